Source: an optimization exercise on an open RTL-to-GDS flow (aim: small area, a short achievable clock period and few clock cycles per item). Production flows keep margins and buffers that such runs may drop. In this exercise RTL edits were held to simulation tests only and were not proved equivalent to the original. Runs are listed by start time; runs that overlapped did not see each other's results, and the first one shown may already differ from the original design. The series may have gaps, and a smaller design here may also do less where the tests do not look. No activity file was given, so power comes from the tool's default toggle rates.

File: flow/design.v
package lpit_pkg;
  localparam int unsigned DEF_TABLE_DEPTH = 64;
  localparam int unsigned LEN_W           = 7;
  localparam int unsigned ID_W            = 32;
  localparam int unsigned SLOT_W          = 6;
  localparam int unsigned ADDR_W          = 3;
  localparam int unsigned DATA_W          = 32;
  localparam logic [LEN_W-1:0] LEN_RESET  = 7'd64;
  localparam logic [1:0] REQ_LOOKUP    = 2'd0;
  localparam logic [1:0] REQ_ALLOC     = 2'd1;
  localparam logic [1:0] REQ_NEXT_UUID = 2'd2;
  localparam logic [1:0] REQ_RELEASE   = 2'd3;
  localparam logic REG_TABLE_LENGTH = 1'b0;
  typedef struct packed {
    logic            probe_en;
    logic            free_ok;
    logic            wr_alloc;
    logic            wr_release;
    logic [ID_W-1:0] key;
  } cell_cmd_t;
endpackage
module lpit_cell
#(
  parameter int unsigned SLOT_BITS = 6,
  parameter int unsigned CELL_IDX  = 0
) (
  input  logic                 clk,
  input  logic                 rst_n,
  input  logic                 start,
  input  logic [SLOT_BITS-1:0] start_slot,
  input  logic [SLOT_BITS-1:0] last_slot,
  input  logic                 tok_in,
  input  lpit_pkg::cell_cmd_t  cmd,
  output logic                 tok_fwd,
  output logic                 tok_wrap,
  output logic                 hit,
  output logic                 hit_valid
);
  logic            tok_r, tok_nxt;
  logic            valid_r, valid_nxt;
  logic [lpit_pkg::ID_W-1:0] id_r, id_nxt;
  logic            is_last;
  assign is_last  = (last_slot == SLOT_BITS'(CELL_IDX));
  assign tok_fwd  = tok_r & ~is_last;
  assign tok_wrap = tok_r & is_last;
  assign hit = cmd.probe_en & tok_r &
               ((cmd.free_ok & ~valid_r) | (valid_r & (id_r == cmd.key)));
  assign hit_valid = hit & valid_r;
  always_comb begin
    tok_nxt   = tok_r;
    valid_nxt = valid_r;
    id_nxt    = id_r;
    if (start) begin
      tok_nxt = (start_slot == SLOT_BITS'(CELL_IDX));
    end else if (cmd.probe_en) begin
      tok_nxt = tok_in;
    end
    if (hit && cmd.wr_alloc) begin
      valid_nxt = 1'b1;
      id_nxt    = cmd.key;
    end else if (hit && cmd.wr_release) begin
      valid_nxt = 1'b0;
    end
  end
  always_ff @(posedge clk) begin
    if (!rst_n) begin
      tok_r   <= 1'b0;
      valid_r <= 1'b0;
    end else begin
      tok_r   <= tok_nxt;
      valid_r <= valid_nxt;
    end
    id_r <= id_nxt;
  end
endmodule
module linear_probe_id_table
#(
  parameter int unsigned TABLE_DEPTH = lpit_pkg::DEF_TABLE_DEPTH
) (
  input  logic              clk,
  input  logic              rst_n,
  input  logic              in_valid,
  output logic              in_stall,
  input  logic [1:0]        in_req_type,
  input  logic [lpit_pkg::ID_W-1:0]   in_identifier,
  output logic              out_valid,
  input  logic              out_stall,
  output logic              out_status,
  output logic [lpit_pkg::SLOT_W-1:0] out_slot,
  output logic [lpit_pkg::ID_W-1:0]   out_uuid,
  output logic              out_was_present,
  input  logic              psel,
  input  logic              penable,
  input  logic              pwrite,
  input  logic [lpit_pkg::ADDR_W-1:0] paddr,
  input  logic [lpit_pkg::DATA_W-1:0] pwdata,
  output logic [lpit_pkg::DATA_W-1:0] prdata,
  output logic              pready
);
  localparam int unsigned LW = $clog2(TABLE_DEPTH + 1);
  localparam int unsigned SW = (TABLE_DEPTH > 1) ? $clog2(TABLE_DEPTH) : 1;
  localparam logic [2:0] ST_IDLE  = 3'd0;
  localparam logic [2:0] ST_DIV   = 3'd1;
  localparam logic [2:0] ST_LOAD  = 3'd2;
  localparam logic [2:0] ST_PROBE = 3'd3;
  localparam logic [2:0] ST_DONE  = 3'd4;
  logic [2:0]        state_r, state_nxt;
  logic [lpit_pkg::LEN_W-1:0]  len_r, len_nxt;
  logic [1:0]        req_r, req_nxt;
  logic [lpit_pkg::ID_W-1:0]   id_r, id_nxt;
  logic [lpit_pkg::ID_W-1:0]   base_r, base_nxt;
  logic [LW-1:0]     rem_r, rem_nxt;
  logic [4:0]        bit_r, bit_nxt;
  logic [SW-1:0]     pos_r, pos_nxt;
  logic [LW-1:0]     cnt_r, cnt_nxt;
  logic              status_r, status_nxt;
  logic [lpit_pkg::SLOT_W-1:0] slot_r, slot_nxt;
  logic [lpit_pkg::ID_W-1:0]   uuid_r, uuid_nxt;
  logic              pres_r, pres_nxt;
  logic [31:0]       len32, n32;
  logic [LW-1:0]     n_len, n_m1;
  logic [LW:0]       div_t;
  logic [SW-1:0]     start_slot, last_slot;
  logic              cell_start;
  lpit_pkg::cell_cmd_t         cmd;
  logic [TABLE_DEPTH-1:0] tok_in, tok_fwd, tok_wrap, hit, hit_valid;
  logic              any_hit, any_present, cfg_wr;
  assign len32 = {{(32-lpit_pkg::LEN_W){1'b0}}, len_r};
  always_comb begin
    n32 = len32;
    if (len32 == 32'd0) n32 = 32'd1;
    if (len32 > TABLE_DEPTH) n32 = TABLE_DEPTH;
  end
  assign n_len     = n32[LW-1:0];
  assign n_m1      = n_len - LW'(1);
  assign last_slot = n_m1[SW-1:0];
  assign cfg_wr = psel & penable & pwrite & pready;
  assign pready = 1'b1;
  assign prdata = (paddr[2] == lpit_pkg::REG_TABLE_LENGTH) ?
                  {{(lpit_pkg::DATA_W-lpit_pkg::LEN_W){1'b0}}, len_r} : '0;
  assign len_nxt = (cfg_wr && paddr[2] == lpit_pkg::REG_TABLE_LENGTH) ? pwdata[lpit_pkg::LEN_W-1:0] : len_r;
  assign in_stall  = (state_r != ST_IDLE);
  assign out_valid = (state_r == ST_DONE);
  assign out_status      = status_r;
  assign out_slot        = slot_r;
  assign out_uuid        = uuid_r;
  assign out_was_present = pres_r;
  assign div_t = {rem_r, id_r[bit_r]};
  assign cell_start   = (state_r == ST_LOAD);
  assign start_slot   = (req_r == lpit_pkg::REQ_NEXT_UUID) ? '0 : rem_r[SW-1:0];
  assign cmd.probe_en   = (state_r == ST_PROBE);
  assign cmd.free_ok    = (req_r == lpit_pkg::REQ_ALLOC) || (req_r == lpit_pkg::REQ_NEXT_UUID);
  assign cmd.wr_alloc   = (req_r == lpit_pkg::REQ_ALLOC);
  assign cmd.wr_release = (req_r == lpit_pkg::REQ_RELEASE);
  assign cmd.key        = (req_r == lpit_pkg::REQ_NEXT_UUID) ? base_r : id_r;
  assign any_hit     = |hit;
  assign any_present = |hit_valid;
  genvar gi;
  generate
    for (gi = 0; gi < TABLE_DEPTH; gi++) begin : g_cell
      if (gi == 0) begin : g_head
        assign tok_in[gi] = |tok_wrap;
      end else begin : g_body
        assign tok_in[gi] = tok_fwd[gi-1];
      end
      lpit_cell #(
        .SLOT_BITS (SW),
        .CELL_IDX  (gi)
      ) u_cell (
        .clk        (clk),
        .rst_n      (rst_n),
        .start      (cell_start),
        .start_slot (start_slot),
        .last_slot  (last_slot),
        .tok_in     (tok_in[gi]),
        .cmd        (cmd),
        .tok_fwd    (tok_fwd[gi]),
        .tok_wrap   (tok_wrap[gi]),
        .hit        (hit[gi]),
        .hit_valid  (hit_valid[gi])
      );
    end
  endgenerate
  always_comb begin
    state_nxt  = state_r;
    req_nxt    = req_r;
    id_nxt     = id_r;
    base_nxt   = base_r;
    rem_nxt    = rem_r;
    bit_nxt    = bit_r;
    pos_nxt    = pos_r;
    cnt_nxt    = cnt_r;
    status_nxt = status_r;
    slot_nxt   = slot_r;
    uuid_nxt   = uuid_r;
    pres_nxt   = pres_r;
    case (state_r)
      ST_IDLE: begin
        if (in_valid) begin
          req_nxt   = in_req_type;
          id_nxt    = in_identifier;
          rem_nxt   = '0;
          bit_nxt   = 5'd31;
          state_nxt = ST_DIV;
        end
      end
      ST_DIV: begin
        if (div_t >= {1'b0, n_len}) rem_nxt = LW'(div_t - {1'b0, n_len});
        else rem_nxt = div_t[LW-1:0];
        bit_nxt = bit_r - 5'd1;
        if (bit_r == 5'd0) state_nxt = ST_LOAD;
      end
      ST_LOAD: begin
        base_nxt  = id_r - {{(lpit_pkg::ID_W-LW){1'b0}}, rem_r};
        pos_nxt   = start_slot;
        cnt_nxt   = '0;
        state_nxt = ST_PROBE;
      end
      ST_PROBE: begin
        if (any_hit) begin
          status_nxt = 1'b0;
          slot_nxt   = lpit_pkg::SLOT_W'({{(32-SW){1'b0}}, pos_r});
          pres_nxt   = any_present;
          uuid_nxt   = (req_r == lpit_pkg::REQ_NEXT_UUID) ?
                       base_r + {{(lpit_pkg::ID_W-SW){1'b0}}, pos_r} : id_r;
          state_nxt  = ST_DONE;
        end else if (cnt_r == n_m1) begin
          status_nxt = 1'b1;
          slot_nxt   = '0;
          pres_nxt   = 1'b0;
          uuid_nxt   = (req_r == lpit_pkg::REQ_NEXT_UUID) ? base_r : id_r;
          state_nxt  = ST_DONE;
        end else begin
          pos_nxt = (LW'(pos_r) == n_m1) ? '0 : pos_r + SW'(1);
          cnt_nxt = cnt_r + LW'(1);
        end
      end
      ST_DONE: begin
        if (!out_stall) state_nxt = ST_IDLE;
      end
      default: state_nxt = ST_IDLE;
    endcase
  end
  always_ff @(posedge clk) begin
    if (!rst_n) begin
      state_r <= ST_IDLE;
      len_r   <= lpit_pkg::LEN_RESET;
    end else begin
      state_r <= state_nxt;
      len_r   <= len_nxt;
    end
    req_r    <= req_nxt;
    id_r     <= id_nxt;
    base_r   <= base_nxt;
    rem_r    <= rem_nxt;
    bit_r    <= bit_nxt;
    pos_r    <= pos_nxt;
    cnt_r    <= cnt_nxt;
    status_r <= status_nxt;
    slot_r   <= slot_nxt;
    uuid_r   <= uuid_nxt;
    pres_r   <= pres_nxt;
  end
endmodule
File: flow/run.sh
#!/bin/bash
# synth_recipe.tcl (not shown) runs the flow's synth.tcl, then flattens the netlist and writes it again
# the make line also repeats each setting of config.mk as NAME=value (left out here)
make -C /OpenROAD-flow-scripts/flow DESIGN_CONFIG=/design/flow/config.mk WORK_HOME=/design/flow/orfs CLKGATE_MAP_FILE= SYNTH_SCRIPT=/design/flow/synth_recipe.tcl finish
File: flow/config.mk
export PLATFORM = sky130hd
export DESIGN_NAME = linear_probe_id_table
export DESIGN_NICKNAME = linear_probe_id_table
export VERILOG_FILES = /design/flow/design.v
export SDC_FILE = /design/flow/constraint.sdc
export NUM_CORES = 4
export LEC_CHECK = 0
export CAP_MARGIN = 20
export CORE_MARGIN = 2
export CORE_UTILIZATION = 40
export SLEW_MARGIN = 20
File: flow/constraint.sdc
create_clock -name core_clock -period 6.0 [get_ports {clk}]
set_input_delay 1.2000 -clock core_clock [delete_from_list [all_inputs] [get_ports {clk}]]
set_output_delay 1.2000 -clock core_clock [all_outputs]
set_load 0.01 [all_outputs]
==> results by group, run 1 <==
Status
  • Status: complete, no violations

Timing
  • Slew @ Worst Pin: 1250 ps
  • Final hold slack: 533 ps
  • Final count of negative-setup-slack endpoints: 0
  • Highest clock rate: 171 MHz
  • Max-slew violations: 0
  • Setup_tns: 0 ps
  • Slew HR: 0.168
  • Crit share post-route: 0.972
  • Clock Skew: 69.4 ps
  • RSZ-0062 raised after global routing: false
  • Final hold violations: 0
  • Final min period: 5830 ps

GRT
  • Vias in the first global route: 59971
  • GR Util met3: 0.0412
  • Congestion Overflow GR: 0
  • Met1 Usage GRT: 0.376
  • Initial antenna violation count: 27
  • Most used routing layer: met2
  • Largest net degree at the start of global routing: 111
  • GRT Total Usage: 0.271
  • First-pass GRT wire length: 488 mm
  • Met2 Track Usage GR: 0.436

Worst hold path
  • Worst hold start: g_cell[7].u_cell.valid_r
  • Min-Delay Endpoint: g_cell[7].u_cell.valid_r
  • Hold depth: 2
  • HP Class: reg -> reg

Floorplanning
  • Die Height: 509 um
  • Die W: 509 um
  • Total core area: 0.254 sq mm
  • Num rows: 185
  • Initial Utilization: 0.402
  • Die area: 0.259 sq mm
  • I/O pins: 151

Power and ir drop
  • Total net switching power: 10.6 mW
  • Int Pwr: 27.7 mW
  • PD cells: 327 mW/mm^2
  • Switching Share: 0.277
  • Total Power: 38.3 mW
  • Flop pwr share: 0.480
  • Clock Power Share: 0.370
  • Logic gate share of total power: 0.150
  • Leak: 36.8 nW
  • VDD IR max: 0.342 mV

Setup path
  • Data required time at the worst endpoint: 6610 ps
  • Setup CP Type: reg -> reg
  • Setup crit start kind: flip-flop
  • Max incr delay on CP: 650 ps
  • R2r endpoint: cnt_r[3]
  • Crit path cell chain: inv_1 > ha_2 > buf_4 > mux2i_4 > buf_12 > buf_4 > xnor2_1 > nor4_1 > nand4_1 > nor3_1 > buf_4 > nor4_1 > nand4_1 > nor4_4 > buf_12 > nand2_4 > inv_2 > nand2_1 > a21oi_1 > buf_4
  • CP Max Fanout: 20
  • Reg2reg setup slack: 170 ps
  • CP max-delay cell: nand4_1
  • CP startpoint: req_r[0]
  • R2R depth: 20
  • WP data arrival: 6440 ps
  • Crit. End Element: flip-flop
  • Cell mode on critical path: buf_4
  • Worst r2r src: req_r[0]

Final layout
  • Final nets: 7454
  • Area growth syn-to-layout: 15.0%
  • Register area: 0.0682 sq mm
  • Filler cell count: 21974
  • Multi-input logic area: 0.0319 sq mm
  • Share of layout cells above drive strength 1: 0.119

CTS
  • Post-CTS Setup Inserts: 0
  • Clock root buffer master: clkbuf_16
  • CTS max path bufs: 3
  • Worst skew pair latency: 920 ps
  • Clock transition at path regs: 60 ps
  • # hold bufs at CTS: 0
  • CTS H-Tree Depth: 4
  • CTS Buf Count: 235
  • Sink Count: 2317
  • # resized after CTS: 0
  • CTS tree: done

Yosys
  • Cell taking the most area after synthesis: edfxtp_1
  • Flops & latches, synth: 2317
  • Ys flop type: edfxtp_1
  • Syn Inst Count: 6929
  • Share of the synthesized area in the top cell type: 0.641
  • Post-synth EDFFs: 2179
  • Yosys cell types: 76
  • Synthesis Warnings: 65
  • Synth area leaders: edfxtp_1 (64%), xnor2_1 (12%), xor2_1 (5.8%), dfxtp_1 (2.7%), nor4_1 (2.3%)
  • Async S/R FF share, synth: 0
  • Syn_area_per_cell: 14.7 sq um
  • Cell Area, Synth: 0.102 sq mm
  • Sequential area share after synthesis: 0.668

Routing
  • Final ANT Viol Nets: 0
  • Drt pass-1 iters: 9
  • Routed wire length: 358 mm
  • DRC viols: 0
  • Detailed router's first-iteration violation count: 9964
  • DR WL/cell: 32.7 um
  • DR vias: 63571
  • Via density: 5.82

Place
  • Post-DP HPWL: 208 mm
  • Port Buf Inserts: 97
  • Routability cong.: 0.947

Job
  • Max cap viols: 0
kinds of logic (layout without fill, tap and decap cells):
group | count (synthesis) | count (layout) | share of synthesized area
xor+xnor | 2122 | 2122 | 0.182
simple gates | 1483 | 1483 | 0.0796
other cells | 2 | 42 | 0.0000736
buf+inv | 461 | 1051 | 0.0257
flops | 2317 | 2317 | 0.668
compound gates | 453 | 453 | 0.0321
mux | 57 | 57 | 0.00800
fa+ha+maj | 34 | 34 | 0.00439
through the flow:
stage / utilization / cells / area (sq um) / setup slack, ps
2_1_floorplan: - / 6953 / 102000 / 234
3_3_place_gp: 0.433 / 10472 / 110000 / 210
3_5_place_dp: 0.433 / 10472 / 110000 / 200
4_1_cts: 0.462 / 10908 / 117000 / 184
5_1_grt: 0.462 / 10910 / 117000 / 89.5
6_report: 0.462 / 10925 / 117000 / 166
synthesized netlist by cell type (all sizes together) (69+ instances only):
cell type     n
nand3       104
xnor2      1445
nand2       235
inv          89
nand4       265
clkbuf      101
nor2        205
dfxtp       138
nor3         78
a21oi        69
buf         269
edfxtp     2179
nor4        384
xor2        677
layout make-up:
type / count / area share
flip-flops and latches: 2317 / 0.581
multi-input cells: 4175 / 0.272
clock buffers: 337 / 0.0549
repair buffers: 524 / 0.0453
well taps: 3366 / 0.0359
clock inverters: 99 / 0.00698
inverters: 91 / 0.00393
diodes: 16 / 0.000341
flip-flops by register name, summed over array words and instances (netlist names):
| register | count |
|---|---|
| req_r | 2 |
| g_cell.u_cell.tok_r | 64 |
| cnt_r | 7 |
| pres_r | 1 |
| base_r | 32 |
| bit_r | 5 |
| id_r | 32 |
| state_r | 3 |
| g_cell.u_cell.id_r | 2048 |
| slot_r | 6 |
| rem_r | 7 |
| pos_r | 6 |
| uuid_r | 32 |
| g_cell.u_cell.valid_r | 64 |
| status_r | 1 |
| len_r | 7 |
cell usage in the layout, fill, tap and decap left out, types with 55 or more instances in the layout:
master	instances
clkbuf_1	86
nand4_1	264
nand2_1	234
o21ai_0	59
nor3_1	78
nand3_1	104
buf_4	336
nor2_1	146
clkdlybuf4s50_1	96
edfxtp_1	2179
dfxtp_1	138
nor2_2	57
buf_12	91
o21a_1	61
inv_1	55
xor2_1	677
clkbuf_16	237
a21oi_1	68
nor4_1	378
xnor2_1	1444
critical path, delay by kind of cell, from the launching register on:
kind                       cells  cell delay, ps
buffers and inverters          8            1790
AOI/OAI and AO/OA              1             150
xor gates and xnor gates       1             160
muxes                          1             270
and+or+nand+nor                8            2100
DFF                            1             430
adders and majority gates      1             470
power by group through the flow:
stage | registers (mW) | clock network, mW | logic, mW
after detailed placement | 18.7 | 0 | 5.66
after CTS | 18.4 | 14.3 | 5.69
final | 18.4 | 14.2 | 5.76
after floorplan | 18.6 | 0 | 2.95
after global routing | 18.4 | 14.9 | 5.93
after global placement | 18.7 | 0 | 5.63
worst max-delay path by stage:
stage                     to  slack [ps]  depth (start not counted)
detailed placement  cnt_r[5]         200                         20
finish              cnt_r[3]         170                         20
CTS                 cnt_r[3]         180                         20
global placement    cnt_r[6]         210                         20
global route        cnt_r[1]          90                         20
floorplan             pres_r         230                         16
layer usage:
metal	routed length, um	vias to the layer above
li1	-	26246
met1	143000	32998
met2	167000	3764
met3	35600	557
met4	12200	6
met5	28	-
Testbench counts, summed over its fixed seeds: cycles 336,414, items 7,200.
==> run 2: changes to the inputs <==
==> flow/design.v (replaced) <==
package lpit_pkg;
  localparam int unsigned DEF_TABLE_DEPTH = 64;
  localparam int unsigned LEN_W           = 7;
  localparam int unsigned ID_W            = 32;
  localparam int unsigned SLOT_W          = 6;
  localparam int unsigned ADDR_W          = 3;
  localparam int unsigned DATA_W          = 32;
  localparam logic [LEN_W-1:0] LEN_RESET  = 7'd64;
  localparam logic [1:0] REQ_LOOKUP    = 2'd0;
  localparam logic [1:0] REQ_ALLOC     = 2'd1;
  localparam logic [1:0] REQ_NEXT_UUID = 2'd2;
  localparam logic [1:0] REQ_RELEASE   = 2'd3;
  localparam logic REG_TABLE_LENGTH = 1'b0;
  typedef struct packed {
    logic            probe_en;
    logic            free_ok;
    logic            wr_alloc;
    logic            wr_release;
    logic [ID_W-1:0] key;
  } cell_cmd_t;
endpackage
module lpit_cell (
  input  logic                      clk,
  input  logic                      rst_n,
  input  logic                      set_valid,
  input  logic                      clr_valid,
  input  logic                      wr_id,
  input  logic [lpit_pkg::ID_W-1:0] wr_key,
  input  logic [lpit_pkg::ID_W-1:0] cmp_key,
  output logic                      valid,
  output logic                      eq
);
  logic [lpit_pkg::ID_W-1:0] id_r;
  logic                      valid_r;
  assign valid = valid_r;
  assign eq    = (id_r == cmp_key);
  always_ff @(posedge clk) begin
    if (!rst_n)         valid_r <= 1'b0;
    else if (set_valid) valid_r <= 1'b1;
    else if (clr_valid) valid_r <= 1'b0;
    if (wr_id) id_r <= wr_key;
  end
endmodule
module lpit_residues (
  input  logic [5:0]   m,
  input  logic [6:0]   len,
  output logic [191:0] r
);
  localparam logic [63:0] T0_0 = 64'hfffffffffffffffe;
  assign r[0] = T0_0[m];
  localparam logic [63:0] T0_1 = 64'h0000000000000000;
  assign r[1] = T0_1[m];
  localparam logic [63:0] T0_2 = 64'h0000000000000000;
  assign r[2] = T0_2[m];
  localparam logic [63:0] T0_3 = 64'h0000000000000000;
  assign r[3] = T0_3[m];
  localparam logic [63:0] T0_4 = 64'h0000000000000000;
  assign r[4] = T0_4[m];
  localparam logic [63:0] T0_5 = 64'h0000000000000000;
  assign r[5] = T0_5[m];
  localparam logic [63:0] T1_0 = 64'h0000000000000000;
  assign r[6] = T1_0[m];
  localparam logic [63:0] T1_1 = 64'hfffffffffffffffc;
  assign r[7] = T1_1[m];
  localparam logic [63:0] T1_2 = 64'h0000000000000000;
  assign r[8] = T1_2[m];
  localparam logic [63:0] T1_3 = 64'h0000000000000000;
  assign r[9] = T1_3[m];
  localparam logic [63:0] T1_4 = 64'h0000000000000000;
  assign r[10] = T1_4[m];
  localparam logic [63:0] T1_5 = 64'h0000000000000000;
  assign r[11] = T1_5[m];
  localparam logic [63:0] T2_0 = 64'h0000000000000004;
  assign r[12] = T2_0[m];
  localparam logic [63:0] T2_1 = 64'h0000000000000000;
  assign r[13] = T2_1[m];
  localparam logic [63:0] T2_2 = 64'hfffffffffffffff0;
  assign r[14] = T2_2[m];
  localparam logic [63:0] T2_3 = 64'h0000000000000000;
  assign r[15] = T2_3[m];
  localparam logic [63:0] T2_4 = 64'h0000000000000000;
  assign r[16] = T2_4[m];
  localparam logic [63:0] T2_5 = 64'h0000000000000000;
  assign r[17] = T2_5[m];
  localparam logic [63:0] T3_0 = 64'h0000000000000050;
  assign r[18] = T3_0[m];
  localparam logic [63:0] T3_1 = 64'h0000000000000034;
  assign r[19] = T3_1[m];
  localparam logic [63:0] T3_2 = 64'h0000000000000000;
  assign r[20] = T3_2[m];
  localparam logic [63:0] T3_3 = 64'hffffffffffffff00;
  assign r[21] = T3_3[m];
  localparam logic [63:0] T3_4 = 64'h0000000000000000;
  assign r[22] = T3_4[m];
  localparam logic [63:0] T3_5 = 64'h0000000000000000;
  assign r[23] = T3_5[m];
  localparam logic [63:0] T4_0 = 64'h0000000000005514;
  assign r[24] = T4_0[m];
  localparam logic [63:0] T4_1 = 64'h0000000000003340;
  assign r[25] = T4_1[m];
  localparam logic [63:0] T4_2 = 64'h0000000000000f20;
  assign r[26] = T4_2[m];
  localparam logic [63:0] T4_3 = 64'h0000000000000000;
  assign r[27] = T4_3[m];
  localparam logic [63:0] T4_4 = 64'hffffffffffff0000;
  assign r[28] = T4_4[m];
  localparam logic [63:0] T4_5 = 64'h0000000000000000;
  assign r[29] = T4_5[m];
  localparam logic [63:0] T5_0 = 64'h0000000055550100;
  assign r[30] = T5_0[m];
  localparam logic [63:0] T5_1 = 64'h0000000033335634;
  assign r[31] = T5_1[m];
  localparam logic [63:0] T5_2 = 64'h000000000f0f3140;
  assign r[32] = T5_2[m];
  localparam logic [63:0] T5_3 = 64'h0000000000ff0c00;
  assign r[33] = T5_3[m];
  localparam logic [63:0] T5_4 = 64'h0000000000000000;
  assign r[34] = T5_4[m];
  localparam logic [63:0] T5_5 = 64'hffffffff00000000;
  assign r[35] = T5_5[m];
  localparam logic [63:0] T6_0 = 64'h5555555500150544;
  assign r[36] = T6_0[m];
  localparam logic [63:0] T6_1 = 64'h3333333355460000;
  assign r[37] = T6_1[m];
  localparam logic [63:0] T6_2 = 64'h0f0f0f0f332d5a30;
  assign r[38] = T6_2[m];
  localparam logic [63:0] T6_3 = 64'h00ff00ff0f033400;
  assign r[39] = T6_3[m];
  localparam logic [63:0] T6_4 = 64'h0000ffff00e00000;
  assign r[40] = T6_4[m];
  localparam logic [63:0] T6_5 = 64'h0000000000000000;
  assign r[41] = T6_5[m];
  localparam logic [63:0] T7_0 = 64'h0000015501411410;
  assign r[42] = T7_0[m];
  localparam logic [63:0] T7_1 = 64'h5555566601363574;
  assign r[43] = T7_1[m];
  localparam logic [63:0] T7_2 = 64'h3333312d54440400;
  assign r[44] = T7_2[m];
  localparam logic [63:0] T7_3 = 64'h0f0f0ce332cd5a00;
  assign r[45] = T7_3[m];
  localparam logic [63:0] T7_4 = 64'h00ff001f0e200000;
  assign r[46] = T7_4[m];
  localparam logic [63:0] T7_5 = 64'h0000fc0000000000;
  assign r[47] = T7_5[m];
  localparam logic [63:0] T8_0 = 64'h0005540504455414;
  assign r[48] = T8_0[m];
  localparam logic [63:0] T8_1 = 64'h0003315603600600;
  assign r[49] = T8_1[m];
  localparam logic [63:0] T8_2 = 64'h55525a680f322b60;
  assign r[50] = T8_2[m];
  localparam logic [63:0] T8_3 = 64'h3331352554241000;
  assign r[51] = T8_3[m];
  localparam logic [63:0] T8_4 = 64'h0f08f0e332880000;
  assign r[52] = T8_4[m];
  localparam logic [63:0] T8_5 = 64'h00f80c1000000000;
  assign r[53] = T8_5[m];
  localparam logic [63:0] T9_0 = 64'h0050145110001040;
  assign r[54] = T9_0[m];
  localparam logic [63:0] T9_1 = 64'h0035643636654634;
  assign r[55] = T9_1[m];
  localparam logic [63:0] T9_2 = 64'h000b2d5401681400;
  assign r[56] = T9_2[m];
  localparam logic [63:0] T9_3 = 64'h55aa4a180d9a2900;
  assign r[57] = T9_3[m];
  localparam logic [63:0] T9_4 = 64'h3361193556040000;
  assign r[58] = T9_4[m];
  localparam logic [63:0] T9_5 = 64'h0f18c48000000000;
  assign r[59] = T9_5[m];
  localparam logic [63:0] T10_0 = 64'h0510441554040504;
  assign r[60] = T10_0[m];
  localparam logic [63:0] T10_1 = 64'h0340144002003140;
  assign r[61] = T10_1[m];
  localparam logic [63:0] T10_2 = 64'h0f2d682220694b30;
  assign r[62] = T10_2[m];
  localparam logic [63:0] T10_3 = 64'h000329d417601000;
  assign r[63] = T10_3[m];
  localparam logic [63:0] T10_4 = 64'h55b282980d960000;
  assign r[64] = T10_4[m];
  localparam logic [63:0] T10_5 = 64'h3369552000000000;
  assign r[65] = T10_5[m];
  localparam logic [63:0] T11_0 = 64'h1141551005541110;
  assign r[66] = T11_0[m];
  localparam logic [63:0] T11_1 = 64'h3631552555361434;
  assign r[67] = T11_1[m];
  localparam logic [63:0] T11_2 = 64'h014911500f063140;
  assign r[68] = T11_2[m];
  localparam logic [63:0] T11_3 = 64'h0c446c92209f4a00;
  assign r[69] = T11_3[m];
  localparam logic [63:0] T11_4 = 64'h032a7c4417000000;
  assign r[70] = T11_4[m];
  localparam logic [63:0] T11_5 = 64'h55b3832800000000;
  assign r[71] = T11_5[m];
  localparam logic [63:0] T12_0 = 64'h5511554415145154;
  assign r[72] = T12_0[m];
  localparam logic [63:0] T12_1 = 64'h0072663016460200;
  assign r[73] = T12_1[m];
  localparam logic [63:0] T12_2 = 64'h22334b2953200e20;
  assign r[74] = T12_2[m];
  localparam logic [63:0] T12_3 = 64'h14fb04380a062000;
  assign r[75] = T12_3[m];
  localparam logic [63:0] T12_4 = 64'h0d4582ba25890000;
  assign r[76] = T12_4[m];
  localparam logic [63:0] T12_5 = 64'h032a010000000000;
  assign r[77] = T12_5[m];
  localparam logic [63:0] T13_0 = 64'h0101011005050000;
  assign r[78] = T13_0[m];
  localparam logic [63:0] T13_1 = 64'h5632567436177374;
  assign r[79] = T13_1[m];
  localparam logic [63:0] T13_2 = 64'h0278643810490000;
  assign r[80] = T13_2[m];
  localparam logic [63:0] T13_3 = 64'h231b481154a90c00;
  assign r[81] = T13_3[m];
  localparam logic [63:0] T13_4 = 64'h14d8042809000000;
  assign r[82] = T13_4[m];
  localparam logic [63:0] T13_5 = 64'h0d66818200000000;
  assign r[83] = T13_5[m];
  localparam logic [63:0] T14_0 = 64'h0554050001010404;
  assign r[84] = T14_0[m];
  localparam logic [63:0] T14_1 = 64'h0033003204040000;
  assign r[85] = T14_1[m];
  localparam logic [63:0] T14_2 = 64'h5a3c527e3e1f7f70;
  assign r[86] = T14_2[m];
  localparam logic [63:0] T14_3 = 64'h0704619211410000;
  assign r[87] = T14_3[m];
  localparam logic [63:0] T14_4 = 64'h2361c99354a00000;
  assign r[88] = T14_4[m];
  localparam logic [63:0] T14_5 = 64'h14c2000000000000;
  assign r[89] = T14_5[m];
  localparam logic [63:0] T15_0 = 64'h1440411054010050;
  assign r[90] = T15_0[m];
  localparam logic [63:0] T15_1 = 64'h1556041211200434;
  assign r[91] = T15_1[m];
  localparam logic [63:0] T15_2 = 64'h0431003000040000;
  assign r[92] = T15_2[m];
  localparam logic [63:0] T15_3 = 64'h5afc53ee3abf7f00;
  assign r[93] = T15_3[m];
  localparam logic [63:0] T15_4 = 64'h0706201215400000;
  assign r[94] = T15_4[m];
  localparam logic [63:0] T15_5 = 64'h2361880100000000;
  assign r[95] = T15_5[m];
  localparam logic [127:0] T16_0 = 128'h0000000000000000028a00222a8aaa28;
  assign r[96] = T16_0[len];
  localparam logic [127:0] T16_1 = 128'h00000000000000006ec282068a006680;
  assign r[97] = T16_1[len];
  localparam logic [127:0] T16_2 = 128'h00000000000000002ca6180208481640;
  assign r[98] = T16_2[len];
  localparam logic [127:0] T16_3 = 128'h00000000000000000aa0006222800800;
  assign r[99] = T16_3[len];
  localparam logic [127:0] T16_4 = 128'h0000000000000000b5b3b7de75740000;
  assign r[100] = T16_4[len];
  localparam logic [127:0] T16_5 = 128'h00000000000000000e44400000000000;
  assign r[101] = T16_5[len];
  localparam logic [127:0] T17_0 = 128'h00000000000000000aa0000220200a00;
  assign r[102] = T17_0[len];
  localparam logic [127:0] T17_1 = 128'h000000000000000004ee40644eeeac68;
  assign r[103] = T17_1[len];
  localparam logic [127:0] T17_2 = 128'h000000000000000062c68202be146a80;
  assign r[104] = T17_2[len];
  localparam logic [127:0] T17_3 = 128'h000000000000000022421842093c1000;
  assign r[105] = T17_3[len];
  localparam logic [127:0] T17_4 = 128'h00000000000000000604402222c00000;
  assign r[106] = T17_4[len];
  localparam logic [127:0] T17_5 = 128'h0000000000000000bd13b79800000000;
  assign r[107] = T17_5[len];
  localparam logic [127:0] T18_0 = 128'h0000000000000000aa02a28a2aa80a88;
  assign r[108] = T18_0[len];
  localparam logic [127:0] T18_1 = 128'h00000000000000002ca2260002440800;
  assign r[109] = T18_1[len];
  localparam logic [127:0] T18_2 = 128'h000000000000000018fc567c64d2b460;
  assign r[110] = T18_2[len];
  localparam logic [127:0] T18_3 = 128'h000000000000000065d6839ab4c46000;
  assign r[111] = T18_3[len];
  localparam logic [127:0] T18_4 = 128'h00000000000000002041afda03000000;
  assign r[112] = T18_4[len];
  localparam logic [127:0] T18_5 = 128'h00000000000000000406502000000000;
  assign r[113] = T18_5[len];
  localparam logic [127:0] T19_0 = 128'h0000000000000000000282aa02802020;
  assign r[114] = T19_0[len];
  localparam logic [127:0] T19_1 = 128'h0000000000000000ae44e4e828ec6ae8;
  assign r[115] = T19_1[len];
  localparam logic [127:0] T19_2 = 128'h000000000000000028a6321802400800;
  assign r[116] = T19_2[len];
  localparam logic [127:0] T19_3 = 128'h00000000000000001cb851846712b400;
  assign r[117] = T19_3[len];
  localparam logic [127:0] T19_4 = 128'h00000000000000006590521ab4000000;
  assign r[118] = T19_4[len];
  localparam logic [127:0] T19_5 = 128'h00000000000000002007282000000000;
  assign r[119] = T19_5[len];
  localparam logic [127:0] T20_0 = 128'h000000000000000020822a2aa200a828;
  assign r[120] = T20_0[len];
  localparam logic [127:0] T20_1 = 128'h00000000000000002004e08824800400;
  assign r[121] = T20_1[len];
  localparam logic [127:0] T20_2 = 128'h0000000000000000ae40fcd03cec56c0;
  assign r[122] = T20_2[len];
  localparam logic [127:0] T20_3 = 128'h00000000000000002826300800402000;
  assign r[123] = T20_3[len];
  localparam logic [127:0] T20_4 = 128'h00000000000000001c3f298465120000;
  assign r[124] = T20_4[len];
  localparam logic [127:0] T20_5 = 128'h00000000000000006510002000000000;
  assign r[125] = T20_5[len];
  localparam logic [127:0] T21_0 = 128'h0000000000000000200220a020022080;
  assign r[126] = T21_0[len];
  localparam logic [127:0] T21_1 = 128'h000000000000000044840a0ac6428c68;
  assign r[127] = T21_1[len];
  localparam logic [127:0] T21_2 = 128'h00000000000000000410c0a800922000;
  assign r[128] = T21_2[len];
  localparam logic [127:0] T21_3 = 128'h00000000000000008f50dc7019be5200;
  assign r[129] = T21_3[len];
  localparam logic [127:0] T21_4 = 128'h00000000000000000820302824000000;
  assign r[130] = T21_4[len];
  localparam logic [127:0] T21_5 = 128'h00000000000000003c39090400000000;
  assign r[131] = T21_5[len];
  localparam logic [127:0] T22_0 = 128'h00000000000000002828082820820208;
  assign r[132] = T22_0[len];
  localparam logic [127:0] T22_1 = 128'h00000000000000000422208404006280;
  assign r[133] = T22_1[len];
  localparam logic [127:0] T22_2 = 128'h0000000000000000789c1226e2529e60;
  assign r[134] = T22_2[len];
  localparam logic [127:0] T22_3 = 128'h00000000000000000028c98c04022000;
  assign r[135] = T22_3[len];
  localparam logic [127:0] T22_4 = 128'h00000000000000008b41c574192c0000;
  assign r[136] = T22_4[len];
  localparam logic [127:0] T22_5 = 128'h00000000000000000c30280000000000;
  assign r[137] = T22_5[len];
  localparam logic [127:0] T23_0 = 128'h00000000000000000820a820082a2220;
  assign r[138] = T23_0[len];
  localparam logic [127:0] T23_1 = 128'h00000000000000002c08680c20a42068;
  assign r[139] = T23_1[len];
  localparam logic [127:0] T23_2 = 128'h0000000000000000081228a01c0c6280;
  assign r[140] = T23_2[len];
  localparam logic [127:0] T23_3 = 128'h00000000000000007c8c1306e37e9c00;
  assign r[141] = T23_3[len];
  localparam logic [127:0] T23_4 = 128'h00000000000000000018208c04000000;
  assign r[142] = T23_4[len];
  localparam logic [127:0] T23_5 = 128'h00000000000000008b610c5000000000;
  assign r[143] = T23_5[len];
  localparam logic [127:0] T24_0 = 128'h00000000000000008a282888002aaaa8;
  assign r[144] = T24_0[len];
  localparam logic [127:0] T24_1 = 128'h00000000000000000a408c640c0c0400;
  assign r[145] = T24_1[len];
  localparam logic [127:0] T24_2 = 128'h00000000000000002620441024881c40;
  assign r[146] = T24_2[len];
  localparam logic [127:0] T24_3 = 128'h0000000000000000017200701c044000;
  assign r[147] = T24_3[len];
  localparam logic [127:0] T24_4 = 128'h000000000000000074851756e3500000;
  assign r[148] = T24_4[len];
  localparam logic [127:0] T24_5 = 128'h00000000000000000810080000000000;
  assign r[149] = T24_5[len];
  localparam logic [127:0] T25_0 = 128'h000000000000000008000800a2000000;
  assign r[150] = T25_0[len];
  localparam logic [127:0] T25_1 = 128'h00000000000000008a282ccc666eeee8;
  assign r[151] = T25_1[len];
  localparam logic [127:0] T25_2 = 128'h0000000000000000025080700a180000;
  assign r[152] = T25_2[len];
  localparam logic [127:0] T25_3 = 128'h00000000000000002e30484021d81800;
  assign r[153] = T25_3[len];
  localparam logic [127:0] T25_4 = 128'h00000000000000000172083018000000;
  assign r[154] = T25_4[len];
  localparam logic [127:0] T25_5 = 128'h00000000000000007485130200000000;
  assign r[155] = T25_5[len];
  localparam logic [127:0] T26_0 = 128'h000000000000000020800a2208080808;
  assign r[156] = T26_0[len];
  localparam logic [127:0] T26_1 = 128'h00000000000000006c040a22a2000000;
  assign r[157] = T26_1[len];
  localparam logic [127:0] T26_2 = 128'h00000000000000009e3c36de7e76f6e0;
  assign r[158] = T26_2[len];
  localparam logic [127:0] T26_3 = 128'h000000000000000002c489420a080800;
  assign r[159] = T26_3[len];
  localparam logic [127:0] T26_4 = 128'h00000000000000002e21534221c00000;
  assign r[160] = T26_4[len];
  localparam logic [127:0] T26_5 = 128'h00000000000000000162000000000000;
  assign r[161] = T26_5[len];
  localparam logic [127:0] T27_0 = 128'h000000000000000000220202228008a0;
  assign r[162] = T27_0[len];
  localparam logic [127:0] T27_1 = 128'h000000000000000020e208602a480868;
  assign r[163] = T27_1[len];
  localparam logic [127:0] T27_2 = 128'h00000000000000006c060a22a0000800;
  assign r[164] = T27_2[len];
  localparam logic [127:0] T27_3 = 128'h00000000000000009f5e359e7db6f600;
  assign r[165] = T27_3[len];
  localparam logic [127:0] T27_4 = 128'h000000000000000002e4884208480000;
  assign r[166] = T27_4[len];
  localparam logic [127:0] T27_5 = 128'h00000000000000002e21500000000000;
  assign r[167] = T27_5[len];
  localparam logic [127:0] T28_0 = 128'h00000000000000002a2008022808aa28;
  assign r[168] = T28_0[len];
  localparam logic [127:0] T28_1 = 128'h00000000000000002606420002c06e80;
  assign r[169] = T28_1[len];
  localparam logic [127:0] T28_2 = 128'h00000000000000002ec6106002401640;
  assign r[170] = T28_2[len];
  localparam logic [127:0] T28_3 = 128'h00000000000000006c02022288400000;
  assign r[171] = T28_3[len];
  localparam logic [127:0] T28_4 = 128'h00000000000000009f7b659e5dbe0000;
  assign r[172] = T28_4[len];
  localparam logic [127:0] T28_5 = 128'h000000000000000002e0904000000000;
  assign r[173] = T28_5[len];
  localparam logic [127:0] T29_0 = 128'h000000000000000002a2800208aa0200;
  assign r[174] = T29_0[len];
  localparam logic [127:0] T29_1 = 128'h00000000000000002c4208406c6eac68;
  assign r[175] = T29_1[len];
  localparam logic [127:0] T29_2 = 128'h0000000000000000222452001ede6a80;
  assign r[176] = T29_2[len];
  localparam logic [127:0] T29_3 = 128'h00000000000000002826102003be1000;
  assign r[177] = T29_3[len];
  localparam logic [127:0] T29_4 = 128'h00000000000000006ac0922288000000;
  assign r[178] = T29_4[len];
  localparam logic [127:0] T29_5 = 128'h00000000000000009b7965dc00000000;
  assign r[179] = T29_5[len];
  localparam logic [127:0] T30_0 = 128'h00000000000000008a2820aa88aa0a88;
  assign r[180] = T30_0[len];
  localparam logic [127:0] T30_1 = 128'h000000000000000000c2e464088c0000;
  assign r[181] = T30_1[len];
  localparam logic [127:0] T30_2 = 128'h0000000000000000347a1c5c6452b460;
  assign r[182] = T30_2[len];
  localparam logic [127:0] T30_3 = 128'h0000000000000000295c53fc164e6000;
  assign r[183] = T30_3[len];
  localparam logic [127:0] T30_4 = 128'h00000000000000002a0765dc0b000000;
  assign r[184] = T30_4[len];
  localparam logic [127:0] T30_5 = 128'h00000000000000006ae0820000000000;
  assign r[185] = T30_5[len];
  localparam logic [127:0] T31_0 = 128'h00000000000000002aa082880a0a2020;
  assign r[186] = T31_0[len];
  localparam logic [127:0] T31_1 = 128'h0000000000000000e84866ee8aec6ae8;
  assign r[187] = T31_1[len];
  localparam logic [127:0] T31_2 = 128'h000000000000000008e2e27802800000;
  assign r[188] = T31_2[len];
  localparam logic [127:0] T31_3 = 128'h0000000000000000369a19846d12b400;
  assign r[189] = T31_3[len];
  localparam logic [127:0] T31_4 = 128'h0000000000000000293c907c16000000;
  assign r[190] = T31_4[len];
  localparam logic [127:0] T31_5 = 128'h00000000000000002a47220000000000;
  assign r[191] = T31_5[len];
endmodule
module linear_probe_id_table
#(
  parameter int unsigned TABLE_DEPTH = lpit_pkg::DEF_TABLE_DEPTH
) (
  input  logic              clk,
  input  logic              rst_n,
  input  logic              in_valid,
  output logic              in_stall,
  input  logic [1:0]        in_req_type,
  input  logic [lpit_pkg::ID_W-1:0]   in_identifier,
  output logic              out_valid,
  input  logic              out_stall,
  output logic              out_status,
  output logic [lpit_pkg::SLOT_W-1:0] out_slot,
  output logic [lpit_pkg::ID_W-1:0]   out_uuid,
  output logic              out_was_present,
  input  logic              psel,
  input  logic              penable,
  input  logic              pwrite,
  input  logic [lpit_pkg::ADDR_W-1:0] paddr,
  input  logic [lpit_pkg::DATA_W-1:0] pwdata,
  output logic [lpit_pkg::DATA_W-1:0] prdata,
  output logic              pready
);
  localparam int unsigned D  = TABLE_DEPTH;
  localparam int unsigned IW = lpit_pkg::ID_W;
  localparam int unsigned K  = 8;                 
  function automatic logic [5:0] mod_step(input logic [6:0] t, input logic [6:0] n);
    logic [6:0] g, p, gg, pp, d;
    logic       ge;
    for (int i = 0; i < 7; i++) begin
      g[i] = ~t[i] & n[i];           
      p[i] = ~(t[i] ^ n[i]);         
    end
    gg = g; pp = p;
    for (int s = 1; s < 7; s = s * 2) begin
      logic [6:0] g2, p2;
      for (int i = 0; i < 7; i++) begin
        if (i >= s) begin
          g2[i] = gg[i] | (pp[i] & gg[i-s]);
          p2[i] = pp[i] & pp[i-s];
        end else begin
          g2[i] = gg[i];
          p2[i] = pp[i];
        end
      end
      gg = g2; pp = p2;
    end
    ge = ~gg[6];
    d[0] = ~p[0];
    for (int i = 1; i < 7; i++) d[i] = ~p[i] ^ gg[i-1];
    mod_step = ge ? d[5:0] : t[5:0];
  endfunction
  function automatic logic [10:0] add11(input logic [10:0] a, input logic [10:0] b);
    logic [10:0] g, p, gg, pp;
    g = a & b; p = a ^ b;
    gg = g; pp = p;
    for (int s = 1; s < 11; s = s * 2) begin
      logic [10:0] g2, p2;
      for (int i = 0; i < 11; i++) begin
        if (i >= s) begin
          g2[i] = gg[i] | (pp[i] & gg[i-s]);
          p2[i] = pp[i] & pp[i-s];
        end else begin
          g2[i] = gg[i];
          p2[i] = pp[i];
        end
      end
      gg = g2; pp = p2;
    end
    add11[0] = p[0];
    for (int i = 1; i < 11; i++) add11[i] = p[i] ^ gg[i-1];
  endfunction
  function automatic logic [63:0] first_set(input logic [63:0] x);
    logic [63:0] o;
    o = x;
    for (int s = 1; s < 64; s = s * 2) begin
      logic [63:0] o2;
      for (int i = 0; i < 64; i++) o2[i] = (i >= s) ? (o[i] | o[i-s]) : o[i];
      o = o2;
    end
    first_set = x & ~{o[62:0], 1'b0};
  endfunction
  function automatic logic [6:0] sub6(input logic [5:0] a, input logic [5:0] b);
    logic [5:0] g, p, gg, pp;
    for (int i = 0; i < 6; i++) begin
      g[i] = ~a[i] & b[i];
      p[i] = ~(a[i] ^ b[i]);
    end
    gg = g; pp = p;
    for (int s = 1; s < 6; s = s * 2) begin
      logic [5:0] g2, p2;
      for (int i = 0; i < 6; i++) begin
        if (i >= s) begin
          g2[i] = gg[i] | (pp[i] & gg[i-s]);
          p2[i] = pp[i] & pp[i-s];
        end else begin
          g2[i] = gg[i];
          p2[i] = pp[i];
        end
      end
      gg = g2; pp = p2;
    end
    sub6[0] = ~p[0];
    for (int i = 1; i < 6; i++) sub6[i] = ~p[i] ^ gg[i-1];
    sub6[6] = gg[5];
  endfunction
  function automatic logic [6:0] add6(input logic [5:0] a, input logic [5:0] b);
    logic [5:0] g, p, gg, pp;
    g = a & b; p = a ^ b;
    gg = g; pp = p;
    for (int s = 1; s < 6; s = s * 2) begin
      logic [5:0] g2, p2;
      for (int i = 0; i < 6; i++) begin
        if (i >= s) begin
          g2[i] = gg[i] | (pp[i] & gg[i-s]);
          p2[i] = pp[i] & pp[i-s];
        end else begin
          g2[i] = gg[i];
          p2[i] = pp[i];
        end
      end
      gg = g2; pp = p2;
    end
    add6[0] = p[0];
    for (int i = 1; i < 6; i++) add6[i] = p[i] ^ gg[i-1];
    add6[6] = gg[5];
  endfunction
  function automatic logic [25:0] dec26(input logic [25:0] x);
    logic [25:0] z;
    z = ~x;
    for (int s = 1; s < 26; s = s * 2) begin
      logic [25:0] z2;
      for (int i = 0; i < 26; i++) z2[i] = (i >= s) ? (z[i] & z[i-s]) : z[i];
      z = z2;
    end
    dec26 = x ^ {z[24:0], 1'b1};
  endfunction
  function automatic logic [7:0] first_info(input logic [63:0] x, input logic [63:0] v);
    logic [63:0]  f, p;
    logic [383:0] ix;
    f = x; p = v; ix = '0;
    for (int l = 0; l < 6; l++)
      for (int i = 0; i < (64 >> (l + 1)); i++) begin
        logic       fl, fr, pl, pr;
        logic [5:0] il, ir, in;
        fl = f[2*i];  fr = f[2*i+1];
        pl = p[2*i];  pr = p[2*i+1];
        il = ix[6*(2*i) +: 6];  ir = ix[6*(2*i+1) +: 6];
        in = fl ? il : ir;
        in[l] = ~fl;
        f[i] = fl | fr;
        p[i] = fl ? pl : pr;
        ix[6*i +: 6] = in;
      end
    first_info = {f[0], p[0], ix[5:0]};
  endfunction
  logic [lpit_pkg::LEN_W-1:0] len_r;
  logic [6:0]                 n_r;       
  logic [5:0]                 m_r;       
  logic [6:0]                 n_wr;
  logic                       len_wr;
  assign pready = 1'b1;
  assign prdata = (paddr[2] == lpit_pkg::REG_TABLE_LENGTH) ?
                  {{(lpit_pkg::DATA_W-lpit_pkg::LEN_W){1'b0}}, len_r} : '0;
  assign len_wr = psel & penable & pwrite & (paddr[2] == lpit_pkg::REG_TABLE_LENGTH);
  always_comb begin
    n_wr = len_r;
    if (len_r == 7'd0) n_wr = 7'd1;
    if (len_r > 7'd64) n_wr = 7'd64;
  end
  always_ff @(posedge clk) begin
    if (!rst_n) len_r <= lpit_pkg::LEN_RESET;
    else if (len_wr) len_r <= pwdata[lpit_pkg::LEN_W-1:0];
  end
  always_ff @(posedge clk) begin
    n_r <= n_wr;
    m_r <= 6'(n_wr - 7'd1);
  end
  logic hold;            
  logic adv;             
  logic accept;
  logic skid_v;
  logic [1:0]    skid_req;
  logic [IW-1:0] skid_id;
  logic [3:0]    rot;
  assign hold     = out_valid & out_stall;
  assign adv      = ~hold & (rot == 4'd0);
  assign in_stall = skid_v;
  assign accept   = in_valid & ~skid_v;
  always_ff @(posedge clk) begin
    if (!rst_n) rot <= 3'd0;
    else if (!adv) rot <= (rot == 4'(K)) ? 4'd0 : rot + 4'd1;
  end
  logic          sv   [0:K];
  logic [1:0]    sreq [0:K];
  logic [IW-1:0] sid  [0:K];
  always_ff @(posedge clk) begin
    if (!rst_n) begin
      skid_v <= 1'b0;
      for (int j = 0; j <= K; j++) sv[j] <= 1'b0;
    end else begin
      if (adv) begin
        skid_v <= 1'b0;
        sv[0]  <= skid_v | accept;
      end else begin
        if (accept) skid_v <= 1'b1;
        sv[0] <= sv[K];
      end
      for (int j = 1; j <= K; j++) sv[j] <= sv[j-1];
    end
  end
  always_ff @(posedge clk) begin
    if (!adv && accept) begin
      skid_req <= in_req_type;
      skid_id  <= in_identifier;
    end
  end
  always_ff @(posedge clk) begin
    if (adv) begin
      sreq[0] <= skid_v ? skid_req : in_req_type;
      sid[0]  <= skid_v ? skid_id  : in_identifier;
    end else begin
      sreq[0] <= sreq[K];
      sid[0]  <= sid[K];
    end
    for (int j = 1; j <= K; j++) begin
      sreq[j] <= sreq[j-1];
      sid[j]  <= sid[j-1];
    end
  end
  logic [191:0] res;
  logic [5:0]   pp [0:31];
  logic [10:0]  sum_a, sum_b;
  logic [10:0]  s3_sum;
  logic [89:0] cs1;
  logic [25:0] cs2;
  lpit_residues u_res (.m(m_r), .len(len_r), .r(res));
  always_comb
    for (int i = 0; i < 32; i++) pp[i] = sid[0][i] ? res[6*i +: 6] : 6'd0;
  logic c1_s1;
  logic c1_c2;
  logic c1_s3;
  logic c1_c4;
  logic c1_s5;
  logic c1_c6;
  logic c1_s7;
  logic c1_c8;
  logic c1_s9;
  logic c1_c10;
  logic c1_s11;
  logic c1_c12;
  logic c1_s13;
  logic c1_c14;
  logic c1_s15;
  logic c1_c16;
  logic c1_s17;
  logic c1_c18;
  logic c1_s19;
  logic c1_c20;
  logic c1_s21;
  logic c1_c22;
  logic c1_s23;
  logic c1_c24;
  logic c1_s25;
  logic c1_c26;
  logic c1_s27;
  logic c1_c28;
  logic c1_s29;
  logic c1_c30;
  logic c1_s31;
  logic c1_c32;
  logic c1_s33;
  logic c1_c34;
  logic c1_s35;
  logic c1_c36;
  logic c1_s37;
  logic c1_c38;
  logic c1_s39;
  logic c1_c40;
  logic c1_s41;
  logic c1_c42;
  logic c1_s43;
  logic c1_c44;
  logic c1_s45;
  logic c1_c46;
  logic c1_s47;
  logic c1_c48;
  logic c1_s49;
  logic c1_c50;
  logic c1_s51;
  logic c1_c52;
  logic c1_s53;
  logic c1_c54;
  logic c1_s55;
  logic c1_c56;
  logic c1_s57;
  logic c1_c58;
  logic c1_s59;
  logic c1_c60;
  logic c1_s61;
  logic c1_c62;
  logic c1_s63;
  logic c1_c64;
  logic c1_s65;
  logic c1_c66;
  logic c1_s67;
  logic c1_c68;
  logic c1_s69;
  logic c1_c70;
  logic c1_s71;
  logic c1_c72;
  logic c1_s73;
  logic c1_c74;
  logic c1_s75;
  logic c1_c76;
  logic c1_s77;
  logic c1_c78;
  logic c1_s79;
  logic c1_c80;
  logic c1_s81;
  logic c1_c82;
  logic c1_s83;
  logic c1_c84;
  logic c1_s85;
  logic c1_c86;
  logic c1_s87;
  logic c1_c88;
  logic c1_s89;
  logic c1_c90;
  logic c1_s91;
  logic c1_c92;
  logic c1_s93;
  logic c1_c94;
  logic c1_s95;
  logic c1_c96;
  logic c1_s97;
  logic c1_c98;
  logic c1_s99;
  logic c1_c100;
  logic c1_s101;
  logic c1_c102;
  logic c1_s103;
  logic c1_c104;
  logic c1_s105;
  logic c1_c106;
  logic c1_s107;
  logic c1_c108;
  logic c1_s109;
  logic c1_c110;
  logic c1_s111;
  logic c1_c112;
  logic c1_s113;
  logic c1_c114;
  logic c1_s115;
  logic c1_c116;
  logic c1_s117;
  logic c1_c118;
  logic c1_s119;
  logic c1_c120;
  logic c1_s121;
  logic c1_c122;
  logic c1_s123;
  logic c1_c124;
  logic c1_s125;
  logic c1_c126;
  logic c1_s127;
  logic c1_c128;
  logic c1_s129;
  logic c1_c130;
  logic c1_s131;
  logic c1_c132;
  logic c1_s133;
  logic c1_c134;
  logic c1_s135;
  logic c1_c136;
  logic c1_s137;
  logic c1_c138;
  logic c1_s139;
  logic c1_c140;
  logic c1_s141;
  logic c1_c142;
  logic c1_s143;
  logic c1_c144;
  logic c1_s145;
  logic c1_c146;
  logic c1_s147;
  logic c1_c148;
  logic c1_s149;
  logic c1_c150;
  logic c1_s151;
  logic c1_c152;
  logic c1_s153;
  logic c1_c154;
  logic c1_s155;
  logic c1_c156;
  logic c1_s157;
  logic c1_c158;
  logic c1_s159;
  logic c1_c160;
  logic c1_s161;
  logic c1_c162;
  logic c1_s163;
  logic c1_c164;
  logic c1_s165;
  logic c1_c166;
  logic c1_s167;
  logic c1_c168;
  logic c1_s169;
  logic c1_c170;
  logic c1_s171;
  logic c1_c172;
  logic c1_s173;
  logic c1_c174;
  logic c1_s175;
  logic c1_c176;
  logic c1_s177;
  logic c1_c178;
  logic c1_s179;
  logic c1_c180;
  logic c1_s181;
  logic c1_c182;
  logic c1_s183;
  logic c1_c184;
  logic c1_s185;
  logic c1_c186;
  logic c1_s187;
  logic c1_c188;
  logic c1_s189;
  logic c1_c190;
  logic c1_s191;
  logic c1_c192;
  logic c1_s193;
  logic c1_c194;
  logic c1_s195;
  logic c1_c196;
  logic c1_s197;
  logic c1_c198;
  logic c1_s199;
  logic c1_c200;
  logic c1_s201;
  logic c1_c202;
  logic c1_s203;
  logic c1_c204;
  logic c2_s205;
  logic c2_c206;
  logic c2_s207;
  logic c2_c208;
  logic c2_s209;
  logic c2_c210;
  logic c2_s211;
  logic c2_c212;
  logic c2_s213;
  logic c2_c214;
  logic c2_s215;
  logic c2_c216;
  logic c2_s217;
  logic c2_c218;
  logic c2_s219;
  logic c2_c220;
  logic c2_s221;
  logic c2_c222;
  logic c2_s223;
  logic c2_c224;
  logic c2_s225;
  logic c2_c226;
  logic c2_s227;
  logic c2_c228;
  logic c2_s229;
  logic c2_c230;
  logic c2_s231;
  logic c2_c232;
  logic c2_s233;
  logic c2_c234;
  logic c2_s235;
  logic c2_c236;
  logic c2_s237;
  logic c2_c238;
  logic c2_s239;
  logic c2_c240;
  logic c2_s241;
  logic c2_c242;
  logic c2_s243;
  logic c2_c244;
  logic c2_s245;
  logic c2_c246;
  logic c2_s247;
  logic c2_c248;
  logic c2_s249;
  logic c2_c250;
  logic c2_s251;
  logic c2_c252;
  logic c2_s253;
  logic c2_c254;
  logic c2_s255;
  logic c2_c256;
  logic c2_s257;
  logic c2_c258;
  logic c2_s259;
  logic c2_c260;
  logic c2_s261;
  logic c2_c262;
  logic c2_s263;
  logic c2_c264;
  logic c2_s265;
  logic c2_c266;
  logic c2_s267;
  logic c2_c268;
  logic c2_s269;
  logic c2_c270;
  logic c2_s271;
  logic c2_c272;
  logic c2_s273;
  logic c2_c274;
  logic c2_s275;
  logic c2_c276;
  logic c2_s277;
  logic c2_c278;
  logic c2_s279;
  logic c2_c280;
  logic c2_s281;
  logic c2_c282;
  logic c2_s283;
  logic c2_c284;
  logic c2_s285;
  logic c2_c286;
  logic c2_s287;
  logic c2_c288;
  logic c2_s289;
  logic c2_c290;
  logic c2_s291;
  logic c2_c292;
  logic c2_s293;
  logic c2_c294;
  logic c2_s295;
  logic c2_c296;
  logic c2_s297;
  logic c2_c298;
  logic c2_s299;
  logic c2_c300;
  logic c2_s301;
  logic c2_c302;
  logic c2_s303;
  logic c2_c304;
  logic c2_s305;
  logic c2_c306;
  logic c2_s307;
  logic c2_c308;
  logic c2_s309;
  logic c2_c310;
  logic c2_s311;
  logic c2_c312;
  logic c2_s313;
  logic c2_c314;
  logic c2_s315;
  logic c2_c316;
  logic c2_s317;
  logic c2_c318;
  logic c2_s319;
  logic c2_c320;
  logic c2_s321;
  logic c2_c322;
  logic c2_s323;
  logic c2_c324;
  logic c2_s325;
  logic c2_c326;
  logic c2_s327;
  logic c2_c328;
  logic c2_s329;
  logic c2_c330;
  logic c2_s331;
  logic c2_c332;
  logic c3_s333;
  logic c3_c334;
  logic c3_s335;
  logic c3_c336;
  logic c3_s337;
  logic c3_c338;
  logic c3_s339;
  logic c3_c340;
  logic c3_s341;
  logic c3_c342;
  logic c3_s343;
  logic c3_c344;
  logic c3_s345;
  logic c3_c346;
  logic c3_s347;
  logic c3_c348;
  logic c3_s349;
  logic c3_c350;
  logic c3_s351;
  logic c3_c352;
  assign c1_s1 = pp[0][0] ^ pp[1][0] ^ pp[2][0];
  assign c1_c2 = (pp[0][0] & pp[1][0]) | (pp[0][0] & pp[2][0]) | (pp[1][0] & pp[2][0]);
  assign c1_s3 = pp[3][0] ^ pp[4][0] ^ pp[5][0];
  assign c1_c4 = (pp[3][0] & pp[4][0]) | (pp[3][0] & pp[5][0]) | (pp[4][0] & pp[5][0]);
  assign c1_s5 = pp[6][0] ^ pp[7][0] ^ pp[8][0];
  assign c1_c6 = (pp[6][0] & pp[7][0]) | (pp[6][0] & pp[8][0]) | (pp[7][0] & pp[8][0]);
  assign c1_s7 = pp[9][0] ^ pp[10][0] ^ pp[11][0];
  assign c1_c8 = (pp[9][0] & pp[10][0]) | (pp[9][0] & pp[11][0]) | (pp[10][0] & pp[11][0]);
  assign c1_s9 = pp[12][0] ^ pp[13][0] ^ pp[14][0];
  assign c1_c10 = (pp[12][0] & pp[13][0]) | (pp[12][0] & pp[14][0]) | (pp[13][0] & pp[14][0]);
  assign c1_s11 = pp[15][0] ^ pp[16][0] ^ pp[17][0];
  assign c1_c12 = (pp[15][0] & pp[16][0]) | (pp[15][0] & pp[17][0]) | (pp[16][0] & pp[17][0]);
  assign c1_s13 = pp[18][0] ^ pp[19][0] ^ pp[20][0];
  assign c1_c14 = (pp[18][0] & pp[19][0]) | (pp[18][0] & pp[20][0]) | (pp[19][0] & pp[20][0]);
  assign c1_s15 = pp[21][0] ^ pp[22][0] ^ pp[23][0];
  assign c1_c16 = (pp[21][0] & pp[22][0]) | (pp[21][0] & pp[23][0]) | (pp[22][0] & pp[23][0]);
  assign c1_s17 = pp[24][0] ^ pp[25][0] ^ pp[26][0];
  assign c1_c18 = (pp[24][0] & pp[25][0]) | (pp[24][0] & pp[26][0]) | (pp[25][0] & pp[26][0]);
  assign c1_s19 = pp[27][0] ^ pp[28][0] ^ pp[29][0];
  assign c1_c20 = (pp[27][0] & pp[28][0]) | (pp[27][0] & pp[29][0]) | (pp[28][0] & pp[29][0]);
  assign c1_s21 = pp[0][1] ^ pp[1][1] ^ pp[2][1];
  assign c1_c22 = (pp[0][1] & pp[1][1]) | (pp[0][1] & pp[2][1]) | (pp[1][1] & pp[2][1]);
  assign c1_s23 = pp[3][1] ^ pp[4][1] ^ pp[5][1];
  assign c1_c24 = (pp[3][1] & pp[4][1]) | (pp[3][1] & pp[5][1]) | (pp[4][1] & pp[5][1]);
  assign c1_s25 = pp[6][1] ^ pp[7][1] ^ pp[8][1];
  assign c1_c26 = (pp[6][1] & pp[7][1]) | (pp[6][1] & pp[8][1]) | (pp[7][1] & pp[8][1]);
  assign c1_s27 = pp[9][1] ^ pp[10][1] ^ pp[11][1];
  assign c1_c28 = (pp[9][1] & pp[10][1]) | (pp[9][1] & pp[11][1]) | (pp[10][1] & pp[11][1]);
  assign c1_s29 = pp[12][1] ^ pp[13][1] ^ pp[14][1];
  assign c1_c30 = (pp[12][1] & pp[13][1]) | (pp[12][1] & pp[14][1]) | (pp[13][1] & pp[14][1]);
  assign c1_s31 = pp[15][1] ^ pp[16][1] ^ pp[17][1];
  assign c1_c32 = (pp[15][1] & pp[16][1]) | (pp[15][1] & pp[17][1]) | (pp[16][1] & pp[17][1]);
  assign c1_s33 = pp[18][1] ^ pp[19][1] ^ pp[20][1];
  assign c1_c34 = (pp[18][1] & pp[19][1]) | (pp[18][1] & pp[20][1]) | (pp[19][1] & pp[20][1]);
  assign c1_s35 = pp[21][1] ^ pp[22][1] ^ pp[23][1];
  assign c1_c36 = (pp[21][1] & pp[22][1]) | (pp[21][1] & pp[23][1]) | (pp[22][1] & pp[23][1]);
  assign c1_s37 = pp[24][1] ^ pp[25][1] ^ pp[26][1];
  assign c1_c38 = (pp[24][1] & pp[25][1]) | (pp[24][1] & pp[26][1]) | (pp[25][1] & pp[26][1]);
  assign c1_s39 = pp[27][1] ^ pp[28][1] ^ pp[29][1];
  assign c1_c40 = (pp[27][1] & pp[28][1]) | (pp[27][1] & pp[29][1]) | (pp[28][1] & pp[29][1]);
  assign c1_s41 = pp[0][2] ^ pp[1][2] ^ pp[2][2];
  assign c1_c42 = (pp[0][2] & pp[1][2]) | (pp[0][2] & pp[2][2]) | (pp[1][2] & pp[2][2]);
  assign c1_s43 = pp[3][2] ^ pp[4][2] ^ pp[5][2];
  assign c1_c44 = (pp[3][2] & pp[4][2]) | (pp[3][2] & pp[5][2]) | (pp[4][2] & pp[5][2]);
  assign c1_s45 = pp[6][2] ^ pp[7][2] ^ pp[8][2];
  assign c1_c46 = (pp[6][2] & pp[7][2]) | (pp[6][2] & pp[8][2]) | (pp[7][2] & pp[8][2]);
  assign c1_s47 = pp[9][2] ^ pp[10][2] ^ pp[11][2];
  assign c1_c48 = (pp[9][2] & pp[10][2]) | (pp[9][2] & pp[11][2]) | (pp[10][2] & pp[11][2]);
  assign c1_s49 = pp[12][2] ^ pp[13][2] ^ pp[14][2];
  assign c1_c50 = (pp[12][2] & pp[13][2]) | (pp[12][2] & pp[14][2]) | (pp[13][2] & pp[14][2]);
  assign c1_s51 = pp[15][2] ^ pp[16][2] ^ pp[17][2];
  assign c1_c52 = (pp[15][2] & pp[16][2]) | (pp[15][2] & pp[17][2]) | (pp[16][2] & pp[17][2]);
  assign c1_s53 = pp[18][2] ^ pp[19][2] ^ pp[20][2];
  assign c1_c54 = (pp[18][2] & pp[19][2]) | (pp[18][2] & pp[20][2]) | (pp[19][2] & pp[20][2]);
  assign c1_s55 = pp[21][2] ^ pp[22][2] ^ pp[23][2];
  assign c1_c56 = (pp[21][2] & pp[22][2]) | (pp[21][2] & pp[23][2]) | (pp[22][2] & pp[23][2]);
  assign c1_s57 = pp[24][2] ^ pp[25][2] ^ pp[26][2];
  assign c1_c58 = (pp[24][2] & pp[25][2]) | (pp[24][2] & pp[26][2]) | (pp[25][2] & pp[26][2]);
  assign c1_s59 = pp[27][2] ^ pp[28][2] ^ pp[29][2];
  assign c1_c60 = (pp[27][2] & pp[28][2]) | (pp[27][2] & pp[29][2]) | (pp[28][2] & pp[29][2]);
  assign c1_s61 = pp[0][3] ^ pp[1][3] ^ pp[2][3];
  assign c1_c62 = (pp[0][3] & pp[1][3]) | (pp[0][3] & pp[2][3]) | (pp[1][3] & pp[2][3]);
  assign c1_s63 = pp[3][3] ^ pp[4][3] ^ pp[5][3];
  assign c1_c64 = (pp[3][3] & pp[4][3]) | (pp[3][3] & pp[5][3]) | (pp[4][3] & pp[5][3]);
  assign c1_s65 = pp[6][3] ^ pp[7][3] ^ pp[8][3];
  assign c1_c66 = (pp[6][3] & pp[7][3]) | (pp[6][3] & pp[8][3]) | (pp[7][3] & pp[8][3]);
  assign c1_s67 = pp[9][3] ^ pp[10][3] ^ pp[11][3];
  assign c1_c68 = (pp[9][3] & pp[10][3]) | (pp[9][3] & pp[11][3]) | (pp[10][3] & pp[11][3]);
  assign c1_s69 = pp[12][3] ^ pp[13][3] ^ pp[14][3];
  assign c1_c70 = (pp[12][3] & pp[13][3]) | (pp[12][3] & pp[14][3]) | (pp[13][3] & pp[14][3]);
  assign c1_s71 = pp[15][3] ^ pp[16][3] ^ pp[17][3];
  assign c1_c72 = (pp[15][3] & pp[16][3]) | (pp[15][3] & pp[17][3]) | (pp[16][3] & pp[17][3]);
  assign c1_s73 = pp[18][3] ^ pp[19][3] ^ pp[20][3];
  assign c1_c74 = (pp[18][3] & pp[19][3]) | (pp[18][3] & pp[20][3]) | (pp[19][3] & pp[20][3]);
  assign c1_s75 = pp[21][3] ^ pp[22][3] ^ pp[23][3];
  assign c1_c76 = (pp[21][3] & pp[22][3]) | (pp[21][3] & pp[23][3]) | (pp[22][3] & pp[23][3]);
  assign c1_s77 = pp[24][3] ^ pp[25][3] ^ pp[26][3];
  assign c1_c78 = (pp[24][3] & pp[25][3]) | (pp[24][3] & pp[26][3]) | (pp[25][3] & pp[26][3]);
  assign c1_s79 = pp[27][3] ^ pp[28][3] ^ pp[29][3];
  assign c1_c80 = (pp[27][3] & pp[28][3]) | (pp[27][3] & pp[29][3]) | (pp[28][3] & pp[29][3]);
  assign c1_s81 = pp[0][4] ^ pp[1][4] ^ pp[2][4];
  assign c1_c82 = (pp[0][4] & pp[1][4]) | (pp[0][4] & pp[2][4]) | (pp[1][4] & pp[2][4]);
  assign c1_s83 = pp[3][4] ^ pp[4][4] ^ pp[5][4];
  assign c1_c84 = (pp[3][4] & pp[4][4]) | (pp[3][4] & pp[5][4]) | (pp[4][4] & pp[5][4]);
  assign c1_s85 = pp[6][4] ^ pp[7][4] ^ pp[8][4];
  assign c1_c86 = (pp[6][4] & pp[7][4]) | (pp[6][4] & pp[8][4]) | (pp[7][4] & pp[8][4]);
  assign c1_s87 = pp[9][4] ^ pp[10][4] ^ pp[11][4];
  assign c1_c88 = (pp[9][4] & pp[10][4]) | (pp[9][4] & pp[11][4]) | (pp[10][4] & pp[11][4]);
  assign c1_s89 = pp[12][4] ^ pp[13][4] ^ pp[14][4];
  assign c1_c90 = (pp[12][4] & pp[13][4]) | (pp[12][4] & pp[14][4]) | (pp[13][4] & pp[14][4]);
  assign c1_s91 = pp[15][4] ^ pp[16][4] ^ pp[17][4];
  assign c1_c92 = (pp[15][4] & pp[16][4]) | (pp[15][4] & pp[17][4]) | (pp[16][4] & pp[17][4]);
  assign c1_s93 = pp[18][4] ^ pp[19][4] ^ pp[20][4];
  assign c1_c94 = (pp[18][4] & pp[19][4]) | (pp[18][4] & pp[20][4]) | (pp[19][4] & pp[20][4]);
  assign c1_s95 = pp[21][4] ^ pp[22][4] ^ pp[23][4];
  assign c1_c96 = (pp[21][4] & pp[22][4]) | (pp[21][4] & pp[23][4]) | (pp[22][4] & pp[23][4]);
  assign c1_s97 = pp[24][4] ^ pp[25][4] ^ pp[26][4];
  assign c1_c98 = (pp[24][4] & pp[25][4]) | (pp[24][4] & pp[26][4]) | (pp[25][4] & pp[26][4]);
  assign c1_s99 = pp[27][4] ^ pp[28][4] ^ pp[29][4];
  assign c1_c100 = (pp[27][4] & pp[28][4]) | (pp[27][4] & pp[29][4]) | (pp[28][4] & pp[29][4]);
  assign c1_s101 = pp[0][5] ^ pp[1][5] ^ pp[2][5];
  assign c1_c102 = (pp[0][5] & pp[1][5]) | (pp[0][5] & pp[2][5]) | (pp[1][5] & pp[2][5]);
  assign c1_s103 = pp[3][5] ^ pp[4][5] ^ pp[5][5];
  assign c1_c104 = (pp[3][5] & pp[4][5]) | (pp[3][5] & pp[5][5]) | (pp[4][5] & pp[5][5]);
  assign c1_s105 = pp[6][5] ^ pp[7][5] ^ pp[8][5];
  assign c1_c106 = (pp[6][5] & pp[7][5]) | (pp[6][5] & pp[8][5]) | (pp[7][5] & pp[8][5]);
  assign c1_s107 = pp[9][5] ^ pp[10][5] ^ pp[11][5];
  assign c1_c108 = (pp[9][5] & pp[10][5]) | (pp[9][5] & pp[11][5]) | (pp[10][5] & pp[11][5]);
  assign c1_s109 = pp[12][5] ^ pp[13][5] ^ pp[14][5];
  assign c1_c110 = (pp[12][5] & pp[13][5]) | (pp[12][5] & pp[14][5]) | (pp[13][5] & pp[14][5]);
  assign c1_s111 = pp[15][5] ^ pp[16][5] ^ pp[17][5];
  assign c1_c112 = (pp[15][5] & pp[16][5]) | (pp[15][5] & pp[17][5]) | (pp[16][5] & pp[17][5]);
  assign c1_s113 = pp[18][5] ^ pp[19][5] ^ pp[20][5];
  assign c1_c114 = (pp[18][5] & pp[19][5]) | (pp[18][5] & pp[20][5]) | (pp[19][5] & pp[20][5]);
  assign c1_s115 = pp[21][5] ^ pp[22][5] ^ pp[23][5];
  assign c1_c116 = (pp[21][5] & pp[22][5]) | (pp[21][5] & pp[23][5]) | (pp[22][5] & pp[23][5]);
  assign c1_s117 = pp[24][5] ^ pp[25][5] ^ pp[26][5];
  assign c1_c118 = (pp[24][5] & pp[25][5]) | (pp[24][5] & pp[26][5]) | (pp[25][5] & pp[26][5]);
  assign c1_s119 = pp[27][5] ^ pp[28][5] ^ pp[29][5];
  assign c1_c120 = (pp[27][5] & pp[28][5]) | (pp[27][5] & pp[29][5]) | (pp[28][5] & pp[29][5]);
  assign c1_s121 = c1_s1 ^ c1_s3 ^ c1_s5;
  assign c1_c122 = (c1_s1 & c1_s3) | (c1_s1 & c1_s5) | (c1_s3 & c1_s5);
  assign c1_s123 = c1_s7 ^ c1_s9 ^ c1_s11;
  assign c1_c124 = (c1_s7 & c1_s9) | (c1_s7 & c1_s11) | (c1_s9 & c1_s11);
  assign c1_s125 = c1_s13 ^ c1_s15 ^ c1_s17;
  assign c1_c126 = (c1_s13 & c1_s15) | (c1_s13 & c1_s17) | (c1_s15 & c1_s17);
  assign c1_s127 = c1_s19 ^ pp[30][0] ^ pp[31][0];
  assign c1_c128 = (c1_s19 & pp[30][0]) | (c1_s19 & pp[31][0]) | (pp[30][0] & pp[31][0]);
  assign c1_s129 = c1_c2 ^ c1_c4 ^ c1_c6;
  assign c1_c130 = (c1_c2 & c1_c4) | (c1_c2 & c1_c6) | (c1_c4 & c1_c6);
  assign c1_s131 = c1_c8 ^ c1_c10 ^ c1_c12;
  assign c1_c132 = (c1_c8 & c1_c10) | (c1_c8 & c1_c12) | (c1_c10 & c1_c12);
  assign c1_s133 = c1_c14 ^ c1_c16 ^ c1_c18;
  assign c1_c134 = (c1_c14 & c1_c16) | (c1_c14 & c1_c18) | (c1_c16 & c1_c18);
  assign c1_s135 = c1_c20 ^ c1_s21 ^ c1_s23;
  assign c1_c136 = (c1_c20 & c1_s21) | (c1_c20 & c1_s23) | (c1_s21 & c1_s23);
  assign c1_s137 = c1_s25 ^ c1_s27 ^ c1_s29;
  assign c1_c138 = (c1_s25 & c1_s27) | (c1_s25 & c1_s29) | (c1_s27 & c1_s29);
  assign c1_s139 = c1_s31 ^ c1_s33 ^ c1_s35;
  assign c1_c140 = (c1_s31 & c1_s33) | (c1_s31 & c1_s35) | (c1_s33 & c1_s35);
  assign c1_s141 = c1_s37 ^ c1_s39 ^ pp[30][1];
  assign c1_c142 = (c1_s37 & c1_s39) | (c1_s37 & pp[30][1]) | (c1_s39 & pp[30][1]);
  assign c1_s143 = c1_c22 ^ c1_c24 ^ c1_c26;
  assign c1_c144 = (c1_c22 & c1_c24) | (c1_c22 & c1_c26) | (c1_c24 & c1_c26);
  assign c1_s145 = c1_c28 ^ c1_c30 ^ c1_c32;
  assign c1_c146 = (c1_c28 & c1_c30) | (c1_c28 & c1_c32) | (c1_c30 & c1_c32);
  assign c1_s147 = c1_c34 ^ c1_c36 ^ c1_c38;
  assign c1_c148 = (c1_c34 & c1_c36) | (c1_c34 & c1_c38) | (c1_c36 & c1_c38);
  assign c1_s149 = c1_c40 ^ c1_s41 ^ c1_s43;
  assign c1_c150 = (c1_c40 & c1_s41) | (c1_c40 & c1_s43) | (c1_s41 & c1_s43);
  assign c1_s151 = c1_s45 ^ c1_s47 ^ c1_s49;
  assign c1_c152 = (c1_s45 & c1_s47) | (c1_s45 & c1_s49) | (c1_s47 & c1_s49);
  assign c1_s153 = c1_s51 ^ c1_s53 ^ c1_s55;
  assign c1_c154 = (c1_s51 & c1_s53) | (c1_s51 & c1_s55) | (c1_s53 & c1_s55);
  assign c1_s155 = c1_s57 ^ c1_s59 ^ pp[30][2];
  assign c1_c156 = (c1_s57 & c1_s59) | (c1_s57 & pp[30][2]) | (c1_s59 & pp[30][2]);
  assign c1_s157 = c1_c42 ^ c1_c44 ^ c1_c46;
  assign c1_c158 = (c1_c42 & c1_c44) | (c1_c42 & c1_c46) | (c1_c44 & c1_c46);
  assign c1_s159 = c1_c48 ^ c1_c50 ^ c1_c52;
  assign c1_c160 = (c1_c48 & c1_c50) | (c1_c48 & c1_c52) | (c1_c50 & c1_c52);
  assign c1_s161 = c1_c54 ^ c1_c56 ^ c1_c58;
  assign c1_c162 = (c1_c54 & c1_c56) | (c1_c54 & c1_c58) | (c1_c56 & c1_c58);
  assign c1_s163 = c1_c60 ^ c1_s61 ^ c1_s63;
  assign c1_c164 = (c1_c60 & c1_s61) | (c1_c60 & c1_s63) | (c1_s61 & c1_s63);
  assign c1_s165 = c1_s65 ^ c1_s67 ^ c1_s69;
  assign c1_c166 = (c1_s65 & c1_s67) | (c1_s65 & c1_s69) | (c1_s67 & c1_s69);
  assign c1_s167 = c1_s71 ^ c1_s73 ^ c1_s75;
  assign c1_c168 = (c1_s71 & c1_s73) | (c1_s71 & c1_s75) | (c1_s73 & c1_s75);
  assign c1_s169 = c1_s77 ^ c1_s79 ^ pp[30][3];
  assign c1_c170 = (c1_s77 & c1_s79) | (c1_s77 & pp[30][3]) | (c1_s79 & pp[30][3]);
  assign c1_s171 = c1_c62 ^ c1_c64 ^ c1_c66;
  assign c1_c172 = (c1_c62 & c1_c64) | (c1_c62 & c1_c66) | (c1_c64 & c1_c66);
  assign c1_s173 = c1_c68 ^ c1_c70 ^ c1_c72;
  assign c1_c174 = (c1_c68 & c1_c70) | (c1_c68 & c1_c72) | (c1_c70 & c1_c72);
  assign c1_s175 = c1_c74 ^ c1_c76 ^ c1_c78;
  assign c1_c176 = (c1_c74 & c1_c76) | (c1_c74 & c1_c78) | (c1_c76 & c1_c78);
  assign c1_s177 = c1_c80 ^ c1_s81 ^ c1_s83;
  assign c1_c178 = (c1_c80 & c1_s81) | (c1_c80 & c1_s83) | (c1_s81 & c1_s83);
  assign c1_s179 = c1_s85 ^ c1_s87 ^ c1_s89;
  assign c1_c180 = (c1_s85 & c1_s87) | (c1_s85 & c1_s89) | (c1_s87 & c1_s89);
  assign c1_s181 = c1_s91 ^ c1_s93 ^ c1_s95;
  assign c1_c182 = (c1_s91 & c1_s93) | (c1_s91 & c1_s95) | (c1_s93 & c1_s95);
  assign c1_s183 = c1_s97 ^ c1_s99 ^ pp[30][4];
  assign c1_c184 = (c1_s97 & c1_s99) | (c1_s97 & pp[30][4]) | (c1_s99 & pp[30][4]);
  assign c1_s185 = c1_c82 ^ c1_c84 ^ c1_c86;
  assign c1_c186 = (c1_c82 & c1_c84) | (c1_c82 & c1_c86) | (c1_c84 & c1_c86);
  assign c1_s187 = c1_c88 ^ c1_c90 ^ c1_c92;
  assign c1_c188 = (c1_c88 & c1_c90) | (c1_c88 & c1_c92) | (c1_c90 & c1_c92);
  assign c1_s189 = c1_c94 ^ c1_c96 ^ c1_c98;
  assign c1_c190 = (c1_c94 & c1_c96) | (c1_c94 & c1_c98) | (c1_c96 & c1_c98);
  assign c1_s191 = c1_c100 ^ c1_s101 ^ c1_s103;
  assign c1_c192 = (c1_c100 & c1_s101) | (c1_c100 & c1_s103) | (c1_s101 & c1_s103);
  assign c1_s193 = c1_s105 ^ c1_s107 ^ c1_s109;
  assign c1_c194 = (c1_s105 & c1_s107) | (c1_s105 & c1_s109) | (c1_s107 & c1_s109);
  assign c1_s195 = c1_s111 ^ c1_s113 ^ c1_s115;
  assign c1_c196 = (c1_s111 & c1_s113) | (c1_s111 & c1_s115) | (c1_s113 & c1_s115);
  assign c1_s197 = c1_s117 ^ c1_s119 ^ pp[30][5];
  assign c1_c198 = (c1_s117 & c1_s119) | (c1_s117 & pp[30][5]) | (c1_s119 & pp[30][5]);
  assign c1_s199 = c1_c102 ^ c1_c104 ^ c1_c106;
  assign c1_c200 = (c1_c102 & c1_c104) | (c1_c102 & c1_c106) | (c1_c104 & c1_c106);
  assign c1_s201 = c1_c108 ^ c1_c110 ^ c1_c112;
  assign c1_c202 = (c1_c108 & c1_c110) | (c1_c108 & c1_c112) | (c1_c110 & c1_c112);
  assign c1_s203 = c1_c114 ^ c1_c116 ^ c1_c118;
  assign c1_c204 = (c1_c114 & c1_c116) | (c1_c114 & c1_c118) | (c1_c116 & c1_c118);
  assign c2_s205 = cs1[0] ^ cs1[1] ^ cs1[2];
  assign c2_c206 = (cs1[0] & cs1[1]) | (cs1[0] & cs1[2]) | (cs1[1] & cs1[2]);
  assign c2_s207 = cs1[4] ^ cs1[5] ^ cs1[6];
  assign c2_c208 = (cs1[4] & cs1[5]) | (cs1[4] & cs1[6]) | (cs1[5] & cs1[6]);
  assign c2_s209 = cs1[7] ^ cs1[8] ^ cs1[9];
  assign c2_c210 = (cs1[7] & cs1[8]) | (cs1[7] & cs1[9]) | (cs1[8] & cs1[9]);
  assign c2_s211 = cs1[10] ^ cs1[11] ^ cs1[12];
  assign c2_c212 = (cs1[10] & cs1[11]) | (cs1[10] & cs1[12]) | (cs1[11] & cs1[12]);
  assign c2_s213 = cs1[13] ^ cs1[14] ^ cs1[15];
  assign c2_c214 = (cs1[13] & cs1[14]) | (cs1[13] & cs1[15]) | (cs1[14] & cs1[15]);
  assign c2_s215 = cs1[16] ^ cs1[17] ^ cs1[18];
  assign c2_c216 = (cs1[16] & cs1[17]) | (cs1[16] & cs1[18]) | (cs1[17] & cs1[18]);
  assign c2_s217 = cs1[19] ^ cs1[20] ^ cs1[21];
  assign c2_c218 = (cs1[19] & cs1[20]) | (cs1[19] & cs1[21]) | (cs1[20] & cs1[21]);
  assign c2_s219 = cs1[22] ^ cs1[23] ^ cs1[24];
  assign c2_c220 = (cs1[22] & cs1[23]) | (cs1[22] & cs1[24]) | (cs1[23] & cs1[24]);
  assign c2_s221 = cs1[25] ^ cs1[26] ^ cs1[27];
  assign c2_c222 = (cs1[25] & cs1[26]) | (cs1[25] & cs1[27]) | (cs1[26] & cs1[27]);
  assign c2_s223 = cs1[28] ^ cs1[29] ^ cs1[30];
  assign c2_c224 = (cs1[28] & cs1[29]) | (cs1[28] & cs1[30]) | (cs1[29] & cs1[30]);
  assign c2_s225 = cs1[31] ^ cs1[32] ^ cs1[33];
  assign c2_c226 = (cs1[31] & cs1[32]) | (cs1[31] & cs1[33]) | (cs1[32] & cs1[33]);
  assign c2_s227 = cs1[34] ^ cs1[35] ^ cs1[36];
  assign c2_c228 = (cs1[34] & cs1[35]) | (cs1[34] & cs1[36]) | (cs1[35] & cs1[36]);
  assign c2_s229 = cs1[37] ^ cs1[38] ^ cs1[39];
  assign c2_c230 = (cs1[37] & cs1[38]) | (cs1[37] & cs1[39]) | (cs1[38] & cs1[39]);
  assign c2_s231 = cs1[40] ^ cs1[41] ^ cs1[42];
  assign c2_c232 = (cs1[40] & cs1[41]) | (cs1[40] & cs1[42]) | (cs1[41] & cs1[42]);
  assign c2_s233 = cs1[43] ^ cs1[44] ^ cs1[45];
  assign c2_c234 = (cs1[43] & cs1[44]) | (cs1[43] & cs1[45]) | (cs1[44] & cs1[45]);
  assign c2_s235 = cs1[46] ^ cs1[47] ^ cs1[48];
  assign c2_c236 = (cs1[46] & cs1[47]) | (cs1[46] & cs1[48]) | (cs1[47] & cs1[48]);
  assign c2_s237 = cs1[49] ^ cs1[50] ^ cs1[51];
  assign c2_c238 = (cs1[49] & cs1[50]) | (cs1[49] & cs1[51]) | (cs1[50] & cs1[51]);
  assign c2_s239 = cs1[52] ^ cs1[53] ^ cs1[54];
  assign c2_c240 = (cs1[52] & cs1[53]) | (cs1[52] & cs1[54]) | (cs1[53] & cs1[54]);
  assign c2_s241 = cs1[55] ^ cs1[56] ^ cs1[57];
  assign c2_c242 = (cs1[55] & cs1[56]) | (cs1[55] & cs1[57]) | (cs1[56] & cs1[57]);
  assign c2_s243 = cs1[58] ^ cs1[59] ^ cs1[60];
  assign c2_c244 = (cs1[58] & cs1[59]) | (cs1[58] & cs1[60]) | (cs1[59] & cs1[60]);
  assign c2_s245 = cs1[61] ^ cs1[62] ^ cs1[63];
  assign c2_c246 = (cs1[61] & cs1[62]) | (cs1[61] & cs1[63]) | (cs1[62] & cs1[63]);
  assign c2_s247 = cs1[64] ^ cs1[65] ^ cs1[66];
  assign c2_c248 = (cs1[64] & cs1[65]) | (cs1[64] & cs1[66]) | (cs1[65] & cs1[66]);
  assign c2_s249 = cs1[67] ^ cs1[68] ^ cs1[69];
  assign c2_c250 = (cs1[67] & cs1[68]) | (cs1[67] & cs1[69]) | (cs1[68] & cs1[69]);
  assign c2_s251 = cs1[70] ^ cs1[71] ^ cs1[72];
  assign c2_c252 = (cs1[70] & cs1[71]) | (cs1[70] & cs1[72]) | (cs1[71] & cs1[72]);
  assign c2_s253 = cs1[73] ^ cs1[74] ^ cs1[75];
  assign c2_c254 = (cs1[73] & cs1[74]) | (cs1[73] & cs1[75]) | (cs1[74] & cs1[75]);
  assign c2_s255 = cs1[76] ^ cs1[77] ^ cs1[78];
  assign c2_c256 = (cs1[76] & cs1[77]) | (cs1[76] & cs1[78]) | (cs1[77] & cs1[78]);
  assign c2_s257 = cs1[79] ^ cs1[80] ^ cs1[81];
  assign c2_c258 = (cs1[79] & cs1[80]) | (cs1[79] & cs1[81]) | (cs1[80] & cs1[81]);
  assign c2_s259 = cs1[82] ^ cs1[83] ^ cs1[84];
  assign c2_c260 = (cs1[82] & cs1[83]) | (cs1[82] & cs1[84]) | (cs1[83] & cs1[84]);
  assign c2_s261 = cs1[87] ^ cs1[88] ^ cs1[89];
  assign c2_c262 = (cs1[87] & cs1[88]) | (cs1[87] & cs1[89]) | (cs1[88] & cs1[89]);
  assign c2_s263 = c2_c206 ^ c2_s207 ^ c2_s209;
  assign c2_c264 = (c2_c206 & c2_s207) | (c2_c206 & c2_s209) | (c2_s207 & c2_s209);
  assign c2_s265 = c2_c208 ^ c2_c210 ^ c2_c212;
  assign c2_c266 = (c2_c208 & c2_c210) | (c2_c208 & c2_c212) | (c2_c210 & c2_c212);
  assign c2_s267 = c2_c214 ^ c2_s215 ^ c2_s217;
  assign c2_c268 = (c2_c214 & c2_s215) | (c2_c214 & c2_s217) | (c2_s215 & c2_s217);
  assign c2_s269 = c2_s219 ^ c2_s221 ^ c2_s223;
  assign c2_c270 = (c2_s219 & c2_s221) | (c2_s219 & c2_s223) | (c2_s221 & c2_s223);
  assign c2_s271 = c2_c216 ^ c2_c218 ^ c2_c220;
  assign c2_c272 = (c2_c216 & c2_c218) | (c2_c216 & c2_c220) | (c2_c218 & c2_c220);
  assign c2_s273 = c2_c222 ^ c2_c224 ^ c2_s225;
  assign c2_c274 = (c2_c222 & c2_c224) | (c2_c222 & c2_s225) | (c2_c224 & c2_s225);
  assign c2_s275 = c2_s227 ^ c2_s229 ^ c2_s231;
  assign c2_c276 = (c2_s227 & c2_s229) | (c2_s227 & c2_s231) | (c2_s229 & c2_s231);
  assign c2_s277 = c2_c226 ^ c2_c228 ^ c2_c230;
  assign c2_c278 = (c2_c226 & c2_c228) | (c2_c226 & c2_c230) | (c2_c228 & c2_c230);
  assign c2_s279 = c2_c232 ^ c2_c234 ^ c2_s235;
  assign c2_c280 = (c2_c232 & c2_c234) | (c2_c232 & c2_s235) | (c2_c234 & c2_s235);
  assign c2_s281 = c2_s237 ^ c2_s239 ^ c2_s241;
  assign c2_c282 = (c2_s237 & c2_s239) | (c2_s237 & c2_s241) | (c2_s239 & c2_s241);
  assign c2_s283 = c2_c236 ^ c2_c238 ^ c2_c240;
  assign c2_c284 = (c2_c236 & c2_c238) | (c2_c236 & c2_c240) | (c2_c238 & c2_c240);
  assign c2_s285 = c2_c242 ^ c2_c244 ^ c2_s245;
  assign c2_c286 = (c2_c242 & c2_c244) | (c2_c242 & c2_s245) | (c2_c244 & c2_s245);
  assign c2_s287 = c2_s247 ^ c2_s249 ^ c2_s251;
  assign c2_c288 = (c2_s247 & c2_s249) | (c2_s247 & c2_s251) | (c2_s249 & c2_s251);
  assign c2_s289 = c2_c246 ^ c2_c248 ^ c2_c250;
  assign c2_c290 = (c2_c246 & c2_c248) | (c2_c246 & c2_c250) | (c2_c248 & c2_c250);
  assign c2_s291 = c2_c252 ^ c2_c254 ^ c2_s255;
  assign c2_c292 = (c2_c252 & c2_c254) | (c2_c252 & c2_s255) | (c2_c254 & c2_s255);
  assign c2_s293 = c2_s257 ^ c2_s259 ^ cs1[85];
  assign c2_c294 = (c2_s257 & c2_s259) | (c2_s257 & cs1[85]) | (c2_s259 & cs1[85]);
  assign c2_s295 = c2_c256 ^ c2_c258 ^ c2_c260;
  assign c2_c296 = (c2_c256 & c2_c258) | (c2_c256 & c2_c260) | (c2_c258 & c2_c260);
  assign c2_s297 = c2_s263 ^ c2_s211 ^ c2_s213;
  assign c2_c298 = (c2_s263 & c2_s211) | (c2_s263 & c2_s213) | (c2_s211 & c2_s213);
  assign c2_s299 = c2_c264 ^ c2_s265 ^ c2_s267;
  assign c2_c300 = (c2_c264 & c2_s265) | (c2_c264 & c2_s267) | (c2_s265 & c2_s267);
  assign c2_s301 = c2_c266 ^ c2_c268 ^ c2_c270;
  assign c2_c302 = (c2_c266 & c2_c268) | (c2_c266 & c2_c270) | (c2_c268 & c2_c270);
  assign c2_s303 = c2_s271 ^ c2_s273 ^ c2_s275;
  assign c2_c304 = (c2_s271 & c2_s273) | (c2_s271 & c2_s275) | (c2_s273 & c2_s275);
  assign c2_s305 = c2_c272 ^ c2_c274 ^ c2_c276;
  assign c2_c306 = (c2_c272 & c2_c274) | (c2_c272 & c2_c276) | (c2_c274 & c2_c276);
  assign c2_s307 = c2_s277 ^ c2_s279 ^ c2_s281;
  assign c2_c308 = (c2_s277 & c2_s279) | (c2_s277 & c2_s281) | (c2_s279 & c2_s281);
  assign c2_s309 = c2_c278 ^ c2_c280 ^ c2_c282;
  assign c2_c310 = (c2_c278 & c2_c280) | (c2_c278 & c2_c282) | (c2_c280 & c2_c282);
  assign c2_s311 = c2_s283 ^ c2_s285 ^ c2_s287;
  assign c2_c312 = (c2_s283 & c2_s285) | (c2_s283 & c2_s287) | (c2_s285 & c2_s287);
  assign c2_s313 = c2_c284 ^ c2_c286 ^ c2_c288;
  assign c2_c314 = (c2_c284 & c2_c286) | (c2_c284 & c2_c288) | (c2_c286 & c2_c288);
  assign c2_s315 = c2_s289 ^ c2_s291 ^ c2_s293;
  assign c2_c316 = (c2_s289 & c2_s291) | (c2_s289 & c2_s293) | (c2_s291 & c2_s293);
  assign c2_s317 = c2_c290 ^ c2_c292 ^ c2_c294;
  assign c2_c318 = (c2_c290 & c2_c292) | (c2_c290 & c2_c294) | (c2_c292 & c2_c294);
  assign c2_s319 = c2_c298 ^ c2_s299 ^ c2_s269;
  assign c2_c320 = (c2_c298 & c2_s299) | (c2_c298 & c2_s269) | (c2_s299 & c2_s269);
  assign c2_s321 = c2_c300 ^ c2_s301 ^ c2_s303;
  assign c2_c322 = (c2_c300 & c2_s301) | (c2_c300 & c2_s303) | (c2_s301 & c2_s303);
  assign c2_s323 = c2_c302 ^ c2_c304 ^ c2_s305;
  assign c2_c324 = (c2_c302 & c2_c304) | (c2_c302 & c2_s305) | (c2_c304 & c2_s305);
  assign c2_s325 = c2_c306 ^ c2_c308 ^ c2_s309;
  assign c2_c326 = (c2_c306 & c2_c308) | (c2_c306 & c2_s309) | (c2_c308 & c2_s309);
  assign c2_s327 = c2_c310 ^ c2_c312 ^ c2_s313;
  assign c2_c328 = (c2_c310 & c2_c312) | (c2_c310 & c2_s313) | (c2_c312 & c2_s313);
  assign c2_s329 = c2_c314 ^ c2_c316 ^ c2_s317;
  assign c2_c330 = (c2_c314 & c2_c316) | (c2_c314 & c2_s317) | (c2_c316 & c2_s317);
  assign c2_s331 = c2_c318 ^ c2_c296 ^ c2_c262;
  assign c2_c332 = (c2_c318 & c2_c296) | (c2_c318 & c2_c262) | (c2_c296 & c2_c262);
  assign c3_s333 = cs2[4] ^ cs2[5] ^ cs2[6];
  assign c3_c334 = (cs2[4] & cs2[5]) | (cs2[4] & cs2[6]) | (cs2[5] & cs2[6]);
  assign c3_s335 = cs2[7] ^ cs2[8] ^ cs2[9];
  assign c3_c336 = (cs2[7] & cs2[8]) | (cs2[7] & cs2[9]) | (cs2[8] & cs2[9]);
  assign c3_s337 = cs2[11] ^ cs2[12] ^ cs2[13];
  assign c3_c338 = (cs2[11] & cs2[12]) | (cs2[11] & cs2[13]) | (cs2[12] & cs2[13]);
  assign c3_s339 = cs2[15] ^ cs2[16] ^ cs2[17];
  assign c3_c340 = (cs2[15] & cs2[16]) | (cs2[15] & cs2[17]) | (cs2[16] & cs2[17]);
  assign c3_s341 = cs2[19] ^ cs2[20] ^ cs2[21];
  assign c3_c342 = (cs2[19] & cs2[20]) | (cs2[19] & cs2[21]) | (cs2[20] & cs2[21]);
  assign c3_s343 = c3_c334 ^ c3_s335 ^ cs2[10];
  assign c3_c344 = (c3_c334 & c3_s335) | (c3_c334 & cs2[10]) | (c3_s335 & cs2[10]);
  assign c3_s345 = c3_c336 ^ c3_s337 ^ cs2[14];
  assign c3_c346 = (c3_c336 & c3_s337) | (c3_c336 & cs2[14]) | (c3_s337 & cs2[14]);
  assign c3_s347 = c3_c338 ^ c3_s339 ^ cs2[18];
  assign c3_c348 = (c3_c338 & c3_s339) | (c3_c338 & cs2[18]) | (c3_s339 & cs2[18]);
  assign c3_s349 = c3_c340 ^ c3_s341 ^ cs2[22];
  assign c3_c350 = (c3_c340 & c3_s341) | (c3_c340 & cs2[22]) | (c3_s341 & cs2[22]);
  assign c3_s351 = c3_c342 ^ cs2[23] ^ cs2[24];
  assign c3_c352 = (c3_c342 & cs2[23]) | (c3_c342 & cs2[24]) | (cs2[23] & cs2[24]);
  assign sum_a = {1'b0, c3_c352, c3_c350, c3_c348, c3_c346, c3_c344, c3_s343, c3_s333, cs2[3], cs2[2], cs2[0]};
  assign sum_b = {1'b0, cs2[25], c3_s351, c3_s349, c3_s347, c3_s345, 1'b0, 1'b0, 1'b0, 1'b0, cs2[1]};
  always_ff @(posedge clk) begin
    cs1 <= {c1_c204, c1_c202, c1_c200, c1_c120, c1_s203, c1_s201, c1_s199, c1_c198, c1_c196, c1_c194, c1_c192, c1_c190, c1_c188, c1_c186, pp[31][5], c1_s197, c1_s195, c1_s193, c1_s191, c1_s189, c1_s187, c1_s185, c1_c184, c1_c182, c1_c180, c1_c178, c1_c176, c1_c174, c1_c172, pp[31][4], c1_s183, c1_s181, c1_s179, c1_s177, c1_s175, c1_s173, c1_s171, c1_c170, c1_c168, c1_c166, c1_c164, c1_c162, c1_c160, c1_c158, pp[31][3], c1_s169, c1_s167, c1_s165, c1_s163, c1_s161, c1_s159, c1_s157, c1_c156, c1_c154, c1_c152, c1_c150, c1_c148, c1_c146, c1_c144, pp[31][2], c1_s155, c1_s153, c1_s151, c1_s149, c1_s147, c1_s145, c1_s143, c1_c142, c1_c140, c1_c138, c1_c136, c1_c134, c1_c132, c1_c130, pp[31][1], c1_s141, c1_s139, c1_s137, c1_s135, c1_s133, c1_s131, c1_s129, c1_c128, c1_c126, c1_c124, c1_c122, c1_s127, c1_s125, c1_s123, c1_s121};
    cs2 <= {c2_c332, c2_s331, c2_c330, c2_s261, c2_s295, c2_s329, c2_c328, cs1[86], c2_s315, c2_s327, c2_c326, c2_s253, c2_s311, c2_s325, c2_c324, c2_s243, c2_s307, c2_s323, c2_c322, c2_s233, c2_s321, c2_c320, c2_s319, c2_s297, cs1[3], c2_s205};
    s3_sum <= add11(sum_a, sum_b);
  end
  logic [9:0]  s4_rem;
  logic [8:0]  s5_rem;
  logic [7:0]  s6_rem;
  logic [6:0]  s7_rem;
  logic [5:0]  s8_rem;
  always_ff @(posedge clk) begin
    s4_rem <= {mod_step(s3_sum[10:4], n_r), s3_sum[3:0]};
    s5_rem <= {mod_step(s4_rem[9:3], n_r), s4_rem[2:0]};
    s6_rem <= {mod_step(s5_rem[8:2], n_r), s5_rem[1:0]};
    s7_rem <= {mod_step(s6_rem[7:1], n_r), s6_rem[0]};
    s8_rem <= mod_step(s7_rem, n_r);
  end
  logic [5:0]    home;
  logic          k_next;
  logic [6:0]    lo_diff;
  logic [IW-7:0] id_hi, hi_dec;
  logic [IW-1:0] k_key;
  assign home    = s8_rem;
  assign k_next  = (sreq[K] == lpit_pkg::REQ_NEXT_UUID);
  assign lo_diff = sub6(sid[K][5:0], home);
  assign id_hi   = sid[K][IW-1:6];
  assign hi_dec  = dec26(id_hi);
  assign k_key = k_next ? {lo_diff[6] ? hi_dec : id_hi, lo_diff[5:0]} : sid[K];
  logic          pv, p_alloc, p_release, p_next, p_free_ok;
  logic [IW-1:0] pkey;
  logic [5:0]    pstart;
  always_ff @(posedge clk) begin
    if (!rst_n) pv <= 1'b0;
    else if (!hold) pv <= adv & sv[K];
  end
  always_ff @(posedge clk) begin
    if (!hold) begin
      p_alloc   <= (sreq[K] == lpit_pkg::REQ_ALLOC);
      p_release <= (sreq[K] == lpit_pkg::REQ_RELEASE);
      p_next    <= k_next;
      p_free_ok <= (sreq[K] == lpit_pkg::REQ_ALLOC) | k_next;
      pkey      <= k_key;
      pstart    <= k_next ? 6'd0 : home;
    end
  end
  logic          tv, t_alloc, t_release, t_next;
  logic [IW-1:0] tkey;
  logic [D-1:0]  tm_hi, tm_lo;    
  logic [D-1:0]  in_ring, valid, eq_now, eq_c, m0, m_next, from_start;
  logic [D-1:0]  pick, t_w, r_wr, set_valid, clr_valid;
  logic          same_t, same_r, t_new;
  logic          any_hi, any_lo, any_hit, pres_hi, pres_lo;
  logic [5:0]    slot_hi, slot_lo;
  always_ff @(posedge clk)
    for (int s = 0; s < D; s++) in_ring[s] <= (6'(s) <= m_r);
  always_comb
    for (int s = 0; s < D; s++) from_start[s] = (6'(s) >= pstart);
  assign same_t = (pkey == tkey);
  assign same_r = (pkey == rkey);
  assign eq_c   = r_wr & {D{same_r}} | ~r_wr & eq_now;
  assign m0     = in_ring & (valid & eq_c | ~valid & {D{p_free_ok}});
  assign t_new  = t_alloc ? same_t : p_free_ok;
  assign m_next = t_w & {D{t_new}} | ~t_w & m0;
  always_ff @(posedge clk) begin
    if (!rst_n) tv <= 1'b0;
    else if (!hold) tv <= pv;
  end
  always_ff @(posedge clk) begin
    if (!hold) begin
      t_alloc   <= p_alloc;
      t_release <= p_release;
      t_next    <= p_next;
      tkey      <= pkey;
      tm_hi     <= m_next & from_start;
      tm_lo     <= m_next & ~from_start;
    end
  end
  assign any_hi = |tm_hi;
  assign pick   = any_hi ? first_set(tm_hi) : first_set(tm_lo);
  assign t_w    = pick & {D{tv & (t_alloc | t_release)}};
  assign set_valid = pick & {D{tv & t_alloc & ~hold}};
  assign clr_valid = pick & {D{tv & t_release & ~hold}};
  logic unused_hi;
  assign {unused_hi, pres_hi, slot_hi} = first_info(tm_hi, valid);
  assign {any_lo, pres_lo, slot_lo}    = first_info(tm_lo, valid);
  assign any_hit = any_hi | any_lo;
  logic          rv, rwr, rany, rpres, rnext;
  logic [5:0]    rslot;
  logic [IW-1:0] rkey;
  always_ff @(posedge clk) begin
    if (!rst_n) begin
      rv  <= 1'b0;
      rwr <= 1'b0;
    end else if (!hold) begin
      rv  <= tv;
      rwr <= tv & t_alloc & any_hit;
    end
  end
  always_ff @(posedge clk) begin
    if (!hold) begin
      rany  <= any_hit;
      rpres <= any_hi ? pres_hi : pres_lo;
      rnext <= t_next;
      rslot <= any_hi ? slot_hi : slot_lo;
      rkey  <= tkey;
    end
  end
  always_comb
    for (int s = 0; s < D; s++) r_wr[s] = rwr & (rslot == 6'(s));
  genvar gi;
  generate
    for (gi = 0; gi < D; gi++) begin : g_slot
      lpit_cell u_cell (
        .clk       (clk),
        .rst_n     (rst_n),
        .set_valid (set_valid[gi]),
        .clr_valid (clr_valid[gi]),
        .wr_id     (r_wr[gi]),
        .wr_key    (rkey),
        .cmp_key   (pkey),
        .valid     (valid[gi]),
        .eq        (eq_now[gi])
      );
    end
  endgenerate
  logic          o_v, o_status, o_pres;
  logic [5:0]    o_slot;
  logic [IW-1:0] o_uuid;
  logic [6:0]    uuid_lo;
  logic [IW-7:0] hi_inc;
  assign uuid_lo = add6(rkey[5:0], (rnext & rany) ? rslot : 6'd0);
  assign hi_inc  = ~dec26(~rkey[IW-1:6]);
  always_ff @(posedge clk) begin
    if (!rst_n) o_v <= 1'b0;
    else if (!hold) o_v <= rv;
  end
  always_ff @(posedge clk) begin
    if (!hold) begin
      o_status <= ~rany;
      o_slot   <= rany ? rslot : 6'd0;
      o_pres   <= rany & rpres;
      o_uuid   <= {uuid_lo[6] ? hi_inc : rkey[IW-1:6], uuid_lo[5:0]};
    end
  end
  assign out_valid       = o_v;
  assign out_status      = o_status;
  assign out_slot        = o_slot;
  assign out_uuid        = o_uuid;
  assign out_was_present = o_pres;
endmodule
--- a/flow/config.mk
+++ b/flow/config.mk
@@ -9,3 +9,4 @@
 export CORE_MARGIN = 2
-export CORE_UTILIZATION = 40
+export CORE_UTILIZATION = 50
+export SETUP_SLACK_MARGIN = 2.5
 export SLEW_MARGIN = 20
==> run 2 against run 1 <==
  * Via count up 56%
  * Non-clock buffer count up 177
  * Worst hold slack worse by 220 ps
==> results by group, run 2 <==
Status
  • Status: complete, no violations

GRT
  • Largest net degree at the start of global routing: 75
  • Initial antenna violation count: 81
  • Vias in the first global route: 91955
  • Congestion Overflow GR: 0
  • GRT Total Usage: 0.418
  • First-pass GRT wire length: 788 mm

Yosys
  • Syn Inst Count: 10551
  • Cell taking the most area after synthesis: edfxtp_1
  • Flops & latches, synth: 3005
  • Yosys cell types: 101
  • Ys flop type: edfxtp_1
  • Post-synth top cells: edfxtp_1 (2367), xor2_1 (1229), xnor2_1 (972), dfxtp_1 (638), nor2_1 (553)
  • Sequential area share after synthesis: 0.618
  • Synthesis Warnings: 6
  • Cell Area, Synth: 0.136 sq mm
  • Most common cell in the netlist: edfxtp_1
  • Share of the synthesized area in the top cell type: 0.524
  • Async S/R FF share, synth: 0
  • Syn_area_per_cell: 12.9 sq um
  • Post-synth EDFFs: 2367
  • Synth area leaders: edfxtp_1 (52%), dfxtp_1 (9.4%), xor2_1 (7.9%), xnor2_1 (6.3%), fa_1 (2.4%)

Routing
  • Routed wire length: 597 mm
  • DR WL/cell: 40.1 um
  • DRC viols: 0
  • Drt pass-1 iters: 8
  • Via density: 6.65
  • Final ANT Viol Nets: 0
  • DR vias: 98987
  • Detailed router's first-iteration violation count: 17156

Timing
  • Max-slew violations: 0
  • Highest clock rate: 276 MHz
  • Slew @ Worst Pin: 1190 ps
  • RSZ-0062 raised after global routing: true
  • Crit share post-route: 0.603
  • Final min period: 3620 ps
  • Clock Skew: 92.2 ps
  • Final hold violations: 0
  • Final count of negative-setup-slack endpoints: 0
  • Final WS setup: 2380 ps
  • Slew HR: 0.203
  • Setup_tns: 0 ps

Floorplanning
  • Total core area: 0.270 sq mm
  • I/O pins: 151
  • Initial Utilization: 0.502
  • Die Height: 525 um
  • Die area: 0.275 sq mm
  • Num rows: 191
  • Die W: 525 um

CTS
  • CTS Buf Count: 321
  • # hold bufs at CTS: 0
  • CTS H-Tree Depth: 5
  • Sink Count: 3005
  • Clock root buffer master: clkbuf_16
  • CTS max path bufs: 4
  • CTS tree: done
  • Worst skew pair latency: 960 ps
  • Clock transition at path regs: 60 ps

Place
  • Post-DP HPWL: 342 mm
  • Placed Cells: 14056
  • Placed cell area: 0.143 sq mm
  • Port Buf Inserts: 97
  • Pre-CTS setup slack: 1660 ps
  • Routability cong.: 0.980

Final layout
  • Filler cell count: 21507
  • Largest regs: g_slot.u_cell.id_r x2048, sid x288, cs1 x88
  • Share of layout cells above drive strength 1: 0.130
  • Final nets: 11357
  • Finished Cell Area: 0.158 sq mm
  • Register area: 0.0839 sq mm
  • Most common cell after layout, fill and taps aside: edfxtp_1
  • Area growth syn-to-layout: 16.4%
  • Non-filler cells, final: 14881
  • Max reg flops: 2048
  • Most frequent cells in the layout: edfxtp_1 (2367), xor2_1 (1229), xnor2_1 (971), dfxtp_1 (624), nand2_1 (509)
  • Multi-input logic area: 0.0500 sq mm
  • Largest Register: g_slot.u_cell.id_r

Setup path
  • Critical path buffers and inverters: 3
  • CP max-delay cell: nand4_1
  • Crit path cell chain: buf_8 > buf_16 > xor2_1 > nor4_2 > nand4_1 > o221ai_2 > o221ai_1 > buf_4 > a211o_1 > a21oi_2
  • Max incr delay on CP: 630 ps
  • Data required time at the worst endpoint: 6770 ps
  • Setup crit start kind: flip-flop
  • Crit path max-delay family: compound AO/OA/AOI/OAI gates
  • CP Max Fanout: 26
  • Setup CP Type: reg -> reg
  • CP startpoint: pkey[1]
  • Worst r2r src: pkey[1]
  • WP data arrival: 4390 ps
  • Crit. End Element: flip-flop

Power and ir drop
  • VDD IR max: 0.535 mV
  • Total Power: 77.3 mW
  • Leak: 54.3 nW
  • PD cells: 490 mW/mm^2

Worst hold path
  • Worst hold start: sid[6][2]
  • HP Class: reg -> reg

Job
  • Max cap viols: 0
[run 2: layout make-up]
| cell class | count | share of cell area |
|---|---|---|
| sequential | 3005 | 0.532 |
| multi-input combinational | 6680 | 0.317 |
| clock buffer | 426 | 0.0572 |
| timing repair buffer | 701 | 0.0491 |
| tap | 3570 | 0.0283 |
| clock inverter | 159 | 0.00919 |
| inverter | 305 | 0.00756 |
| antenna | 35 | 0.000555 |
[run 2: stage by stage]
| step | utilization | hold slack, ps |
|---|---|---|
| after detailed placement | 0.529 | 312 |
| after global routing | 0.584 | 315 |
| after CTS | 0.578 | 311 |
| after floorplan | - | 310 |
| after global placement | 0.529 | 310 |
| final | 0.584 | 313 |
[run 2: path summary, 6_finish.rpt]
| kind | endpoint | slack, ps | cells past startpoint |
|---|---|---|---|
| hold / removal | sid[7][2] | 310 | 0 |
| setup reg to reg | tm_hi[51] | 2380 | 10 |
| hold reg to reg | sid[7][2] | 310 | 0 |
| setup / recovery | tm_hi[51] | 2380 | 10 |
[run 2: cells by family after synthesis]
kind of cell	Yosys count	share of synthesized area
AO/OA/AOI/OAI	1506	0.0714
multiplexers	94	0.00723
AND/OR/NAND/NOR	2574	0.0997
flip-flops	3005	0.618
buffers and inverters	900	0.0272
other	2	0.0000554
XOR/XNOR	2201	0.142
adder cells (fa/ha/maj)	269	0.0338
[run 2: power breakdown]
part / total [mW] / internal [mW] / switching [mW]
logic: 28.7 / 8.33 / 20.4
clock network: 19.9 / 11.4 / 8.50
registers: 28.7 / 26.6 / 2.10
total: 77.3 / 46.3 / 31.0
[run 2: layer usage]
| metal | GRT usage | share of wire | up-vias |
|---|---|---|---|
| met5 | 0 | 0.00077 | - |
| met4 | 0.226 | 0.068 | 42 |
| met3 | 0.128 | 0.14 | 1725 |
| met2 | 0.595 | 0.41 | 7777 |
| met1 | 0.571 | 0.38 | 50135 |
| li1 | - | - | 39308 |
[run 2: what timing repair did]
action                     in CTS  in global routing
gates cloned                   33                 13
resized for setup             274                166
setup buffers                  91                 66
pin swaps                      29                 29
setup endpoints to repair     253                152
Testbench counts for the RTL of run 2, summed over its fixed seeds: cycles 7,408, items 7,200.
==> run 3: changes to the inputs <==
--- a/flow/design.v
+++ b/flow/design.v
@@ -1408,2 +1408,4 @@
   logic          pv, p_alloc, p_release, p_next, p_free_ok;
+  logic          p_same_t, p_same_r;    
+  logic [IW-1:0] tkey, rkey;
   logic [IW-1:0] pkey;
@@ -1421,2 +1423,4 @@
       pkey      <= k_key;
+      p_same_t  <= (k_key == pkey);
+      p_same_r  <= (k_key == tkey);
       pstart    <= k_next ? 6'd0 : home;
@@ -1425,3 +1429,2 @@
   logic          tv, t_alloc, t_release, t_next;
-  logic [IW-1:0] tkey;
   logic [D-1:0]  tm_hi, tm_lo;    
@@ -1436,4 +1439,4 @@
     for (int s = 0; s < D; s++) from_start[s] = (6'(s) >= pstart);
-  assign same_t = (pkey == tkey);
-  assign same_r = (pkey == rkey);
+  assign same_t = p_same_t;
+  assign same_r = p_same_r;
   assign eq_c   = r_wr & {D{same_r}} | ~r_wr & eq_now;
@@ -1467,3 +1470,2 @@
   logic [5:0]    rslot;
-  logic [IW-1:0] rkey;
   always_ff @(posedge clk) begin
--- a/flow/config.mk
+++ b/flow/config.mk
@@ -10,3 +10,3 @@
 export CORE_UTILIZATION = 50
-export SETUP_SLACK_MARGIN = 2.5
+export SETUP_SLACK_MARGIN = 3.0
 export SLEW_MARGIN = 20
==> run 3 against run 2 <==
  * Still clean
  * Global-route usage decreased by 1.3 points
  * Final area grew 5.2%
  * Routed wire length is 4.8% lower
  * Maximum frequency is 3.0% higher
  * Cell count increased by 2.4%
  * Flip-flop and latch count rose by 2
  * Non-clock buffer count is 435 higher
  * Register-to-register slack gained 100 ps
  * Core utilization up 3.6 points
  * Total power grew 3.9%
==> results by group, run 3 <==
Setup path
  • Max incr delay on CP: 560 ps
  • CP max-delay cell: or4_4
  • Setup crit start kind: flip-flop
  • Crit path cell chain: or4_4 > or4b_4 > buf_12 > or4_4 > buf_12 > nor4_4 > buf_6 > a41o_1 > a21oi_2 > a21oi_2 > a31oi_1
  • Data required time at the worst endpoint: 6650 ps
  • CP Max Fanout: 3
  • WP data arrival: 4160 ps
  • Setup CP Type: reg -> reg
  • Crit. End Element: flip-flop

GRT
  • GRT Total Usage: 0.405
  • Met1 Usage GRT: 0.533
  • First-pass GRT wire length: 763 mm
  • Met2 Track Usage GR: 0.621
  • Congestion Overflow GR: 0
  • GR Util met3: 0.106
  • Vias in the first global route: 92609
  • Largest net degree at the start of global routing: 179
  • Most used routing layer: met2
  • Initial antenna violation count: 51

Timing
  • Slew @ Worst Pin: 1380 ps
  • Final WS setup: 2480 ps
  • Setup_tns: 0 ps
  • Final hold slack: 308 ps
  • RSZ-0062 raised after global routing: true
  • Final count of negative-setup-slack endpoints: 0
  • Crit share post-route: 0.586
  • Max-slew violations: 0
  • Slew HR: 0.0770
  • Final hold violations: 0
  • Clock Skew: 58.7 ps
  • Highest clock rate: 284 MHz
  • Final min period: 3520 ps

Final layout
  • Largest regs: g_slot.u_cell.id_r x2048, sid x288, cs1 x88
  • Max reg flops: 2048
  • Filler cell count: 20629
  • Most frequent cells in the layout: edfxtp_1 (2369), xor2_1 (1870), buf_4 (683), dfxtp_1 (608), nor4_1 (505)
  • Final nets: 11744
  • Multi-input logic area: 0.0541 sq mm
  • Area growth syn-to-layout: 23.0%
  • Share of layout cells above drive strength 1: 0.218
  • Register area: 0.0840 sq mm
  • Finished Cell Area: 0.166 sq mm
  • Largest Register: g_slot.u_cell.id_r
  • Most common cell after layout, fill and taps aside: edfxtp_1

Yosys
  • Yosys cell types: 103
  • Most common cell in the netlist: edfxtp_1
  • Cell taking the most area after synthesis: edfxtp_1
  • Share of the synthesized area in the top cell type: 0.527
  • Cell Area, Synth: 0.135 sq mm
  • Post-synth EDFFs: 2369
  • Ys flop type: edfxtp_1
  • Syn_area_per_cell: 12.9 sq um
  • Syn Inst Count: 10505
  • Synthesis Warnings: 6
  • Async S/R FF share, synth: 0
  • Synth area leaders: edfxtp_1 (53%), xor2_1 (12%), dfxtp_1 (9.5%), nor4_1 (2.6%), fa_1 (2.4%)
  • Flops & latches, synth: 3007
  • Post-synth top cells: edfxtp_1 (2369), xor2_1 (1874), dfxtp_1 (638), nor4_1 (559), nor2_1 (545)
  • Sequential area share after synthesis: 0.622

Floorplanning
  • Initial Utilization: 0.503
  • Die area: 0.274 sq mm
  • Num rows: 190
  • Total core area: 0.268 sq mm
  • Die Height: 524 um
  • I/O pins: 151
  • Die W: 524 um

Power and ir drop
  • VDD IR max: 0.523 mV
  • Int Pwr: 47.6 mW
  • Switching Share: 0.408
  • Total Power: 80.4 mW
  • Leak: 58.5 nW
  • Total net switching power: 32.8 mW
  • Flop pwr share: 0.370
  • PD cells: 484 mW/mm^2
  • Logic gate share of total power: 0.387
  • Clock Power Share: 0.244

CTS
  • Clock root buffer master: clkbuf_16
  • # hold bufs at CTS: 0
  • Worst skew pair latency: 930 ps
  • CTS max path bufs: 4
  • CTS tree: done
  • Clock transition at path regs: 70 ps
  • CTS H-Tree Depth: 5
  • CTS Buf Count: 320
  • Sink Count: 3007

Worst hold path
  • HP Class: reg -> reg

Routing
  • DRC viols: 0
  • Drt pass-1 iters: 7
  • Routed wire length: 568 mm
  • DR WL/cell: 37.3 um
  • Detailed router's first-iteration violation count: 14735
  • DR vias: 98260
  • Final ANT Viol Nets: 0
  • Via density: 6.45

Place
  • Routability cong.: 0.963
  • Placed cell area: 0.143 sq mm
  • Port Buf Inserts: 97
  • Pre-CTS setup slack: 1380 ps
  • Post-DP HPWL: 328 mm

Job
  • Max cap viols: 0

Status
  • Status: complete, no violations
## run 3: cell count changes in the layout (fill, tap and decap cells not counted), sizes merged, moves of 26 or more
| cell | delta |
|---|---|
| or3 | -28 |
| buf | +452 |
| a311oi | -26 |
| nand4 | -138 |
| clkdlybuf4s50 | -38 |
| nand2 | -40 |
| xnor2 | -652 |
| xor2 | +645 |
| dlygate4sd2 | +34 |
| a21oi | +85 |
| nor4 | +147 |
## run 3: routing by layer
metal | wire (um) | up-vias
met5 | 769 | -
met4 | 36600 | 28
met3 | 68900 | 1596
met2 | 251000 | 6737
met1 | 210000 | 49967
li1 | - | 39932
## run 3: logic make-up (layout without fill, tap and decap cells)
kind of cell	count (synthesis)	count (layout)	synth area share
buf+inv	894	2016	0.0258
mux	116	116	0.00883
compound gates	1529	1529	0.0706
flops	3007	3007	0.622
xor+xnor	2199	2199	0.143
simple gates	2491	2501	0.0962
other cells	2	47	0.0000556
fa+ha+maj	267	267	0.0338
## run 3: worst paths after layout
path	endpoint	slack [ps]	cells after the start	from
setup / recovery	tm_hi[59]	2480	11	tm_hi[57]
hold / removal	sid[6][24]	310	0	sid[5][24]
setup reg to reg	tm_hi[59]	2480	11	tm_hi[57]
hold reg to reg	sid[6][24]	310	0	sid[5][24]
## run 3: per-stage QoR
stage	utilization	cells
after floorplan	-	10530
after global placement	0.533	14001
after detailed placement	0.533	14002
after CTS	0.607	15064
after global routing	0.619	15220
final	0.619	15234
## run 3: cell type report
type / count / share of cell area
Clock buffer: 420 / 0.0528
Clock inverter: 163 / 0.00882
Inverter: 295 / 0.00759
Timing Repair inverter: 2 / 0.000105
Timing Repair Buffer: 1136 / 0.0722
Sequential cell: 3007 / 0.506
Antenna cell: 20 / 0.000301
Tap cell: 3552 / 0.0268
Multi-Input combinational cell: 6639 / 0.326
## run 3: power groups by stage
stage / combinational, mW / clock (mW) / sequential [mW]
4_1_cts: 29.4 / 19.7 / 29.6
2_1_floorplan: 13.0 / 0 / 29.7
5_1_grt: 31.7 / 20.5 / 29.8
3_3_place_gp: 26.0 / 0 / 30.3
3_5_place_dp: 26.2 / 0 / 30.4
6_report: 31.1 / 19.6 / 29.7
## run 3: what timing repair did
item                                    4_1_cts  5_1_grt
setup buffers                               440      147
endpoints found under the setup margin     1012      290
gates cloned                                 39        3
gates resized for setup                    1228      459
pin swaps                                   342      276
## run 3: critical path, delay by kind of cell (launching register included)
family | cells | cell delay [ps]
AO/OA/AOI/OAI | 4 | 560
buffers and inverters | 3 | 510
flip-flops | 1 | 440
AND/OR/NAND/NOR | 4 | 1730
Testbench counts for the RTL of run 3, summed over its fixed seeds: cycles 7,408, items 7,200.
==> run 4: changes to the inputs <==
--- a/flow/design.v
+++ b/flow/design.v
@@ -605,9 +605,12 @@
   always_ff @(posedge clk) begin
-    if (!rst_n) len_r <= lpit_pkg::LEN_RESET;
-    else if (len_wr) len_r <= pwdata[lpit_pkg::LEN_W-1:0];
-  end
-  always_ff @(posedge clk) begin
-    n_r <= n_wr;
-    m_r <= 6'(n_wr - 7'd1);
+    if (!rst_n) begin
+      len_r <= lpit_pkg::LEN_RESET;
+      m_r   <= 6'd63;
+    end else if (len_wr) begin
+      len_r <= pwdata[lpit_pkg::LEN_W-1:0];
+      m_r   <= (pwdata[6:0] == 7'd0 || pwdata[6] && pwdata[5:0] != 6'd0) ?
+               ((pwdata[6:0] == 7'd0) ? 6'd0 : 6'd63) : 6'(pwdata[5:0] - 6'd1);
+    end
   end
+  always_ff @(posedge clk) n_r <= n_wr;
   logic hold;            
@@ -624,4 +627,4 @@
   always_ff @(posedge clk) begin
-    if (!rst_n) rot <= 3'd0;
-    else if (!adv) rot <= (rot == 4'(K)) ? 4'd0 : rot + 4'd1;
+    if (!rst_n) rot <= 4'd0;
+    else if (!adv) rot <= (rot == 4'(K - 1)) ? 4'd0 : rot + 4'd1;
   end
@@ -630,2 +633,5 @@
   logic [IW-1:0] sid  [0:K];
+  assign sv[0]   = adv ? (skid_v | accept) : sv[K];
+  assign sreq[0] = adv ? (skid_v ? skid_req : in_req_type) : sreq[K];
+  assign sid[0]  = adv ? (skid_v ? skid_id : in_identifier) : sid[K];
   always_ff @(posedge clk) begin
@@ -633,11 +639,6 @@
       skid_v <= 1'b0;
-      for (int j = 0; j <= K; j++) sv[j] <= 1'b0;
+      for (int j = 1; j <= K; j++) sv[j] <= 1'b0;
     end else begin
-      if (adv) begin
-        skid_v <= 1'b0;
-        sv[0]  <= skid_v | accept;
-      end else begin
-        if (accept) skid_v <= 1'b1;
-        sv[0] <= sv[K];
-      end
+      if (adv) skid_v <= 1'b0;
+      else if (accept) skid_v <= 1'b1;
       for (int j = 1; j <= K; j++) sv[j] <= sv[j-1];
@@ -652,9 +653,2 @@
   always_ff @(posedge clk) begin
-    if (adv) begin
-      sreq[0] <= skid_v ? skid_req : in_req_type;
-      sid[0]  <= skid_v ? skid_id  : in_identifier;
-    end else begin
-      sreq[0] <= sreq[K];
-      sid[0]  <= sid[K];
-    end
     for (int j = 1; j <= K; j++) begin
--- a/flow/config.mk
+++ b/flow/config.mk
@@ -10,3 +10,6 @@
 export CORE_UTILIZATION = 50
-export SETUP_SLACK_MARGIN = 3.0
+export CTS_BUF_LIST = sky130_fd_sc_hd__clkbuf_16
+export CTS_CLUSTER_DIAMETER = 80
+export CTS_CLUSTER_SIZE = 18
+export SETUP_SLACK_MARGIN = 2.5
 export SLEW_MARGIN = 20
==> run 4 against run 3 <==
  * Final area is 7.9% lower
  * Core utilization fell by 4.9 points
  * Sequential power down 5%
  * Still clean
  * Critical endpoint is now rslot[2]
  * Largest power group is now sequential cells
  * Sequential share of layout area grew 3.9 points
  * Register-to-register slack got worse by 150 ps
  * Critical path depth down 4
  * Total power fell by 15%
  * Routed wire length fell by 2.3%
  * Die area decreased by 0.11%
  * Non-clock buffer count decreased by 375
  * Clock skew shrank 1.6 ps
  * First-iteration DRC count fell by 0.72%
==> results by group, run 4 <==
Timing
  • Slew HR: 0.160
  • Max-slew violations: 0
  • Final count of negative-setup-slack endpoints: 0
  • Setup_tns: 0 ps
  • RSZ-0062 raised after global routing: true
  • Slew @ Worst Pin: 1260 ps
  • Clock Skew: 57.1 ps
  • Crit share post-route: 0.610
  • Final hold violations: 0
  • Highest clock rate: 273 MHz
  • Final min period: 3660 ps

Status
  • Status: complete, no violations

Floorplanning
  • Initial Utilization: 0.503
  • Die Height: 523 um
  • Die area: 0.274 sq mm
  • Die W: 523 um
  • Num rows: 190
  • I/O pins: 151
  • Total core area: 0.268 sq mm

Power and ir drop
  • VDD IR max: 0.481 mV
  • Logic gate share of total power: 0.391
  • Leak: 53.3 nW
  • Total net switching power: 28.1 mW
  • Int Pwr: 39.9 mW
  • Clock Power Share: 0.194
  • Switching Share: 0.413
  • Flop pwr share: 0.415
  • PD cells: 444 mW/mm^2
  • Total Power: 68.0 mW

Yosys
  • Sequential area share after synthesis: 0.617
  • Yosys cell types: 106
  • Async S/R FF share, synth: 0
  • Syn Inst Count: 10597
  • Synth area leaders: edfxtp_1 (53%), xor2_1 (12%), dfxtp_1 (9.0%), nor4_1 (2.6%), xnor2_1 (2.4%)
  • Flops & latches, synth: 2972
  • Post-synth top cells: edfxtp_1 (2369), xor2_1 (1812), dfxtp_1 (603), nor2_1 (567), nor4_1 (560)
  • Ys flop type: edfxtp_1
  • Cell Area, Synth: 0.135 sq mm
  • Share of the synthesized area in the top cell type: 0.528
  • Synthesis Warnings: 6
  • Cell taking the most area after synthesis: edfxtp_1
  • Most common cell in the netlist: edfxtp_1
  • Syn_area_per_cell: 12.7 sq um
  • Post-synth EDFFs: 2369

Final layout
  • Largest Register: g_slot.u_cell.id_r
  • Final nets: 11327
  • Largest regs: g_slot.u_cell.id_r x2048, sid x256, cs1 x88
  • Filler cell count: 21814
  • Max reg flops: 2048
  • Finished Cell Area: 0.153 sq mm
  • Post-layout util: 0.571
  • Share of layout cells above drive strength 1: 0.133
  • Most frequent cells in the layout: edfxtp_1 (2369), xor2_1 (1811), dfxtp_1 (576), buf_4 (520), nor4_1 (514)
  • Most common cell after layout, fill and taps aside: edfxtp_1
  • Area growth syn-to-layout: 13.5%

Routing
  • Drt pass-1 iters: 8
  • Met1 WL: 215 mm
  • Wire length on met3: 66.4 mm
  • DR vias: 95426
  • DRC viols: 0
  • DR WL/cell: 37.9 um
  • Top sig layer: met5
  • Via density: 6.52
  • Detailed router's first-iteration violation count: 14629
  • Routed wire length: 555 mm
  • Final ANT Viol Nets: 0
  • WL met2: 237 mm

CTS
  • CTS max path bufs: 4
  • Clock transition at path regs: 80 ps
  • Clock root buffer master: clkbuf_16
  • CTS tree: done
  • Worst skew pair latency: 940 ps
  • CTS Buf Count: 196
  • Sink Count: 2972
  • CTS H-Tree Depth: 4

GRT
  • Congestion Overflow GR: 0
  • GRT Total Usage: 0.396
  • Largest net degree at the start of global routing: 86
  • First-pass GRT wire length: 745 mm
  • Initial antenna violation count: 50
  • Vias in the first global route: 89302

Setup path
  • Setup CP Type: reg -> reg
  • WP data arrival: 4370 ps
  • Data required time at the worst endpoint: 6710 ps
  • Reg2reg setup slack: 2340 ps
  • Crit. End Element: flip-flop
  • Crit path max-delay family: compound AO/OA/AOI/OAI gates
  • Max incr delay on CP: 800 ps
  • Critical path buffers and inverters: 0
  • CP Max Fanout: 6
  • Setup crit start kind: flip-flop
  • CP max-delay cell: a221oi_1
  • Crit path cell chain: nor4_2 > o21ai_0 > a221oi_1 > o221ai_1 > a21oi_1 > o21ai_0 > a21oi_1

Worst hold path
  • HP Class: reg -> reg

Place
  • Routability cong.: 0.998
  • Port Buf Inserts: 97
  • Post-DP HPWL: 333 mm
  • Placed cell area: 0.143 sq mm

Job
  • Max cap viols: 0
run 4: cell count changes after synthesis, moves of 14 or more:
cell       previous run  this run
xor2_1             1874      1812
xnor2_1             320       377
dfxtp_1             638       603
nand2b_1             49        33
nor2b_1             110        95
nor2_1              545       567
nand2_1             485       502
o2111ai_1            26         7
and2_1               66        52
inv_1               289       323
o21ai_0             388       415
o211ai_1             74        93
or2_2                16        33
run 4: layout make-up:
class,instances,area (sq um),share of cell area
Inverter,330,1310,0.00853
Multi-Input combinational cell,6719,51000,0.333
Clock buffer,198,4950,0.0324
Sequential cell,2972,83300,0.544
Clock inverter,77,576,0.00376
Timing Repair inverter,3,48.8,0.000319
Antenna cell,13,32.5,0.000213
Timing Repair Buffer,761,7420,0.0485
Tap cell,3552,4440,0.0290
run 4: final timing paths:
kind                    from    endpoint  cells past startpoint
setup / recovery   tm_lo[50]    rslot[2]                      7
hold reg to reg   sid[5][10]  sid[6][10]                      0
hold / removal    sid[5][10]  sid[6][10]                      0
setup reg to reg   tm_lo[50]    rslot[2]                      7
run 4: timing repair:
item,in CTS,in global routing
hold buffers,0,0
resized for setup,321,241
pin swaps,33,60
hold endpoints to repair,0,0
gates cloned,10,7
setup endpoints to repair,297,172
setup buffers,116,89
run 4: layer usage:
layer  GRT usage  up-vias
li1            -    39013
met1       0.550    48559
met2       0.582     6551
met3      0.0887     1271
met4       0.209       32
met5           0        -
run 4: power groups by stage:
stage / clock network (mW) / registers [mW] / logic [mW]
CTS: 13.3 / 28.2 / 25.0
floorplan: 0 / 28.5 / 11.8
global route: 14.0 / 28.4 / 27.2
detailed placement: 0 / 28.8 / 23.6
finish: 13.2 / 28.2 / 26.6
global placement: 0 / 28.8 / 23.3
run 4: logic make-up (layout without fill, tap and decap cells):
group                      count (synthesis)  in the layout  share of synthesized area
other                                      2             40                  0.0000557
xor gates and xnor gates                2191           2191                      0.143
AOI/OAI and AO/OA                       1580           1580                     0.0735
muxes                                    105            105                    0.00808
and+or+nand+nor                         2545           2547                     0.0979
buffers and inverters                    933           1369                     0.0269
DFF                                     2972           2972                      0.617
adders and majority gates                269            269                     0.0340
run 4: worst reg2reg max path, cell delays in order (launching register included):
cell and delay (ps):
edfxtp_1 530, nor4_2 730, o21ai_0 420, a221oi_1 800, o221ai_1 320, a21oi_1 210, o21ai_0 100, a21oi_1 350
run 4: per-stage QoR:
step	setup slack, ps	instances	hold slack [ps]
6_report	2340	14625	289
4_1_cts	2290	14515	283
3_5_place_dp	811	14114	312
5_1_grt	2400	14613	293
2_1_floorplan	1790	10622	310
3_3_place_gp	769	14113	310
Testbench counts for the RTL of run 4, summed over its fixed seeds: cycles 7,392, items 7,200.
==> run 5: changes to the inputs <==
--- a/flow/design.v
+++ b/flow/design.v
@@ -1401,2 +1401,10 @@
   assign k_key = k_next ? {lo_diff[6] ? hi_dec : id_hi, lo_diff[5:0]} : sid[K];
+  function automatic logic same_key(input logic [IW-1:0] x);
+    logic hi_id, hi_dec_eq, lo_id, lo_base;
+    hi_id     = (id_hi == x[IW-1:6]);
+    hi_dec_eq = (hi_dec == x[IW-1:6]);
+    lo_id     = (sid[K][5:0] == x[5:0]);
+    lo_base   = (lo_diff[5:0] == x[5:0]);
+    same_key  = k_next ? ((lo_diff[6] ? hi_dec_eq : hi_id) & lo_base) : (hi_id & lo_id);
+  endfunction
   logic          pv, p_alloc, p_release, p_next, p_free_ok;
@@ -1417,4 +1425,4 @@
       pkey      <= k_key;
-      p_same_t  <= (k_key == pkey);
-      p_same_r  <= (k_key == tkey);
+      p_same_t  <= same_key(pkey);
+      p_same_r  <= same_key(tkey);
       pstart    <= k_next ? 6'd0 : home;
==> run 5 against run 4 <==
  * Sequential share of layout area up 0.083 points
  * Routed wire length down 1.0%
  * Register-to-register slack about the same
  * Maximum frequency up 0.20%
  * First-iteration DRC count up 0.42%
  * Core utilization down 0.11 points
  * Via count down 0.71%
  * Die area about the same
  * Area after synthesis about the same
  * Largest cell class unchanged
==> results by group, run 5 <==
Status
  • Status: complete, no violations

CTS
  • Clock root buffer master: clkbuf_16
  • Worst skew pair latency: 950 ps
  • CTS H-Tree Depth: 4
  • Sink Count: 2972
  • CTS max path bufs: 4
  • CTS Buf Count: 196
  • CTS tree: done
  • Clock transition at path regs: 80 ps

Final layout
  • Largest Register: g_slot.u_cell.id_r
  • Final nets: 11325
  • Largest regs: g_slot.u_cell.id_r x2048, sid x256, cs1 x88
  • Post-layout util: 0.570
  • Most common cell after layout, fill and taps aside: edfxtp_1
  • Share of layout cells above drive strength 1: 0.130
  • Area growth syn-to-layout: 13.3%
  • Most frequent cells in the layout: edfxtp_1 (2369), xor2_1 (1772), dfxtp_1 (585), nor2_1 (508), buf_4 (496)
  • Max reg flops: 2048

Routing
  • DR vias: 94744
  • Detailed router's first-iteration violation count: 14691
  • Via density: 6.47
  • Final ANT Viol Nets: 0
  • DR WL/cell: 37.5 um
  • DRC viols: 0
  • Routed wire length: 549 mm
  • Drt pass-1 iters: 6

Yosys
  • Synthesis Warnings: 6
  • Flops & latches, synth: 2972
  • Yosys cell types: 90
  • Cell taking the most area after synthesis: edfxtp_1
  • Post-synth EDFFs: 2369
  • Most common cell in the netlist: edfxtp_1
  • Ys flop type: edfxtp_1
  • Syn Inst Count: 10630
  • Cell Area, Synth: 0.135 sq mm
  • Syn_area_per_cell: 12.7 sq um
  • Async S/R FF share, synth: 0
  • Share of the synthesized area in the top cell type: 0.528
  • Synth area leaders: edfxtp_1 (53%), xor2_1 (12%), dfxtp_1 (9.0%), xnor2_1 (3.1%), nor4_1 (2.5%)
  • Post-synth top cells: edfxtp_1 (2369), xor2_1 (1773), nor2_1 (616), dfxtp_1 (603), nor4_1 (537)
  • Sequential area share after synthesis: 0.617

Floorplanning
  • Num rows: 190
  • Die W: 523 um
  • I/O pins: 151
  • Initial Utilization: 0.503
  • Total core area: 0.268 sq mm
  • Die Height: 523 um
  • Die area: 0.274 sq mm

GRT
  • Congestion Overflow GR: 0
  • Initial antenna violation count: 50
  • First-pass GRT wire length: 738 mm
  • Largest net degree at the start of global routing: 141
  • Vias in the first global route: 89044
  • GRT Total Usage: 0.392

Timing
  • Clock Skew: 77.5 ps
  • Crit share post-route: 0.609
  • Max-slew violations: 0
  • Setup_tns: 0 ps
  • Slew HR: 0.135
  • Final min period: 3650 ps
  • RSZ-0062 raised after global routing: true
  • Slew @ Worst Pin: 1300 ps
  • Highest clock rate: 274 MHz
  • Final count of negative-setup-slack endpoints: 0
  • Final hold violations: 0

Setup path
  • Setup CP Type: reg -> reg
  • CP Max Fanout: 6
  • Crit. End Element: flip-flop
  • Reg2reg setup slack: 2350 ps
  • WP data arrival: 4420 ps
  • Data required time at the worst endpoint: 6770 ps
  • Setup crit start kind: flip-flop

Power and ir drop
  • Leak: 52.7 nW
  • PD cells: 453 mW/mm^2
  • VDD IR max: 0.523 mV

Place
  • Routability cong.: 0.993
  • Post-DP HPWL: 332 mm
  • Port Buf Inserts: 97

Job
  • Max cap viols: 0

Worst hold path
  • HP Class: reg -> reg
## run 5: cell count changes in the layout (fill, tap and decap cells not counted), moves of 21 or more
cell / delta
xor2_1: -39
xnor2_1: +102
nand2_1: -35
buf_4: -24
fa_2: +21
fa_1: -21
nor2_1: +43
## run 5: metal layers
| metal | part of all wire | global-route usage | vias up | wire, um |
|---|---|---|---|---|
| li1 | - | - | 38951 | - |
| met1 | 0.38 | 0.532 | 48283 | 209000 |
| met2 | 0.45 | 0.603 | 6205 | 245000 |
| met3 | 0.11 | 0.0831 | 1281 | 62300 |
| met4 | 0.059 | 0.190 | 24 | 32400 |
| met5 | 0.00028 | 0 | - | 154 |
## run 5: cells by family (layout without fill, tap and decap cells)
family	count (synthesis)	in the layout	share of synthesized area
muxes	120	120	0.00914
adders and majority gates	268	268	0.0339
DFF	2972	2972	0.617
and+or+nand+nor	2519	2523	0.0961
other	2	52	0.0000557
AOI/OAI and AO/OA	1552	1552	0.0698
xor gates and xnor gates	2251	2251	0.146
buffers and inverters	946	1343	0.0273
## run 5: through the flow
stage | area [sq um] | power [mW] | std cells | setup slack (ps) | hold slack (ps)
floorplan | 136000 | 40.8 | 10655 | 1780 | 310
global placement | 143000 | 53.2 | 14121 | 877 | 310
detailed placement | 143000 | 53.5 | 14126 | 791 | 312
CTS | 151000 | 67.9 | 14532 | 2260 | 311
global route | 153000 | 70.7 | 14616 | 2360 | 321
finish | 153000 | 69.2 | 14633 | 2350 | 315
## run 5: critical path, cell delays in order, from the launching register on
cell and delay, ps:
dfxtp_2 370, clkinvlp_4 200, buf_4 240, nand2_1 360, buf_4 280, nand2_1 100, nor2_1 180, nor3_1 70
a211oi_1 540, a211oi_1 140, fa_2 630, fa_1 430
## run 5: timing repair
item / in CTS / in global routing
hold buffers: 0 / 0
cloned: 14 / 4
setup buffers: 120 / 72
pin swaps: 18 / 37
gates resized for setup: 254 / 245
endpoints found under the setup margin: 265 / 194
## run 5: report_power, final
| group | internal (mW) | switching, mW | total, mW |
|---|---|---|---|
| Clock | 6.12 | 7.17 | 13.3 |
| Sequential | 26.3 | 2.06 | 28.4 |
| Combinational | 7.99 | 19.6 | 27.6 |
## run 5: path summary, 6_finish.rpt
check	end	from	depth (start not counted)
setup / recovery	cs1[28]	len_r[0]	11
hold / removal	sid[5][28]	sid[4][28]	0
setup reg to reg	cs1[28]	len_r[0]	11
hold reg to reg	sid[5][28]	sid[4][28]	0
## run 5: layout make-up
cell class	instances	area [sq um]
Clock inverter	71	537
Tap cell	3552	4440
Inverter	327	1280
Timing Repair Buffer	742	7400
Clock buffer	201	5030
Antenna cell	25	62.6
Timing Repair inverter	2	32.5
Sequential cell	2972	83300
Multi-Input combinational cell	6741	50700
Fill cell	21862	115000
Testbench counts for the RTL of run 5, summed over its fixed seeds: cycles 7,392, items 7,200.
==> run 6: changes to the inputs <==
--- a/flow/config.mk
+++ b/flow/config.mk
@@ -12,4 +12,5 @@
 export CTS_CLUSTER_DIAMETER = 80
-export CTS_CLUSTER_SIZE = 18
+export CTS_CLUSTER_SIZE = 20
 export SETUP_SLACK_MARGIN = 2.5
 export SLEW_MARGIN = 20
+export TNS_END_PERCENT = 30
==> run 6 against run 5 <==
  * Total power down 0.70%
  * Sequential power about the same
  * Area after synthesis unchanged
  * Still clean
  * Final area down 0.56%
  * Non-clock buffer count down 16
  * Die area unchanged
  * Clock power about the same
  * Critical path depth down 4
  * First-iteration DRC count down 1.1%
  * Critical path type unchanged
==> results by group, run 6 <==
Place
  • Placed Cells: 14126
  • Routability cong.: 0.993
  • Port Buf Inserts: 97
  • Post-DP HPWL: 332 mm

Worst hold path
  • HP Class: reg -> reg

CTS
  • CTS H-Tree Depth: 4
  • CTS Buf Count: 183
  • # hold bufs at CTS: 0
  • Sink Count: 2972
  • CTS max path bufs: 4
  • CTS tree: done
  • Worst skew pair latency: 930 ps
  • Clock root buffer master: clkbuf_16
  • Clock transition at path regs: 90 ps

Timing
  • RSZ-0062 raised after global routing: true
  • Crit share post-route: 0.627
  • Final hold slack: 303 ps
  • Final count of negative-setup-slack endpoints: 0
  • Slew @ Worst Pin: 1220 ps
  • Final hold violations: 0
  • Max-slew violations: 0
  • Clock Skew: 70.4 ps
  • Setup_tns: 0 ps
  • Slew HR: 0.186
  • Final min period: 3760 ps
  • Highest clock rate: 266 MHz

Final layout
  • Largest regs: g_slot.u_cell.id_r x2048, sid x256, cs1 x88
  • Final nets: 11296
  • Non-filler cells, final: 14610
  • Max reg flops: 2048
  • Area growth syn-to-layout: 12.7%
  • Largest Register: g_slot.u_cell.id_r
  • Most frequent cells in the layout: edfxtp_1 (2369), xor2_1 (1772), dfxtp_1 (583), nor2_1 (520), nor4_1 (506)
  • Most common cell after layout, fill and taps aside: edfxtp_1
  • Share of layout cells above drive strength 1: 0.122

Yosys
  • Compound-Gate Fraction of Synth Area: 0.0698
  • Syn Inst Count: 10630
  • XOR/XNOR share of the synthesized area: 0.146
  • Synthesis Warnings: 6
  • Sequential area share after synthesis: 0.617
  • Ys flop type: edfxtp_1
  • Yosys cell types: 90
  • Adder-cell share of the synthesized area: 0.0339
  • Multiplexer share of the synthesized area: 0.00914
  • Post-synth EDFFs: 2369
  • Async S/R FF share, synth: 0
  • Cell taking the most area after synthesis: edfxtp_1
  • Largest family of logic cells by synthesized area: XOR/XNOR gates
  • Cell Area, Synth: 0.135 sq mm
  • Syn_area_per_cell: 12.7 sq um
  • Most common cell in the netlist: edfxtp_1
  • Post-synthesis simple-gate area fraction: 0.0961
  • Flops & latches, synth: 2972
  • Share of the synthesized area in the top cell type: 0.528
  • Synth area leaders: edfxtp_1 (53%), xor2_1 (12%), dfxtp_1 (9.0%), xnor2_1 (3.1%), nor4_1 (2.5%)
  • Post-synth top cells: edfxtp_1 (2369), xor2_1 (1773), nor2_1 (616), dfxtp_1 (603), nor4_1 (537)

Floorplanning
  • Die Height: 523 um
  • Num rows: 190
  • Total core area: 0.268 sq mm
  • Die area: 0.274 sq mm
  • Die W: 523 um
  • I/O pins: 151
  • Initial Utilization: 0.503

Setup path
  • CP Max Fanout: 11
  • Setup crit start kind: flip-flop
  • Crit. End Element: flip-flop
  • Data required time at the worst endpoint: 6620 ps
  • WP data arrival: 4380 ps
  • Setup CP Type: reg -> reg

Routing
  • Final ANT Viol Nets: 0
  • DR vias: 94923
  • Detailed router's first-iteration violation count: 14534
  • Routed wire length: 548 mm
  • DR WL/cell: 37.5 um
  • Via density: 6.50
  • DRC viols: 0
  • Drt pass-1 iters: 8

GRT
  • Largest net degree at the start of global routing: 141
  • First-pass GRT wire length: 735 mm
  • GRT Total Usage: 0.391
  • Initial antenna violation count: 51
  • Vias in the first global route: 88675
  • Congestion Overflow GR: 0

Job
  • Max cap viols: 0

Power and ir drop
  • Leak: 52.4 nW
  • VDD IR max: 0.527 mV
  • PD cells: 452 mW/mm^2

Status
  • Status: complete, no violations
run 6: cells by family (layout without fill, tap and decap cells):
group	Yosys count	in the layout
buffers and inverters	946	1313
AO/OA/AOI/OAI	1552	1552
flip-flops	2972	2972
multiplexers	120	120
other	2	59
XOR/XNOR	2251	2251
adder cells (fa/ha/maj)	268	268
AND/OR/NAND/NOR	2519	2523
run 6: report_power, final:
| part | switching (mW) | internal [mW] | total, mW |
|---|---|---|---|
| Combinational | 19.5 | 7.91 | 27.4 |
| Sequential | 2.06 | 26.3 | 28.4 |
| Clock | 7.10 | 5.86 | 13.0 |
| Total | 28.6 | 40.1 | 68.7 |
run 6: stage by stage:
| stage | total power [mW] | utilization | area [sq um] | setup slack [ps] |
|---|---|---|---|---|
| final | 68.7 | 0.566 | 152000 | 2240 |
| after global routing | 70.2 | 0.566 | 152000 | 2310 |
| after CTS | 67.4 | 0.562 | 151000 | 2230 |
| after detailed placement | 53.5 | 0.533 | 143000 | 791 |
| after global placement | 53.2 | 0.533 | 143000 | 877 |
| after floorplan | 40.8 | - | 136000 | 1780 |
run 6: critical path: stages (launching register included):
cell and delay (ps):
edfxtp_1 560, nand4_1 650, nor2_2 700, nor4_1 160
a21oi_1 920, a21oi_1 170, mux2i_1 210, nor2_1 70
run 6: layout make-up:
type                            count  area, sq um
Antenna cell                       32         80.1
Timing Repair inverter              2         32.5
Timing Repair Buffer              726         7220
Inverter                          327         1280
Multi-Input combinational cell   6741        50300
Clock buffer                      189         4730
Sequential cell                  2972        83300
Tap cell                         3552         4440
Fill cell                       21960       116000
Clock inverter                     69          576
run 6: repair_timing:
action | 4_1_cts | 5_1_grt
setup endpoints to repair | 267 | 214
resized for setup | 245 | 157
gates cloned | 13 | 5
pin swaps | 23 | 16
setup buffers | 127 | 49
run 6: final timing paths:
kind                            slack (ps)        from  depth (start not counted)    endpoint
worst max-delay path                  2240    rslot[1]                          7   tm_lo[15]
worst min-delay path                   300  sid[3][19]                          0  sid[4][19]
worst max register to register        2240    rslot[1]                          7   tm_lo[15]
worst min register to register         300  sid[3][19]                          0  sid[4][19]
run 6: routing by layer:
metal / global-route usage / up-vias / routed length, um
li1: - / 38869 / -
met1: 0.531 / 48457 / 209000
met2: 0.599 / 6297 / 244000
met3: 0.0850 / 1276 / 62100
met4: 0.184 / 24 / 31700
met5: 0 / - / 462
==> run 7: changes to the inputs <==
--- a/flow/config.mk
+++ b/flow/config.mk
@@ -12,5 +12,4 @@
 export CTS_CLUSTER_DIAMETER = 80
-export CTS_CLUSTER_SIZE = 20
-export SETUP_SLACK_MARGIN = 2.5
+export CTS_CLUSTER_SIZE = 18
+export SETUP_SLACK_MARGIN = 2.7
 export SLEW_MARGIN = 20
-export TNS_END_PERCENT = 30
==> run 7 against run 6 <==
  * Largest power group unchanged
  * Worst hold slack got worse by 41 ps
  * Area after synthesis unchanged
  * Still clean
  * Die area unchanged
  * Total power increased by 1.5%
  * Flip-flop and latch count unchanged
  * Critical endpoint is now cs1[44]
  * Highest routed layer unchanged
  * Combinational power increased by 3%
  * Non-clock buffer count increased by 126
  * First-iteration DRC count increased by 0.87%
==> results by group, run 7 <==
Timing
  • Max-slew violations: 0
  • Final hold violations: 0
  • RSZ-0062 raised after global routing: true
  • Crit share post-route: 0.568
  • Clock Skew: 91.8 ps
  • Highest clock rate: 293 MHz
  • Slew HR: 0.110
  • Slew @ Worst Pin: 1330 ps
  • Final min period: 3410 ps
  • Final hold slack: 261 ps
  • Setup_tns: 0 ps
  • Final count of negative-setup-slack endpoints: 0

Setup path
  • Setup crit start kind: flip-flop
  • Critical path buffers and inverters: 3
  • Max incr delay on CP: 580 ps
  • Cell mode on critical path: fa_2
  • Crit. End Element: flip-flop
  • CP Max Fanout: 11
  • Crit path max-delay family: compound AO/OA/AOI/OAI gates
  • Data required time at the worst endpoint: 6830 ps
  • WP data arrival: 4240 ps
  • Crit path cell chain: buf_6 > inv_8 > buf_4 > nand2_1 > a31oi_2 > o21ai_0 > o32ai_1 > a21oi_1 > a211oi_2 > fa_2 > fa_2
  • Setup CP Type: reg -> reg
  • CP max-delay cell: fa_2

Yosys
  • Syn_area_per_cell: 12.7 sq um
  • Flops & latches, synth: 2972
  • Syn Inst Count: 10630
  • Async S/R FF share, synth: 0
  • Cell taking the most area after synthesis: edfxtp_1
  • Synthesis Warnings: 6
  • Synth area leaders: edfxtp_1 (53%), xor2_1 (12%), dfxtp_1 (9.0%), xnor2_1 (3.1%), nor4_1 (2.5%)
  • Share of the synthesized area in the top cell type: 0.528
  • Post-synth top cells: edfxtp_1 (2369), xor2_1 (1773), nor2_1 (616), dfxtp_1 (603), nor4_1 (537)
  • Ys flop type: edfxtp_1
  • Most common cell in the netlist: edfxtp_1
  • Yosys cell types: 90
  • Post-synth EDFFs: 2369
  • Sequential area share after synthesis: 0.617
  • Cell Area, Synth: 0.135 sq mm

Floorplanning
  • Num rows: 190
  • Total core area: 0.268 sq mm
  • I/O pins: 151
  • Die W: 523 um
  • Die Height: 523 um
  • Initial Utilization: 0.503
  • Die area: 0.274 sq mm

Job
  • Max cap viols: 0

Routing
  • Detailed router's first-iteration violation count: 14660
  • DR vias: 95715
  • Drt pass-1 iters: 8
  • Via density: 6.49
  • Final ANT Viol Nets: 0
  • Routed wire length: 561 mm
  • DRC viols: 0
  • DR WL/cell: 38.1 um

GRT
  • Vias in the first global route: 89977
  • First-pass GRT wire length: 749 mm
  • Largest net degree at the start of global routing: 115
  • Congestion Overflow GR: 0
  • GRT Total Usage: 0.400
  • Initial antenna violation count: 50

CTS
  • Sink Count: 2972
  • Clock root buffer master: clkbuf_16
  • Clock transition at path regs: 80 ps
  • CTS max path bufs: 4
  • CTS H-Tree Depth: 4
  • CTS tree: done
  • CTS Buf Count: 198
  • Worst skew pair latency: 950 ps

Final layout
  • Post-layout util: 0.579
  • Most common cell after layout, fill and taps aside: edfxtp_1
  • Max reg flops: 2048
  • Area growth syn-to-layout: 15.2%
  • Share of layout cells above drive strength 1: 0.151
  • Finished Cell Area: 0.155 sq mm
  • Final nets: 11440
  • Largest regs: g_slot.u_cell.id_r x2048, sid x256, cs1 x88
  • Largest Register: g_slot.u_cell.id_r
  • Most frequent cells in the layout: edfxtp_1 (2369), xor2_1 (1773), dfxtp_1 (580), buf_4 (551), nor2_1 (494)

Status
  • Status: complete, no violations

Power and ir drop
  • Leak: 53.8 nW
  • PD cells: 449 mW/mm^2
  • VDD IR max: 0.605 mV

Place
  • Port Buf Inserts: 97
  • Routability cong.: 1.01
  • Post-DP HPWL: 336 mm
  • Placed cell area: 0.143 sq mm

Worst hold path
  • HP Class: reg -> reg
## run 7: cell counts after synthesis
No cell type changed its count.
## run 7: final timing paths
| kind | start | to | slack [ps] | cells past startpoint |
|---|---|---|---|---|
| setup / recovery | len_r[1] | cs1[44] | 2590 | 11 |
| hold / removal | sid[7][20] | sid[8][20] | 260 | 0 |
| setup reg to reg | len_r[1] | cs1[44] | 2590 | 11 |
| hold reg to reg | sid[7][20] | sid[8][20] | 260 | 0 |
## run 7: per-layer routing
layer / track usage / share of wire / up-vias
met3: 0.0931 / 0.12 / 1365
li1: - / - / 39189
met5: 0 / 0.00030 / -
met4: 0.201 / 0.063 / 26
met1: 0.528 / 0.37 / 48652
met2: 0.619 / 0.45 / 6483
## run 7: cell type report
| cell class | count | area (sq um) |
|---|---|---|
| Multi-Input combinational cell | 6743 | 51600 |
| Timing Repair inverter | 3 | 48.8 |
| Inverter | 327 | 1300 |
| Tap cell | 3552 | 4440 |
| Timing Repair Buffer | 852 | 8890 |
| Fill cell | 21604 | 113000 |
| Sequential cell | 2972 | 83300 |
| Antenna cell | 15 | 37.5 |
| Clock buffer | 200 | 5000 |
| Clock inverter | 81 | 642 |
## run 7: stage by stage
step / instances / power [mW] / setup WS, ps
2_1_floorplan: 10655 / 40.8 / 1780
3_3_place_gp: 14130 / 53.1 / 898
3_5_place_dp: 14131 / 53.4 / 870
4_1_cts: 14627 / 68.3 / 2460
5_1_grt: 14733 / 71.1 / 2590
6_report: 14745 / 69.7 / 2590
## run 7: logic make-up (layout without fill, tap and decap cells)
| logic type | count (synthesis) | count (layout) | synth area share |
|---|---|---|---|
| flip-flops | 2972 | 2972 | 0.617 |
| AO/OA/AOI/OAI | 1552 | 1552 | 0.0698 |
| adder cells (fa/ha/maj) | 268 | 268 | 0.0339 |
| buffers and inverters | 946 | 1463 | 0.0273 |
| multiplexers | 120 | 120 | 0.00914 |
| AND/OR/NAND/NOR | 2519 | 2525 | 0.0961 |
| other | 2 | 42 | 0.0000557 |
| XOR/XNOR | 2251 | 2251 | 0.146 |
## run 7: report_power, final
group / leakage, nW / internal, mW / switching, mW
Sequential: 26.9 / 26.3 / 1.95
Clock: 2.93 / 6.17 / 7.11
Combinational: 24.0 / 8.28 / 19.9
## run 7: repair_timing
item	4_1_cts	5_1_grt
gates cloned	25	13
pin swaps	62	64
hold buffers	0	0
endpoints found under the setup margin	342	222
resized for setup	518	293
setup buffers	190	89

==> separate check: timing with driven ports <==
No port has a modelled driver above. Below, the same layouts with a new extraction and two added sets of constraints.
Step 1 sets driving cells, clkbuf_16 on the clock port and buf_2 on the other inputs (assumed; they add their load-dependent delay and slew).
Step 2 adds t to the input delays and takes it off the output delays; t is the mean of the earliest and latest rising clock arrival at the registers after step 1. Input paths then give back, and output paths get back, about the clock's delay inside the block.
a / b / c = no drivers / after step 1 / after step 2; a / b = the first two.
run	shift t [ns]	setup WS [ns]	hold slack, ns	worst data-port slew with drivers (ns)
run 1	0.982	0.166 / 0.166 / 0.166	0.533 / 0.533 / 0.533	0.06
run 2	1.018	2.379 / 2.379 / 1.888	0.313 / 0.313 / 0.313	0.06
run 3	1.006	2.484 / 2.484 / 1.831	0.308 / 0.308 / 0.308	0.13
run 4	0.998	2.338 / 2.338 / 1.470	0.289 / 0.289 / 0.289	0.07
run 5	1.010	2.345 / 2.345 / 1.832	0.315 / 0.315 / 0.315	0.11
run 6	1.004	2.241 / 2.241 / 1.502	0.303 / 0.303 / 0.303	0.11
run 7	1.006	2.592 / 2.524 / 1.703	0.261 / 0.261 / 0.261	0.12
After both steps every run listed still meets setup and hold. For run 7, which loses most, drivers alone change the setup slack by -0.068 ns; drivers and shift together by -0.889 ns.
